Context: an optimization exercise on an open-source flow, tuned for small area. The choices shown serve that exercise and are no tape-out recipe.
At most, simulation tests tie the RTL to the original design; equivalence was not proved.
The runs stand in the order in which they began. Some may have run side by side, so a run need not build on the results above it, and the first need not be the original design.
The series may have gaps, and a smaller design here may also do less where the tests do not look.
Only the layout flow was run in runs 1 to 4; the RTL was not checked for function there.
Power is estimated from default activity; no workload was simulated.

### flow/config.mk
export PLATFORM = sky130hd
export DESIGN_NAME = commit_trace_capture
export DESIGN_NICKNAME = commit_trace_capture
export VERILOG_FILES = /design/flow/design.v
export SDC_FILE = /design/flow/constraint.sdc
export NUM_CORES = 4
export LEC_CHECK = 0
export CAP_MARGIN = 20
export CORE_MARGIN = 2
export CORE_UTILIZATION = 50
export PLACE_DENSITY = 0.6
export SLEW_MARGIN = 20
export SYNTH_HIERARCHICAL = 1
### flow/constraint.sdc
create_clock -name core_clock -period 5.0 [get_ports {clk}]
set_input_delay 1.0000 -clock core_clock [delete_from_list [all_inputs] [get_ports {clk}]]
set_output_delay 1.0000 -clock core_clock [all_outputs]
set_load 0.01 [all_outputs]
### flow/design.v
module commit_trace_capture #(
    parameter int DEPTH       = 16,
    parameter int MAX_RECORDS = 3000,
    parameter int DROP_W      = 16
) (
    input  logic                   clk,
    input  logic                   reset,
    input  logic                   capture_en,
    input  logic                   commit_valid,
    input  logic [31:0]            commit_pc,
    input  logic [31:0]            commit_instr,
    input  logic                   rf_we,
    input  logic [4:0]             rf_waddr,
    input  logic [31:0]            rf_wdata,
    output logic                   out_valid,
    input  logic                   out_ready,
    output logic [31:0]            out_data,
    output logic                   overflow,
    output logic [DROP_W-1:0]      drop_count,
    output logic                   done
);
    localparam int NS    = DEPTH + 1;           
    localparam int NW    = $clog2(NS + 1);
    localparam int CNT_W = $clog2(MAX_RECORDS + 1);
    localparam int RW   = 102;
    localparam int R_PC = 70;
    localparam int R_IN = 38;
    localparam int R_WE = 37;
    localparam int R_WA = 32;
    localparam int R_WD = 0;
    logic [RW-1:0]     slot_q [0:NS-1];
    logic [NS-1:0]     inv_q;         
    logic [NW-1:0]     n_q;           
    logic              busy_q;        
    logic [1:0]        word_q;        
    logic              out_valid_q;
    logic              overflow_q;
    logic [DROP_W-1:0] drop_count_q;
    logic              done_q;
    logic [CNT_W-1:0]  accepted_q;
    logic empty, full, last_hs, pop, push_req, push, drop;
    logic [NW-1:0] widx;
    logic [NS-1:0] ld, sh, hd;
    logic [RW-1:0] new_rec;
    assign empty    = (n_q == NW'(busy_q));
    assign full     = (n_q == NW'(NS));
    assign last_hs  = out_valid_q & out_ready & (word_q == 2'd3);
    assign pop      = !empty & (!busy_q | last_hs);
    assign push_req = commit_valid & capture_en & !done_q;
    assign push     = push_req & (!full | pop);
    assign drop     = push_req & !push;
    assign widx = n_q - NW'(last_hs);
    assign new_rec = {commit_pc, commit_instr, rf_we, rf_waddr, rf_wdata};
    always_comb begin
        for (int i = 0; i < NS; i++) begin
            ld[i] = push & (widx == NW'(i));
            sh[i] = last_hs & !ld[i];
            hd[i] = !last_hs & !ld[i];
        end
        sh[NS-1] = 1'b0;
        hd[NS-1] = !ld[NS-1];
    end
    logic [RW-1:0] slot_d [0:NS-1];
    for (genvar i = 0; i < NS - 1; i++) begin : g_slot
        ctc_aoi222 #(.W(RW)) u_next (
            .h(hd[i]), .a(slot_q[i]),
            .s(sh[i]), .b(slot_q[i+1]),
            .l(ld[i]), .c(new_rec),
            .y(slot_d[i]));
    end
    ctc_aoi22 #(.W(RW)) u_next_top (
        .h(hd[NS-1]), .a(slot_q[NS-1]),
        .l(ld[NS-1]), .c(new_rec),
        .y(slot_d[NS-1]));
    always_ff @(posedge clk) begin
        for (int i = 0; i < NS - 1; i++) begin
            slot_q[i] <= slot_d[i];
            inv_q[i]  <= ~((hd[i] & inv_q[i]) | (sh[i] & inv_q[i+1]));
        end
        slot_q[NS-1] <= slot_d[NS-1];
        inv_q[NS-1]  <= ~(hd[NS-1] & inv_q[NS-1]);
    end
    always_ff @(posedge clk or negedge reset) begin
        if (!reset) begin
            n_q          <= '0;
            busy_q       <= 1'b0;
            word_q       <= 2'd0;
            out_valid_q  <= 1'b0;
            overflow_q   <= 1'b0;
            drop_count_q <= '0;
            done_q       <= 1'b0;
            accepted_q   <= '0;
        end else begin
            n_q <= n_q + NW'(push) - NW'(last_hs);
            if (!busy_q) begin
                busy_q <= pop;
            end else if (!out_valid_q) begin
                out_valid_q <= 1'b1;
            end else if (out_ready) begin
                word_q <= word_q + 2'd1;
                if (word_q == 2'd3 && !pop) begin
                    busy_q      <= 1'b0;
                    out_valid_q <= 1'b0;
                end
            end
            if (push) accepted_q <= accepted_q + CNT_W'(1);
            if (push && (accepted_q == CNT_W'(MAX_RECORDS - 1))) done_q <= 1'b1;
            if (drop) overflow_q <= 1'b1;
            if (drop && (drop_count_q != '1)) drop_count_q <= drop_count_q + DROP_W'(1);
        end
    end
    logic [RW-1:0] s0;
    logic          p0, we0, sel0, sel1, sel2, sel3;
    logic [31:0]   w2;
    assign s0   = slot_q[0];
    assign p0   = inv_q[0];
    assign we0  = s0[R_WE] ^ p0;
    assign sel0 = out_valid_q & (word_q == 2'd0);
    assign sel1 = out_valid_q & (word_q == 2'd1);
    assign sel2 = out_valid_q & (word_q == 2'd2);
    assign sel3 = out_valid_q & (word_q == 2'd3) & we0;
    assign w2   = {s0[R_WE], 26'b0, s0[R_WA +: 5]};
    always_comb begin
        for (int b = 0; b < 32; b++) begin
            if (b < 5 || b == 31) begin
                out_data[b] = ((sel0 & s0[R_PC + b]) | (sel1 & s0[R_IN + b]) |
                               (sel2 & w2[b]) | (sel3 & s0[R_WD + b])) ^
                              ((sel0 | sel1 | sel2 | sel3) & p0);
            end else begin
                out_data[b] = ((sel0 & s0[R_PC + b]) | (sel1 & s0[R_IN + b]) |
                               (sel3 & s0[R_WD + b])) ^
                              ((sel0 | sel1 | sel3) & p0);
            end
        end
    end
    assign out_valid  = out_valid_q;
    assign overflow   = overflow_q;
    assign drop_count = drop_count_q;
    assign done       = done_q;
endmodule
module ctc_aoi222 #(
    parameter int W = 1
) (
    input  logic         h, s, l,
    input  logic [W-1:0] a, b, c,
    output logic [W-1:0] y
);
    assign y = ~(({W{h}} & a) | ({W{s}} & b) | ({W{l}} & c));
endmodule
module ctc_aoi22 #(
    parameter int W = 1
) (
    input  logic         h, l,
    input  logic [W-1:0] a, c,
    output logic [W-1:0] y
);
    assign y = ~(({W{h}} & a) | ({W{l}} & c));
endmodule
### flow/run.sh
#!/bin/bash
# synth_recipe.tcl (not shown) runs the flow's synth.tcl, then flattens the netlist and writes it again
# the make line also repeats each setting of config.mk as NAME=value (left out here)
make -C /OpenROAD-flow-scripts/flow DESIGN_CONFIG=/design/flow/config.mk WORK_HOME=/design/flow/orfs CLKGATE_MAP_FILE= SYNTH_SCRIPT=/design/flow/synth_recipe.tcl finish
==> load_flow_metrics.sql, run 1 <==
INSERT INTO impl_metrics (metric_group, metric, value, unit) VALUES
('status', 'outcome', 'no timing/DRC/antenna violations', ''),
('route', 'drtPass1Iterations', '13', ''),
('grt', 'antenna_violations_before_repair', '2', ''),
('power', 'static_leakage_power', '23.5', 'nW'),
('yosys', 'yosys.cell_types.count', '51', ''),
('worst_setup_path', 'critical-path-max-stage-delay', '680', 'ps'),
('clocking', 'worst_setup_hold_path_clk_slew', '60', 'ps'),
('route', 'route.antenna.remaining_nets', '0', ''),
('floorplan', 'die_x', '351', 'um'),
('yosys', 'syn-mean-instance-area', '13.5', 'um2'),
('sta', 'fin_skew', '20.3', 'ps'),
('place', 'portBuffers', '157', ''),
('cells_and_area', 'num-nets-final', '4437', ''),
('clocking', 'clock-root-buffer', 'sky130_fd_sc_hd__clkbuf_16', ''),
('yosys', 'synth_seq_cells', '1790', ''),
('clocking', 'tritoncts_num_sinks', '1790', ''),
('worst_setup_path', 'cp_data_arrival_time', '3860', 'ps'),
('route', 'wl_per_cell', '28.3', 'um'),
('place', 'finalWeightedCongestion', '0.869', ''),
('sta', 'timing.slew.headroom', '28.1', '%'),
('worst_setup_path', 'worst-path-max-fanout', '26', ''),
('route', 'post-route-drc-count', '0', ''),
('yosys', 'asyncSetResetFlopFracSynth', '2.18', '%'),
('cells_and_area', 'layout-area-overhead-vs-synth', '10.6', '%'),
('run', 'timing.max_cap.violations', '0', ''),
('yosys', 'netlist.area_leader.share', '58.1', '%'),
('worst_setup_path', 'critPathCaptureType', 'output pin', ''),
('power', 'fin_total_pwr', '0.0567', 'W'),
('sta', 'finalSetupViolations', '0', ''),
('sta', 'rsz0062_at_grt', 'false', ''),
('yosys', 'synth_area_leader_cell', 'sky130_fd_sc_hd__dfxtp_1', ''),
('floorplan', 'ioPinCount', '158', ''),
('power', 'max-vdd-ir-drop', '0.000503', 'V'),
('sta', 'smallest_hold_slack', '365', 'ps'),
('grt', 'grt_usage', '26.7', '%'),
('cells_and_area', 'utilization_of_the_core_after_routing', '55.7', '%'),
('power', 'power.density_cell_area', '851', 'nW/um2'),
('grt', 'largest_net_degree_at_the_start_of_global_routing', '103', ''),
('place', 'placed_cell_area', '60900', 'um2'),
('worst_setup_path', 'ws_path_type', 'register to output pin', ''),
('clocking', 'htreeDepth', '4', ''),
('worst_setup_path', 'rr_endpoint', 'slot_q[2][48]', ''),
('clocking', 'cts_tree', 'built', ''),
('sta', 'final_period_minus_worst_setup_slack', '4860', 'ps'),
('sta', 'fmaxAchievable', '206', 'MHz'),
('yosys', 'synth.top_cells.by_area', 'sky130_fd_sc_hd__dfxtp_1, sky130_fd_sc_hd__a222oi_1, sky130_fd_sc_hd__buf_6', ''),
('floorplan', 'floorplan.initialDensity', '50.3', '%'),
('route', 'drt-initial-drc-count', '11000', ''),
('sta', 'worst_pin_slew', '1080', 'ps'),
('sta', 'finalCritPeriodShare', '97.1', '%'),
('worst_setup_path', 'reg2reg_setup_slack', '750', 'ps'),
('yosys', 'leading_cell_type_by_number_of_instances_after_synthesis', 'sky130_fd_sc_hd__dfxtp_1', ''),
('place', 'place.detailed.hpwl', '99300', 'um'),
('yosys', 'syn-cell-area', '60300', 'um2'),
('route', 'wirelength', '171000', 'um'),
('grt', 'vias_in_the_first_global_route', '44200', ''),
('worst_hold_path', 'worst_hold_class', 'input pin to async pin', ''),
('sta', 'hold_violations', '0', ''),
('route', 'detail_route.vias_per_cell', '7.56', ''),
('clocking', 'cts_max_path_buffers', '3', ''),
('yosys', 'yosysSeqAreaShare', '59.8', '%'),
('cells_and_area', 'design_area', '66700', 'um2'),
('grt', 'grt_first_pass_wirelength', '264000', 'um'),
('yosys', 'synth-edff-count', '0', ''),
('sta', 'finalMaxSlewViolations', '0', ''),
('clocking', 'clk_latency', '770', 'ps'),
('yosys', 'synthTopCellsByCount', 'sky130_fd_sc_hd__dfxtp_1, sky130_fd_sc_hd__a222oi_1, sky130_fd_sc_hd__buf_6', ''),
('floorplan', 'dieArea', '123000', 'um2'),
('grt', 'globalRouteOverflowTotal', '0', ''),
('floorplan', 'core_area', '120000', 'um2'),
('yosys', 'most_frequently_used_flop_master_after_synthesis', 'sky130_fd_sc_hd__dfxtp_1', '');
how the worst max path moves through the flow:
stage                         end  depth (start not counted)
detailed placement  slot_q[2][89]                         11
finish               out_data[28]                          7
floorplan           slot_q[3][21]                         13
CTS                   out_data[1]                          6
global placement    slot_q[4][18]                         11
global route         out_data[16]                          5
worst max-delay path: cells and delay by family, from the launching register on:
family                   cells  cell delay, ps
flip-flops                   1             420
AO/OA/AOI/OAI                1             180
buffers and inverters        3            1080
XOR/XNOR                     1             680
adder cells (fa/ha/maj)      1             510
AND/OR/NAND/NOR              1             200
layer usage:
| metal | vias up | wire length [um] | track usage (%) |
|---|---|---|---|
| met2 | 2015 | 77500 | 42.5 |
| met4 | 2 | 3400 | 7.42 |
| li1 | 19900 | - | - |
| met5 | - | 7 | 0 |
| met1 | 23600 | 76300 | 37.7 |
| met3 | 233 | 14100 | 3.94 |
area by class of cell:
class                           count  area, um2  share of cell area, %
Sequential cell                  1790      36000                   54.0
Multi-Input combinational cell   2069      20000                   30.1
Clock buffer                      281       5410                   8.11
Timing Repair Buffer              253       2680                   4.02
Tap cell                         1612       2020                   3.02
Clock inverter                     33        408                  0.612
Inverter                           22       82.6                  0.124
stage by stage:
| step | setup slack, ps | cells |
|---|---|---|
| finish | 145 | 6060 |
| global route | 3.26 | 6060 |
| CTS | 29.4 | 6060 |
| detailed placement | 95.3 | 5746 |
| global placement | -53.7 | 5745 |
| floorplan | 1260 | 4463 |
cells by family after synthesis:
kind of cell / after synthesis / synth area share, %
fa+ha+maj: 17 / 0.365
xor+xnor: 66 / 0.959
buf+inv: 604 / 7.82
simple gates: 151 / 1.46
mux: 3 / 0.0560
flops: 1790 / 59.8
compound gates: 1832 / 29.6
power by group:
| part | internal, W | total, W | switching, W |
|---|---|---|---|
| sequential | 0.0222 | 0.0267 | 0.00444 |
| clock | 0.00767 | 0.0131 | 0.00547 |
| combinational | 0.00908 | 0.0170 | 0.00787 |
placed cells by master (no fill, tap or decap), types with 6 or more instances in the layout:
cell                              instances
sky130_fd_sc_hd__clkinv_8                 7
sky130_fd_sc_hd__o21ai_0                 10
sky130_fd_sc_hd__nand2_1                 50
sky130_fd_sc_hd__nor4_2                   6
sky130_fd_sc_hd__clkbuf_8                44
sky130_fd_sc_hd__dfxtp_1               1751
sky130_fd_sc_hd__buf_4                   65
sky130_fd_sc_hd__nor2_4                   8
sky130_fd_sc_hd__inv_1                   21
sky130_fd_sc_hd__a21oi_4                 32
sky130_fd_sc_hd__nor2_1                   9
sky130_fd_sc_hd__clkbuf_1                53
sky130_fd_sc_hd__a22o_1                  14
sky130_fd_sc_hd__xnor2_1                 40
sky130_fd_sc_hd__dfrtp_1                 39
sky130_fd_sc_hd__clkbuf_16              184
sky130_fd_sc_hd__ha_1                    16
sky130_fd_sc_hd__xor2_1                  26
sky130_fd_sc_hd__and3_1                   8
sky130_fd_sc_hd__nand3_1                 10
sky130_fd_sc_hd__a222oi_1              1664
sky130_fd_sc_hd__a22oi_1                102
sky130_fd_sc_hd__nand4_1                 10
sky130_fd_sc_hd__clkdlybuf4s50_1        156
sky130_fd_sc_hd__buf_12                  30
sky130_fd_sc_hd__clkinv_2                13
state kept, by name, summed over array words and instances (netlist names):
signal        count
drop_count_q     16
done_q            1
accepted_q       12
word_q            2
busy_q            1
n_q               5
inv_q            17
slot_q         1734
overflow_q        1
out_valid_q       1
what timing repair did:
item,CTS,global route
setup buffers,0,0
hold buffers,0,0
resized for setup,0,1
setup endpoints to repair,0,6
==> run 2, diff against run 1 <==
==> flow/config.mk (replaced) <==
export PLATFORM = sky130hd
export DESIGN_NAME = commit_trace_capture
export DESIGN_NICKNAME = commit_trace_capture
export VERILOG_FILES = /design/flow/design.v
export SDC_FILE = /design/flow/constraint.sdc
export NUM_CORES = 4
export LEC_CHECK = 0
export CAP_MARGIN = 0
export CORE_MARGIN = 2
export CORE_UTILIZATION = 65
export CTS_BUF_LIST = sky130_fd_sc_hd__clkbuf_4
export PLACE_DENSITY = 0.75
export SLEW_MARGIN = 0
export SYNTH_HIERARCHICAL = 1
==> load_flow_metrics.sql, run 2 <==
INSERT INTO impl_metrics (metric_group, metric, value, unit) VALUES
('status', 'outcome', 'no timing/DRC/antenna violations', ''),
('sta', 'timing.slew.headroom', '3.71', '%'),
('yosys', 'synth-edff-count', '0', ''),
('cells_and_area', 'biggestRegsByFlops', 'slot_q: 1734 flops, inv_q: 17 flops, drop_count_q: 16 flops', ''),
('worst_setup_path', 'cp_top_family', 'buffers and inverters', ''),
('yosys', 'synth.top_cells.by_area', 'sky130_fd_sc_hd__dfxtp_1, sky130_fd_sc_hd__a222oi_1, sky130_fd_sc_hd__buf_6', ''),
('sta', 'final_period_minus_worst_setup_slack', '4910', 'ps'),
('worst_hold_path', 'holdPathStages', '1', ''),
('grt', 'grt_usage', '33.1', '%'),
('route', 'post-route-drc-count', '0', ''),
('route', 'detailroute.via_count', '48200', ''),
('yosys', 'yosysSeqAreaShare', '59.8', '%'),
('sta', 'finalCritPeriodShare', '98.2', '%'),
('place', 'dp_slack', '337', 'ps'),
('floorplan', 'die_x', '309', 'um'),
('floorplan', 'dieArea', '95200', 'um2'),
('sta', 'finalSetupViolations', '0', ''),
('floorplan', 'placementRows', '111', ''),
('floorplan', 'dieHeight', '309', 'um'),
('grt', 'globalRouteOverflowTotal', '0', ''),
('route', 'route.antenna.remaining_nets', '0', ''),
('route', 'drtPass1Iterations', '19', ''),
('sta', 'fin_skew', '100', 'ps'),
('sta', 'fmaxAchievable', '204', 'MHz'),
('worst_setup_path', 'reg2reg_setup_slack', '990', 'ps'),
('worst_setup_path', 'rr_endpoint', 'slot_q[3][69]', ''),
('yosys', 'leading_cell_type_by_number_of_instances_after_synthesis', 'sky130_fd_sc_hd__dfxtp_1', ''),
('grt', 'antenna_violations_before_repair', '4', ''),
('floorplan', 'floorplan.initialDensity', '65.7', '%'),
('grt', 'grt_first_pass_wirelength', '258000', 'um'),
('cells_and_area', 'regMostFlops', 'slot_q', ''),
('grt', 'largest_net_degree_at_the_start_of_global_routing', '103', ''),
('yosys', 'syn-cell-area', '60300', 'um2'),
('worst_setup_path', 'cp_data_arrival_time', '3910', 'ps'),
('grt', 'vias_in_the_first_global_route', '47800', ''),
('cells_and_area', 'num-nets-final', '4702', ''),
('worst_setup_path', 'worstRegToRegCells', '12', ''),
('run', 'timing.max_cap.violations', '0', ''),
('power', 'p_sw_share', '32.5', '%'),
('power', 'power.density_cell_area', '839', 'nW/um2'),
('route', 'drt-initial-drc-count', '12600', ''),
('sta', 'worst_pin_slew', '1440', 'ps'),
('worst_setup_path', 'crit_path_start_kind', 'register', ''),
('cells_and_area', 'layout-drive-gt1-share', '16.9', '%'),
('clocking', 'cts-buffers-inserted', '433', ''),
('cells_and_area', 'mostFrequentLayoutCells', 'sky130_fd_sc_hd__dfxtp_1, sky130_fd_sc_hd__a222oi_1, sky130_fd_sc_hd__clkbuf_4', ''),
('cells_and_area', 'flip_flop_count_of_the_largest_register_all_copies_and_words_added', '1734', ''),
('worst_setup_path', 'required', '4000', 'ps'),
('place', 'post-place-cells', '5382', ''),
('worst_setup_path', 'r2r-start', 'word_q[0]', ''),
('yosys', 'syn-mean-instance-area', '13.5', 'um2'),
('power', 'comb_power_share', '31.3', '%'),
('sta', 'hold_violations', '0', ''),
('floorplan', 'ioPinCount', '158', ''),
('place', 'place.detailed.hpwl', '94000', 'um'),
('place', 'finalWeightedCongestion', '0.889', ''),
('power', 'power.share.sequential', '48.6', '%'),
('power', 'power_switching', '0.0179', 'W'),
('route', 'wirelength', '164000', 'um'),
('yosys', 'asyncSetResetFlopFracSynth', '2.18', '%'),
('worst_setup_path', 'critical_path_top_delay_cell', 'sky130_fd_sc_hd__clkdlybuf4s50_1', ''),
('route', 'wl_per_cell', '26.9', 'um'),
('yosys', 'yosysWarningCount', '10', ''),
('clocking', 'htreeDepth', '5', ''),
('yosys', 'most_frequently_used_flop_master_after_synthesis', 'sky130_fd_sc_hd__dfxtp_1', ''),
('floorplan', 'core_area', '91800', 'um2'),
('clocking', 'clock-root-buffer', 'sky130_fd_sc_hd__clkbuf_4', ''),
('sta', 'finalMaxSlewViolations', '0', ''),
('yosys', 'netlist.area_leader.share', '58.1', '%'),
('worst_hold_path', 'worst_hold_class', 'register to register', ''),
('clocking', 'tritoncts_num_sinks', '1790', ''),
('yosys', 'number_of_standard_cells_after_synthesis', '4463', ''),
('clocking', 'clk_latency', '1290', 'ps'),
('worst_setup_path', 'timing.critical_path.buf_inv', '3', ''),
('yosys', 'yosys.cell_types.count', '51', ''),
('clocking', 'cts_max_path_buffers', '4', ''),
('worst_setup_path', 'critical-path-max-stage-delay', '590', 'ps'),
('worst_setup_path', 'ws_path_type', 'register to output pin', ''),
('worst_hold_path', 'timing.hold.worst_endpoint', 'slot_q[14][25]', ''),
('power', 'power.internal', '0.0371', 'W'),
('worst_setup_path', 'path_cells', 'inv_1 > ha_1 > o311a_2 > buf_6 > a31o_4 > xor2_4 > clkdlybuf4s50_1', ''),
('clocking', 'worst_setup_hold_path_clk_slew', '70', 'ps'),
('worst_setup_path', 'worst-path-max-fanout', '27', ''),
('cells_and_area', 'layout.filler_cells', '6648', ''),
('clocking', 'cts_tree', 'built', ''),
('cells_and_area', 'most_common_library_cell_in_the_layout_ignoring_fill_and_taps', 'sky130_fd_sc_hd__dfxtp_1', ''),
('yosys', 'synth_area_leader_cell', 'sky130_fd_sc_hd__dfxtp_1', ''),
('power', 'power.clock.fraction', '20.2', '%'),
('cells_and_area', 'utilization_of_the_core_after_routing', '71.4', '%'),
('cells_and_area', 'instances_no_fill', '6092', ''),
('worst_hold_path', 'hold_path_startpoint', 'slot_q[15][25]', ''),
('cells_and_area', 'layout-area-overhead-vs-synth', '8.72', '%'),
('yosys', 'synthTopCellsByCount', 'sky130_fd_sc_hd__dfxtp_1, sky130_fd_sc_hd__a222oi_1, sky130_fd_sc_hd__buf_6', ''),
('yosys', 'synth_seq_cells', '1790', ''),
('worst_setup_path', 'critPathCaptureType', 'output pin', ''),
('power', 'max-vdd-ir-drop', '0.000500', 'V'),
('route', 'detail_route.vias_per_cell', '7.91', ''),
('power', 'static_leakage_power', '23.7', 'nW'),
('place', 'portBuffers', '157', ''),
('sta', 'setup_slack', '90.4', 'ps');
==> run 2: area by class of cell <==
cell class | instances | area (um2) | area share, %
Sequential cell | 1790 | 36000 | 55.0
Multi-Input combinational cell | 2069 | 20200 | 30.8
Clock buffer | 612 | 4590 | 7.01
Timing Repair Buffer | 262 | 2620 | 4.00
Tap cell | 1243 | 1560 | 2.37
Clock inverter | 86 | 429 | 0.655
Inverter | 22 | 82.6 | 0.126
Antenna cell | 8 | 20.0 | 0.0305
==> run 2: worst max-delay path by stage <==
stage	start	end	depth (start not counted)
after floorplan	out_ready	slot_q[3][21]	13
after global placement	out_ready	slot_q[3][100]	12
after detailed placement	out_ready	slot_q[3][52]	12
after CTS	word_q[0]	out_data[0]	7
after global routing	word_q[0]	out_data[30]	7
final	word_q[0]	out_data[0]	7
==> run 2: repair_timing <==
| action | in CTS | in global routing |
|---|---|---|
| pin swaps | 2 | 6 |
| endpoints found under the hold margin | 39 | 0 |
| setup endpoints to repair | 20 | 18 |
| hold buffers | 1 | 0 |
| cloned | 0 | 0 |
| gates resized for setup | 17 | 13 |
| setup buffers | 0 | 3 |
==> run 2: through the flow <==
| stage | instance area, um2 | TNS (ps) | hold slack (ps) | power, W |
|---|---|---|---|---|
| final | 65600 | 0 | 361 | 0.0550 |
| after global routing | 65600 | -105 | 396 | 0.0578 |
| after CTS | 65400 | 0 | 365 | 0.0545 |
| after detailed placement | 60300 | 0 | 431 | 0.0432 |
| after global placement | 60300 | 0 | 426 | 0.0424 |
| after floorplan | 60300 | 0 | 419 | 0.0385 |
==> run 2: worst reg2reg max path, stage by stage, from the launching register on <==
cell,delay (ps)
sky130_fd_sc_hd__dfrtp_1,420
sky130_fd_sc_hd__ha_2,270
sky130_fd_sc_hd__nand3_2,120
sky130_fd_sc_hd__clkinv_1,100
sky130_fd_sc_hd__ha_1,220
sky130_fd_sc_hd__ha_1,240
sky130_fd_sc_hd__nor2b_1,230
sky130_fd_sc_hd__o21a_1,360
sky130_fd_sc_hd__nor4_4,70
sky130_fd_sc_hd__buf_4,210
sky130_fd_sc_hd__a21oi_4,150
sky130_fd_sc_hd__buf_4,1000
sky130_fd_sc_hd__a222oi_1,360
==> run 2: cells by family (layout without fill, tap and decap cells) <==
logic type	Yosys count	in the layout	synth area share, %
other	0	8	0
AOI/OAI and AO/OA	1832	1832	29.6
DFF	1790	1790	59.8
xor gates and xnor gates	66	66	0.959
muxes	3	3	0.0560
buffers and inverters	604	982	7.82
adders and majority gates	17	17	0.365
and+or+nand+nor	151	151	1.46
==> run 2: metal layers <==
metal | vias up | part of all wire (%) | GRT usage, %
met5 | - | 0.0043 | 0
met4 | 2 | 2.5 | 14.1
met3 | 298 | 11 | 7.28
met2 | 2863 | 46 | 53.0
met1 | 24400 | 41 | 43.4
li1 | 20600 | - | -
==> run 2: power groups by stage <==
stage	registers (W)	logic (W)	clock network, W
2_1_floorplan	0.0251	0.0134	0
3_3_place_gp	0.0265	0.0159	0
3_5_place_dp	0.0267	0.0165	0
4_1_cts	0.0265	0.0167	0.0113
5_1_grt	0.0274	0.0183	0.0120
6_report	0.0267	0.0172	0.0111
==> run 3, diff against run 2 <==
==> flow/flow/run.sh (new file) <==
#!/bin/bash
set -euo pipefail
export BUFFER_PORTS_ARGS="-buffer_cell sky130_fd_sc_hd__buf_1"
export CTS_ARGS="-sink_clustering_enable -repair_clock_nets -dont_use_dummy_load -sink_clustering_size 30 -sink_clustering_max_diameter 60"
bash standard.sh > flow.log 2>&1
==> flow/standard.sh (new file) <==
#!/bin/bash
# synth_recipe.tcl (not shown) runs the flow's synth.tcl, then flattens the netlist and writes it again
# the make line also repeats each setting of config.mk as NAME=value (left out here)
make -C /OpenROAD-flow-scripts/flow DESIGN_CONFIG=/design/flow/config.mk WORK_HOME=/design/flow/orfs CLKGATE_MAP_FILE= SYNTH_SCRIPT=/design/flow/synth_recipe.tcl "${@:-finish}"
==> flow/config.mk (replaced) <==
export PLATFORM = sky130hd
export DESIGN_NAME = commit_trace_capture
export DESIGN_NICKNAME = commit_trace_capture
export VERILOG_FILES = /design/flow/design.v
export SDC_FILE = /design/flow/constraint.sdc
export NUM_CORES = 4
export LEC_CHECK = 0
export CAP_MARGIN = 20
export CORE_MARGIN = 2
export CORE_UTILIZATION = 50
export PLACE_DENSITY = 0.6
export SLEW_MARGIN = 20
export SYNTH_HIERARCHICAL = 1
removed: flow/run.sh
==> load_flow_metrics.sql, run 3 <==
INSERT INTO impl_metrics (metric_group, metric, value, unit) VALUES
('status', 'outcome', 'no timing/DRC/antenna violations', ''),
('cells_and_area', 'layout-drive-gt1-share', '7.23', '%'),
('route', 'drt-initial-drc-count', '11500', ''),
('sta', 'worst_pin_slew', '1150', 'ps'),
('route', 'drtPass1Iterations', '22', ''),
('floorplan', 'dieArea', '123000', 'um2'),
('route', 'detailroute.via_count', '45600', ''),
('yosys', 'synth_seq_cells', '1790', ''),
('grt', 'grt_usage', '27.1', '%'),
('yosys', 'syn-cell-area', '60300', 'um2'),
('grt', 'vias_in_the_first_global_route', '43400', ''),
('sta', 'setup_slack', '505', 'ps'),
('sta', 'fmaxAchievable', '222', 'MHz'),
('place', 'finalWeightedCongestion', '0.855', ''),
('clocking', 'clk_latency', '720', 'ps'),
('place', 'portBuffers', '157', ''),
('clocking', 'tritoncts_num_sinks', '1790', ''),
('yosys', 'number_of_standard_cells_after_synthesis', '4463', ''),
('cells_and_area', 'most_common_library_cell_in_the_layout_ignoring_fill_and_taps', 'sky130_fd_sc_hd__dfxtp_1', ''),
('grt', 'largest_net_degree_at_the_start_of_global_routing', '103', ''),
('floorplan', 'die_x', '351', 'um'),
('worst_setup_path', 'ws_path_type', 'register to output pin', ''),
('clocking', 'cts_tree', 'built', ''),
('worst_setup_path', 'worst-path-max-fanout', '27', ''),
('clocking', 'cts-buffers-inserted', '121', ''),
('sta', 'finalMaxSlewViolations', '0', ''),
('power', 'max-vdd-ir-drop', '0.000446', 'V'),
('yosys', 'synth-edff-count', '0', ''),
('floorplan', 'floorplan.initialDensity', '50.3', '%'),
('floorplan', 'ioPinCount', '158', ''),
('yosys', 'synth.top_cells.by_area', 'sky130_fd_sc_hd__dfxtp_1, sky130_fd_sc_hd__a222oi_1, sky130_fd_sc_hd__buf_6', ''),
('grt', 'grt_first_pass_wirelength', '267000', 'um'),
('route', 'wirelength', '174000', 'um'),
('clocking', 'post_cts_resized', '0', ''),
('place', 'dp_slack', '531', 'ps'),
('route', 'route.antenna.remaining_nets', '0', ''),
('sta', 'timing.slew.headroom', '23.5', '%'),
('yosys', 'synth_area_leader_cell', 'sky130_fd_sc_hd__dfxtp_1', ''),
('sta', 'hold_violations', '0', ''),
('yosys', 'yosys.cell_types.count', '51', ''),
('cells_and_area', 'regMostFlops', 'slot_q', ''),
('grt', 'antenna_violations_before_repair', '3', ''),
('sta', 'rsz0062_at_grt', 'false', ''),
('sta', 'final_period_minus_worst_setup_slack', '4490', 'ps'),
('worst_setup_path', 'required', '4000', 'ps'),
('grt', 'globalRouteOverflowTotal', '0', ''),
('run', 'timing.max_cap.violations', '0', ''),
('route', 'post-route-drc-count', '0', ''),
('cells_and_area', 'mostFrequentLayoutCells', 'sky130_fd_sc_hd__dfxtp_1, sky130_fd_sc_hd__a222oi_1, sky130_fd_sc_hd__buf_1', ''),
('worst_setup_path', 'critPathCaptureType', 'output pin', ''),
('cells_and_area', 'biggestRegsByFlops', 'slot_q: 1734 flops, inv_q: 17 flops, drop_count_q: 16 flops', ''),
('worst_setup_path', 'crit_path_start_kind', 'register', ''),
('yosys', 'syn-mean-instance-area', '13.5', 'um2'),
('clocking', 'htreeDepth', '3', ''),
('power', 'power.density_cell_area', '822', 'nW/um2'),
('floorplan', 'core_area', '120000', 'um2'),
('yosys', 'netlist.area_leader.share', '58.1', '%'),
('clocking', 'worst_setup_hold_path_clk_slew', '80', 'ps'),
('sta', 'finalSetupViolations', '0', ''),
('place', 'post-place-cells', '5765', ''),
('cells_and_area', 'instances_no_fill', '5890', ''),
('cells_and_area', 'flip_flop_count_of_the_largest_register_all_copies_and_words_added', '1734', ''),
('sta', 'fin_setup_tns', '0', 'ps'),
('yosys', 'asyncSetResetFlopFracSynth', '2.18', '%'),
('yosys', 'synthTopCellsByCount', 'sky130_fd_sc_hd__dfxtp_1, sky130_fd_sc_hd__a222oi_1, sky130_fd_sc_hd__buf_6', ''),
('place', 'place.detailed.hpwl', '103000', 'um'),
('cells_and_area', 'num-nets-final', '4402', ''),
('power', 'static_leakage_power', '21.8', 'nW'),
('clocking', 'cts_max_path_buffers', '3', ''),
('yosys', 'most_frequently_used_flop_master_after_synthesis', 'sky130_fd_sc_hd__dfxtp_1', ''),
('yosys', 'yosysWarningCount', '10', ''),
('sta', 'fin_skew', '82.5', 'ps'),
('clocking', 'cts_hold_buffers', '0', ''),
('route', 'wl_per_cell', '29.6', 'um'),
('yosys', 'yosysSeqAreaShare', '59.8', '%'),
('clocking', 'clock-root-buffer', 'sky130_fd_sc_hd__clkbuf_16', ''),
('route', 'detail_route.vias_per_cell', '7.74', ''),
('yosys', 'leading_cell_type_by_number_of_instances_after_synthesis', 'sky130_fd_sc_hd__dfxtp_1', ''),
('worst_hold_path', 'worst_hold_class', 'input pin to async pin', ''),
('cells_and_area', 'layout-area-overhead-vs-synth', '4.69', '%'),
('sta', 'finalCritPeriodShare', '89.9', '%'),
('floorplan', 'dieHeight', '351', 'um'),
('clocking', 'cts_setup_buffers', '0', ''),
('floorplan', 'placementRows', '127', ''),
('worst_setup_path', 'cp_data_arrival_time', '3490', 'ps');
-- run 3: changes by cell type in the layout (fill, tap and decap cells not counted), sizes merged, moves of 3 or more --
cell | before | now
diode | 8 | 2
clkbuf | 612 | 122
dlymetal6s2s | 5 | 0
clkdlybuf4s50 | 151 | 0
clkinv | 78 | 1
clkinvlp | 5 | 0
bufinv | 3 | 0
buf | 105 | 273
-- run 3: per-stage QoR --
step	util [%]	hold WS [ps]	cell area (um2)	total power [W]
after global routing	52.7	373	63100	0.0546
after detailed placement	50.1	434	60000	0.0429
after CTS	52.6	357	63100	0.0516
final	52.7	369	63100	0.0519
after floorplan	-	419	60300	0.0385
after global placement	50.1	429	60000	0.0423
-- run 3: cell families (layout without fill, tap and decap cells) --
group | Yosys count | count (layout) | share of synthesized area (%)
other | 0 | 2 | 0
buffers and inverters | 604 | 417 | 7.82
and+or+nand+nor | 151 | 151 | 1.46
adders and majority gates | 17 | 17 | 0.365
xor gates and xnor gates | 66 | 66 | 0.959
AOI/OAI and AO/OA | 1832 | 1832 | 29.6
muxes | 3 | 3 | 0.0560
DFF | 1790 | 1790 | 59.8
-- run 3: power breakdown --
part	leakage [nW]	total, W	switching, W	internal [W]
logic	4.98	0.0164	0.00791	0.00850
registers	15.3	0.0267	0.00447	0.0222
clock network	1.49	0.00880	0.00456	0.00424
total	21.8	0.0519	0.0169	0.0349
-- run 3: per-layer routing --
metal | track usage, % | vias up | part of all wire [%]
met5 | 0 | - | 0
li1 | - | 19700 | -
met1 | 38.5 | 23600 | 44
met3 | 4.47 | 206 | 8.8
met4 | 6.27 | 0 | 1.9
met2 | 43.1 | 2095 | 45
-- run 3: area by class of cell --
class                      instances  area (um2)
timing repair buffer             274        1920
antenna                            2        5.00
inverter                          22        82.6
multi-input combinational       2069       20000
clock buffer                     121        3030
sequential                      1790       36000
fill                           10500       56700
tap                             1612        2020
-- run 3: worst max-delay path: stages (launching register included) --
cell and delay (ps):
sky130_fd_sc_hd__dfrtp_1 430, sky130_fd_sc_hd__ha_1 390, sky130_fd_sc_hd__nor2b_1 180, sky130_fd_sc_hd__o311a_2 770, sky130_fd_sc_hd__a31o_2 330, sky130_fd_sc_hd__xor2_1 470
sky130_fd_sc_hd__buf_1 210
-- run 3: worst paths after layout --
kind                                start         endpoint  slack, ps  depth (start not counted)
max                             word_q[0]      out_data[0]        510                          6
min                                 reset  drop_count_q[5]        370                          2
max reg2reg                     word_q[0]    slot_q[1][58]        810                         12
min reg2reg                slot_q[15][34]   slot_q[14][34]        390                          1
max in group asynchronous           reset    accepted_q[1]       4210                          2
min in group core_clock    slot_q[15][34]   slot_q[14][34]        390                          1
==> run 4, diff against run 3 <==
==> flow/flow/run.sh (replaced) <==
#!/bin/bash
set -euo pipefail
export BUFFER_PORTS_ARGS="-buffer_cell sky130_fd_sc_hd__buf_1"
export CTS_ARGS="-sink_clustering_enable -repair_clock_nets -dont_use_dummy_load -sink_clustering_size 20 -sink_clustering_max_diameter 50 -buf_list sky130_fd_sc_hd__clkbuf_8 -root_buf sky130_fd_sc_hd__clkbuf_16"
bash standard.sh > flow.log 2>&1
==> load_flow_metrics.sql, run 4 <==
INSERT INTO impl_metrics (metric_group, metric, value, unit) VALUES
('status', 'outcome', 'no timing/DRC/antenna violations', ''),
('grt', 'grt_usage', '27.1', '%'),
('sta', 'worst_pin_slew', '1130', 'ps'),
('route', 'post-route-drc-count', '0', ''),
('yosys', 'yosysSeqAreaShare', '59.8', '%'),
('cells_and_area', 'flip_flop_count_of_the_largest_register_all_copies_and_words_added', '1734', ''),
('clocking', 'htreeDepth', '4', ''),
('grt', 'antenna_violations_before_repair', '5', ''),
('place', 'finalWeightedCongestion', '0.855', ''),
('cells_and_area', 'utilization_of_the_core_after_routing', '51.8', '%'),
('power', 'power_switching', '0.0168', 'W'),
('worst_setup_path', 'worstRegToRegCells', '12', ''),
('grt', 'globalRouteOverflowTotal', '0', ''),
('clocking', 'cts_max_path_buffers', '3', ''),
('route', 'wl_per_cell', '29.5', 'um'),
('clocking', 'tritoncts_num_sinks', '1790', ''),
('worst_setup_path', 'critical_path_top_delay_cell', 'sky130_fd_sc_hd__o311a_2', ''),
('worst_setup_path', 'critPathCaptureType', 'output pin', ''),
('sta', 'smallest_hold_slack', '369', 'ps'),
('grt', 'vias_in_the_first_global_route', '43500', ''),
('route', 'drt-initial-drc-count', '11600', ''),
('run', 'timing.max_cap.violations', '0', ''),
('cells_and_area', 'layout-drive-gt1-share', '7.70', '%'),
('power', 'max-vdd-ir-drop', '0.000453', 'V'),
('worst_setup_path', 'timing.critical_path.to', 'out_data[0]', ''),
('power', 'power.density_cell_area', '805', 'nW/um2'),
('cells_and_area', 'multi_input_comb_area', '20000', 'um2'),
('sta', 'finalMaxSlewViolations', '0', ''),
('yosys', 'netlist.area_leader.share', '58.1', '%'),
('sta', 'hold_violations', '0', ''),
('yosys', 'synth-edff-count', '0', ''),
('worst_setup_path', 'worst-path-max-fanout', '27', ''),
('floorplan', 'die_x', '351', 'um'),
('cells_and_area', 'layout.filler_cells', '10700', ''),
('sta', 'timing.slew.headroom', '25.0', '%'),
('floorplan', 'ioPinCount', '158', ''),
('yosys', 'synth.top_cells.by_area', 'sky130_fd_sc_hd__dfxtp_1, sky130_fd_sc_hd__a222oi_1, sky130_fd_sc_hd__buf_6', ''),
('yosys', 'yosysWarningCount', '10', ''),
('clocking', 'post_cts_resized', '0', ''),
('power', 'static_leakage_power', '21.3', 'nW'),
('power', 'power.clock.fraction', '13.9', '%'),
('yosys', 'asyncSetResetFlopFracSynth', '2.18', '%'),
('yosys', 'syn-mean-instance-area', '13.5', 'um2'),
('cells_and_area', 'regMostFlops', 'slot_q', ''),
('cells_and_area', 'most_common_library_cell_in_the_layout_ignoring_fill_and_taps', 'sky130_fd_sc_hd__dfxtp_1', ''),
('worst_setup_path', 'critical-path-max-stage-delay', '760', 'ps'),
('yosys', 'synth_area_leader_cell', 'sky130_fd_sc_hd__dfxtp_1', ''),
('worst_setup_path', 'required', '4000', 'ps'),
('cells_and_area', 'sequential_cell_area', '36000', 'um2'),
('power', 'p_sw_share', '33.5', '%'),
('sta', 'final_period_minus_worst_setup_slack', '4510', 'ps'),
('worst_setup_path', 'reg2reg_setup_slack', '820', 'ps'),
('clocking', 'cts_hold_buffers', '0', ''),
('worst_hold_path', 'holdPathStages', '1', ''),
('yosys', 'synth_seq_cells', '1790', ''),
('clocking', 'cts_setup_buffers', '0', ''),
('place', 'portBuffers', '157', ''),
('sta', 'rsz0062_at_grt', 'false', ''),
('floorplan', 'dieHeight', '351', 'um'),
('clocking', 'clock-root-buffer', 'sky130_fd_sc_hd__clkbuf_16', ''),
('cells_and_area', 'mostFrequentLayoutCells', 'sky130_fd_sc_hd__dfxtp_1, sky130_fd_sc_hd__a222oi_1, sky130_fd_sc_hd__buf_1', ''),
('sta', 'finalSetupViolations', '0', ''),
('yosys', 'leading_cell_type_by_number_of_instances_after_synthesis', 'sky130_fd_sc_hd__dfxtp_1', ''),
('sta', 'fin_skew', '86.0', 'ps'),
('worst_setup_path', 'path_cells', 'ha_1 > nor2b_1 > o311a_2 > a31o_2 > xor2_1 > buf_1', ''),
('cells_and_area', 'layout-area-overhead-vs-synth', '2.96', '%'),
('route', 'detail_route.vias_per_cell', '7.73', ''),
('clocking', 'worst_setup_hold_path_clk_slew', '100', 'ps'),
('sta', 'fin_setup_tns', '0', 'ps'),
('yosys', 'synthTopCellsByCount', 'sky130_fd_sc_hd__dfxtp_1, sky130_fd_sc_hd__a222oi_1, sky130_fd_sc_hd__buf_6', ''),
('route', 'wirelength', '175000', 'um'),
('yosys', 'most_frequently_used_flop_master_after_synthesis', 'sky130_fd_sc_hd__dfxtp_1', ''),
('power', 'fin_total_pwr', '0.0500', 'W'),
('worst_setup_path', 'crit_path_start_kind', 'register', ''),
('worst_hold_path', 'worst_hold_class', 'register to register', ''),
('cells_and_area', 'num-nets-final', '4424', ''),
('cells_and_area', 'biggestRegsByFlops', 'slot_q: 1734 flops, inv_q: 17 flops, drop_count_q: 16 flops', ''),
('floorplan', 'floorplan.initialDensity', '50.3', '%'),
('power', 'power.internal', '0.0333', 'W'),
('worst_setup_path', 'cp_data_arrival_time', '3510', 'ps'),
('worst_setup_path', 'rr_endpoint', 'slot_q[1][62]', ''),
('grt', 'largest_net_degree_at_the_start_of_global_routing', '103', ''),
('route', 'drtPass1Iterations', '13', ''),
('yosys', 'number_of_standard_cells_after_synthesis', '4463', ''),
('clocking', 'clk_latency', '740', 'ps'),
('power', 'power.share.sequential', '53.3', '%'),
('floorplan', 'core_area', '120000', 'um2'),
('floorplan', 'placementRows', '127', ''),
('sta', 'finalCritPeriodShare', '90.3', '%'),
('yosys', 'syn-cell-area', '60300', 'um2'),
('route', 'route.antenna.remaining_nets', '0', ''),
('worst_setup_path', 'r2r-start', 'word_q[0]', ''),
('grt', 'grt_first_pass_wirelength', '267000', 'um'),
('worst_setup_path', 'startpoint', 'word_q[0]', ''),
('sta', 'fmaxAchievable', '222', 'MHz'),
('clocking', 'cts-buffers-inserted', '143', ''),
('power', 'comb_power_share', '32.8', '%'),
('floorplan', 'dieArea', '123000', 'um2'),
('worst_setup_path', 'ws_path_type', 'register to output pin', ''),
('clocking', 'cts_tree', 'built', ''),
('route', 'detailroute.via_count', '45700', ''),
('place', 'place.detailed.hpwl', '103000', 'um'),
('yosys', 'yosys.cell_types.count', '51', '');
[run 4: cell counts after synthesis]
Identical to the previous run, type by type.
[run 4: cell type report]
cell class / instances / area share [%]
multi-input cells: 2069 / 32.3
inverters: 22 / 0.133
flip-flops and latches: 1790 / 58.0
clock buffers: 143 / 3.19
diodes: 6 / 0.0242
well taps: 1612 / 3.25
repair buffers: 274 / 3.09
[run 4: worst max-delay path, delay by kind of cell, from the launching register on]
family,cells,cell delay (ps)
fa+ha+maj,1,400
xor+xnor,1,480
buf+inv,1,210
compound gates,2,1090
flops,1,430
simple gates,1,180
[run 4: how the worst min path moves through the flow]
stage / end / startpoint / slack, ps
2_1_floorplan: slot_q[0][100] / slot_q[1][100] / 420
3_3_place_gp: slot_q[11][100] / slot_q[12][100] / 430
3_5_place_dp: slot_q[4][100] / slot_q[5][100] / 430
4_1_cts: accepted_q[10] / reset / 350
5_1_grt: accepted_q[10] / reset / 390
6_report: slot_q[10][34] / slot_q[11][34] / 370
[run 4: kinds of logic after synthesis]
family	synth area share (%)
xor gates and xnor gates	0.959
DFF	59.8
and+or+nand+nor	1.46
AOI/OAI and AO/OA	29.6
muxes	0.0560
adders and majority gates	0.365
buffers and inverters	7.82
[run 4: stage by stage]
step           worst slack, ps  cells  area (um2)
3_5_place_dp               531   5765       60000
2_1_floorplan             1260   4463       60300
4_1_cts                    512   5908       62000
3_3_place_gp               539   5764       60000
6_report                   486   5916       62100
5_1_grt                    408   5912       62100
[run 4: layer usage]
layer  global-route usage (%)  vias to the layer above  share of wire, %
met4                     6.96                        0               2.0
met2                     42.8                     2128                45
met1                     38.6                    23700                44
met3                     4.60                      236               8.8
li1                         -                    19700                 -
met5                        0                        -                 0
[run 4: power groups by stage]
stage | logic (W) | clock network, W | registers (W)
global placement | 0.0156 | 0 | 0.0267
CTS | 0.0161 | 0.00714 | 0.0265
floorplan | 0.0134 | 0 | 0.0251
global route | 0.0176 | 0.00765 | 0.0274
finish | 0.0164 | 0.00697 | 0.0266
detailed placement | 0.0161 | 0 | 0.0268
==> run 5, diff against run 4 <==
--- a/flow/design.v
+++ b/flow/design.v
@@ -21,7 +21,6 @@
 );
     localparam int NS    = DEPTH + 1;           
     localparam int NW    = $clog2(NS + 1);
-    localparam int CNT_W = $clog2(MAX_RECORDS + 1);
     localparam int RW   = 102;
     localparam int R_PC = 70;
     localparam int R_IN = 38;
@@ -37,7 +36,8 @@
     logic              overflow_q;
     logic [DROP_W-1:0] drop_count_q;
     logic              done_q;
-    logic [CNT_W-1:0]  accepted_q;
+    localparam logic [11:0] ACC_LAST = 12'he99;
+    logic [11:0]       accepted_q;
     logic empty, full, last_hs, pop, push_req, push, drop;
     logic [NW-1:0] widx;
     logic [NS-1:0] ld, sh, hd;
@@ -103,8 +103,9 @@
                     out_valid_q <= 1'b0;
                 end
             end
-            if (push) accepted_q <= accepted_q + CNT_W'(1);
-            if (push && (accepted_q == CNT_W'(MAX_RECORDS - 1))) done_q <= 1'b1;
+            if (push) accepted_q <= {accepted_q[10:0],
+                                     ~(accepted_q[11] ^ accepted_q[5] ^ accepted_q[3] ^ accepted_q[0])};
+            if (push && (accepted_q == ACC_LAST)) done_q <= 1'b1;
             if (drop) overflow_q <= 1'b1;
             if (drop && (drop_count_q != '1)) drop_count_q <= drop_count_q + DROP_W'(1);
         end
==> load_flow_metrics.sql, run 5 <==
INSERT INTO impl_metrics (metric_group, metric, value, unit) VALUES
('status', 'outcome', 'no timing/DRC/antenna violations', ''),
('route', 'post-route-drc-count', '0', ''),
('yosys', 'leading_cell_type_by_number_of_instances_after_synthesis', 'sky130_fd_sc_hd__dfxtp_1', ''),
('yosys', 'synthTopCellsByCount', 'sky130_fd_sc_hd__dfxtp_1, sky130_fd_sc_hd__a222oi_1, sky130_fd_sc_hd__buf_6', ''),
('sta', 'timing.slew.headroom', '28.1', '%'),
('clocking', 'htreeDepth', '4', ''),
('route', 'detailroute.via_count', '45100', ''),
('sta', 'finalMaxSlewViolations', '0', ''),
('worst_setup_path', 'reg2reg_setup_slack', '460', 'ps'),
('floorplan', 'floorplan.initialDensity', '50.3', '%'),
('route', 'drtPass1Iterations', '13', ''),
('cells_and_area', 'most_common_library_cell_in_the_layout_ignoring_fill_and_taps', 'sky130_fd_sc_hd__dfxtp_1', ''),
('cells_and_area', 'instances_no_fill', '5872', ''),
('yosys', 'yosysSeqAreaShare', '60.0', '%'),
('worst_setup_path', 'worst-path-max-fanout', '69', ''),
('power', 'static_leakage_power', '21.1', 'nW'),
('clocking', 'worst_setup_hold_path_clk_slew', '90', 'ps'),
('place', 'finalWeightedCongestion', '0.872', ''),
('place', 'portBuffers', '157', ''),
('cells_and_area', 'num-nets-final', '4380', ''),
('yosys', 'syn-mean-instance-area', '13.6', 'um2'),
('yosys', 'synth_area_leader_cell', 'sky130_fd_sc_hd__dfxtp_1', ''),
('sta', 'worst_pin_slew', '1080', 'ps'),
('worst_setup_path', 'ws_path_type', 'input pin to register', ''),
('sta', 'fmaxAchievable', '216', 'MHz'),
('worst_setup_path', 'required', '5520', 'ps'),
('yosys', 'syn-cell-area', '60100', 'um2'),
('sta', 'fin_setup_tns', '0', 'ps'),
('cells_and_area', 'regMostFlops', 'slot_q', ''),
('yosys', 'synth_seq_cells', '1790', ''),
('power', 'power.density_cell_area', '806', 'nW/um2'),
('worst_setup_path', 'critical-path-max-stage-delay', '870', 'ps'),
('yosys', 'synth.top_cells.by_area', 'sky130_fd_sc_hd__dfxtp_1, sky130_fd_sc_hd__a222oi_1, sky130_fd_sc_hd__buf_6', ''),
('worst_setup_path', 'r2r-start', 'word_q[0]', ''),
('clocking', 'clk_latency', '730', 'ps'),
('clocking', 'cts_hold_buffers', '0', ''),
('cells_and_area', 'layout-drive-gt1-share', '7.80', '%'),
('cells_and_area', 'layout-area-overhead-vs-synth', '2.41', '%'),
('yosys', 'number_of_standard_cells_after_synthesis', '4428', ''),
('yosys', 'yosys.cell_types.count', '49', ''),
('route', 'detail_route.vias_per_cell', '7.68', ''),
('sta', 'final_period_minus_worst_setup_slack', '4630', 'ps'),
('clocking', 'cts_setup_buffers', '0', ''),
('grt', 'largest_net_degree_at_the_start_of_global_routing', '104', ''),
('worst_hold_path', 'worst_hold_class', 'input pin to async pin', ''),
('cells_and_area', 'biggestRegsByFlops', 'slot_q: 1734 flops, inv_q: 17 flops, drop_count_q: 16 flops', ''),
('route', 'route.antenna.remaining_nets', '0', ''),
('floorplan', 'dieArea', '123000', 'um2'),
('grt', 'grt_usage', '26.1', '%'),
('sta', 'smallest_hold_slack', '259', 'ps'),
('route', 'wirelength', '167000', 'um'),
('sta', 'finalSetupViolations', '0', ''),
('worst_setup_path', 'path_cells', 'buf_1 > nand3_2 > inv_2 > ha_1 > ha_1 > o21ai_0 > xnor2_2 > nor4_2 > nor2_4 > buf_4 > a222oi_1', ''),
('floorplan', 'dieHeight', '351', 'um'),
('floorplan', 'placementRows', '127', ''),
('sta', 'fin_skew', '84.7', 'ps'),
('sta', 'rsz0062_at_grt', 'false', ''),
('grt', 'grt_first_pass_wirelength', '259000', 'um'),
('clocking', 'clock-root-buffer', 'sky130_fd_sc_hd__clkbuf_16', ''),
('place', 'place.detailed.hpwl', '101000', 'um'),
('yosys', 'most_frequently_used_flop_master_after_synthesis', 'sky130_fd_sc_hd__dfxtp_1', ''),
('clocking', 'post_cts_resized', '0', ''),
('worst_setup_path', 'timing.critical_path.mode_cell', 'sky130_fd_sc_hd__ha_1', ''),
('floorplan', 'die_x', '351', 'um'),
('worst_setup_path', 'critical_path_top_delay_cell', 'sky130_fd_sc_hd__buf_4', ''),
('yosys', 'synth-edff-count', '0', ''),
('worst_setup_path', 'cp_data_arrival_time', '5150', 'ps'),
('sta', 'hold_violations', '0', ''),
('clocking', 'cts-buffers-inserted', '142', ''),
('clocking', 'tritoncts_num_sinks', '1790', ''),
('yosys', 'yosysWarningCount', '10', ''),
('cells_and_area', 'mostFrequentLayoutCells', 'sky130_fd_sc_hd__dfxtp_1, sky130_fd_sc_hd__a222oi_1, sky130_fd_sc_hd__buf_1', ''),
('place', 'post-place-cells', '5724', ''),
('yosys', 'asyncSetResetFlopFracSynth', '2.18', '%'),
('grt', 'vias_in_the_first_global_route', '43500', ''),
('floorplan', 'ioPinCount', '158', ''),
('grt', 'globalRouteOverflowTotal', '0', ''),
('run', 'timing.max_cap.violations', '0', ''),
('sta', 'finalCritPeriodShare', '92.6', '%'),
('worst_setup_path', 'critPathCaptureType', 'register', ''),
('cells_and_area', 'flip_flop_count_of_the_largest_register_all_copies_and_words_added', '1734', ''),
('power', 'max-vdd-ir-drop', '0.000555', 'V'),
('yosys', 'netlist.area_leader.share', '58.3', '%'),
('floorplan', 'core_area', '119000', 'um2'),
('worst_setup_path', 'startpoint', 'out_ready', ''),
('clocking', 'cts_max_path_buffers', '3', ''),
('clocking', 'cts_tree', 'built', ''),
('worst_setup_path', 'crit_path_start_kind', 'input pin', ''),
('route', 'drt-initial-drc-count', '10800', ''),
('route', 'wl_per_cell', '28.5', 'um'),
('grt', 'antenna_violations_before_repair', '6', ''),
('cells_and_area', 'layout.filler_cells', '10700', '');
==> run 5: final timing paths <==
kind / end / depth (start not counted)
setup / recovery: slot_q[3][74] / 11
max in group asynchronous: accepted_q[5] / 1
setup reg to reg: slot_q[3][74] / 11
hold reg to reg: slot_q[12][5] / 1
min in group core_clock: slot_q[12][5] / 1
hold / removal: drop_count_q[8] / 1
==> run 5: cells by family (layout without fill, tap and decap cells) <==
| family | count (synthesis) | in the layout | synth area share (%) |
|---|---|---|---|
| simple gates | 151 | 151 | 1.32 |
| buf+inv | 599 | 426 | 7.81 |
| fa+ha+maj | 16 | 16 | 0.346 |
| other cells | 0 | 5 | 0 |
| flops | 1790 | 1790 | 60.0 |
| mux | 16 | 16 | 0.298 |
| xor+xnor | 58 | 58 | 0.846 |
| compound gates | 1798 | 1798 | 29.4 |
==> run 5: cell type report <==
type,count,area (um2),share of cell area [%]
antenna,5,12.5,0.0203
clock buffer,142,1970,3.19
inverter,21,81.3,0.132
multi-input combinational,2039,19700,32.0
sequential,1790,36000,58.6
tap,1612,2020,3.28
timing repair buffer,263,1700,2.76
==> run 5: critical path, delay by kind of cell <==
kind	cells	cell delay [ps]
buffers and inverters	3	1400
AO/OA/AOI/OAI	2	390
adder cells (fa/ha/maj)	2	410
XOR/XNOR	1	830
AND/OR/NAND/NOR	3	1060
==> run 5: stage by stage <==
| step | util (%) | setup slack, ps | instance area, um2 | total power [W] |
|---|---|---|---|---|
| after floorplan | - | 1030 | 60100 | 0.0385 |
| after global placement | 49.8 | -225 | 59500 | 0.0420 |
| after detailed placement | 49.8 | -451 | 59500 | 0.0426 |
| after CTS | 51.5 | 261 | 61500 | 0.0494 |
| after global routing | 51.5 | 128 | 61500 | 0.0524 |
| final | 51.5 | 368 | 61500 | 0.0496 |
==> run 5: where the power goes <==
group	internal, W	switching [W]	total, W	leakage, nW
Sequential	0.0222	0.00444	0.0266	15.3
Combinational	0.00846	0.00759	0.0160	4.74
Clock	0.00257	0.00436	0.00693	1.03
==> run 5: layer usage <==
| metal | GRT usage, % | vias to the layer above | wire, um |
|---|---|---|---|
| met3 | 5.33 | 240 | 15100 |
| li1 | - | 19600 | - |
| met1 | 36.6 | 23300 | 73300 |
| met4 | 7.16 | 0 | 3000 |
| met2 | 41.0 | 2019 | 76000 |
| met5 | 0 | - | 0 |
==> run 6, diff against run 5 <==
==> flow/flow/run.sh (replaced) <==
#!/bin/bash
set -euo pipefail
export REMOVE_ABC_BUFFERS=1
export BUFFER_PORTS_ARGS="-buffer_cell sky130_fd_sc_hd__buf_1"
export CTS_ARGS="-sink_clustering_enable -repair_clock_nets -dont_use_dummy_load -sink_clustering_size 20 -sink_clustering_max_diameter 50 -buf_list sky130_fd_sc_hd__clkbuf_8 -root_buf sky130_fd_sc_hd__clkbuf_16"
bash standard.sh > flow.log 2>&1
--- a/flow/config.mk
+++ b/flow/config.mk
@@ -8,6 +8,7 @@
 export CAP_MARGIN = 20
 export CORE_MARGIN = 2
 export CORE_UTILIZATION = 50
+export GPL_TIMING_DRIVEN = 0
 export PLACE_DENSITY = 0.6
 export SLEW_MARGIN = 20
 export SYNTH_HIERARCHICAL = 1
==> load_flow_metrics.sql, run 6 <==
INSERT INTO impl_metrics (metric_group, metric, value, unit) VALUES
('route', 'post-route-drc-count', '0', ''),
('cells_and_area', 'sequential_cell_area', '36000', 'um2'),
('worst_setup_path', 'startpoint', 'word_q[0]', ''),
('route', 'drtPass1Iterations', '11', ''),
('sta', 'timing.slew.headroom', '38.9', '%'),
('power', 'max-vdd-ir-drop', '0.000448', 'V'),
('worst_setup_path', 'path_cells', 'ha_2 > nand3_4 > clkinv_8 > ha_1 > nand2_1 > nor3_1 > nand3_4 > buf_12 > inv_8 > buf_16 > a22oi_1', ''),
('cells_and_area', 'multi_input_comb_area', '19800', 'um2'),
('yosys', 'synthTopCellsByCount', 'sky130_fd_sc_hd__dfxtp_1, sky130_fd_sc_hd__a222oi_1, sky130_fd_sc_hd__buf_6', ''),
('yosys', 'synth_area_leader_cell', 'sky130_fd_sc_hd__dfxtp_1', ''),
('clocking', 'cts_tree', 'built', ''),
('cells_and_area', 'design_area', '65500', 'um2'),
('worst_setup_path', 'timing.critical_path.mode_cell', 'sky130_fd_sc_hd__nand3_4', ''),
('sta', 'fin_setup_tns', '0', 'ps'),
('yosys', 'syn-mean-instance-area', '13.6', 'um2'),
('yosys', 'syn-cell-area', '60100', 'um2'),
('grt', 'globalRouteOverflowTotal', '0', ''),
('floorplan', 'core_area', '119000', 'um2'),
('worst_setup_path', 'cp_data_arrival_time', '5380', 'ps'),
('floorplan', 'die_x', '351', 'um'),
('worst_setup_path', 'critical-path-max-stage-delay', '850', 'ps'),
('clocking', 'clk_latency', '760', 'ps'),
('grt', 'grt_first_pass_wirelength', '283000', 'um'),
('floorplan', 'ioPinCount', '158', ''),
('worst_setup_path', 'r2r-start', 'word_q[0]', ''),
('clocking', 'tritoncts_num_sinks', '1790', ''),
('floorplan', 'dieHeight', '351', 'um'),
('cells_and_area', 'biggestRegsByFlops', 'slot_q: 1734 flops, inv_q: 17 flops, drop_count_q: 16 flops', ''),
('yosys', 'yosysSeqAreaShare', '60.0', '%'),
('route', 'route.antenna.remaining_nets', '0', ''),
('sta', 'finalSetupViolations', '0', ''),
('power', 'static_leakage_power', '23.4', 'nW'),
('yosys', 'leading_cell_type_by_number_of_instances_after_synthesis', 'sky130_fd_sc_hd__dfxtp_1', ''),
('place', 'placed_cell_area', '63400', 'um2'),
('route', 'drt-initial-drc-count', '12700', ''),
('yosys', 'number_of_standard_cells_after_synthesis', '4428', ''),
('yosys', 'synth-edff-count', '0', ''),
('sta', 'rsz0062_at_grt', 'false', ''),
('run', 'timing.max_cap.violations', '0', ''),
('worst_setup_path', 'critPathCaptureType', 'register', ''),
('grt', 'grt_usage', '29.2', '%'),
('yosys', 'netlist.area_leader.share', '58.3', '%'),
('yosys', 'yosysWarningCount', '10', ''),
('power', 'power.density_cell_area', '787', 'nW/um2'),
('cells_and_area', 'layout-drive-gt1-share', '13.9', '%'),
('worst_setup_path', 'ws_path_type', 'register to register', ''),
('worst_setup_path', 'cp_top_family', 'simple AND/OR/NAND/NOR gates', ''),
('cells_and_area', 'flip_flop_count_of_the_largest_register_all_copies_and_words_added', '1734', ''),
('clocking', 'cts_max_path_buffers', '3', ''),
('yosys', 'synth.top_cells.by_area', 'sky130_fd_sc_hd__dfxtp_1, sky130_fd_sc_hd__a222oi_1, sky130_fd_sc_hd__buf_6', ''),
('cells_and_area', 'most_common_library_cell_in_the_layout_ignoring_fill_and_taps', 'sky130_fd_sc_hd__dfxtp_1', ''),
('grt', 'largest_net_degree_at_the_start_of_global_routing', '63', ''),
('worst_setup_path', 'timing.critical_path.buf_inv', '4', ''),
('place', 'place.detailed.hpwl', '129000', 'um'),
('route', 'detailroute.via_count', '47200', ''),
('yosys', 'asyncSetResetFlopFracSynth', '2.18', '%'),
('route', 'wirelength', '187000', 'um'),
('clocking', 'worst_setup_hold_path_clk_slew', '80', 'ps'),
('place', 'portBuffers', '157', ''),
('sta', 'hold_violations', '0', ''),
('floorplan', 'dieArea', '123000', 'um2'),
('route', 'detail_route.vias_per_cell', '7.65', ''),
('worst_setup_path', 'required', '5510', 'ps'),
('floorplan', 'placementRows', '127', ''),
('cells_and_area', 'instances_no_fill', '6172', ''),
('worst_setup_path', 'worst-path-max-fanout', '62', ''),
('cells_and_area', 'mostFrequentLayoutCells', 'sky130_fd_sc_hd__dfxtp_1, sky130_fd_sc_hd__a222oi_1, sky130_fd_sc_hd__buf_1', ''),
('sta', 'finalMaxSlewViolations', '0', ''),
('cells_and_area', 'num-nets-final', '4678', ''),
('yosys', 'yosys.cell_types.count', '49', ''),
('clocking', 'htreeDepth', '4', ''),
('worst_setup_path', 'critical_path_top_delay_cell', 'sky130_fd_sc_hd__ha_1', ''),
('yosys', 'synth_seq_cells', '1790', ''),
('cells_and_area', 'layout-area-overhead-vs-synth', '9.03', '%'),
('sta', 'final_period_minus_worst_setup_slack', '4870', 'ps'),
('route', 'wl_per_cell', '30.4', 'um'),
('place', 'finalWeightedCongestion', '0.741', ''),
('worst_hold_path', 'worst_hold_class', 'input pin to async pin', ''),
('grt', 'antenna_violations_before_repair', '13', ''),
('sta', 'finalCritPeriodShare', '97.3', '%'),
('clocking', 'cts-buffers-inserted', '139', ''),
('status', 'outcome', 'no timing/DRC/antenna violations', ''),
('cells_and_area', 'layout.filler_cells', '10200', ''),
('floorplan', 'floorplan.initialDensity', '50.3', '%'),
('clocking', 'clock-root-buffer', 'sky130_fd_sc_hd__clkbuf_16', ''),
('sta', 'fmaxAchievable', '205', 'MHz'),
('sta', 'smallest_hold_slack', '144', 'ps'),
('clocking', 'cts_hold_buffers', '0', ''),
('sta', 'fin_skew', '86.7', 'ps'),
('sta', 'worst_pin_slew', '913', 'ps'),
('cells_and_area', 'regMostFlops', 'slot_q', ''),
('yosys', 'most_frequently_used_flop_master_after_synthesis', 'sky130_fd_sc_hd__dfxtp_1', ''),
('place', 'post-place-cells', '6021', ''),
('worst_setup_path', 'crit_path_start_kind', 'register', ''),
('grt', 'vias_in_the_first_global_route', '45200', '');
run 6: cell count changes in the layout (fill, tap and decap cells not counted), sizes merged:
cell    delta
inv        -1
nand3      +1
diode      +2
clkbuf     -6
buf      +303
clkinv     +1
run 6: where the power goes:
part	total [W]	internal (W)	leakage, nW	switching, W
Combinational	0.0183	0.00986	7.10	0.00847
Sequential	0.0263	0.0222	15.3	0.00413
Clock	0.00690	0.00252	1.00	0.00438
run 6: cell type report:
class	instances	area share, %
clock buffers	139	2.94
flip-flops and latches	1790	55.0
multi-input cells	2040	30.3
repair buffers	563	8.55
diodes	7	0.0267
well taps	1612	3.08
inverters	21	0.151
run 6: worst reg2reg max path: stages (launching register included):
cell and delay [ps]:
sky130_fd_sc_hd__dfrtp_1 440, sky130_fd_sc_hd__ha_2 280, sky130_fd_sc_hd__nand3_4 150, sky130_fd_sc_hd__clkinv_8 230, sky130_fd_sc_hd__ha_1 870, sky130_fd_sc_hd__nand2_1 330
sky130_fd_sc_hd__nor3_1 420, sky130_fd_sc_hd__nand3_4 600, sky130_fd_sc_hd__buf_12 480, sky130_fd_sc_hd__inv_8 310, sky130_fd_sc_hd__buf_16 390, sky130_fd_sc_hd__a22oi_1 160
run 6: routing by layer:
| metal | GRT usage (%) | vias up | routed length (um) |
|---|---|---|---|
| li1 | - | 20100 | - |
| met1 | 39.1 | 24000 | 76000 |
| met2 | 46.9 | 2698 | 86200 |
| met3 | 5.61 | 382 | 19900 |
| met4 | 10.4 | 2 | 5290 |
| met5 | 0 | - | 13 |
run 6: final timing paths:
| kind | endpoint | slack [ps] | cells past startpoint |
|---|---|---|---|
| setup / recovery | slot_q[16][46] | 130 | 11 |
| hold / removal | word_q[0] | 140 | 1 |
| setup reg to reg | slot_q[16][46] | 130 | 11 |
| hold reg to reg | slot_q[14][25] | 370 | 1 |
| max in group asynchronous | drop_count_q[9] | 4360 | 2 |
| min in group core_clock | slot_q[14][25] | 370 | 1 |
run 6: cells by family after synthesis:
group,count (synthesis),synth area share (%)
buffers and inverters,599,7.81
muxes,16,0.298
DFF,1790,60.0
adders and majority gates,16,0.346
AOI/OAI and AO/OA,1798,29.4
xor gates and xnor gates,58,0.846
and+or+nand+nor,151,1.32
run 6: what timing repair did:
item / 4_1_cts / 5_1_grt
endpoints found under the setup margin: 1683 / 60
gates cloned: 1 / 0
gates resized for setup: 8 / 7
setup buffers: 4 / 0
pin swaps: 3 / 0
run 6: metrics by stage:
stage	worst slack (ps)	total power [W]	utilization (%)
2_1_floorplan	-14510	0.0373	-
3_3_place_gp	-57680	0.0429	48.6
3_5_place_dp	-2120	0.0443	53.1
4_1_cts	39.9	0.0512	54.8
5_1_grt	14.3	0.0541	54.8
6_report	133	0.0515	54.8
==> run 7, diff against run 6 <==
==> flow/flow/run.sh (replaced) <==
#!/bin/bash
set -euo pipefail
export BUFFER_PORTS_ARGS="-buffer_cell sky130_fd_sc_hd__buf_1"
export CTS_ARGS="-sink_clustering_enable -repair_clock_nets -dont_use_dummy_load -sink_clustering_size 20 -sink_clustering_max_diameter 50 -buf_list sky130_fd_sc_hd__clkbuf_8 -root_buf sky130_fd_sc_hd__clkbuf_16"
bash standard.sh > flow.log 2>&1
--- a/flow/config.mk
+++ b/flow/config.mk
@@ -5,10 +5,9 @@
 export SDC_FILE = /design/flow/constraint.sdc
 export NUM_CORES = 4
 export LEC_CHECK = 0
-export CAP_MARGIN = 20
+export CAP_MARGIN = 0
 export CORE_MARGIN = 2
 export CORE_UTILIZATION = 50
-export GPL_TIMING_DRIVEN = 0
 export PLACE_DENSITY = 0.6
-export SLEW_MARGIN = 20
+export SLEW_MARGIN = 0
 export SYNTH_HIERARCHICAL = 1
==> load_flow_metrics.sql, run 7 <==
INSERT INTO impl_metrics (metric_group, metric, value, unit) VALUES
('worst_setup_path', 'critPathCaptureType', 'register', ''),
('sta', 'worst_pin_slew', '1370', 'ps'),
('yosys', 'synth_area_leader_cell', 'sky130_fd_sc_hd__dfxtp_1', ''),
('yosys', 'yosysSeqAreaShare', '60.0', '%'),
('cells_and_area', 'flip_flop_count_of_the_largest_register_all_copies_and_words_added', '1734', ''),
('cells_and_area', 'layout-drive-gt1-share', '7.71', '%'),
('yosys', 'asyncSetResetFlopFracSynth', '2.18', '%'),
('place', 'portBuffers', '157', ''),
('grt', 'antenna_violations_before_repair', '5', ''),
('yosys', 'number_of_standard_cells_after_synthesis', '4428', ''),
('worst_setup_path', 'rr_endpoint', 'slot_q[5][61]', ''),
('yosys', 'synth_seq_cells', '1790', ''),
('yosys', 'netlist.area_leader.share', '58.3', '%'),
('clocking', 'htreeDepth', '4', ''),
('grt', 'grt_first_pass_wirelength', '258000', 'um'),
('worst_hold_path', 'worst_hold_class', 'register to register', ''),
('worst_setup_path', 'timing.critical_path.to', 'slot_q[5][61]', ''),
('cells_and_area', 'instances_no_fill', '5871', ''),
('grt', 'grt_usage', '26.1', '%'),
('cells_and_area', 'num-nets-final', '4379', ''),
('route', 'drt-initial-drc-count', '11400', ''),
('route', 'detailroute.via_count', '45000', ''),
('yosys', 'synth-edff-count', '0', ''),
('yosys', 'synth.top_cells.by_area', 'sky130_fd_sc_hd__dfxtp_1, sky130_fd_sc_hd__a222oi_1, sky130_fd_sc_hd__buf_6', ''),
('worst_setup_path', 'startpoint', 'word_q[0]', ''),
('route', 'drtPass1Iterations', '14', ''),
('place', 'place.detailed.hpwl', '101000', 'um'),
('power', 'power.density_cell_area', '807', 'nW/um2'),
('worst_setup_path', 'required', '5580', 'ps'),
('sta', 'rsz0062_at_grt', 'false', ''),
('cells_and_area', 'sequential_cell_area', '36000', 'um2'),
('status', 'outcome', 'no timing/DRC/antenna violations', ''),
('floorplan', 'dieHeight', '351', 'um'),
('sta', 'finalCritPeriodShare', '93.6', '%'),
('yosys', 'yosysWarningCount', '10', ''),
('cells_and_area', 'layout-area-overhead-vs-synth', '2.28', '%'),
('worst_setup_path', 'worstRegToRegCells', '12', ''),
('yosys', 'most_frequently_used_flop_master_after_synthesis', 'sky130_fd_sc_hd__dfxtp_1', ''),
('sta', 'finalMaxSlewViolations', '0', ''),
('sta', 'fmaxAchievable', '214', 'MHz'),
('sta', 'smallest_hold_slack', '370', 'ps'),
('floorplan', 'core_area', '119000', 'um2'),
('worst_setup_path', 'crit_path_start_kind', 'register', ''),
('run', 'timing.max_cap.violations', '0', ''),
('grt', 'globalRouteOverflowTotal', '0', ''),
('yosys', 'syn-mean-instance-area', '13.6', 'um2'),
('clocking', 'cts_max_path_buffers', '3', ''),
('clocking', 'tritoncts_num_sinks', '1790', ''),
('power', 'fin_total_pwr', '0.0496', 'W'),
('worst_hold_path', 'holdPathStages', '1', ''),
('sta', 'hold_violations', '0', ''),
('worst_setup_path', 'ws_path_type', 'register to register', ''),
('route', 'wl_per_cell', '28.8', 'um'),
('floorplan', 'placementRows', '127', ''),
('cells_and_area', 'biggestRegsByFlops', 'slot_q: 1734 flops, inv_q: 17 flops, drop_count_q: 16 flops', ''),
('route', 'post-route-drc-count', '0', ''),
('yosys', 'synthTopCellsByCount', 'sky130_fd_sc_hd__dfxtp_1, sky130_fd_sc_hd__a222oi_1, sky130_fd_sc_hd__buf_6', ''),
('worst_setup_path', 'worst-path-max-fanout', '102', ''),
('clocking', 'clock-root-buffer', 'sky130_fd_sc_hd__clkbuf_16', ''),
('clocking', 'cts_setup_buffers', '0', ''),
('cells_and_area', 'mostFrequentLayoutCells', 'sky130_fd_sc_hd__dfxtp_1, sky130_fd_sc_hd__a222oi_1, sky130_fd_sc_hd__buf_1', ''),
('clocking', 'worst_setup_hold_path_clk_slew', '100', 'ps'),
('place', 'placed_cell_area', '59500', 'um2'),
('clocking', 'cts_tree', 'built', ''),
('yosys', 'syn-cell-area', '60100', 'um2'),
('sta', 'finalSetupViolations', '0', ''),
('route', 'wirelength', '169000', 'um'),
('grt', 'largest_net_degree_at_the_start_of_global_routing', '104', ''),
('floorplan', 'dieArea', '123000', 'um2'),
('floorplan', 'floorplan.initialDensity', '50.3', '%'),
('grt', 'vias_in_the_first_global_route', '43300', ''),
('place', 'post-place-cells', '5722', ''),
('floorplan', 'ioPinCount', '158', ''),
('worst_setup_path', 'r2r-start', 'word_q[0]', ''),
('sta', 'timing.slew.headroom', '8.63', '%'),
('yosys', 'yosys.cell_types.count', '49', ''),
('worst_setup_path', 'reg2reg_setup_slack', '320', 'ps'),
('power', 'max-vdd-ir-drop', '0.000482', 'V'),
('power', 'static_leakage_power', '21.0', 'nW'),
('clocking', 'clk_latency', '740', 'ps'),
('floorplan', 'die_x', '351', 'um'),
('sta', 'fin_skew', '87.4', 'ps'),
('cells_and_area', 'layout.filler_cells', '10700', ''),
('route', 'detail_route.vias_per_cell', '7.67', ''),
('clocking', 'cts-buffers-inserted', '142', ''),
('route', 'route.antenna.remaining_nets', '0', ''),
('worst_setup_path', 'cp_data_arrival_time', '5260', 'ps'),
('cells_and_area', 'utilization_of_the_core_after_routing', '51.4', '%'),
('yosys', 'leading_cell_type_by_number_of_instances_after_synthesis', 'sky130_fd_sc_hd__dfxtp_1', ''),
('place', 'finalWeightedCongestion', '0.872', ''),
('cells_and_area', 'regMostFlops', 'slot_q', ''),
('sta', 'final_period_minus_worst_setup_slack', '4680', 'ps'),
('cells_and_area', 'design_area', '61500', 'um2'),
('cells_and_area', 'most_common_library_cell_in_the_layout_ignoring_fill_and_taps', 'sky130_fd_sc_hd__dfxtp_1', ''),
('cells_and_area', 'multi_input_comb_area', '19700', 'um2');
==> run 7: cell count changes in the layout (fill, tap and decap cells not counted), moves of 3 or more <==
cell	before	now
sky130_fd_sc_hd__buf_2	139	0
sky130_fd_sc_hd__buf_4	95	83
sky130_fd_sc_hd__buf_8	3	0
sky130_fd_sc_hd__buf_6	26	0
sky130_fd_sc_hd__buf_16	51	0
sky130_fd_sc_hd__buf_12	93	20
sky130_fd_sc_hd__clkbuf_8	138	141
sky130_fd_sc_hd__nor4_2	5	9
sky130_fd_sc_hd__nor4_4	4	0
==> run 7: critical path: stages, from the launching register on <==
cell and delay [ps]:
sky130_fd_sc_hd__dfrtp_1 430, sky130_fd_sc_hd__ha_1 280, sky130_fd_sc_hd__nand3_2 120, sky130_fd_sc_hd__inv_2 50, sky130_fd_sc_hd__ha_1 200, sky130_fd_sc_hd__ha_1 240
sky130_fd_sc_hd__o21ai_0 300, sky130_fd_sc_hd__xnor2_2 340, sky130_fd_sc_hd__nor4_2 910, sky130_fd_sc_hd__buf_4 610, sky130_fd_sc_hd__nor2_4 30, sky130_fd_sc_hd__buf_4 510
sky130_fd_sc_hd__a222oi_1 470
==> run 7: how the worst min path moves through the flow <==
stage / from / end / slack (ps)
after floorplan: inv_q[16] / inv_q[16] / 360
after detailed placement: inv_q[16] / inv_q[16] / 370
after global routing: slot_q[13][2] / slot_q[12][2] / 380
after CTS: slot_q[13][2] / slot_q[12][2] / 370
after global placement: inv_q[16] / inv_q[16] / 360
final: slot_q[13][2] / slot_q[12][2] / 370
==> run 7: stage by stage <==
| step | TNS, ps | worst slack [ps] |
|---|---|---|
| floorplan | 0 | 1030 |
| global placement | -41570 | -225 |
| detailed placement | -89830 | -423 |
| CTS | 0 | 326 |
| global route | 0 | 3.11 |
| finish | 0 | 318 |
==> run 7: cell families (layout without fill, tap and decap cells) <==
family	Yosys count	count (layout)	share of synthesized area [%]
AOI/OAI and AO/OA	1798	1798	29.4
xor gates and xnor gates	58	58	0.846
adders and majority gates	16	16	0.346
buffers and inverters	599	423	7.81
DFF	1790	1790	60.0
muxes	16	16	0.298
other	0	5	0
and+or+nand+nor	151	153	1.32
==> run 7: area by class of cell <==
class	count	area share [%]
clock buffer	142	3.20
sequential	1790	58.6
timing repair buffer	260	2.63
tap	1612	3.28
multi-input combinational	2041	32.1
inverter	21	0.132
antenna	5	0.0204
==> run 7: metal layers <==
metal / track usage, % / vias up / share of wire [%] / wire [um]
met2: 40.9 / 1955 / 45 / 76500
li1: - / 19500 / - / -
met5: 0 / - / 0 / 0
met4: 6.73 / 0 / 1.9 / 3290
met3: 5.06 / 250 / 8.6 / 14600
met1: 36.8 / 23300 / 44 / 74800
==> run 7: what timing repair did <==
item	in CTS	in global routing
hold buffers	0	0
resized for setup	0	0
endpoints found under the setup margin	0	44
==> run 7: power breakdown <==
| part | switching, W | total [W] | internal [W] |
|---|---|---|---|
| Combinational | 0.00763 | 0.0161 | 0.00843 |
| Sequential | 0.00444 | 0.0266 | 0.0222 |
| Clock | 0.00435 | 0.00692 | 0.00257 |
| Total | 0.0164 | 0.0496 | 0.0332 |
==> run 8, diff against run 7 <==
==> flow/flow/run.sh (replaced) <==
#!/bin/bash
set -euo pipefail
export BUFFER_PORTS_ARGS="-buffer_cell sky130_fd_sc_hd__buf_1"
export CTS_ARGS="-sink_clustering_enable -repair_clock_nets -dont_use_dummy_load -sink_clustering_size 10 -sink_clustering_max_diameter 30 -buf_list sky130_fd_sc_hd__clkbuf_4 -root_buf sky130_fd_sc_hd__clkbuf_16"
bash standard.sh > flow.log 2>&1
==> load_flow_metrics.sql, run 8 <==
INSERT INTO impl_metrics (metric_group, metric, value, unit) VALUES
('worst_setup_path', 'critical_path_top_delay_cell', 'sky130_fd_sc_hd__nor2_4', ''),
('grt', 'largest_net_degree_at_the_start_of_global_routing', '104', ''),
('sta', 'setup_slack', '367', 'ps'),
('clocking', 'cts-buffers-inserted', '341', ''),
('yosys', 'post_synth_and_or_nand_nor_area_fraction', '1.32', '%'),
('power', 'static_leakage_power', '21.8', 'nW'),
('power', 'power.density_cell_area', '823', 'nW/um2'),
('clocking', 'clock-root-buffer', 'sky130_fd_sc_hd__clkbuf_16', ''),
('worst_setup_path', 'worst-path-max-fanout', '52', ''),
('yosys', 'most_frequently_used_flop_master_after_synthesis', 'sky130_fd_sc_hd__dfxtp_1', ''),
('floorplan', 'dieArea', '123000', 'um2'),
('grt', 'globalRouteOverflowTotal', '0', ''),
('grt', 'antenna_violations_before_repair', '6', ''),
('clocking', 'cts_setup_buffers', '0', ''),
('route', 'wirelength', '170000', 'um'),
('power', 'comb_power_share', '31.1', '%'),
('cells_and_area', 'mostFrequentLayoutCells', 'sky130_fd_sc_hd__dfxtp_1, sky130_fd_sc_hd__a222oi_1, sky130_fd_sc_hd__clkbuf_4', ''),
('cells_and_area', 'layout-drive-gt1-share', '11.8', '%'),
('cells_and_area', 'most_common_library_cell_in_the_layout_ignoring_fill_and_taps', 'sky130_fd_sc_hd__dfxtp_1', ''),
('worst_setup_path', 'timing.critical_path.mode_cell', 'sky130_fd_sc_hd__ha_1', ''),
('grt', 'vias_in_the_first_global_route', '44900', ''),
('worst_setup_path', 'critPathCaptureType', 'register', ''),
('power', 'power.clock.fraction', '17.2', '%'),
('route', 'detail_route.vias_per_cell', '7.61', ''),
('clocking', 'cts_max_path_buffers', '4', ''),
('worst_setup_path', 'reg2reg_setup_slack', '370', 'ps'),
('power', 'power.share.sequential', '51.7', '%'),
('power', 'max-vdd-ir-drop', '0.000480', 'V'),
('place', 'place.detailed.hpwl', '101000', 'um'),
('sta', 'finalSetupViolations', '0', ''),
('place', 'portBuffers', '157', ''),
('worst_setup_path', 'critical-path-max-stage-delay', '990', 'ps'),
('yosys', 'number_of_standard_cells_after_synthesis', '4428', ''),
('yosys', 'yosys.cell_types.count', '49', ''),
('route', 'drtPass1Iterations', '13', ''),
('clocking', 'htreeDepth', '5', ''),
('sta', 'hold_violations', '0', ''),
('sta', 'finalMaxSlewViolations', '0', ''),
('yosys', 'synth_comb_area_leader', 'compound AO/OA/AOI/OAI gates', ''),
('yosys', 'synth_seq_cells', '1790', ''),
('place', 'post-place-cells', '5722', ''),
('grt', 'grt_first_pass_wirelength', '262000', 'um'),
('status', 'outcome', 'no timing/DRC/antenna violations', ''),
('cells_and_area', 'instances_no_fill', '6079', ''),
('cells_and_area', 'design_area', '62700', 'um2'),
('sta', 'final_period_minus_worst_setup_slack', '4630', 'ps'),
('sta', 'rsz0062_at_grt', 'false', ''),
('sta', 'finalCritPeriodShare', '92.7', '%'),
('yosys', 'xor_and_xnor_area_share_after_synthesis', '0.846', '%'),
('cells_and_area', 'flip_flop_count_of_the_largest_register_all_copies_and_words_added', '1734', ''),
('worst_setup_path', 'worstRegToRegCells', '11', ''),
('yosys', 'asyncSetResetFlopFracSynth', '2.18', '%'),
('power', 'p_sw_share', '32.8', '%'),
('clocking', 'clk_latency', '840', 'ps'),
('clocking', 'cts_hold_buffers', '0', ''),
('sta', 'fin_skew', '60.0', 'ps'),
('route', 'detailroute.via_count', '46200', ''),
('yosys', 'yosysSeqAreaShare', '60.0', '%'),
('sta', 'fmaxAchievable', '216', 'MHz'),
('clocking', 'worst_setup_hold_path_clk_slew', '80', 'ps'),
('sta', 'timing.slew.headroom', '8.23', '%'),
('worst_setup_path', 'cp_top_family', 'simple AND/OR/NAND/NOR gates', ''),
('route', 'route.antenna.remaining_nets', '0', ''),
('place', 'finalWeightedCongestion', '0.872', ''),
('floorplan', 'floorplan.initialDensity', '50.3', '%'),
('power', 'fin_total_pwr', '0.0515', 'W'),
('worst_setup_path', 'r2r-start', 'word_q[0]', ''),
('worst_setup_path', 'crit_path_start_kind', 'register', ''),
('yosys', 'yosysWarningCount', '10', ''),
('place', 'placed_cell_area', '59500', 'um2'),
('cells_and_area', 'regMostFlops', 'slot_q', ''),
('worst_setup_path', 'ws_path_type', 'register to register', ''),
('yosys', 'synth_area_leader_cell', 'sky130_fd_sc_hd__dfxtp_1', ''),
('run', 'timing.max_cap.violations', '0', ''),
('floorplan', 'die_x', '351', 'um'),
('worst_hold_path', 'worst_hold_class', 'input pin to async pin', ''),
('yosys', 'netlist.area_leader.share', '58.3', '%'),
('floorplan', 'dieHeight', '351', 'um'),
('floorplan', 'core_area', '119000', 'um2'),
('clocking', 'post_cts_resized', '0', ''),
('yosys', 'syn-cell-area', '60100', 'um2'),
('power', 'power.internal', '0.0347', 'W'),
('yosys', 'synthTopCellsByCount', 'sky130_fd_sc_hd__dfxtp_1, sky130_fd_sc_hd__a222oi_1, sky130_fd_sc_hd__buf_6', ''),
('sta', 'worst_pin_slew', '1380', 'ps'),
('worst_setup_path', 'timing.critical_path.buf_inv', '2', ''),
('route', 'post-route-drc-count', '0', ''),
('worst_setup_path', 'rr_endpoint', 'slot_q[10][56]', ''),
('yosys', 'leading_cell_type_by_number_of_instances_after_synthesis', 'sky130_fd_sc_hd__dfxtp_1', ''),
('route', 'wl_per_cell', '28.0', 'um'),
('worst_setup_path', 'cp_data_arrival_time', '5240', 'ps'),
('floorplan', 'ioPinCount', '158', ''),
('cells_and_area', 'biggestRegsByFlops', 'slot_q: 1734 flops, inv_q: 17 flops, drop_count_q: 16 flops', ''),
('place', 'dp_slack', '-423', 'ps'),
('yosys', 'fraction_of_the_mapped_netlist_area_in_compound_gates', '29.4', '%'),
('power', 'power_switching', '0.0169', 'W'),
('yosys', 'synth-edff-count', '0', ''),
('route', 'drt-initial-drc-count', '11000', ''),
('yosys', 'synth.top_cells.by_area', 'sky130_fd_sc_hd__dfxtp_1, sky130_fd_sc_hd__a222oi_1, sky130_fd_sc_hd__buf_6', ''),
('worst_setup_path', 'required', '5610', 'ps'),
('grt', 'grt_usage', '26.5', '%'),
('yosys', 'syn-mean-instance-area', '13.6', 'um2'),
('worst_setup_path', 'path_cells', 'ha_1 > nand3_2 > inv_2 > ha_1 > ha_1 > o21ai_0 > xnor2_2 > nor4b_4 > nor2_4 > buf_4 > a222oi_1', ''),
('floorplan', 'placementRows', '127', ''),
('yosys', 'synthMuxAreaShare', '0.298', '%'),
('clocking', 'cts_tree', 'built', ''),
('sta', 'smallest_hold_slack', '373', 'ps'),
('cells_and_area', 'layout-area-overhead-vs-synth', '4.28', '%'),
('cells_and_area', 'num-nets-final', '4577', ''),
('yosys', 'synth-adder-area-share', '0.346', '%'),
('clocking', 'tritoncts_num_sinks', '1790', '');
==> run 8: cell count changes in the layout (fill, tap and decap cells not counted), sizes merged <==
cell,delta
diode,+10
clkbuf,+199
nor2,-1
==> run 8: metal layers <==
layer | track usage [%] | wire [um] | share of wire [%] | vias to the layer above
met3 | 6.11 | 16400 | 9.7 | 292
met2 | 40.7 | 76600 | 45 | 2257
met4 | 9.42 | 3400 | 2.0 | 0
met5 | 0 | 0 | 0 | -
met1 | 36.4 | 73600 | 43 | 23600
li1 | - | - | - | 20100
==> run 8: cell families after synthesis <==
kind of cell    after synthesis
compound gates             1798
xor+xnor                     58
fa+ha+maj                    16
buf+inv                     599
flops                      1790
mux                          16
simple gates                151
==> run 8: per-stage QoR <==
step	TNS, ps	utilization [%]
3_5_place_dp	-89830	49.8
3_3_place_gp	-41570	49.8
2_1_floorplan	0	-
5_1_grt	0	52.4
4_1_cts	0	52.4
6_report	0	52.4
==> run 8: power by group through the flow <==
stage          Sequential, W  Clock [W]  Combinational [W]
2_1_floorplan         0.0252          0             0.0134
3_3_place_gp          0.0267          0             0.0153
3_5_place_dp          0.0268          0             0.0157
4_1_cts               0.0265    0.00910             0.0158
5_1_grt               0.0274    0.00975             0.0173
6_report              0.0267    0.00885             0.0160
==> run 8: layout make-up <==
cell class | instances | area [um2]
fill | 10700 | 56800
sequential | 1790 | 36000
multi-input combinational | 2040 | 19700
clock buffer | 341 | 3140
tap | 1612 | 2020
timing repair buffer | 260 | 1610
inverter | 21 | 81.3
antenna | 15 | 37.5
==> run 8: worst max-delay path by stage <==
stage               from              to  slack, ps  depth (start not counted)
2_1_floorplan  out_ready   slot_q[1][21]       1030                         13
3_3_place_gp   out_ready  slot_q[10][50]       -230                         11
3_5_place_dp   out_ready   slot_q[5][12]       -420                         11
4_1_cts        word_q[0]   slot_q[5][16]        340                         11
5_1_grt        word_q[0]  slot_q[10][56]         30                         11
6_report       word_q[0]  slot_q[10][56]        370                         11
==> run 9, diff against run 8 <==
==> flow/flow/run.sh (replaced) <==
#!/bin/bash
set -euo pipefail
export BUFFER_PORTS_ARGS="-buffer_cell sky130_fd_sc_hd__buf_1"
export CTS_ARGS="-sink_clustering_enable -repair_clock_nets -dont_use_dummy_load -sink_clustering_size 12 -sink_clustering_max_diameter 35 -buf_list sky130_fd_sc_hd__clkbuf_4 -root_buf sky130_fd_sc_hd__clkbuf_16"
bash standard.sh > flow.log 2>&1
==> load_flow_metrics.sql, run 9 <==
INSERT INTO impl_metrics (metric_group, metric, value, unit) VALUES
('status', 'outcome', 'no timing/DRC/antenna violations', ''),
('clocking', 'worst_setup_hold_path_clk_slew', '120', 'ps'),
('yosys', 'syn-cell-area', '60100', 'um2'),
('power', 'power.density_cell_area', '816', 'nW/um2'),
('grt', 'grt_usage', '26.4', '%'),
('route', 'drt-initial-drc-count', '11400', ''),
('floorplan', 'die_x', '351', 'um'),
('sta', 'fmaxAchievable', '213', 'MHz'),
('power', 'power.share.sequential', '52.5', '%'),
('worst_setup_path', 'path_cells', 'buf_1 > nand3_2 > inv_2 > ha_1 > ha_1 > o21ai_0 > xnor2_2 > nor4_2 > nor2_4 > buf_4 > a222oi_1', ''),
('clocking', 'cts_hold_buffers', '0', ''),
('yosys', 'synth.top_cells.by_area', 'sky130_fd_sc_hd__dfxtp_1, sky130_fd_sc_hd__a222oi_1, sky130_fd_sc_hd__buf_6', ''),
('sta', 'timing.slew.headroom', '8.79', '%'),
('yosys', 'syn-mean-instance-area', '13.6', 'um2'),
('grt', 'grt_util_met2', '40.5', '%'),
('route', 'post-route-drc-count', '0', ''),
('floorplan', 'core_area', '119000', 'um2'),
('route', 'wl_per_cell', '28.1', 'um'),
('cells_and_area', 'layout.filler_cells', '10700', ''),
('clocking', 'clk_latency', '850', 'ps'),
('yosys', 'synth_seq_cells', '1790', ''),
('yosys', 'synth-edff-count', '0', ''),
('grt', 'globalRouteOverflowTotal', '0', ''),
('yosys', 'yosys.cell_types.count', '49', ''),
('power', 'power.clock.fraction', '16.0', '%'),
('yosys', 'most_frequently_used_flop_master_after_synthesis', 'sky130_fd_sc_hd__dfxtp_1', ''),
('worst_setup_path', 'timing.critical_path.mode_cell', 'sky130_fd_sc_hd__ha_1', ''),
('grt', 'grt_most_used_layer', 'met2', ''),
('floorplan', 'dieArea', '123000', 'um2'),
('worst_setup_path', 'critPathCaptureType', 'register', ''),
('cells_and_area', 'biggestRegsByFlops', 'slot_q: 1734 flops, inv_q: 17 flops, drop_count_q: 16 flops', ''),
('cells_and_area', 'regMostFlops', 'slot_q', ''),
('sta', 'setup_slack', '299', 'ps'),
('clocking', 'cts_tree', 'built', ''),
('sta', 'finalMaxSlewViolations', '0', ''),
('cells_and_area', 'multi_input_comb_area', '19700', 'um2'),
('clocking', 'tritoncts_num_sinks', '1790', ''),
('worst_setup_path', 'required', '5600', 'ps'),
('worst_setup_path', 'timing.critical_path.to', 'slot_q[5][21]', ''),
('worst_setup_path', 'critical_path_top_delay_cell', 'sky130_fd_sc_hd__nor2_4', ''),
('worst_setup_path', 'rr_endpoint', 'slot_q[5][21]', ''),
('worst_setup_path', 'worst-path-max-fanout', '57', ''),
('clocking', 'cts-buffers-inserted', '275', ''),
('worst_setup_path', 'reg2reg_setup_slack', '340', 'ps'),
('grt', 'grt_first_pass_wirelength', '261000', 'um'),
('cells_and_area', 'design_area', '62100', 'um2'),
('worst_setup_path', 'cp_data_arrival_time', '5300', 'ps'),
('yosys', 'synth_area_leader_cell', 'sky130_fd_sc_hd__dfxtp_1', ''),
('yosys', 'number_of_standard_cells_after_synthesis', '4428', ''),
('route', 'route.antenna.remaining_nets', '0', ''),
('clocking', 'htreeDepth', '5', ''),
('cells_and_area', 'layout-area-overhead-vs-synth', '3.43', '%'),
('power', 'comb_power_share', '31.5', '%'),
('sta', 'final_period_minus_worst_setup_slack', '4700', 'ps'),
('yosys', 'leading_cell_type_by_number_of_instances_after_synthesis', 'sky130_fd_sc_hd__dfxtp_1', ''),
('sta', 'finalCritPeriodShare', '94.0', '%'),
('route', 'wirelength', '169000', 'um'),
('place', 'placed_cell_area', '59500', 'um2'),
('power', 'max-vdd-ir-drop', '0.000481', 'V'),
('floorplan', 'dieHeight', '351', 'um'),
('clocking', 'clock-root-buffer', 'sky130_fd_sc_hd__clkbuf_16', ''),
('place', 'portBuffers', '157', ''),
('sta', 'worst_pin_slew', '1370', 'ps'),
('grt', 'vias_in_the_first_global_route', '44100', ''),
('route', 'detailroute.via_count', '45700', ''),
('floorplan', 'placementRows', '127', ''),
('power', 'static_leakage_power', '21.5', 'nW'),
('yosys', 'asyncSetResetFlopFracSynth', '2.18', '%'),
('worst_setup_path', 'worstRegToRegCells', '11', ''),
('grt', 'largest_net_degree_at_the_start_of_global_routing', '104', ''),
('grt', 'antenna_violations_before_repair', '5', ''),
('sta', 'rsz0062_at_grt', 'false', ''),
('sta', 'smallest_hold_slack', '354', 'ps'),
('grt', 'gr-usage-met3', '5.79', '%'),
('floorplan', 'ioPinCount', '158', ''),
('place', 'place.detailed.hpwl', '101000', 'um'),
('route', 'drtPass1Iterations', '14', ''),
('yosys', 'synthTopCellsByCount', 'sky130_fd_sc_hd__dfxtp_1, sky130_fd_sc_hd__a222oi_1, sky130_fd_sc_hd__buf_6', ''),
('clocking', 'post_cts_resized', '0', ''),
('cells_and_area', 'num-nets-final', '4510', ''),
('worst_setup_path', 'startpoint', 'out_ready', ''),
('worst_hold_path', 'worst_hold_class', 'input pin to async pin', ''),
('sta', 'finalSetupViolations', '0', ''),
('cells_and_area', 'layout-drive-gt1-share', '10.5', '%'),
('cells_and_area', 'sequential_cell_area', '36000', 'um2'),
('yosys', 'yosysSeqAreaShare', '60.0', '%'),
('clocking', 'cts_setup_buffers', '0', ''),
('power', 'power_switching', '0.0167', 'W'),
('run', 'timing.max_cap.violations', '0', ''),
('worst_setup_path', 'critical-path-max-stage-delay', '960', 'ps'),
('sta', 'fin_setup_tns', '0', 'ps'),
('worst_setup_path', 'crit_path_start_kind', 'input pin', ''),
('place', 'dp_slack', '-423', 'ps'),
('cells_and_area', 'mostFrequentLayoutCells', 'sky130_fd_sc_hd__dfxtp_1, sky130_fd_sc_hd__a222oi_1, sky130_fd_sc_hd__clkbuf_4', ''),
('cells_and_area', 'most_common_library_cell_in_the_layout_ignoring_fill_and_taps', 'sky130_fd_sc_hd__dfxtp_1', ''),
('worst_setup_path', 'r2r-start', 'word_q[0]', ''),
('floorplan', 'floorplan.initialDensity', '50.3', '%'),
('yosys', 'netlist.area_leader.share', '58.3', '%'),
('sta', 'hold_violations', '0', ''),
('grt', 'gr-usage-met1', '36.7', '%'),
('sta', 'fin_skew', '73.6', 'ps'),
('power', 'p_sw_share', '32.9', '%'),
('cells_and_area', 'flip_flop_count_of_the_largest_register_all_copies_and_words_added', '1734', ''),
('worst_setup_path', 'ws_path_type', 'input pin to register', ''),
('power', 'power.internal', '0.0340', 'W'),
('clocking', 'cts_max_path_buffers', '4', ''),
('route', 'detail_route.vias_per_cell', '7.60', ''),
('place', 'finalWeightedCongestion', '0.872', ''),
('yosys', 'yosysWarningCount', '10', '');
run 9: cell count changes in the layout (fill, tap and decap cells not counted), sizes merged:
cell,change
clkbuf,-66
nor2,-1
run 9: cells by family after synthesis:
logic type / after synthesis / synth area share (%)
AOI/OAI and AO/OA: 1798 / 29.4
xor gates and xnor gates: 58 / 0.846
muxes: 16 / 0.298
buffers and inverters: 599 / 7.81
and+or+nand+nor: 151 / 1.32
DFF: 1790 / 60.0
adders and majority gates: 16 / 0.346
run 9: area by class of cell:
class / count / share of cell area, %
inverter: 21 / 0.131
timing repair buffer: 260 / 2.60
tap: 1612 / 3.25
sequential: 1790 / 58.0
multi-input combinational: 2039 / 31.7
clock buffer: 275 / 4.25
antenna: 15 / 0.0604
run 9: worst min-delay path by stage:
stage | slack [ps] | endpoint | from | cells after the start
after floorplan | 360 | inv_q[16] | inv_q[16] | 1
after global placement | 360 | inv_q[16] | inv_q[16] | 1
after detailed placement | 370 | inv_q[16] | inv_q[16] | 1
after CTS | 360 | accepted_q[8] | reset | 1
after global routing | 390 | accepted_q[9] | reset | 1
final | 350 | accepted_q[9] | reset | 1
run 9: worst max-delay path: cells and delay by family:
family / cells / cell delay [ps]
and+or+nand+nor: 3 / 1330
buffers and inverters: 3 / 1310
xor gates and xnor gates: 1 / 800
adders and majority gates: 2 / 400
AOI/OAI and AO/OA: 2 / 350
run 9: power groups by stage:
stage / Combinational, W / Clock [W] / Sequential, W
2_1_floorplan: 0.0134 / 0 / 0.0252
3_3_place_gp: 0.0153 / 0 / 0.0267
3_5_place_dp: 0.0157 / 0 / 0.0268
4_1_cts: 0.0158 / 0.00838 / 0.0265
5_1_grt: 0.0173 / 0.00897 / 0.0274
6_report: 0.0160 / 0.00813 / 0.0266
run 9: layer usage:
layer | vias to the layer above | wire length [um]
li1 | 19900 | -
met1 | 23400 | 73200
met2 | 2076 | 75600
met3 | 319 | 16000
met4 | 0 | 3910
met5 | - | 0
run 9: stage by stage:
stage,instances,utilization [%],total power [W]
after floorplan,4428,-,0.0385
after CTS,5997,52.0,0.0506
after detailed placement,5722,49.8,0.0425
after global routing,6012,52.0,0.0536
final,6012,52.0,0.0507
after global placement,5722,49.8,0.0420
==> run 10, diff against run 9 <==
==> flow/flow/run.sh (replaced) <==
#!/bin/bash
set -euo pipefail
export BUFFER_PORTS_ARGS="-buffer_cell sky130_fd_sc_hd__buf_1"
export CTS_ARGS='-sink_clustering_enable -repair_clock_nets -dont_use_dummy_load -sink_clustering_size 12 -sink_clustering_max_diameter 40 -buf_list {sky130_fd_sc_hd__clkbuf_4 sky130_fd_sc_hd__clkbuf_8} -root_buf sky130_fd_sc_hd__clkbuf_16'
bash standard.sh > flow.log 2>&1
==> load_flow_metrics.sql, run 10 <==
INSERT INTO impl_metrics (metric_group, metric, value, unit) VALUES
('yosys', 'synth_comb_area_leader', 'compound AO/OA/AOI/OAI gates', ''),
('grt', 'globalRouteOverflowTotal', '0', ''),
('sta', 'finalMaxSlewViolations', '0', ''),
('floorplan', 'ioPinCount', '158', ''),
('yosys', 'asyncSetResetFlopFracSynth', '2.18', '%'),
('clocking', 'cts_hold_buffers', '0', ''),
('power', 'comb_power_share', '31.5', '%'),
('route', 'wl_per_cell', '28.6', 'um'),
('run', 'timing.max_cap.violations', '0', ''),
('yosys', 'yosys.cell_types.count', '49', ''),
('floorplan', 'dieHeight', '351', 'um'),
('clocking', 'cts_setup_buffers', '0', ''),
('yosys', 'xor_and_xnor_area_share_after_synthesis', '0.846', '%'),
('cells_and_area', 'design_area', '62300', 'um2'),
('place', 'placed_cell_area', '59500', 'um2'),
('route', 'detailroute.via_count', '45400', ''),
('yosys', 'synth-edff-count', '0', ''),
('worst_setup_path', 'critPathCaptureType', 'register', ''),
('sta', 'rsz0062_at_grt', 'false', ''),
('cells_and_area', 'layout-area-overhead-vs-synth', '3.62', '%'),
('worst_setup_path', 'cp_data_arrival_time', '5210', 'ps'),
('grt', 'largest_net_degree_at_the_start_of_global_routing', '104', ''),
('worst_hold_path', 'worst_hold_class', 'register to register', ''),
('sta', 'timing.slew.headroom', '6.91', '%'),
('yosys', 'most_frequently_used_flop_master_after_synthesis', 'sky130_fd_sc_hd__dfxtp_1', ''),
('power', 'static_leakage_power', '21.5', 'nW'),
('floorplan', 'dieArea', '123000', 'um2'),
('yosys', 'post_synth_and_or_nand_nor_area_fraction', '1.32', '%'),
('worst_setup_path', 'critical_path_top_delay_cell', 'sky130_fd_sc_hd__nor2_4', ''),
('clocking', 'cts_tree', 'built', ''),
('route', 'drt-initial-drc-count', '11000', ''),
('worst_setup_path', 'worst-path-max-fanout', '52', ''),
('clocking', 'htreeDepth', '4', ''),
('worst_setup_path', 'worstRegToRegCells', '11', ''),
('place', 'place.detailed.hpwl', '101000', 'um'),
('power', 'power_switching', '0.0167', 'W'),
('clocking', 'cts_max_path_buffers', '3', ''),
('sta', 'fmaxAchievable', '214', 'MHz'),
('worst_setup_path', 'reg2reg_setup_slack', '330', 'ps'),
('yosys', 'netlist.area_leader.share', '58.3', '%'),
('worst_setup_path', 'path_cells', 'ha_1 > nand3_2 > inv_2 > ha_1 > ha_1 > o21ai_0 > xnor2_2 > nor4b_4 > nor2_4 > buf_4 > a222oi_1', ''),
('yosys', 'leading_cell_type_by_number_of_instances_after_synthesis', 'sky130_fd_sc_hd__dfxtp_1', ''),
('worst_setup_path', 'rr_endpoint', 'slot_q[10][63]', ''),
('yosys', 'yosysSeqAreaShare', '60.0', '%'),
('place', 'portBuffers', '157', ''),
('power', 'power.density_cell_area', '818', 'nW/um2'),
('clocking', 'clk_latency', '770', 'ps'),
('route', 'post-route-drc-count', '0', ''),
('clocking', 'clock-root-buffer', 'sky130_fd_sc_hd__clkbuf_16', ''),
('cells_and_area', 'mostFrequentLayoutCells', 'sky130_fd_sc_hd__dfxtp_1, sky130_fd_sc_hd__a222oi_1, sky130_fd_sc_hd__clkbuf_8', ''),
('worst_setup_path', 'timing.critical_path.mode_cell', 'sky130_fd_sc_hd__ha_1', ''),
('power', 'max-vdd-ir-drop', '0.000481', 'V'),
('cells_and_area', 'flip_flop_count_of_the_largest_register_all_copies_and_words_added', '1734', ''),
('route', 'drtPass1Iterations', '17', ''),
('cells_and_area', 'most_common_library_cell_in_the_layout_ignoring_fill_and_taps', 'sky130_fd_sc_hd__dfxtp_1', ''),
('place', 'finalWeightedCongestion', '0.872', ''),
('power', 'power.clock.fraction', '16.1', '%'),
('power', 'p_sw_share', '32.8', '%'),
('yosys', 'synth-adder-area-share', '0.346', '%'),
('clocking', 'tritoncts_num_sinks', '1790', ''),
('yosys', 'synthTopCellsByCount', 'sky130_fd_sc_hd__dfxtp_1, sky130_fd_sc_hd__a222oi_1, sky130_fd_sc_hd__buf_6', ''),
('route', 'route.antenna.remaining_nets', '0', ''),
('route', 'detail_route.vias_per_cell', '7.66', ''),
('yosys', 'synth_seq_cells', '1790', ''),
('grt', 'vias_in_the_first_global_route', '44000', ''),
('clocking', 'worst_setup_hold_path_clk_slew', '80', 'ps'),
('power', 'power.internal', '0.0342', 'W'),
('cells_and_area', 'num-nets-final', '4437', ''),
('worst_setup_path', 'crit_path_start_kind', 'register', ''),
('sta', 'hold_violations', '0', ''),
('power', 'power.share.sequential', '52.4', '%'),
('grt', 'antenna_violations_before_repair', '4', ''),
('sta', 'worst_pin_slew', '1400', 'ps'),
('worst_setup_path', 'required', '5530', 'ps'),
('floorplan', 'floorplan.initialDensity', '50.3', '%'),
('yosys', 'yosysWarningCount', '10', ''),
('worst_setup_path', 'r2r-start', 'word_q[0]', ''),
('sta', 'finalCritPeriodShare', '93.5', '%'),
('cells_and_area', 'instances_no_fill', '5927', ''),
('grt', 'grt_usage', '26.3', '%'),
('yosys', 'synthMuxAreaShare', '0.298', '%'),
('yosys', 'number_of_standard_cells_after_synthesis', '4428', ''),
('yosys', 'synth.top_cells.by_area', 'sky130_fd_sc_hd__dfxtp_1, sky130_fd_sc_hd__a222oi_1, sky130_fd_sc_hd__buf_6', ''),
('yosys', 'fraction_of_the_mapped_netlist_area_in_compound_gates', '29.4', '%'),
('yosys', 'synth_area_leader_cell', 'sky130_fd_sc_hd__dfxtp_1', ''),
('worst_setup_path', 'ws_path_type', 'register to register', ''),
('status', 'outcome', 'no timing/DRC/antenna violations', ''),
('clocking', 'post_cts_resized', '0', ''),
('sta', 'fin_skew', '92.8', 'ps'),
('cells_and_area', 'biggestRegsByFlops', 'slot_q: 1734 flops, inv_q: 17 flops, drop_count_q: 16 flops', ''),
('worst_setup_path', 'critical-path-max-stage-delay', '1020', 'ps'),
('worst_setup_path', 'timing.critical_path.to', 'slot_q[10][63]', ''),
('floorplan', 'placementRows', '127', ''),
('clocking', 'cts-buffers-inserted', '201', ''),
('floorplan', 'die_x', '351', 'um'),
('sta', 'final_period_minus_worst_setup_slack', '4670', 'ps'),
('worst_setup_path', 'startpoint', 'word_q[0]', ''),
('yosys', 'syn-cell-area', '60100', 'um2'),
('floorplan', 'core_area', '119000', 'um2'),
('place', 'post-place-cells', '5722', ''),
('cells_and_area', 'layout-drive-gt1-share', '8.95', '%'),
('sta', 'finalSetupViolations', '0', ''),
('yosys', 'syn-mean-instance-area', '13.6', 'um2'),
('route', 'wirelength', '169000', 'um'),
('cells_and_area', 'regMostFlops', 'slot_q', ''),
('grt', 'grt_first_pass_wirelength', '260000', 'um');
run 10: per-stage QoR:
stage	power, W	setup TNS [ps]	hold WS, ps	worst slack, ps	util, %
floorplan	0.0385	0	358	1030	-
global placement	0.0420	-41570	365	-225	49.8
detailed placement	0.0425	-89830	373	-423	49.8
CTS	0.0507	0	376	318	52.1
global route	0.0537	0	401	5.04	52.1
finish	0.0509	0	384	326	52.1
run 10: area by class of cell:
class                      instances  area [um2]
inverter                          21        81.3
clock buffer                     201        2780
antenna                            3        7.51
timing repair buffer             260        1610
tap                             1612        2020
sequential                      1790       36000
fill                           10700       57200
multi-input combinational       2040       19700
run 10: logic make-up after synthesis:
logic type / Yosys count
muxes: 16
and+or+nand+nor: 151
DFF: 1790
xor gates and xnor gates: 58
adders and majority gates: 16
AOI/OAI and AO/OA: 1798
buffers and inverters: 599
run 10: worst min-delay path by stage:
stage	depth (start not counted)	slack, ps	to	from
floorplan	1	360	inv_q[16]	inv_q[16]
global placement	1	360	inv_q[16]	inv_q[16]
detailed placement	1	370	inv_q[16]	inv_q[16]
CTS	1	380	slot_q[13][2]	slot_q[14][2]
global route	1	400	slot_q[14][59]	slot_q[15][59]
finish	1	380	inv_q[16]	inv_q[16]
run 10: worst max-delay path: cells and delay by family (launching register included):
kind | cells | cell delay [ps]
xor gates and xnor gates | 1 | 800
and+or+nand+nor | 3 | 1280
adders and majority gates | 3 | 670
buffers and inverters | 2 | 770
DFF | 1 | 420
AOI/OAI and AO/OA | 2 | 390
run 10: power by group through the flow:
stage	Sequential, W	Combinational [W]	Clock (W)
floorplan	0.0252	0.0134	0
CTS	0.0265	0.0158	0.00842
finish	0.0267	0.0160	0.00820
global placement	0.0267	0.0153	0
detailed placement	0.0268	0.0157	0
global route	0.0274	0.0173	0.00898
run 10: layer usage:
layer	global-route usage (%)	vias up	wire, um
met5	0	-	0
met4	7.41	0	3210
met3	5.56	259	15200
met2	41.2	2042	76400
met1	36.7	23500	74500
li1	-	19700	-
==> run 11, diff against run 10 <==
==> flow/flow/run.sh (replaced) <==
#!/bin/bash
set -euo pipefail
export BUFFER_PORTS_ARGS="-buffer_cell sky130_fd_sc_hd__buf_1"
export CTS_ARGS="-sink_clustering_enable -repair_clock_nets -dont_use_dummy_load -sink_clustering_size 11 -sink_clustering_max_diameter 40 -buf_list sky130_fd_sc_hd__clkbuf_4 -root_buf sky130_fd_sc_hd__clkbuf_16"
bash standard.sh > flow.log 2>&1
==> load_flow_metrics.sql, run 11 <==
INSERT INTO impl_metrics (metric_group, metric, value, unit) VALUES
('status', 'outcome', 'complete, but fails checks', ''),
('status', 'checkFailReasons', 'max-capacitance violations, max-slew violations', ''),
('yosys', 'synth_comb_area_leader', 'compound AO/OA/AOI/OAI gates', ''),
('sta', 'finalCritPeriodShare', '92.8', '%'),
('route', 'wl_per_cell', '28.5', 'um'),
('route', 'detail_route.vias_per_cell', '7.66', ''),
('cells_and_area', 'layout-drive-gt1-share', '9.08', '%'),
('worst_setup_path', 'crit_cells', '6', ''),
('worst_setup_path', 'crit_path_start_kind', 'register', ''),
('grt', 'largest_net_degree_at_the_start_of_global_routing', '104', ''),
('worst_setup_path', 'rr_endpoint', 'slot_q[5][61]', ''),
('sta', 'rsz0062_at_grt', 'false', ''),
('floorplan', 'dieHeight', '351', 'um'),
('sta', 'fin_setup_tns', '0', 'ps'),
('place', 'portBuffers', '157', ''),
('power', 'max-vdd-ir-drop', '0.000484', 'V'),
('clocking', 'htreeDepth', '4', ''),
('grt', 'antenna_violations_before_repair', '5', ''),
('worst_setup_path', 'critical_path_top_delay_cell', 'sky130_fd_sc_hd__o311a_2', ''),
('worst_setup_path', 'path_cells', 'inv_1 > ha_1 > o311a_2 > a31o_2 > xnor2_1 > buf_1', ''),
('worst_setup_path', 'critPathCaptureType', 'output pin', ''),
('worst_setup_path', 'cp_data_arrival_time', '3640', 'ps'),
('worst_setup_path', 'critical-path-max-stage-delay', '740', 'ps'),
('yosys', 'post_synth_and_or_nand_nor_area_fraction', '1.32', '%'),
('cells_and_area', 'biggestRegsByFlops', 'slot_q: 1734 flops, inv_q: 17 flops, drop_count_q: 16 flops', ''),
('clocking', 'clk_latency', '830', 'ps'),
('worst_hold_path', 'worst_hold_class', 'input pin to async pin', ''),
('grt', 'vias_in_the_first_global_route', '43800', ''),
('grt', 'grt_usage', '26.2', '%'),
('sta', 'worst_pin_slew', '1700', 'ps'),
('clocking', 'tritoncts_num_sinks', '1790', ''),
('yosys', 'number_of_standard_cells_after_synthesis', '4428', ''),
('sta', 'finalSetupViolations', '0', ''),
('yosys', 'synth_seq_cells', '1790', ''),
('cells_and_area', 'instances_no_fill', '5939', ''),
('sta', 'finalMaxSlewViolations', '27', ''),
('worst_setup_path', 'reg2reg_setup_slack', '380', 'ps'),
('route', 'post-route-drc-count', '0', ''),
('worst_setup_path', 'ws_path_type', 'register to output pin', ''),
('yosys', 'synth.top_cells.by_area', 'sky130_fd_sc_hd__dfxtp_1, sky130_fd_sc_hd__a222oi_1, sky130_fd_sc_hd__buf_6', ''),
('floorplan', 'core_area', '119000', 'um2'),
('yosys', 'yosysWarningCount', '10', ''),
('power', 'static_leakage_power', '21.0', 'nW'),
('grt', 'grt_first_pass_wirelength', '259000', 'um'),
('yosys', 'syn-mean-instance-area', '13.6', 'um2'),
('worst_setup_path', 'required', '4000', 'ps'),
('worst_setup_path', 'worst-path-max-fanout', '27', ''),
('place', 'place.detailed.hpwl', '101000', 'um'),
('clocking', 'cts-buffers-inserted', '206', ''),
('route', 'route.antenna.remaining_nets', '0', ''),
('sta', 'final_period_minus_worst_setup_slack', '4640', 'ps'),
('yosys', 'synth-edff-count', '0', ''),
('yosys', 'synth_area_leader_cell', 'sky130_fd_sc_hd__dfxtp_1', ''),
('yosys', 'netlist.area_leader.share', '58.3', '%'),
('clocking', 'cts_max_path_buffers', '3', ''),
('yosys', 'synth-adder-area-share', '0.346', '%'),
('worst_setup_path', 'cp_top_family', 'compound AO/OA/AOI/OAI gates', ''),
('cells_and_area', 'num-nets-final', '4443', ''),
('run', 'timing.max_cap.violations', '1', ''),
('cells_and_area', 'flip_flop_count_of_the_largest_register_all_copies_and_words_added', '1734', ''),
('cells_and_area', 'utilization_of_the_core_after_routing', '51.1', '%'),
('place', 'finalWeightedCongestion', '0.872', ''),
('grt', 'globalRouteOverflowTotal', '0', ''),
('yosys', 'asyncSetResetFlopFracSynth', '2.18', '%'),
('clocking', 'cts_tree', 'built', ''),
('sta', 'fmaxAchievable', '215', 'MHz'),
('sta', 'hold_violations', '0', ''),
('clocking', 'cts_setup_buffers', '0', ''),
('route', 'drt-initial-drc-count', '11400', ''),
('cells_and_area', 'regMostFlops', 'slot_q', ''),
('yosys', 'most_frequently_used_flop_master_after_synthesis', 'sky130_fd_sc_hd__dfxtp_1', ''),
('yosys', 'syn-cell-area', '60100', 'um2'),
('floorplan', 'placementRows', '127', ''),
('route', 'drtPass1Iterations', '17', ''),
('sta', 'fin_skew', '98.4', 'ps'),
('yosys', 'yosysSeqAreaShare', '60.0', '%'),
('clocking', 'worst_setup_hold_path_clk_slew', '110', 'ps'),
('sta', 'timing.slew.headroom', '-13.5', '%'),
('cells_and_area', 'mostFrequentLayoutCells', 'sky130_fd_sc_hd__dfxtp_1, sky130_fd_sc_hd__a222oi_1, sky130_fd_sc_hd__clkbuf_4', ''),
('yosys', 'fraction_of_the_mapped_netlist_area_in_compound_gates', '29.4', '%'),
('yosys', 'yosys.cell_types.count', '49', ''),
('worst_setup_path', 'startpoint', 'word_q[0]', ''),
('cells_and_area', 'layout-area-overhead-vs-synth', '1.63', '%'),
('yosys', 'xor_and_xnor_area_share_after_synthesis', '0.846', '%'),
('yosys', 'synthTopCellsByCount', 'sky130_fd_sc_hd__dfxtp_1, sky130_fd_sc_hd__a222oi_1, sky130_fd_sc_hd__buf_6', ''),
('worst_setup_path', 'r2r-start', 'word_q[0]', ''),
('worst_setup_path', 'worstRegToRegCells', '12', ''),
('route', 'detailroute.via_count', '45500', ''),
('clocking', 'clock-root-buffer', 'sky130_fd_sc_hd__clkbuf_16', ''),
('yosys', 'synthMuxAreaShare', '0.298', '%'),
('power', 'power.density_cell_area', '802', 'nW/um2'),
('worst_setup_path', 'timing.critical_path.buf_inv', '2', ''),
('floorplan', 'die_x', '351', 'um'),
('floorplan', 'dieArea', '123000', 'um2'),
('yosys', 'leading_cell_type_by_number_of_instances_after_synthesis', 'sky130_fd_sc_hd__dfxtp_1', ''),
('worst_setup_path', 'timing.critical_path.to', 'out_data[4]', ''),
('cells_and_area', 'most_common_library_cell_in_the_layout_ignoring_fill_and_taps', 'sky130_fd_sc_hd__dfxtp_1', ''),
('floorplan', 'floorplan.initialDensity', '50.3', '%'),
('route', 'wirelength', '169000', 'um'),
('floorplan', 'ioPinCount', '158', ''),
('place', 'post-place-cells', '5722', '');
run 11: cell counts after synthesis:
No cell type changed its count.
run 11: routing by layer:
layer	global-route usage, %	share of wire, %
met5	0	0
met4	7.74	2.0
met3	5.28	9.2
met2	40.9	45
met1	36.8	44
run 11: per-stage QoR:
step,hold slack (ps),setup slack [ps],power [W],area (um2)
2_1_floorplan,358,1030,0.0385,60100
5_1_grt,371,34.5,0.0518,61100
6_report,361,358,0.0490,61100
3_3_place_gp,365,-225,0.0420,59500
4_1_cts,322,309,0.0487,61000
3_5_place_dp,373,-423,0.0425,59500
run 11: cell families after synthesis:
logic type,Yosys count
adders and majority gates,16
and+or+nand+nor,151
xor gates and xnor gates,58
DFF,1790
muxes,16
buffers and inverters,599
AOI/OAI and AO/OA,1798
run 11: cell type report:
type | instances | area, um2
fillers | 10800 | 58400
flip-flops and latches | 1790 | 36000
multi-input cells | 2041 | 19700
well taps | 1612 | 2020
repair buffers | 260 | 1610
clock buffers | 206 | 1560
inverters | 21 | 81.3
diodes | 9 | 22.5
run 11: worst min path at each step:
stage                     slack, ps             to  cells past startpoint
after floorplan                 360      inv_q[16]                      1
after global placement          360      inv_q[16]                      1
after detailed placement        370      inv_q[16]                      1
after CTS                       320  accepted_q[8]                      1
after global routing            370   slot_q[7][4]                      1
final                           360  accepted_q[9]                      1
run 11: timing repair:
action / in CTS / in global routing
hold buffers: 0 / 0
setup endpoints to repair: 0 / 8
gates resized for setup: 0 / 0
run 11: report_power, final:
part | switching [W] | total [W] | internal (W)
Clock | 0.00440 | 0.00632 | 0.00191
Combinational | 0.00762 | 0.0161 | 0.00843
Sequential | 0.00443 | 0.0266 | 0.0222
Total | 0.0164 | 0.0490 | 0.0325
==> run 12, diff against run 11 <==
--- a/flow/config.mk
+++ b/flow/config.mk
@@ -5,9 +5,9 @@
 export SDC_FILE = /design/flow/constraint.sdc
 export NUM_CORES = 4
 export LEC_CHECK = 0
-export CAP_MARGIN = 0
+export CAP_MARGIN = 10
 export CORE_MARGIN = 2
 export CORE_UTILIZATION = 50
 export PLACE_DENSITY = 0.6
-export SLEW_MARGIN = 0
+export SLEW_MARGIN = 10
 export SYNTH_HIERARCHICAL = 1
==> load_flow_metrics.sql, run 12 <==
INSERT INTO impl_metrics (metric_group, metric, value, unit) VALUES
('power', 'p_sw_share', '33.6', '%'),
('route', 'post-route-drc-count', '0', ''),
('clocking', 'cts_max_path_buffers', '3', ''),
('worst_setup_path', 'required', '4000', 'ps'),
('worst_hold_path', 'hold_path_startpoint', 'slot_q[8][0]', ''),
('yosys', 'leading_cell_type_by_number_of_instances_after_synthesis', 'sky130_fd_sc_hd__dfxtp_1', ''),
('yosys', 'syn-cell-area', '60100', 'um2'),
('place', 'finalWeightedCongestion', '0.872', ''),
('route', 'drtPass1Iterations', '17', ''),
('cells_and_area', 'biggestRegsByFlops', 'slot_q: 1734 flops, inv_q: 17 flops, drop_count_q: 16 flops', ''),
('route', 'wl_per_cell', '28.4', 'um'),
('sta', 'finalMaxSlewViolations', '0', ''),
('route', 'wirelength', '169000', 'um'),
('power', 'power.clock.fraction', '12.9', '%'),
('floorplan', 'dieArea', '123000', 'um2'),
('worst_setup_path', 'critical-path-max-stage-delay', '750', 'ps'),
('worst_setup_path', 'startpoint', 'word_q[0]', ''),
('yosys', 'synth-edff-count', '0', ''),
('yosys', 'number_of_standard_cells_after_synthesis', '4428', ''),
('clocking', 'cts_tree', 'built', ''),
('yosys', 'asyncSetResetFlopFracSynth', '2.18', '%'),
('yosys', 'fraction_of_the_mapped_netlist_area_in_compound_gates', '29.4', '%'),
('clocking', 'cts-buffers-inserted', '206', ''),
('cells_and_area', 'layout-drive-gt1-share', '9.12', '%'),
('worst_setup_path', 'ws_path_type', 'register to output pin', ''),
('yosys', 'netlist.area_leader.share', '58.3', '%'),
('yosys', 'synth_area_leader_cell', 'sky130_fd_sc_hd__dfxtp_1', ''),
('grt', 'largest_net_degree_at_the_start_of_global_routing', '104', ''),
('cells_and_area', 'mostFrequentLayoutCells', 'sky130_fd_sc_hd__dfxtp_1, sky130_fd_sc_hd__a222oi_1, sky130_fd_sc_hd__clkbuf_4', ''),
('yosys', 'yosysWarningCount', '10', ''),
('run', 'timing.max_cap.violations', '0', ''),
('grt', 'grt_usage', '26.2', '%'),
('floorplan', 'ioPinCount', '158', ''),
('cells_and_area', 'num-nets-final', '4446', ''),
('yosys', 'synthMuxAreaShare', '0.298', '%'),
('sta', 'worst_pin_slew', '1320', 'ps'),
('yosys', 'most_frequently_used_flop_master_after_synthesis', 'sky130_fd_sc_hd__dfxtp_1', ''),
('yosys', 'synth-adder-area-share', '0.346', '%'),
('power', 'comb_power_share', '32.8', '%'),
('floorplan', 'die_x', '351', 'um'),
('yosys', 'xor_and_xnor_area_share_after_synthesis', '0.846', '%'),
('route', 'route.antenna.remaining_nets', '0', ''),
('worst_hold_path', 'worst_hold_class', 'register to register', ''),
('grt', 'antenna_violations_before_repair', '5', ''),
('route', 'drt-initial-drc-count', '11100', ''),
('clocking', 'worst_setup_hold_path_clk_slew', '110', 'ps'),
('grt', 'vias_in_the_first_global_route', '43800', ''),
('cells_and_area', 'most_common_library_cell_in_the_layout_ignoring_fill_and_taps', 'sky130_fd_sc_hd__dfxtp_1', ''),
('floorplan', 'core_area', '119000', 'um2'),
('sta', 'fin_skew', '103', 'ps'),
('route', 'detailroute.via_count', '45800', ''),
('sta', 'fmaxAchievable', '215', 'MHz'),
('grt', 'globalRouteOverflowTotal', '0', ''),
('grt', 'grt_first_pass_wirelength', '259000', 'um'),
('sta', 'finalCritPeriodShare', '92.9', '%'),
('yosys', 'synthTopCellsByCount', 'sky130_fd_sc_hd__dfxtp_1, sky130_fd_sc_hd__a222oi_1, sky130_fd_sc_hd__buf_6', ''),
('worst_setup_path', 'worst-path-max-fanout', '27', ''),
('status', 'outcome', 'no timing/DRC/antenna violations', ''),
('sta', 'rsz0062_at_grt', 'false', ''),
('worst_setup_path', 'reg2reg_setup_slack', '370', 'ps'),
('sta', 'timing.slew.headroom', '11.8', '%'),
('floorplan', 'placementRows', '127', ''),
('clocking', 'clock-root-buffer', 'sky130_fd_sc_hd__clkbuf_16', ''),
('power', 'power.share.sequential', '54.3', '%'),
('sta', 'finalSetupViolations', '0', ''),
('power', 'max-vdd-ir-drop', '0.000483', 'V'),
('power', 'power.density_cell_area', '801', 'nW/um2'),
('worst_setup_path', 'crit_path_start_kind', 'register', ''),
('place', 'place.detailed.hpwl', '101000', 'um'),
('place', 'portBuffers', '157', ''),
('worst_setup_path', 'cp_data_arrival_time', '3650', 'ps'),
('yosys', 'synth_seq_cells', '1790', ''),
('worst_setup_path', 'critical_path_top_delay_cell', 'sky130_fd_sc_hd__o311a_2', ''),
('yosys', 'post_synth_and_or_nand_nor_area_fraction', '1.32', '%'),
('worst_setup_path', 'path_cells', 'inv_1 > ha_1 > o311a_2 > a31o_2 > xnor2_1 > buf_1', ''),
('cells_and_area', 'regMostFlops', 'slot_q', ''),
('yosys', 'syn-mean-instance-area', '13.6', 'um2'),
('sta', 'final_period_minus_worst_setup_slack', '4650', 'ps'),
('power', 'power.internal', '0.0325', 'W'),
('floorplan', 'dieHeight', '351', 'um'),
('sta', 'fin_setup_tns', '0', 'ps'),
('cells_and_area', 'utilization_of_the_core_after_routing', '51.2', '%'),
('floorplan', 'floorplan.initialDensity', '50.3', '%'),
('cells_and_area', 'layout.filler_cells', '10800', ''),
('power', 'power_switching', '0.0164', 'W'),
('yosys', 'synth_comb_area_leader', 'compound AO/OA/AOI/OAI gates', ''),
('worst_setup_path', 'r2r-start', 'word_q[0]', ''),
('clocking', 'tritoncts_num_sinks', '1790', ''),
('route', 'detail_route.vias_per_cell', '7.70', ''),
('sta', 'hold_violations', '0', ''),
('cells_and_area', 'layout-area-overhead-vs-synth', '1.76', '%'),
('worst_setup_path', 'critPathCaptureType', 'output pin', ''),
('yosys', 'yosysSeqAreaShare', '60.0', '%'),
('yosys', 'synth.top_cells.by_area', 'sky130_fd_sc_hd__dfxtp_1, sky130_fd_sc_hd__a222oi_1, sky130_fd_sc_hd__buf_6', ''),
('yosys', 'yosys.cell_types.count', '49', ''),
('cells_and_area', 'flip_flop_count_of_the_largest_register_all_copies_and_words_added', '1734', ''),
('clocking', 'htreeDepth', '4', ''),
('clocking', 'clk_latency', '840', 'ps'),
('power', 'static_leakage_power', '21.0', 'nW');
==> run 12: logic make-up (layout without fill, tap and decap cells) <==
family	count (synthesis)	after routing
AO/OA/AOI/OAI	1798	1798
XOR/XNOR	58	58
adder cells (fa/ha/maj)	16	16
buffers and inverters	599	491
flip-flops	1790	1790
multiplexers	16	16
other	0	11
AND/OR/NAND/NOR	151	152
==> run 12: per-layer routing <==
layer,vias to the layer above,GRT usage [%],routed length [um]
met5,-,0,0
met4,0,7.74,3570
met3,283,5.28,15300
met2,2086,40.9,75700
met1,23600,36.8,74100
li1,19800,-,-
==> run 12: layout make-up <==
class	count	area [um2]	area share [%]
inverter	21	81.3	0.133
sequential	1790	36000	58.9
clock buffer	206	1560	2.56
multi-input combinational	2040	19700	32.3
tap	1612	2020	3.30
timing repair buffer	264	1690	2.77
antenna	11	27.5	0.0450
==> run 12: power by group through the flow <==
stage	sequential [W]	combinational, W	clock [W]
floorplan	0.0252	0.0134	0
global placement	0.0267	0.0153	0
detailed placement	0.0268	0.0157	0
CTS	0.0265	0.0158	0.00652
global route	0.0274	0.0173	0.00707
finish	0.0266	0.0161	0.00631
==> run 12: worst paths after layout <==
| check | cells after the start | end |
|---|---|---|
| min | 1 | slot_q[7][0] |
| min reg2reg | 1 | slot_q[7][0] |
| min in group asynchronous | 2 | accepted_q[10] |
| max in group asynchronous | 3 | drop_count_q[2] |
| max reg2reg | 12 | slot_q[5][47] |
| max | 6 | out_data[4] |
==> run 12: critical path: cells and delay by family, from the launching register on <==
family / cells / cell delay, ps
adder cells (fa/ha/maj): 1 / 300
flip-flops: 1 / 440
XOR/XNOR: 1 / 600
AO/OA/AOI/OAI: 2 / 1180
buffers and inverters: 2 / 290
==> run 12: what timing repair did <==
action,4_1_cts,5_1_grt
hold buffers,0,1
gates resized for setup,0,0
setup buffers,0,0
setup endpoints to repair,0,7
endpoints found under the hold margin,0,5
==> run 12: per-stage QoR <==
stage	power, W	instances	instance area, um2	hold WS (ps)	worst slack [ps]
after floorplan	0.0385	4428	60100	358	1030
after global placement	0.0420	5722	59500	365	-225
after detailed placement	0.0425	5722	59500	373	-423
after CTS	0.0487	5928	61000	322	309
after global routing	0.0518	5941	61100	371	36.5
final	0.0490	5944	61100	365	353
==> run 13, diff against run 12 <==
--- a/flow/config.mk
+++ b/flow/config.mk
@@ -7,7 +7,7 @@
 export LEC_CHECK = 0
 export CAP_MARGIN = 10
 export CORE_MARGIN = 2
-export CORE_UTILIZATION = 50
-export PLACE_DENSITY = 0.6
+export CORE_UTILIZATION = 60
+export PLACE_DENSITY = 0.7
 export SLEW_MARGIN = 10
 export SYNTH_HIERARCHICAL = 1
==> load_flow_metrics.sql, run 13 <==
INSERT INTO impl_metrics (metric_group, metric, value, unit) VALUES
('cells_and_area', 'most_common_library_cell_in_the_layout_ignoring_fill_and_taps', 'sky130_fd_sc_hd__dfxtp_1', ''),
('worst_setup_path', 'ws_path_type', 'register to output pin', ''),
('floorplan', 'floorplan.initialDensity', '60.3', '%'),
('cells_and_area', 'instances_no_fill', '5605', ''),
('sta', 'fin_setup_tns', '0', 'ps'),
('clocking', 'cts_max_path_buffers', '3', ''),
('yosys', 'synthTopCellsByCount', 'sky130_fd_sc_hd__dfxtp_1, sky130_fd_sc_hd__a222oi_1, sky130_fd_sc_hd__buf_6', ''),
('clocking', 'cts_tree', 'built', ''),
('clocking', 'clock-root-buffer', 'sky130_fd_sc_hd__clkbuf_16', ''),
('yosys', 'number_of_standard_cells_after_synthesis', '4428', ''),
('power', 'max-vdd-ir-drop', '0.000457', 'V'),
('clocking', 'cts_hold_buffers', '0', ''),
('clocking', 'tritoncts_num_sinks', '1790', ''),
('sta', 'rsz0062_at_grt', 'false', ''),
('worst_setup_path', 'reg2reg_setup_slack', '450', 'ps'),
('worst_setup_path', 'rr_endpoint', 'slot_q[6][28]', ''),
('power', 'static_leakage_power', '20.9', 'nW'),
('yosys', 'most_frequently_used_flop_master_after_synthesis', 'sky130_fd_sc_hd__dfxtp_1', ''),
('yosys', 'asyncSetResetFlopFracSynth', '2.18', '%'),
('cells_and_area', 'layout-area-overhead-vs-synth', '0.739', '%'),
('sta', 'final_period_minus_worst_setup_slack', '4780', 'ps'),
('place', 'portBuffers', '157', ''),
('yosys', 'synthMuxAreaShare', '0.298', '%'),
('worst_setup_path', 'critPathCaptureType', 'output pin', ''),
('worst_hold_path', 'worst_hold_class', 'input pin to async pin', ''),
('sta', 'fmaxAchievable', '209', 'MHz'),
('worst_setup_path', 'cp_data_arrival_time', '3780', 'ps'),
('yosys', 'yosysSeqAreaShare', '60.0', '%'),
('yosys', 'yosys.cell_types.count', '49', ''),
('cells_and_area', 'biggestRegsByFlops', 'slot_q: 1734 flops, inv_q: 17 flops, drop_count_q: 16 flops', ''),
('cells_and_area', 'multi_input_comb_area', '19700', 'um2'),
('route', 'drtPass1Iterations', '16', ''),
('clocking', 'htreeDepth', '4', ''),
('yosys', 'netlist.area_leader.share', '58.3', '%'),
('sta', 'fin_skew', '111', 'ps'),
('route', 'wl_per_cell', '28.5', 'um'),
('grt', 'largest_net_degree_at_the_start_of_global_routing', '104', ''),
('cells_and_area', 'sequential_cell_area', '36000', 'um2'),
('clocking', 'cts-buffers-inserted', '196', ''),
('sta', 'finalCritPeriodShare', '95.7', '%'),
('cells_and_area', 'mostFrequentLayoutCells', 'sky130_fd_sc_hd__dfxtp_1, sky130_fd_sc_hd__a222oi_1, sky130_fd_sc_hd__clkbuf_4', ''),
('cells_and_area', 'num-nets-final', '4431', ''),
('yosys', 'syn-mean-instance-area', '13.6', 'um2'),
('yosys', 'yosysWarningCount', '10', ''),
('yosys', 'leading_cell_type_by_number_of_instances_after_synthesis', 'sky130_fd_sc_hd__dfxtp_1', ''),
('clocking', 'worst_setup_hold_path_clk_slew', '110', 'ps'),
('yosys', 'post_synth_and_or_nand_nor_area_fraction', '1.32', '%'),
('worst_setup_path', 'worst-path-max-fanout', '26', ''),
('cells_and_area', 'layout-drive-gt1-share', '8.82', '%'),
('run', 'timing.max_cap.violations', '0', ''),
('grt', 'antenna_violations_before_repair', '1', ''),
('sta', 'finalSetupViolations', '0', ''),
('grt', 'grt_usage', '29.9', '%'),
('floorplan', 'core_area', '99700', 'um2'),
('grt', 'grt_first_pass_wirelength', '251000', 'um'),
('cells_and_area', 'flip_flop_count_of_the_largest_register_all_copies_and_words_added', '1734', ''),
('sta', 'hold_violations', '0', ''),
('clocking', 'post_cts_resized', '0', ''),
('route', 'wirelength', '160000', 'um'),
('sta', 'finalMaxSlewViolations', '0', ''),
('yosys', 'synth-adder-area-share', '0.346', '%'),
('grt', 'globalRouteOverflowTotal', '0', ''),
('worst_setup_path', 'crit_path_start_kind', 'register', ''),
('route', 'drt-initial-drc-count', '11100', ''),
('cells_and_area', 'layout.filler_cells', '8095', ''),
('route', 'route.antenna.remaining_nets', '0', ''),
('power', 'power.density_cell_area', '801', 'nW/um2'),
('place', 'place.detailed.hpwl', '95700', 'um'),
('yosys', 'synth_comb_area_leader', 'compound AO/OA/AOI/OAI gates', ''),
('yosys', 'synth-edff-count', '0', ''),
('cells_and_area', 'regMostFlops', 'slot_q', ''),
('floorplan', 'dieArea', '103000', 'um2'),
('yosys', 'synth_area_leader_cell', 'sky130_fd_sc_hd__dfxtp_1', ''),
('clocking', 'clk_latency', '800', 'ps'),
('floorplan', 'die_x', '320', 'um'),
('clocking', 'cts_setup_buffers', '0', ''),
('status', 'outcome', 'no timing/DRC/antenna violations', ''),
('route', 'detailroute.via_count', '45700', ''),
('route', 'post-route-drc-count', '0', ''),
('place', 'finalWeightedCongestion', '0.860', ''),
('floorplan', 'ioPinCount', '158', ''),
('floorplan', 'placementRows', '116', ''),
('floorplan', 'dieHeight', '320', 'um'),
('place', 'post-place-cells', '5402', ''),
('yosys', 'synth.top_cells.by_area', 'sky130_fd_sc_hd__dfxtp_1, sky130_fd_sc_hd__a222oi_1, sky130_fd_sc_hd__buf_6', ''),
('sta', 'timing.slew.headroom', '9.27', '%'),
('yosys', 'fraction_of_the_mapped_netlist_area_in_compound_gates', '29.4', '%'),
('worst_setup_path', 'worstRegToRegCells', '12', ''),
('worst_setup_path', 'required', '4000', 'ps'),
('yosys', 'syn-cell-area', '60100', 'um2'),
('worst_setup_path', 'r2r-start', 'word_q[0]', ''),
('yosys', 'synth_seq_cells', '1790', ''),
('yosys', 'xor_and_xnor_area_share_after_synthesis', '0.846', '%'),
('sta', 'worst_pin_slew', '1360', 'ps'),
('grt', 'vias_in_the_first_global_route', '44200', ''),
('route', 'detail_route.vias_per_cell', '8.15', '');
[run 13: cell counts after synthesis]
No cell type changed its count.
[run 13: worst max path at each step]
| stage | start | slack, ps | to | cells after the start |
|---|---|---|---|---|
| after floorplan | out_ready | 1030 | slot_q[1][21] | 13 |
| after global placement | out_ready | 100 | slot_q[6][89] | 12 |
| after detailed placement | out_ready | 20 | slot_q[6][89] | 12 |
| after CTS | word_q[1] | 260 | out_data[30] | 6 |
| after global routing | word_q[0] | 50 | out_data[30] | 6 |
| final | word_q[0] | 220 | out_data[6] | 6 |
[run 13: routing by layer]
| layer | global-route usage, % | vias up | part of all wire (%) |
|---|---|---|---|
| li1 | - | 19700 | - |
| met1 | 40.7 | 23300 | 42 |
| met2 | 48.2 | 2343 | 46 |
| met3 | 5.77 | 286 | 9.8 |
| met4 | 9.23 | 0 | 2.3 |
| met5 | 0 | - | 0 |
[run 13: worst max-delay path, cell delays in order, from the launching register on]
cell	delay (ps)
sky130_fd_sc_hd__dfrtp_1	420
sky130_fd_sc_hd__inv_1	80
sky130_fd_sc_hd__ha_1	300
sky130_fd_sc_hd__and2_1	570
sky130_fd_sc_hd__a222oi_1	1220
sky130_fd_sc_hd__xnor2_1	200
sky130_fd_sc_hd__buf_1	170
[run 13: cells by family after synthesis]
logic type / after synthesis
AOI/OAI and AO/OA: 1798
adders and majority gates: 16
and+or+nand+nor: 151
DFF: 1790
buffers and inverters: 599
muxes: 16
xor gates and xnor gates: 58
[run 13: layout make-up]
class / count / area share (%)
Antenna cell: 1 / 0.00413
Clock buffer: 196 / 2.46
Multi-Input combinational cell: 2040 / 32.6
Timing Repair Buffer: 259 / 2.60
Tap cell: 1298 / 2.68
Sequential cell: 1790 / 59.5
Inverter: 21 / 0.134
[run 13: per-stage QoR]
| step | cell area (um2) | util [%] | hold slack [ps] | power [W] | setup slack (ps) |
|---|---|---|---|---|---|
| after floorplan | 60100 | - | 358 | 0.0385 | 1030 |
| after global placement | 58900 | 59.1 | 365 | 0.0415 | 102 |
| after detailed placement | 58900 | 59.1 | 372 | 0.0422 | 17.5 |
| after CTS | 60400 | 60.6 | 226 | 0.0481 | 262 |
| after global routing | 60500 | 60.7 | 268 | 0.0511 | 51.3 |
| final | 60500 | 60.7 | 269 | 0.0485 | 216 |
[run 13: report_power, final]
part	internal [W]	total [W]	switching (W)
clock	0.00183	0.00608	0.00426
combinational	0.00843	0.0158	0.00735
sequential	0.0222	0.0266	0.00442
total	0.0324	0.0485	0.0160
==> run 14, diff against run 13 <==
--- a/flow/config.mk
+++ b/flow/config.mk
@@ -7,7 +7,7 @@
 export LEC_CHECK = 0
 export CAP_MARGIN = 10
 export CORE_MARGIN = 2
-export CORE_UTILIZATION = 60
-export PLACE_DENSITY = 0.7
+export CORE_UTILIZATION = 68
+export PLACE_DENSITY = 0.78
 export SLEW_MARGIN = 10
 export SYNTH_HIERARCHICAL = 1
==> load_flow_metrics.sql, run 14 <==
INSERT INTO impl_metrics (metric_group, metric, value, unit) VALUES
('yosys', 'most_frequently_used_flop_master_after_synthesis', 'sky130_fd_sc_hd__dfxtp_1', ''),
('yosys', 'synth_area_leader_cell', 'sky130_fd_sc_hd__dfxtp_1', ''),
('yosys', 'synth_seq_cells', '1790', ''),
('cells_and_area', 'biggestRegsByFlops', 'slot_q: 1734 flops, inv_q: 17 flops, drop_count_q: 16 flops', ''),
('floorplan', 'dieArea', '90700', 'um2'),
('power', 'p_sw_share', '33.2', '%'),
('worst_setup_path', 'worst-path-max-fanout', '63', ''),
('route', 'wl_per_cell', '28.7', 'um'),
('cells_and_area', 'regMostFlops', 'slot_q', ''),
('cells_and_area', 'layout-area-overhead-vs-synth', '0.346', '%'),
('power', 'max-vdd-ir-drop', '0.000676', 'V'),
('floorplan', 'die_x', '301', 'um'),
('grt', 'vias_in_the_first_global_route', '44500', ''),
('yosys', 'leading_cell_type_by_number_of_instances_after_synthesis', 'sky130_fd_sc_hd__dfxtp_1', ''),
('power', 'comb_power_share', '32.6', '%'),
('route', 'detail_route.vias_per_cell', '8.40', ''),
('yosys', 'syn-mean-instance-area', '13.6', 'um2'),
('route', 'drtPass1Iterations', '17', ''),
('yosys', 'synthTopCellsByCount', 'sky130_fd_sc_hd__dfxtp_1, sky130_fd_sc_hd__a222oi_1, sky130_fd_sc_hd__buf_6', ''),
('yosys', 'asyncSetResetFlopFracSynth', '2.18', '%'),
('power', 'power.share.sequential', '55.0', '%'),
('power', 'fin_total_pwr', '0.0485', 'W'),
('status', 'outcome', 'no timing/DRC/antenna violations', ''),
('sta', 'timing.slew.headroom', '5.72', '%'),
('worst_setup_path', 'required', '5550', 'ps'),
('route', 'post-route-drc-count', '0', ''),
('yosys', 'synth.top_cells.by_area', 'sky130_fd_sc_hd__dfxtp_1, sky130_fd_sc_hd__a222oi_1, sky130_fd_sc_hd__buf_6', ''),
('worst_setup_path', 'ws_path_type', 'register to register', ''),
('clocking', 'cts-buffers-inserted', '194', ''),
('route', 'drt-initial-drc-count', '12500', ''),
('floorplan', 'dieHeight', '301', 'um'),
('sta', 'fmaxAchievable', '213', 'MHz'),
('floorplan', 'ioPinCount', '158', ''),
('place', 'post-place-cells', '5260', ''),
('clocking', 'cts_hold_buffers', '0', ''),
('sta', 'finalCritPeriodShare', '93.7', '%'),
('worst_hold_path', 'worst_hold_class', 'input pin to async pin', ''),
('run', 'timing.max_cap.violations', '0', ''),
('clocking', 'cts_max_path_buffers', '3', ''),
('clocking', 'post_cts_resized', '0', ''),
('cells_and_area', 'mostFrequentLayoutCells', 'sky130_fd_sc_hd__dfxtp_1, sky130_fd_sc_hd__a222oi_1, sky130_fd_sc_hd__clkbuf_4', ''),
('sta', 'final_period_minus_worst_setup_slack', '4690', 'ps'),
('yosys', 'yosysSeqAreaShare', '60.0', '%'),
('place', 'placed_cell_area', '58800', 'um2'),
('sta', 'rsz0062_at_grt', 'false', ''),
('sta', 'fin_skew', '120', 'ps'),
('yosys', 'syn-cell-area', '60100', 'um2'),
('place', 'finalWeightedCongestion', '0.912', ''),
('clocking', 'cts_setup_buffers', '0', ''),
('cells_and_area', 'most_common_library_cell_in_the_layout_ignoring_fill_and_taps', 'sky130_fd_sc_hd__dfxtp_1', ''),
('route', 'detailroute.via_count', '46000', ''),
('power', 'power.clock.fraction', '12.5', '%'),
('route', 'route.antenna.remaining_nets', '0', ''),
('cells_and_area', 'design_area', '60300', 'um2'),
('yosys', 'number_of_standard_cells_after_synthesis', '4428', ''),
('power', 'power.internal', '0.0324', 'W'),
('sta', 'finalMaxSlewViolations', '0', ''),
('clocking', 'tritoncts_num_sinks', '1790', ''),
('yosys', 'yosys.cell_types.count', '49', ''),
('yosys', 'synth-edff-count', '0', ''),
('power', 'power.density_cell_area', '804', 'nW/um2'),
('grt', 'grt_first_pass_wirelength', '247000', 'um'),
('cells_and_area', 'num-nets-final', '4414', ''),
('yosys', 'yosysWarningCount', '10', ''),
('clocking', 'clk_latency', '840', 'ps'),
('floorplan', 'floorplan.initialDensity', '68.3', '%'),
('worst_setup_path', 'worstRegToRegCells', '11', ''),
('clocking', 'cts_tree', 'built', ''),
('place', 'place.detailed.hpwl', '93600', 'um'),
('grt', 'globalRouteOverflowTotal', '0', ''),
('floorplan', 'core_area', '88000', 'um2'),
('worst_setup_path', 'rr_endpoint', 'slot_q[10][29]', ''),
('cells_and_area', 'layout-drive-gt1-share', '8.49', '%'),
('sta', 'hold_violations', '0', ''),
('power', 'static_leakage_power', '20.8', 'nW'),
('yosys', 'netlist.area_leader.share', '58.3', '%'),
('worst_setup_path', 'critPathCaptureType', 'register', ''),
('grt', 'antenna_violations_before_repair', '6', ''),
('worst_setup_path', 'crit_path_start_kind', 'register', ''),
('place', 'portBuffers', '157', ''),
('route', 'wirelength', '157000', 'um'),
('clocking', 'clock-root-buffer', 'sky130_fd_sc_hd__clkbuf_16', ''),
('cells_and_area', 'instances_no_fill', '5468', ''),
('worst_setup_path', 'r2r-start', 'word_q[1]', ''),
('clocking', 'worst_setup_hold_path_clk_slew', '110', 'ps'),
('sta', 'finalSetupViolations', '0', ''),
('clocking', 'htreeDepth', '4', ''),
('power', 'power_switching', '0.0161', 'W'),
('grt', 'largest_net_degree_at_the_start_of_global_routing', '104', ''),
('grt', 'grt_usage', '33.3', '%'),
('sta', 'fin_setup_tns', '0', 'ps'),
('floorplan', 'placementRows', '109', ''),
('worst_setup_path', 'reg2reg_setup_slack', '310', 'ps'),
('sta', 'worst_pin_slew', '1410', 'ps'),
('cells_and_area', 'flip_flop_count_of_the_largest_register_all_copies_and_words_added', '1734', ''),
('worst_setup_path', 'cp_data_arrival_time', '5240', 'ps');
-- run 14: area by class of cell --
type                            instances  area [um2]
Fill cell                            6521       27700
Inverter                               21        81.3
Timing Repair Buffer                  245        1490
Clock buffer                          194        1470
Sequential cell                      1790       36000
Multi-Input combinational cell       2039       19700
Antenna cell                           14        35.0
Tap cell                             1165        1460
-- run 14: cell families (layout without fill, tap and decap cells) --
kind of cell    after synthesis  count (layout)  synth area share, %
flops                      1790            1790                 60.0
buf+inv                     599             460                 7.81
xor+xnor                     58              58                0.846
fa+ha+maj                    16              16                0.346
other cells                   0              14                    0
mux                          16              16                0.298
simple gates                151             151                 1.32
compound gates             1798            1798                 29.4
-- run 14: worst max path at each step --
stage                     startpoint              to  slack (ps)  cells after the start
after floorplan            out_ready   slot_q[1][21]        1030                     13
after global placement     out_ready  slot_q[10][25]         120                     11
after detailed placement   out_ready  slot_q[10][69]         -20                     11
after CTS                  word_q[1]  slot_q[10][29]         400                     11
after global routing       word_q[1]  slot_q[10][29]         130                     11
final                      word_q[1]  slot_q[10][29]         310                     11
-- run 14: critical path: stages, from the launching register on --
cell,delay [ps]
sky130_fd_sc_hd__dfrtp_1,410
sky130_fd_sc_hd__ha_1,360
sky130_fd_sc_hd__nand3_2,130
sky130_fd_sc_hd__inv_2,70
sky130_fd_sc_hd__ha_1,170
sky130_fd_sc_hd__ha_1,230
sky130_fd_sc_hd__o21ai_0,160
sky130_fd_sc_hd__xnor2_2,850
sky130_fd_sc_hd__nor4b_4,120
sky130_fd_sc_hd__nor2_4,900
sky130_fd_sc_hd__buf_4,750
sky130_fd_sc_hd__a222oi_1,210
-- run 14: power groups by stage --
stage	Sequential, W	Clock [W]	Combinational [W]
3_3_place_gp	0.0265	0	0.0148
3_5_place_dp	0.0268	0	0.0155
5_1_grt	0.0274	0.00672	0.0169
6_report	0.0267	0.00604	0.0158
4_1_cts	0.0264	0.00612	0.0155
2_1_floorplan	0.0252	0	0.0134
-- run 14: metrics by stage --
step	worst slack (ps)	util [%]	hold slack (ps)
6_report	314	68.5	349
5_1_grt	127	68.5	367
2_1_floorplan	1030	-	358
3_3_place_gp	118	66.8	366
3_5_place_dp	-17.0	66.8	369
4_1_cts	401	68.5	363
-- run 14: layer usage --
metal  vias up  share of wire [%]  wire, um  GRT usage, %
met2      2779                 46     72500          53.1
met3       339                 11     17000          6.71
met5         -             0.0083        13             0
li1      19700                  -         -             -
met1     23200                 40     62300          44.6
met4         2                3.2      4950          13.5

## port drivers added, routing unchanged
No port has a modelled driver above. Below, the same layouts with a new extraction and two added sets of constraints.
Step 1 sets driving cells, clkbuf_16 on the clock port and buf_2 on the other inputs (assumed; they add their load-dependent delay and slew).
Step 2 also shifts input and output timing later by t, the mid clock arrival at the registers, as if the neighbouring blocks saw the same clock.
a / b / c = ideal / step 1 / step 2; a / b = the first two.
run	t (ns)	setup slack, ns	worst setup path after step 2	clock arrival spread, ns
run 1	0.838	0.145 / 0.068 / 0.023	input to register	0.024 / 0.024
run 2	1.291	0.090 / 0.027 / 0.207	input to register	0.122 / 0.122
run 3	0.770	0.505 / 0.428 / 0.519	input to register	0.109 / 0.108
run 4	0.772	0.486 / 0.412 / 0.523	input to register	0.101 / 0.100
run 5	0.778	0.368 / 0.403 / -0.363	input to register	0.110 / 0.110
run 6	0.784	0.133 / 0.133 / -0.387	input to register	0.110 / 0.110
run 7	0.772	0.318 / 0.318 / -0.402	input to register	0.089 / 0.088
run 8	0.875	0.367 / 0.313 / -0.394	input to register	0.079 / 0.079
run 9	0.879	0.299 / 0.311 / -0.541	input to register	0.097 / 0.097
run 10	0.806	0.326 / 0.326 / -0.431	input to register	0.099 / 0.099
run 11	0.876	0.358 / 0.280 / -0.311	input to register	0.124 / 0.123
run 12	0.875	0.353 / 0.276 / -0.296	input to register	0.122 / 0.122
run 13	0.837	0.216 / 0.138 / -0.021	input to register	0.138 / 0.138
run 14	0.830	0.314 / 0.313 / -0.082	input to register	0.159 / 0.159
The setup slack of run 9, which loses most, moves by +0.012 ns with the drivers and by -0.840 ns with both steps.
